This design comes from an exercise in tuning for small area on the open sky130 flow, not from production work. RTL that was checked went through simulation tests only; none was proved equivalent to the original. Order is by start time. A run may have started before the one above it ended, and the first run may already hold edits. Some runs may be left out. An edit can pass the tests and still lose a function that they never use. Only the layout flow was run in runs 16 to 19, 21, 22, 25, 26 and 28 to 31; the RTL was not checked for function there. In runs 13 to 31 the design's own scripts or RTL, not TritonCTS, make the clock network. The flow treats the clock pin as an ideal source. Dropping or thinning the clock tree relies on that and would not hold on a real chip.

File: config.mk
export PLATFORM = sky130hd
export DESIGN_NAME = sift_front_top
export DESIGN_NICKNAME = sift_front_top
export VERILOG_FILES = /design/flow/design.v
export SDC_FILE = /design/flow/constraint.sdc
export NUM_CORES = 4
export LEC_CHECK = 0
export CAP_MARGIN = 20
export CORE_MARGIN = 2
export CORE_UTILIZATION = 40
export SLEW_MARGIN = 20
File: constraint.sdc
create_clock -name core_clock -period 10.0 [get_ports {clk_100mhz}]
set_input_delay 2.0000 -clock core_clock [delete_from_list [all_inputs] [get_ports {clk_100mhz}]]
set_output_delay 2.0000 -clock core_clock [all_outputs]
set_load 0.01 [all_outputs]
File: design.v
`default_nettype none
package sift_pkg;
    localparam int PIX_BITS    = 8;
    localparam int IMG_W       = 8;
    localparam int IMG_H       = 8;
    localparam int BASE_PIXELS = IMG_W * IMG_H;
    localparam int HALF_W      = IMG_W / 2;
    localparam int HALF_PIXELS = HALF_W * (IMG_H / 2);
    localparam int BASE_ADDR_BITS = $clog2(BASE_PIXELS);   
    localparam int HALF_ADDR_BITS = $clog2(HALF_PIXELS);   
    localparam int CLKS_PER_BAUD = 50;   
    typedef logic [PIX_BITS-1:0]              pixel_t;
    typedef logic [BASE_ADDR_BITS-1:0]        base_addr_t;
    typedef logic [HALF_ADDR_BITS-1:0]        half_addr_t;
    typedef logic [$clog2(CLKS_PER_BAUD)-1:0] baud_cnt_t;   
    typedef struct packed {
        logic   valid;
        pixel_t data;
    } rx_byte_t;
    typedef struct packed {
        logic       en;
        base_addr_t addr;
        pixel_t     data;
    } base_wr_t;
    typedef struct packed {
        logic       en;
        half_addr_t addr;
        pixel_t     data;
    } half_wr_t;
endpackage
`default_nettype wire
`timescale 1ns/1ps
`default_nettype none
module uart_rx (
    input  wire logic         clk_100mhz,
    input  wire logic         sys_rst,
    input  wire logic         rxd_i,
    output sift_pkg::rx_byte_t rx_byte_o
);
    typedef enum logic [1:0] {
        IDLE,
        START,
        DATA,
        STOP
    } rx_state_t;
    rx_state_t state;
    logic      rxd_meta;
    logic      rxd_sync;
    sift_pkg::baud_cnt_t baud_cnt;
    logic [2:0] bit_cnt;
    sift_pkg::pixel_t    shift_q;    
    logic      byte_vld;
    always_ff @(posedge clk_100mhz) begin
        if (sys_rst) begin
            rxd_meta <= 1'b1;
            rxd_sync <= 1'b1;
        end else begin
            rxd_meta <= rxd_i;
            rxd_sync <= rxd_meta;
        end
    end
    always_ff @(posedge clk_100mhz) begin
        if (sys_rst) begin
            state    <= IDLE;
            baud_cnt <= '0;
            bit_cnt  <= '0;
            byte_vld <= 1'b0;
        end else begin
            byte_vld <= 1'b0;   
            case (state)
                IDLE: begin
                    baud_cnt <= '0;
                    if (!rxd_sync) state <= START;   
                end
                START: begin
                    if (baud_cnt == sift_pkg::baud_cnt_t'(sift_pkg::CLKS_PER_BAUD / 2 - 1)) begin
                        baud_cnt <= '0;
                        bit_cnt  <= '0;
                        state    <= rxd_sync ? IDLE : DATA;   
                    end else begin
                        baud_cnt <= baud_cnt + 1'b1;
                    end
                end
                DATA: begin
                    if (baud_cnt == sift_pkg::baud_cnt_t'(sift_pkg::CLKS_PER_BAUD - 1)) begin
                        baud_cnt <= '0;
                        shift_q  <= {rxd_sync, shift_q[sift_pkg::PIX_BITS-1:1]};   
                        bit_cnt  <= bit_cnt + 1'b1;
                        if (bit_cnt == 3'd7) state <= STOP;
                    end else begin
                        baud_cnt <= baud_cnt + 1'b1;
                    end
                end
                STOP: begin
                    if (baud_cnt == sift_pkg::baud_cnt_t'(sift_pkg::CLKS_PER_BAUD - 1)) begin
                        byte_vld <= rxd_sync;   
                        state    <= IDLE;
                    end else begin
                        baud_cnt <= baud_cnt + 1'b1;
                    end
                end
                default: state <= IDLE;
            endcase
        end
    end
    assign rx_byte_o.valid = byte_vld;
    assign rx_byte_o.data  = shift_q;   
endmodule
`default_nettype wire
`timescale 1ns/1ps
`default_nettype none
module frame_loader (
    input  wire logic          clk_100mhz,
    input  wire logic          sys_rst,
    input  wire sift_pkg::rx_byte_t rx_byte_i,
    output sift_pkg::base_wr_t base_wr_o,
    output logic               frame_done_o
);
    sift_pkg::base_addr_t pix_cnt;    
    logic       wr_en;
    sift_pkg::base_addr_t wr_addr;
    sift_pkg::pixel_t     wr_data;
    always_ff @(posedge clk_100mhz) begin
        if (sys_rst) begin
            pix_cnt      <= '0;
            wr_en        <= 1'b0;
            frame_done_o <= 1'b0;
        end else begin
            wr_en        <= rx_byte_i.valid;
            frame_done_o <= 1'b0;
            if (rx_byte_i.valid) begin
                pix_cnt <= pix_cnt + 1'b1;   
                frame_done_o <= (pix_cnt == sift_pkg::base_addr_t'(sift_pkg::BASE_PIXELS - 1));
            end
        end
    end
    always_ff @(posedge clk_100mhz) begin
        if (rx_byte_i.valid) begin
            wr_addr <= pix_cnt;
            wr_data <= rx_byte_i.data;
        end
    end
    assign base_wr_o = {wr_en, wr_addr, wr_data};
endmodule
`default_nettype wire
`timescale 1ns/1ps
`default_nettype none
module pixel_ram #(
    parameter int DEPTH     = sift_pkg::BASE_PIXELS,
    parameter int ADDR_BITS = sift_pkg::BASE_ADDR_BITS
) (
    input  wire logic                 clk_100mhz,
    input  wire logic                 wr_en_i,
    input  wire logic [ADDR_BITS-1:0] wr_addr_i,
    input  wire sift_pkg::pixel_t     wr_data_i,
    input  wire logic [ADDR_BITS-1:0] rd_addr_i,
    output sift_pkg::pixel_t          rd_data_o
);
    sift_pkg::pixel_t mem [DEPTH];   
    always_ff @(posedge clk_100mhz) begin
        if (wr_en_i) begin
            mem[wr_addr_i] <= wr_data_i;
        end
        rd_data_o <= mem[rd_addr_i];   
    end
endmodule
`default_nettype wire
`timescale 1ns/1ps
`default_nettype none
module octave_downsampler (
    input  wire logic              clk_100mhz,
    input  wire logic              sys_rst,
    input  wire logic              frame_done_i,
    output sift_pkg::base_addr_t   base_rd_addr_o,
    input  wire sift_pkg::pixel_t  base_rd_data_i,
    output sift_pkg::half_wr_t     half_wr_o,
    output logic                   pyr_done_o
);
    typedef enum logic [1:0] {
        IDLE,
        READ,
        DRAIN
    } ds_state_t;
    typedef logic [sift_pkg::PIX_BITS+1:0] sum_t;   
    ds_state_t  state;
    sift_pkg::half_addr_t rd_blk;     
    logic [1:0] rd_sub;     
    logic       vld_q;      
    logic [1:0] sub_q;
    sift_pkg::half_addr_t blk_q;
    sum_t       acc;
    sum_t       sum;
    logic       wr_en;
    sift_pkg::half_addr_t wr_addr;
    sift_pkg::pixel_t     wr_data;
    always_comb begin
        int row;
        int col;
        row = 2 * (int'(rd_blk) / sift_pkg::HALF_W) + int'(rd_sub[1]);
        col = 2 * (int'(rd_blk) % sift_pkg::HALF_W) + int'(rd_sub[0]);
        base_rd_addr_o = sift_pkg::base_addr_t'(row * sift_pkg::IMG_W + col);
    end
    always_ff @(posedge clk_100mhz) begin
        if (sys_rst) begin
            state      <= IDLE;
            rd_blk     <= '0;
            rd_sub     <= '0;
            pyr_done_o <= 1'b0;
        end else begin
            pyr_done_o <= 1'b0;
            case (state)
                IDLE: begin
                    rd_blk <= '0;
                    rd_sub <= '0;
                    if (frame_done_i) state <= READ;
                end
                READ: begin
                    rd_sub <= rd_sub + 1'b1;
                    if (rd_sub == 2'd3) rd_blk <= rd_blk + 1'b1;
                    if (rd_sub == 2'd3 && rd_blk == sift_pkg::half_addr_t'(sift_pkg::HALF_PIXELS - 1)) begin
                        state <= DRAIN;
                    end
                end
                DRAIN: begin
                    if (wr_en && wr_addr == sift_pkg::half_addr_t'(sift_pkg::HALF_PIXELS - 1)) begin
                        pyr_done_o <= 1'b1;   
                        state      <= IDLE;
                    end
                end
                default: state <= IDLE;
            endcase
        end
    end
    assign sum = acc + sum_t'(base_rd_data_i);
    always_ff @(posedge clk_100mhz) begin
        if (sys_rst) begin
            vld_q <= 1'b0;
            wr_en <= 1'b0;
        end else begin
            vld_q <= (state == READ);
            wr_en <= vld_q && (sub_q == 2'd3);   
        end
    end
    always_ff @(posedge clk_100mhz) begin
        sub_q <= rd_sub;
        blk_q <= rd_blk;
        if (vld_q) begin
            acc     <= (sub_q == 2'd0) ? sum_t'(base_rd_data_i) : sum;
            wr_addr <= blk_q;
            wr_data <= sum[sift_pkg::PIX_BITS+1:2];   
        end
    end
    assign half_wr_o = {wr_en, wr_addr, wr_data};
endmodule
`default_nettype wire
`timescale 1ns/1ps
`default_nettype none
module uart_tx (
    input  wire logic             clk_100mhz,
    input  wire logic             sys_rst,
    input  wire logic             start_i,
    input  wire sift_pkg::pixel_t data_i,
    output logic                  ready_o,
    output logic                  txd_o
);
    logic                busy;
    sift_pkg::baud_cnt_t           baud_cnt;
    logic [3:0]          bit_cnt;     
    logic [sift_pkg::PIX_BITS:0]   shift_q;     
    always_ff @(posedge clk_100mhz) begin
        if (sys_rst) begin
            busy     <= 1'b0;
            txd_o    <= 1'b1;   
            baud_cnt <= '0;
            bit_cnt  <= '0;
        end else if (!busy) begin
            if (start_i) begin
                busy     <= 1'b1;
                txd_o    <= 1'b0;   
                baud_cnt <= '0;
                bit_cnt  <= '0;
            end
        end else begin
            if (baud_cnt == sift_pkg::baud_cnt_t'(sift_pkg::CLKS_PER_BAUD - 1)) begin
                baud_cnt <= '0;
                if (bit_cnt == 4'd9) begin
                    busy <= 1'b0;   
                end else begin
                    txd_o   <= shift_q[0];
                    bit_cnt <= bit_cnt + 1'b1;
                end
            end else begin
                baud_cnt <= baud_cnt + 1'b1;
            end
        end
    end
    always_ff @(posedge clk_100mhz) begin
        if (!busy && start_i) begin
            shift_q <= {1'b1, data_i};
        end else if (busy && baud_cnt == sift_pkg::baud_cnt_t'(sift_pkg::CLKS_PER_BAUD - 1)) begin
            shift_q <= {1'b1, shift_q[sift_pkg::PIX_BITS:1]};
        end
    end
    assign ready_o = !busy;
endmodule
`default_nettype wire
`timescale 1ns/1ps
`default_nettype none
module image_sender (
    input  wire logic              clk_100mhz,
    input  wire logic              sys_rst,
    input  wire logic              send_req_i,
    output sift_pkg::half_addr_t   half_rd_addr_o,
    input  wire sift_pkg::pixel_t  half_rd_data_i,
    output logic                   tx_start_o,
    output sift_pkg::pixel_t       tx_data_o,
    input  wire logic              tx_ready_i,
    output logic                   busy_o
);
    typedef enum logic [2:0] {
        IDLE,
        FETCH,
        WAIT_TX,
        NEXT,
        FINISH
    } snd_state_t;
    snd_state_t state;
    sift_pkg::half_addr_t rd_addr;
    always_ff @(posedge clk_100mhz) begin
        if (sys_rst) begin
            state      <= IDLE;
            rd_addr    <= '0;
            tx_start_o <= 1'b0;
            busy_o     <= 1'b0;
        end else begin
            tx_start_o <= 1'b0;
            case (state)
                IDLE: begin
                    if (send_req_i) begin   
                        rd_addr <= '0;
                        busy_o  <= 1'b1;
                        state   <= FETCH;
                    end
                end
                FETCH: state <= WAIT_TX;   
                WAIT_TX: begin
                    if (tx_ready_i) begin
                        tx_start_o <= 1'b1;
                        state      <= NEXT;
                    end
                end
                NEXT: begin
                    if (rd_addr == sift_pkg::half_addr_t'(sift_pkg::HALF_PIXELS - 1)) begin
                        state <= FINISH;
                    end else begin
                        rd_addr <= rd_addr + 1'b1;
                        state   <= FETCH;
                    end
                end
                FINISH: begin
                    if (tx_ready_i) begin   
                        busy_o <= 1'b0;
                        state  <= IDLE;
                    end
                end
                default: state <= IDLE;
            endcase
        end
    end
    always_ff @(posedge clk_100mhz) begin
        if (state == WAIT_TX && tx_ready_i) tx_data_o <= half_rd_data_i;
    end
    assign half_rd_addr_o = rd_addr;
endmodule
`default_nettype wire
`timescale 1ns/1ps
`default_nettype none
module sift_front_top (
    input  wire logic clk_100mhz,
    input  wire logic sys_rst,
    input  wire logic uart_rxd_i,
    input  wire logic send_req_i,
    output logic      uart_txd_o,
    output logic      frame_loaded_o,
    output logic      pyramid_done_o,
    output logic      busy_o
);
    sift_pkg::rx_byte_t   rx_byte;
    sift_pkg::base_wr_t   base_wr;
    sift_pkg::base_addr_t base_rd_addr;
    sift_pkg::pixel_t     base_rd_data;
    sift_pkg::half_wr_t   half_wr;
    sift_pkg::half_addr_t half_rd_addr;
    sift_pkg::pixel_t     half_rd_data;
    logic       tx_start;
    sift_pkg::pixel_t     tx_data;
    logic       tx_ready;
    uart_rx u_uart_rx (
        .clk_100mhz (clk_100mhz),
        .sys_rst    (sys_rst),
        .rxd_i      (uart_rxd_i),
        .rx_byte_o  (rx_byte)
    );
    frame_loader u_frame_loader (
        .clk_100mhz   (clk_100mhz),
        .sys_rst      (sys_rst),
        .rx_byte_i    (rx_byte),
        .base_wr_o    (base_wr),
        .frame_done_o (frame_loaded_o)   
    );
    pixel_ram #(.DEPTH(sift_pkg::BASE_PIXELS), .ADDR_BITS(sift_pkg::BASE_ADDR_BITS)) u_base_ram (
        .clk_100mhz (clk_100mhz),
        .wr_en_i    (base_wr.en),
        .wr_addr_i  (base_wr.addr),
        .wr_data_i  (base_wr.data),
        .rd_addr_i  (base_rd_addr),
        .rd_data_o  (base_rd_data)
    );
    octave_downsampler u_downsampler (
        .clk_100mhz     (clk_100mhz),
        .sys_rst        (sys_rst),
        .frame_done_i   (frame_loaded_o),
        .base_rd_addr_o (base_rd_addr),
        .base_rd_data_i (base_rd_data),
        .half_wr_o      (half_wr),
        .pyr_done_o     (pyramid_done_o)
    );
    pixel_ram #(.DEPTH(sift_pkg::HALF_PIXELS), .ADDR_BITS(sift_pkg::HALF_ADDR_BITS)) u_half_ram (
        .clk_100mhz (clk_100mhz),
        .wr_en_i    (half_wr.en),
        .wr_addr_i  (half_wr.addr),
        .wr_data_i  (half_wr.data),
        .rd_addr_i  (half_rd_addr),
        .rd_data_o  (half_rd_data)
    );
    image_sender u_image_sender (
        .clk_100mhz     (clk_100mhz),
        .sys_rst        (sys_rst),
        .send_req_i     (send_req_i),
        .half_rd_addr_o (half_rd_addr),
        .half_rd_data_i (half_rd_data),
        .tx_start_o     (tx_start),
        .tx_data_o      (tx_data),
        .tx_ready_i     (tx_ready),
        .busy_o         (busy_o)
    );
    uart_tx u_uart_tx (
        .clk_100mhz (clk_100mhz),
        .sys_rst    (sys_rst),
        .start_i    (tx_start),
        .data_i     (tx_data),
        .ready_o    (tx_ready),
        .txd_o      (uart_txd_o)
    );
endmodule
`default_nettype wire
File: run.sh
#!/bin/bash
# synth_recipe.tcl (not shown) runs the flow's synth.tcl, then flattens the netlist and writes it again
# the make line also repeats each setting of config.mk as NAME=value (left out here)
make -C /OpenROAD-flow-scripts/flow DESIGN_CONFIG=/design/flow/config.mk WORK_HOME=/design/flow/orfs CLKGATE_MAP_FILE= SYNTH_SCRIPT=/design/flow/synth_recipe.tcl finish
==> results.toml, run 1 <==
[timing]
period_needed_ns = 3.58
finalHoldViolations = 0
rsz0062_at_grt = "no"
worstMarginPinSlew_ns = 1.14
slew_headroom = 0.239
fmax_mhz = 280
finalCritPeriodShare = 0.358
setup_viol = 0
fin_skew_ns = 0.0302
report.final.slew_viol_count = 0
setup_tns_ns = 0

[critical_path]
crit_chain = "clkdlybuf4s50_1"
crit_path_start_kind = "flop"
slowest_delay_ns = 0.63
crit_cells = 1
arrival_ns = 1.58
endpoint_kind = "primary output"
cp.required_ns = 8.00
cp_top_family = "buffers and inverters"
crit_slowest_cell = "clkdlybuf4s50_1"
rr_worst_depth = 6
critPathKind = "flop to primary output"
path_buf_inv = 1
worstPathMaxFanout = 2

[clocking]
clockRootBuffer = "clkbuf_16"
clockBufferDepth = 3
cts_buffers = 80
cts.sinks = 776
clkTransAtPathRegs_ns = 0.06
post_cts.resized_instances = 0
clock_latency_ns = 0.62
cts_tree = "built"
post-cts-setup-buffers = 0
cts_hold_buf = 0
htreeDepth = 3

[synthesis]
yosys.area.top_type = "edfxtp_1"
synth_cell_types = 57
synthCells = 1542
async_flop_share = 0
yosysTopAreaCellShare = 0.701
synth_top_flop_cell = "edfxtp_1"
synthTopCellsByArea = "edfxtp_1, mux4_2, dfxtp_1, mux4_1, nor2_1"
avgSynthCellArea_um2 = 19.4
synth_seq_cells = 776
yosysSeqAreaShare = 0.752
syn_area_um2 = 30000
synth_nets = 1568
synth_edf_count = 700
synth_warnings = 7

[die]
rows = 100
io-pin-count = 8
dieArea_um2 = 77200
core_um2 = 74300
initial_core_util = 0.403
die_x_um = 278
fp.dieH_um = 278

[routing]
avgRoutedWirePerCell_um = 23.7
drt-initial-drc-count = 1336
vias = 14400
routed_wirelength_um = 61600
via_per_inst = 5.55
firstDrtPassIters = 5
drc = 0
antenna_left = 0

[grt]
grt_use_met3 = 0.0264
grtUsageMet2 = 0.260
use_met1 = 0.227
grt-ovfl-total = 0
track_usage = 0.161
grt_max_degree = 94
antenna_found_initial = 0
grt_pass1_vias = 14700
busiest_layer = "met2"
grt_pass1_wl_um = 93800

[job]
maxCapViolations = 0

[placed_design]
globalplace.congestion = 0.783
port_buffers = 7
dp_hpwl_um = 35600

[cells_and_area]
fin_util = 0.450
drive_gt1_frac = 0.191
diodes = 0
area_growth_pct = 11.6
nNetsFinal = 1600
most-common-layout-cells = "edfxtp_1, mux4_2, nor2_1, clkbuf_16, dfxtp_1"
layout_commonest_cell = "edfxtp_1"

[worst_hold_path]
holdPathStages = 0
hp-class = "flop to flop"

[status]
outcome = "timing/DRC/antenna clean"
area by class of cell:
| cell class | instances | area (um2) |
|---|---|---|
| fillers | 6311 | 40800 |
| flip-flops and latches | 776 | 22600 |
| multi-input cells | 676 | 6970 |
| clock buffers | 101 | 2170 |
| well taps | 969 | 1210 |
| clock inverters | 38 | 299 |
| repair buffers | 25 | 213 |
| inverters | 15 | 56.3 |
state kept, by name (all words and copies together) (netlist names), 8 cells and up, named ones only:
| name | flops |
|---|---|
| u_base_ram.mem | 512 |
| u_base_ram.rd_data_o | 8 |
| u_downsampler.acc | 10 |
| u_downsampler.wr_data | 8 |
| u_frame_loader.wr_data | 8 |
| u_half_ram.mem | 128 |
| u_half_ram.rd_data_o | 8 |
| u_image_sender.tx_data_o | 8 |
| u_uart_rx.shift_q | 8 |
| u_uart_tx.shift_q | 8 |
layer usage:
layer,share of wire,vias to the layer above
met5,0,-
met4,0.024,0
met3,0.053,116
met2,0.48,441
met1,0.44,7535
li1,-,6332
synthesized netlist by cell type (all sizes together) (3+ instances only):
| cell | count |
|---|---|
| xor2 | 8 |
| mux4 | 169 |
| ha | 21 |
| nand2b | 13 |
| mux2 | 15 |
| nand2 | 60 |
| clkbuf | 35 |
| xnor2 | 9 |
| a221oi | 11 |
| or2 | 4 |
| o21bai | 3 |
| nor3b | 5 |
| a31oi | 4 |
| and2 | 4 |
| nor2 | 133 |
| mux2i | 8 |
| a22o | 11 |
| inv | 15 |
| nor2b | 11 |
| nand3b | 8 |
| o221ai | 5 |
| nand3 | 17 |
| o21ai | 23 |
| or3 | 4 |
| dfxtp | 76 |
| buf | 40 |
| o22ai | 7 |
| a22oi | 37 |
| nand4 | 8 |
| a21oi | 31 |
| nor3 | 21 |
| or4 | 3 |
| edfxtp | 700 |
logic make-up (layout without fill, tap and decap cells):
group           Yosys count  count (layout)  share of synthesized area
flops                   776             776                      0.752
simple gates            300             300                     0.0462
mux                     192             192                      0.138
compound gates          145             145                     0.0330
buf+inv                  90             179                     0.0165
fa+ha+maj                22              22                    0.00943
xor+xnor                 17              17                    0.00497
per-stage QoR:
stage	hold slack (ns)	std cells	cell area [um2]	setup slack, ns
after global routing	0.420	2600	33500	6.36
final	0.404	2600	33500	6.42
after floorplan	0.329	1542	30000	6.77
after CTS	0.404	2600	33500	6.39
after global placement	0.386	2461	31000	6.37
after detailed placement	0.389	2461	31000	6.24
path summary, 6_finish.rpt:
path / startpoint / endpoint / slack, ns
worst min-delay path: u_downsampler.blk_q[0] / u_downsampler.wr_addr[0] / 0.40
worst max register to register: u_downsampler.rd_blk[0] / u_base_ram.rd_data_o[6] / 6.55
worst min register to register: u_downsampler.blk_q[0] / u_downsampler.wr_addr[0] / 0.40
worst max-delay path: u_frame_loader.frame_done_o / frame_loaded_o / 6.42
Power of run 1 is not shown: the default activity estimate is doubtful for this run.
==> run 2, diff against run 1 <==
==> design.v (replaced) <==
`timescale 1ns/1ps
`default_nettype none
module sift_front_top (
    input  wire logic clk_100mhz,
    input  wire logic sys_rst,
    input  wire logic uart_rxd_i,
    input  wire logic send_req_i,
    output logic      uart_txd_o,
    output logic      frame_loaded_o,
    output logic      pyramid_done_o,
    output logic      busy_o
);
    localparam logic [3:0] R_STOP = 4'd8, R_WAIT = 4'd9;
    logic       rxd_meta, rxd_sync;
    logic [3:0] rph;
    logic [5:0] rbaud;
    logic [7:0] rsh;
    logic       rx_ok;       
    logic       rx_data;
    assign rx_data = !rph[3];
    assign rx_ok   = (rph == R_STOP) && (rbaud == 6'd49) && rxd_sync;
    always_ff @(posedge clk_100mhz) begin
        if (sys_rst) begin
            rxd_meta <= 1'b1;
            rxd_sync <= 1'b1;
            rph      <= R_WAIT;
            rbaud    <= '0;
        end else begin
            rxd_meta <= uart_rxd_i;
            rxd_sync <= rxd_meta;
            if (rph == R_WAIT) begin
                if (rbaud == 6'd25) begin
                    rbaud <= '0;
                    if (!rxd_sync) rph <= 4'd0;
                end else if (rbaud != '0 || !rxd_sync) begin
                    rbaud <= rbaud + 1'b1;
                end
            end else if (rbaud == 6'd49) begin
                rbaud <= '0;
                rph   <= (rph == R_STOP) ? R_WAIT : rph + 1'b1;
            end else begin
                rbaud <= rbaud + 1'b1;
            end
        end
    end
    always_ff @(posedge clk_100mhz) begin
        if (rx_data && rbaud == 6'd49) rsh <= {rxd_sync, rsh[7:1]};
    end
    logic [7:0] ring [16];
    logic [3:0] ext;         
    logic       e2;          
    logic [3:0] ph;
    logic [5:0] pidx;        
    logic [3:0] ent;
    logic       hit;
    logic       pend;        
    logic       first;       
    logic       last;        
    logic       wr;
    logic [9:0] sum;
    logic [7:0] newv;
    assign ent   = {pidx[5:4], pidx[2:1]};
    assign hit   = (ph == ent);
    assign first = !pidx[3] && !pidx[0];
    assign last  =  pidx[3] &&  pidx[0];
    assign wr    = pend && hit && (!first || rx_data);
    assign sum   = (first ? 10'd0 : {e2 && last, ext[0], ring[0]}) + {2'b00, rsh};
    assign newv  = last ? sum[9:2] : sum[7:0];
    always_ff @(posedge clk_100mhz) begin
        for (int i = 0; i < 15; i++) ring[i] <= ring[i+1];
        ring[15] <= wr ? newv : ring[0];
        ext      <= {wr ? sum[8] : ext[0], ext[3:1]};
        if (wr) e2 <= sum[9];
    end
    localparam logic [3:0] Q_STOP = 4'd9, Q_LEAD = 4'd10, Q_WA = 4'd11, Q_WB = 4'd12, Q_IDLE = 4'd15;
    logic [3:0] seq;
    logic [5:0] tbaud;
    logic       nb;
    logic       lastc;
    logic       tz;
    assign lastc          = (ent == 4'd15);
    assign tz             = (tbaud == '0);
    assign busy_o         = (seq <= Q_LEAD);
    assign frame_loaded_o = (seq == Q_WA) && (tbaud == 6'd48);
    assign pyramid_done_o = (seq == Q_WB) && tz;
    always_ff @(posedge clk_100mhz) begin
        if (sys_rst) begin
            seq        <= Q_IDLE;
            uart_txd_o <= 1'b1;
            ph         <= '0;
            pidx       <= '0;
            pend       <= 1'b0;
        end else begin
            ph <= ph + 1'b1;
            if (rx_ok) pend <= 1'b1;
            else if (wr) begin
                pend <= 1'b0;
                pidx <= pidx + 1'b1;
            end
            if (!tz) tbaud <= tbaud - 1'b1;
            case (seq)
                Q_IDLE: begin
                    if (send_req_i) begin
                        seq   <= Q_LEAD;
                        tbaud <= 6'd2;
                    end else if (rx_ok && pidx == 6'd63) begin
                        seq   <= Q_WA;
                        tbaud <= 6'd49;
                    end
                end
                Q_WA: if (tz) begin
                    seq   <= Q_WB;
                    tbaud <= 6'd18;
                end
                Q_WB: if (tz) begin
                    seq   <= send_req_i ? Q_LEAD : Q_IDLE;
                    tbaud <= 6'd2;
                end
                Q_LEAD: if (tz) begin
                    seq        <= 4'd0;
                    tbaud      <= 6'd49;
                    uart_txd_o <= 1'b0;
                end
                Q_STOP: if (tz) begin
                    {pidx[5:4], pidx[2:1]} <= ent + 1'b1;
                    if (lastc) begin
                        seq <= Q_IDLE;
                    end else begin
                        seq        <= 4'd0;
                        tbaud      <= 6'd49;
                        uart_txd_o <= 1'b0;
                    end
                end
                4'd8: if (tz) begin
                    seq        <= Q_STOP;
                    tbaud      <= lastc ? 6'd50 : 6'd51;
                    uart_txd_o <= 1'b1;
                end
                default: if (tz) begin
                    seq        <= seq + 1'b1;
                    tbaud      <= 6'd49;
                    uart_txd_o <= nb;
                end
            endcase
        end
    end
    always_ff @(posedge clk_100mhz) begin
        if (hit) nb <= ring[0][seq[2:0]];
    end
endmodule
`default_nettype wire
==> run 2 against run 1 <==
Critical path type unchanged. Critical path depth rose by 6. Clock skew is 0.014 ns lower. Still clean on timing, DRC and antenna. Largest cell class unchanged. Clock-buffer cell count fell by 81.
==> results.toml, run 2 <==
[cells_and_area]
top_register = "ring"
most-common-layout-cells = "dfxtp_1, nand2_1, nor2_1, ha_1, inv_1"
diodes = 0
area_growth_pct = 14.0
drive_gt1_frac = 0.0898
nNetsFinal = 574
fin_util = 0.468
top_regs = "ring x128, rsh x8"
largest_register_ffs = 128
layout_commonest_cell = "dfxtp_1"
final_cells = 741

[critical_path]
critPathKind = "flop to primary output"
cp.required_ns = 8.00
rrSetupSlack_ns = 7.13
worstPathMaxFanout = 11
crit_path_start_kind = "flop"
endpoint_kind = "primary output"
r2r_end = "ring[15][6]"
slowest_delay_ns = 0.55
arrival_ns = 2.82
cp_top_family = "buffers and inverters"
timing.rr.start = "pidx[0]"
rr_worst_depth = 9
path_buf_inv = 3
crit_slowest_cell = "clkdlybuf4s50_1"
crit_chain = "inv_1 -> ha_1 -> nor2b_1 -> and2_1 -> inv_1 -> nor2_1 -> clkdlybuf4s50_1"
startpoint = "tbaud[0]"
cpMostUsedCell = "inv_1"

[synthesis]
synth_top_flop_cell = "dfxtp_1"
synth_common_cells = "dfxtp_1, nand2_1, nor2_1"
async_flop_share = 0
yosysMostFrequentCell = "dfxtp_1"
synthCells = 531
synth_cell_types = 68
syn_area_um2 = 5990
yosysTopAreaCellShare = 0.535
yosys.area.top_type = "dfxtp_1"
synth_edf_count = 16
synth_nets = 561
synth_warnings = 2
synth_seq_cells = 176
synthTopCellsByArea = "dfxtp_1, edfxtp_1, ha_1, nand2_1, nor2_1"
yosysSeqAreaShare = 0.615
avgSynthCellArea_um2 = 11.3

[routing]
vias = 3788
via_per_inst = 5.11
drc = 0
avgRoutedWirePerCell_um = 14.5
drt-initial-drc-count = 355
antenna_left = 0
firstDrtPassIters = 5
routed_wirelength_um = 10800

[worst_hold_path]
holdPathEnd = "ring[10][4]"
hp-class = "flop to flop"
worstHoldStart = "ring[11][4]"
holdPathStages = 0

[die]
initial_core_util = 0.411
die_x_um = 126
fp.dieH_um = 126
rows = 44
core_um2 = 14600
dieArea_um2 = 16000
io-pin-count = 8

[clocking]
cts_buffers = 17
cts.sinks = 176
cts_tree = "built"
clockRootBuffer = "clkbuf_16"
htreeDepth = 4
post_cts.resized_instances = 0
clockBufferDepth = 2
post-cts-setup-buffers = 0
clock_latency_ns = 0.43
cts_hold_buf = 0
clkTransAtPathRegs_ns = 0.07

[timing]
worstMarginPinSlew_ns = 0.898
setup_tns_ns = 0
setup_viol = 0
finalHoldViolations = 0
fmax_mhz = 207
report.final.slew_viol_count = 0
finalCritPeriodShare = 0.482
rsz0062_at_grt = "no"
fin_skew_ns = 0.0160
slew_headroom = 0.400
period_needed_ns = 4.82
fin_ws_ns = 5.18

[grt]
antenna_found_initial = 0
grt_pass1_wl_um = 18300
grt_pass1_vias = 3633
grt_max_degree = 26
grt-ovfl-total = 0
track_usage = 0.145

[placed_design]
dp_slack_ns = 5.62
dp_hpwl_um = 7430
place_inst = 709
port_buffers = 7
globalplace.congestion = 0.884

[job]
maxCapViolations = 0

[status]
outcome = "timing/DRC/antenna clean"
## run 2: cell types whose count changed after synthesis, moves of 13 or more
cell / change
edfxtp_1: -684
mux2_2: -15
nand2_1: -21
a22oi_1: -35
clkbuf_1: -27
nor2_1: -96
nor3_1: -13
mux4_1: -23
a21oi_1: -13
mux4_2: -144
dfxtp_1: +84
## run 2: worst max-delay path by stage
| stage | cells past startpoint | to | slack, ns |
|---|---|---|---|
| 2_1_floorplan | 5 | frame_loaded_o | 6.60 |
| 3_3_place_gp | 5 | pidx[5] | 5.68 |
| 3_5_place_dp | 5 | pidx[5] | 5.62 |
| 4_1_cts | 7 | pyramid_done_o | 5.18 |
| 5_1_grt | 7 | pyramid_done_o | 4.97 |
| 6_report | 7 | pyramid_done_o | 5.18 |
## run 2: area by class of cell
class                           instances  area, um2
Clock buffer                           20        447
Sequential cell                       176       3680
Fill cell                            1325       7760
Timing Repair Buffer                    8       77.6
Clock inverter                         12        148
Multi-Input combinational cell        318       2160
Inverter                               23       86.3
Tap cell                              184        230
## run 2: cell families after synthesis
kind of cell,after synthesis,share of synthesized area
multiplexers,8,0.0178
adder cells (fa/ha/maj),26,0.0556
AND/OR/NAND/NOR,166,0.146
XOR/XNOR,21,0.0307
buffers and inverters,37,0.0253
AO/OA/AOI/OAI,97,0.110
flip-flops,176,0.615
## run 2: per-stage QoR
step | hold WS (ns) | area (um2)
2_1_floorplan | 0.310 | 5990
3_3_place_gp | 0.310 | 6230
3_5_place_dp | 0.312 | 6230
4_1_cts | 0.322 | 6830
5_1_grt | 0.330 | 6830
6_report | 0.314 | 6830
## run 2: routing by layer
layer,vias to the layer above,part of all wire,track usage
met2,87,0.44,0.214
met3,7,0.048,0.0485
met5,-,0,0
li1,1890,-,-
met1,1804,0.50,0.198
met4,0,0.0092,0.0504
Power of run 2 is not shown: the default activity estimate is doubtful for this run.
==> run 3, diff against run 2 <==
--- a/config.mk
+++ b/config.mk
@@ -8,4 +8,7 @@
 export CAP_MARGIN = 20
 export CORE_MARGIN = 2
 export CORE_UTILIZATION = 40
+export CTS_BUF_LIST = sky130_fd_sc_hd__clkbuf_8 sky130_fd_sc_hd__clkbuf_16
+export CTS_CLUSTER_DIAMETER = 100
+export CTS_CLUSTER_SIZE = 50
 export SLEW_MARGIN = 20
==> run 3 against run 2 <==
Register-to-register slack about the same. Clock-buffer cell count down 2. Routed wire length about the same. Die area unchanged. Synthesized area unchanged. Critical path type unchanged. Critical endpoint unchanged. Highest routed layer unchanged.
==> results.toml, run 3 <==
[critical_path]
crit_path_start_kind = "flop"
r2r_end = "ring[15][6]"
critPathKind = "flop to primary output"
cp_top_family = "buffers and inverters"
cp.required_ns = 8.00
slowest_delay_ns = 0.55
path_buf_inv = 3
crit_slowest_cell = "clkdlybuf4s50_1"
rrSetupSlack_ns = 7.13
arrival_ns = 2.82
crit_chain = "inv_1 -> ha_1 -> nor2b_1 -> and2_1 -> inv_1 -> nor2_1 -> clkdlybuf4s50_1"
cpMostUsedCell = "inv_1"
endpoint_kind = "primary output"
worstPathMaxFanout = 11
rr_worst_depth = 9
timing.rr.start = "pidx[0]"

[clocking]
htreeDepth = 4
cts_hold_buf = 0
clockBufferDepth = 2
cts_tree = "built"
cts.sinks = 176
cts_buffers = 17
post-cts-setup-buffers = 0
post_cts.resized_instances = 0
clockRootBuffer = "clkbuf_16"
clkTransAtPathRegs_ns = 0.07
clock_latency_ns = 0.43

[timing]
worstMarginPinSlew_ns = 0.886
setup_tns_ns = 0
setup_viol = 0
period_needed_ns = 4.82
rsz0062_at_grt = "no"
fin_ws_ns = 5.18
fmax_mhz = 208
finalHoldViolations = 0
report.final.slew_viol_count = 0
slew_headroom = 0.407
finalCritPeriodShare = 0.482
fin_skew_ns = 0.0163

[synthesis]
synthCells = 531
avgSynthCellArea_um2 = 11.3
synth_nets = 561
synth_top_flop_cell = "dfxtp_1"
yosysMostFrequentCell = "dfxtp_1"
synth_common_cells = "dfxtp_1, nand2_1, nor2_1"
yosysTopAreaCellShare = 0.535
synth_cell_types = 68
synthTopCellsByArea = "dfxtp_1, edfxtp_1, ha_1, nand2_1, nor2_1"
synth_seq_cells = 176
syn_area_um2 = 5990
yosys.area.top_type = "dfxtp_1"
yosysSeqAreaShare = 0.615
synth_warnings = 2
synth_edf_count = 16
async_flop_share = 0

[grt]
track_usage = 0.145
grt_max_degree = 26
grt_pass1_wl_um = 18300
grt-ovfl-total = 0
antenna_found_initial = 0
grt_pass1_vias = 3633

[cells_and_area]
register_area_um2 = 3680
largest_register_ffs = 128
diodes = 0
top_register = "ring"
top_regs = "ring x128, rsh x8"
nNetsFinal = 574
layout_commonest_cell = "dfxtp_1"
fill_cells = 1325
drive_gt1_frac = 0.0898
multi_input_area_um2 = 2160
area_growth_pct = 14.0
most-common-layout-cells = "dfxtp_1, nand2_1, nor2_1, inv_1, ha_1"
final_cells = 741

[die]
initial_core_util = 0.411
io-pin-count = 8
die_x_um = 126
fp.dieH_um = 126
core_um2 = 14600
dieArea_um2 = 16000
rows = 44

[routing]
antenna_left = 0
via_per_inst = 5.12
drt-initial-drc-count = 355
firstDrtPassIters = 5
drc = 0
vias = 3793
routed_wirelength_um = 10800
avgRoutedWirePerCell_um = 14.6

[status]
outcome = "timing/DRC/antenna clean"

[worst_hold_path]
holdPathStages = 0
worstHoldStart = "ring[11][4]"
hp-class = "flop to flop"
holdPathEnd = "ring[10][4]"

[placed_design]
port_buffers = 7
place_inst = 709
globalplace.congestion = 0.884
dp_hpwl_um = 7430
dp_slack_ns = 5.62

[job]
maxCapViolations = 0
[run 3: cell counts after synthesis]
No cell type changed its count.
[run 3: logic make-up (layout without fill, tap and decap cells)]
group                      count (synthesis)  after routing  share of synthesized area
AOI/OAI and AO/OA                         97             97                      0.110
xor gates and xnor gates                  21             21                     0.0307
adders and majority gates                 26             26                     0.0556
buffers and inverters                     37             63                     0.0253
DFF                                      176            176                      0.615
muxes                                      8              8                     0.0178
and+or+nand+nor                          166            166                      0.146
[run 3: how the worst max path moves through the flow]
| stage | start | to | slack (ns) | depth (start not counted) |
|---|---|---|---|---|
| finish | tbaud[0] | pyramid_done_o | 5.18 | 7 |
| global route | tbaud[0] | pyramid_done_o | 4.97 | 7 |
| CTS | tbaud[0] | pyramid_done_o | 5.18 | 7 |
| detailed placement | sys_rst | pidx[5] | 5.62 | 5 |
| global placement | sys_rst | pidx[5] | 5.68 | 5 |
| floorplan | seq[0] | frame_loaded_o | 6.60 | 5 |
[run 3: layout make-up]
class | count | share of cell area
Clock buffer | 18 | 0.0643
Clock inverter | 14 | 0.0227
Inverter | 23 | 0.0126
Multi-Input combinational cell | 318 | 0.316
Sequential cell | 176 | 0.539
Tap cell | 184 | 0.0337
Timing Repair Buffer | 8 | 0.0114
[run 3: through the flow]
stage	util	hold slack [ns]	area [um2]
after floorplan	-	0.310	5990
after global placement	0.427	0.310	6230
after detailed placement	0.427	0.312	6230
after CTS	0.468	0.322	6830
after global routing	0.468	0.330	6830
final	0.468	0.314	6830
[run 3: layer usage]
metal | global-route usage | part of all wire
met4 | 0.0504 | 0.0092
met2 | 0.214 | 0.44
met1 | 0.198 | 0.50
met5 | 0 | 0
met3 | 0.0485 | 0.047
Power of run 3 is not shown: the default activity estimate is doubtful for this run.
==> run 4, diff against run 3 <==
--- a/config.mk
+++ b/config.mk
@@ -8,7 +8,6 @@
 export CAP_MARGIN = 20
 export CORE_MARGIN = 2
 export CORE_UTILIZATION = 40
-export CTS_BUF_LIST = sky130_fd_sc_hd__clkbuf_8 sky130_fd_sc_hd__clkbuf_16
-export CTS_CLUSTER_DIAMETER = 100
-export CTS_CLUSTER_SIZE = 50
+export CTS_BUF_LIST = sky130_fd_sc_hd__clkbuf_8
+export CTS_CLUSTER_SIZE = 30
 export SLEW_MARGIN = 20
==> run 4 against run 3 <==
Still clean. Hold slack better by 0.012 ns. Sequential share of layout area up 1.6 points. Final cell count unchanged. Synthesized cell count unchanged. Largest cell class unchanged.
==> results.toml, run 4 <==
[status]
outcome = "timing/DRC/antenna clean"

[clocking]
post-cts-setup-buffers = 0
post_cts.resized_instances = 0
htreeDepth = 4
cts_hold_buf = 0
cts_tree = "built"
cts_buffers = 17
clock_latency_ns = 0.44
clockRootBuffer = "clkbuf_8"
cts.sinks = 176
clkTransAtPathRegs_ns = 0.09
clockBufferDepth = 2

[routing]
avgRoutedWirePerCell_um = 14.4
vias = 3797
drc = 0
firstDrtPassIters = 5
drt-initial-drc-count = 330
antenna_left = 0
routed_wirelength_um = 10700
via_per_inst = 5.12

[timing]
report.final.slew_viol_count = 0
setup_viol = 0
setup_tns_ns = 0
finalHoldViolations = 0
fin_skew_ns = 0.0122
period_needed_ns = 4.86
worstMarginPinSlew_ns = 0.904
rsz0062_at_grt = "no"
fmax_mhz = 206
slew_headroom = 0.396
finalCritPeriodShare = 0.486

[critical_path]
critPathKind = "flop to primary output"
rrSetupSlack_ns = 7.10
crit_slowest_cell = "clkdlybuf4s50_1"
worstPathMaxFanout = 11
slowest_delay_ns = 0.55
crit_path_start_kind = "flop"
cp.required_ns = 8.00
arrival_ns = 2.86
endpoint_kind = "primary output"
cpMostUsedCell = "inv_1"
crit_chain = "inv_1 -> ha_1 -> nor2b_1 -> and2_1 -> inv_1 -> nor2_1 -> clkdlybuf4s50_1"

[cells_and_area]
top_register = "ring"
drive_gt1_frac = 0.0898
diodes = 0
area_growth_pct = 10.8
largest_register_ffs = 128
most-common-layout-cells = "dfxtp_1, nand2_1, nor2_1, inv_1, ha_1"
nNetsFinal = 574
layout_commonest_cell = "dfxtp_1"
top_regs = "ring x128, rsh x8"

[synthesis]
synth_cell_types = 68
yosysMostFrequentCell = "dfxtp_1"
synth_warnings = 2
synth_top_flop_cell = "dfxtp_1"
async_flop_share = 0
yosysTopAreaCellShare = 0.535
yosys.area.top_type = "dfxtp_1"
syn_area_um2 = 5990
synth_seq_cells = 176
synth_common_cells = "dfxtp_1, nand2_1, nor2_1"
synthCells = 531
avgSynthCellArea_um2 = 11.3
synthTopCellsByArea = "dfxtp_1, edfxtp_1, ha_1, nand2_1, nor2_1"
synth_nets = 561
yosysSeqAreaShare = 0.615
synth_edf_count = 16

[grt]
grt_max_degree = 26
grt_pass1_vias = 3625
antenna_found_initial = 0
grt_pass1_wl_um = 18100
track_usage = 0.143
grt-ovfl-total = 0
use_met1 = 0.198
grt_use_met3 = 0.0413
grtUsageMet2 = 0.211
busiest_layer = "met2"

[die]
initial_core_util = 0.411
die_x_um = 126
io-pin-count = 8
core_um2 = 14600
fp.dieH_um = 126
rows = 44
dieArea_um2 = 16000

[placed_design]
globalplace.congestion = 0.884
dp_hpwl_um = 7430
port_buffers = 7

[worst_hold_path]
hp-class = "flop to flop"

[job]
maxCapViolations = 0
==> run 4: cell counts after synthesis <==
Identical to the previous run, type by type.
==> run 4: worst max-delay path, delay by kind of cell (launching register included) <==
family / cells / cell delay (ns)
buf+inv: 3 / 0.94
flops: 1 / 0.44
fa+ha+maj: 1 / 0.19
simple gates: 3 / 0.85
==> run 4: logic make-up after synthesis <==
group,after synthesis,synth area share
adder cells (fa/ha/maj),26,0.0556
buffers and inverters,37,0.0253
XOR/XNOR,21,0.0307
AO/OA/AOI/OAI,97,0.110
multiplexers,8,0.0178
flip-flops,176,0.615
AND/OR/NAND/NOR,166,0.146
==> run 4: through the flow <==
| stage | util | setup slack [ns] | cell area [um2] | instances | hold WS (ns) |
|---|---|---|---|---|---|
| after floorplan | - | 6.60 | 5990 | 531 | 0.310 |
| after global placement | 0.427 | 5.68 | 6230 | 709 | 0.310 |
| after detailed placement | 0.427 | 5.62 | 6230 | 709 | 0.312 |
| after CTS | 0.455 | 5.13 | 6640 | 741 | 0.325 |
| after global routing | 0.455 | 4.92 | 6640 | 741 | 0.333 |
| final | 0.455 | 5.14 | 6640 | 741 | 0.326 |
==> run 4: layer usage <==
layer	share of wire	routed length, um
met5	0	0
met4	0.014	150
met3	0.039	416
met2	0.44	4720
met1	0.51	5410
==> run 4: final timing paths <==
check                    from        endpoint  cells after the start
setup / recovery     tbaud[0]  pyramid_done_o                      7
setup reg to reg      pidx[0]     ring[15][6]                      9
hold reg to reg   ring[14][4]     ring[13][4]                      0
hold / removal    ring[14][4]     ring[13][4]                      0
==> run 4: layout make-up <==
type / instances / area (um2)
Fill cell: 1340 / 7950
Sequential cell: 176 / 3680
Multi-Input combinational cell: 318 / 2160
Clock buffer: 18 / 248
Tap cell: 184 / 230
Clock inverter: 14 / 155
Inverter: 23 / 86.3
Timing Repair Buffer: 8 / 77.6
Power of run 4 is not shown: the default activity estimate is doubtful for this run.
==> run 5, diff against run 4 <==
--- a/config.mk
+++ b/config.mk
@@ -7,7 +7,8 @@
 export LEC_CHECK = 0
 export CAP_MARGIN = 20
 export CORE_MARGIN = 2
-export CORE_UTILIZATION = 40
+export CORE_UTILIZATION = 50
 export CTS_BUF_LIST = sky130_fd_sc_hd__clkbuf_8
+export CTS_CLUSTER_DIAMETER = 100
 export CTS_CLUSTER_SIZE = 30
 export SLEW_MARGIN = 20
==> run 5 against run 4 <==
Still clean. Core utilization grew 11 points. Final area shrank 1.4%. Synthesized cell count is the same. First-iteration DRC count shrank 23%. Via count shrank 1.6%. Die area shrank 19%. Critical path type unchanged. Largest cell class unchanged. Highest routed layer unchanged.
==> results.toml, run 5 <==
[cells_and_area]
layout_commonest_cell = "dfxtp_1"
register_area_um2 = 3680
area_growth_pct = 9.27
multi_input_area_um2 = 2160
top_regs = "ring x128, rsh x8"
diodes = 0
final_cells = 699
nNetsFinal = 574
largest_register_ffs = 128
most-common-layout-cells = "dfxtp_1, nand2_1, nor2_1, ha_1, inv_1"
drive_gt1_frac = 0.0917
top_register = "ring"
fill_cells = 1019

[critical_path]
path_buf_inv = 3
crit_chain = "inv_1 -> ha_1 -> nor2b_1 -> and2_1 -> inv_1 -> nor2_1 -> clkdlybuf4s50_1"
crit_path_start_kind = "flop"
rrSetupSlack_ns = 7.16
crit_slowest_cell = "clkdlybuf4s50_1"
cpMostUsedCell = "inv_1"
arrival_ns = 2.79
timing.rr.start = "pidx[0]"
slowest_delay_ns = 0.54
endpoint_kind = "primary output"
critPathKind = "flop to primary output"
cp_top_family = "buffers and inverters"
worstPathMaxFanout = 11
rr_worst_depth = 9
cp.required_ns = 8.00
r2r_end = "ring[15][6]"

[grt]
grt_max_degree = 26
grt_pass1_wl_um = 17800
antenna_found_initial = 0
grt-ovfl-total = 0
track_usage = 0.179
grt_pass1_vias = 3647

[synthesis]
synth_common_cells = "dfxtp_1, nand2_1, nor2_1"
yosys.area.top_type = "dfxtp_1"
async_flop_share = 0
syn_area_um2 = 5990
synth_edf_count = 16
yosysMostFrequentCell = "dfxtp_1"
synth_cell_types = 68
synth_nets = 561
synthCells = 531
yosysSeqAreaShare = 0.615
avgSynthCellArea_um2 = 11.3
yosysTopAreaCellShare = 0.535
synth_seq_cells = 176
synth_warnings = 2
synth_top_flop_cell = "dfxtp_1"
synthTopCellsByArea = "dfxtp_1, edfxtp_1, ha_1, nand2_1, nor2_1"

[clocking]
clockBufferDepth = 2
post_cts.resized_instances = 0
cts.sinks = 176
clockRootBuffer = "clkbuf_8"
clock_latency_ns = 0.44
cts_tree = "built"
cts_buffers = 17
cts_hold_buf = 0
htreeDepth = 4
clkTransAtPathRegs_ns = 0.09
post-cts-setup-buffers = 0

[placed_design]
place_inst = 668
globalplace.congestion = 0.887
port_buffers = 7
dp_hpwl_um = 7120
dp_slack_ns = 5.65

[timing]
report.final.slew_viol_count = 0
finalCritPeriodShare = 0.479
setup_viol = 0
fin_ws_ns = 5.21
setup_tns_ns = 0
worstMarginPinSlew_ns = 0.933
finalHoldViolations = 0
rsz0062_at_grt = "no"
fin_skew_ns = 0.0101
period_needed_ns = 4.79
fmax_mhz = 209
slew_headroom = 0.376

[die]
core_um2 = 11600
initial_core_util = 0.518
fp.dieH_um = 113
dieArea_um2 = 12900
die_x_um = 113
rows = 39
io-pin-count = 8

[worst_hold_path]
holdPathStages = 0
hp-class = "flop to flop"
worstHoldStart = "ring[5][0]"
holdPathEnd = "ring[4][0]"

[routing]
firstDrtPassIters = 4
via_per_inst = 5.34
avgRoutedWirePerCell_um = 14.8
routed_wirelength_um = 10400
drt-initial-drc-count = 253
antenna_left = 0
drc = 0
vias = 3735

[status]
outcome = "timing/DRC/antenna clean"

[job]
maxCapViolations = 0
[run 5: cell types whose count changed in the layout (fill, tap and decap cells not counted)]
cell,delta
bufinv_16,-2
clkinvlp_4,+2
inv_1,-2
clkbuf_8,+3
inv_8,-3
inv_4,+1
[run 5: worst max-delay path by stage]
stage / from / endpoint / cells past startpoint
2_1_floorplan: seq[0] / frame_loaded_o / 5
3_3_place_gp: sys_rst / pidx[5] / 5
3_5_place_dp: sys_rst / pidx[5] / 5
4_1_cts: tbaud[0] / pyramid_done_o / 7
5_1_grt: tbaud[0] / pyramid_done_o / 7
6_report: tbaud[0] / pyramid_done_o / 7
[run 5: area by class of cell]
| cell class | count | share of cell area |
|---|---|---|
| sequential | 176 | 0.563 |
| clock buffer | 21 | 0.0442 |
| multi-input combinational | 318 | 0.329 |
| timing repair buffer | 8 | 0.0119 |
| clock inverter | 10 | 0.0115 |
| tap | 143 | 0.0273 |
| inverter | 23 | 0.0132 |
[run 5: worst reg2reg max path, cell delays in order, from the launching register on]
cell	delay [ns]
dfxtp_1	0.39
or2_2	0.43
and2_1	0.20
ha_1	0.22
fa_1	0.40
a21oi_1	0.24
o211ai_1	0.16
o22a_1	0.23
or4_1	0.40
nand4_1	0.11
[run 5: metal layers]
layer | up-vias | part of all wire | GRT usage
met5 | - | 0 | 0
met4 | 0 | 0.019 | 0.0797
met3 | 16 | 0.044 | 0.0547
met2 | 63 | 0.42 | 0.253
met1 | 1757 | 0.52 | 0.252
li1 | 1899 | - | -
[run 5: metrics by stage]
| stage | utilization | instance area (um2) | hold slack [ns] |
|---|---|---|---|
| 2_1_floorplan | - | 5990 | 0.310 |
| 5_1_grt | 0.566 | 6550 | 0.335 |
| 4_1_cts | 0.566 | 6550 | 0.326 |
| 6_report | 0.566 | 6550 | 0.323 |
| 3_3_place_gp | 0.535 | 6180 | 0.310 |
| 3_5_place_dp | 0.535 | 6180 | 0.312 |
[run 5: cells by family (layout without fill, tap and decap cells)]
| kind of cell | Yosys count | count (layout) | synth area share |
|---|---|---|---|
| DFF | 176 | 176 | 0.615 |
| and+or+nand+nor | 166 | 166 | 0.146 |
| AOI/OAI and AO/OA | 97 | 97 | 0.110 |
| buffers and inverters | 37 | 62 | 0.0253 |
| adders and majority gates | 26 | 26 | 0.0556 |
| xor gates and xnor gates | 21 | 21 | 0.0307 |
| muxes | 8 | 8 | 0.0178 |
Power of run 5 is not shown: the default activity estimate is doubtful for this run.
==> run 6, diff against run 5 <==
==> design.v (replaced) <==
`timescale 1ns/1ps
`default_nettype none
module sift_front_top (
    input  wire logic clk_100mhz,
    input  wire logic sys_rst,
    input  wire logic uart_rxd_i,
    input  wire logic send_req_i,
    output logic      uart_txd_o,
    output logic      frame_loaded_o,
    output logic      pyramid_done_o,
    output logic      busy_o
);
    function automatic logic [5:0] lfsr(input logic [5:0] v);
        lfsr = {v[4:0], ~(v[5] ^ v[4])};
    endfunction
    function automatic logic [1:0] jstep(input logic [1:0] v);
        jstep = {v[0], ~v[1]};
    endfunction
    logic       rxd_meta, rxd_sync;
    logic [4:0] rph;
    logic [5:0] rbaud;
    logic [7:0] rsh;
    logic       rx_wait, rx_stop, rx_data;
    logic       r9, r33, r0;
    logic       rstep, rkill;
    logic       rx_ok;       
    assign rx_wait = !rph[4] && !rph[0];
    assign rx_stop =  rph[4] && !rph[3];
    assign rx_data = !rx_wait && !rx_stop;
    assign r9      = (rbaud == 6'd9);      
    assign r33     = (rbaud == 6'd33);     
    assign r0      = (rbaud == 6'd0);
    assign rx_ok   = rx_stop && r9 && rxd_sync;
    assign rstep   = rx_wait ? (r33 && !rxd_sync) : r9;
    assign rkill   = sys_rst || (rx_wait ? (r33 || (r0 && rxd_sync)) : r9);
    always_ff @(posedge clk_100mhz) begin
        rxd_meta <= uart_rxd_i || sys_rst;
        rxd_sync <= rxd_meta || sys_rst;
        rbaud    <= rkill ? 6'd0 : lfsr(rbaud);
        if (sys_rst)    rph <= '0;
        else if (rstep) rph <= {rph[3:0], !rph[4]};
        if (rx_data && r9) rsh <= {rxd_sync, rsh[7:1]};
    end
    logic [7:0] ring [16];
    logic [3:0] ext;         
    logic       e2;          
    logic [3:0] ph;          
    logic [1:0] py, px;      
    logic       pdy, pdx;    
    logic       xl, yl;
    logic       hit;
    logic       pend;        
    logic       first;       
    logic       last;        
    logic       wr;
    logic [9:0] acc;
    logic [9:0] sum;
    logic [10:0] cy;
    logic [7:0] newv;
    assign hit   = (ph == {py, px});
    assign xl    = (px == 2'b10);
    assign yl    = (py == 2'b10);
    assign first = !pdy && !pdx;
    assign last  =  pdy &&  pdx;
    assign wr    = pend && hit && (!first || rx_data);
    assign acc   = first ? 10'd0 : {e2 && last, ext[0], ring[0]};
    always_comb begin
        cy[0] = 1'b0;
        for (int i = 0; i < 10; i++) begin
            sum[i]  = acc[i] ^ (i < 8 ? rsh[i] : 1'b0) ^ cy[i];
            cy[i+1] = (acc[i] & (i < 8 ? rsh[i] : 1'b0)) | (cy[i] & (acc[i] ^ (i < 8 ? rsh[i] : 1'b0)));
        end
    end
    assign newv = last ? sum[9:2] : sum[7:0];
    always_ff @(posedge clk_100mhz) begin
        for (int i = 0; i < 15; i++) ring[i] <= ring[i+1];
        ring[15] <= wr ? newv : ring[0];
        ext      <= {wr ? sum[8] : ext[0], ext[3:1]};
        if (wr) e2 <= sum[9];
    end
    localparam logic [3:0] Q_STOP = 4'd9, Q_LEAD = 4'd10, Q_WA = 4'd11, Q_WB = 4'd12, Q_IDLE = 4'd15;
    logic [3:0] seq;
    logic [5:0] tb;
    logic       nb;
    logic       lastc;
    logic       term;
    assign lastc = xl && yl;
    assign term  = (tb == 6'd9 && (seq <= 4'd8 || seq == Q_WA)) ||
                   (seq == Q_LEAD && tb == 6'd3) ||
                   (seq == Q_STOP && tb == (lastc ? 6'd19 : 6'd38)) ||
                   (seq == Q_WB && tb == 6'd58);
    assign busy_o         = (seq <= Q_LEAD);
    assign frame_loaded_o = (seq == Q_WA) && (tb == 6'd1);
    assign pyramid_done_o = (seq == Q_WB) && term;
    always_ff @(posedge clk_100mhz) begin
        tb <= (sys_rst || seq == Q_IDLE || term) ? 6'd0 : lfsr(tb);
        if (sys_rst) begin
            seq        <= Q_IDLE;
            uart_txd_o <= 1'b1;
            ph         <= '0;
            py         <= '0;
            px         <= '0;
            pdy        <= 1'b0;
            pdx        <= 1'b0;
            pend       <= 1'b0;
        end else begin
            ph[1:0] <= jstep(ph[1:0]);
            if (ph[1:0] == 2'b10) ph[3:2] <= jstep(ph[3:2]);
            if (rx_ok) pend <= 1'b1;
            else if (wr) begin
                pend <= 1'b0;
                pdx  <= !pdx;
                if (pdx) begin
                    px <= jstep(px);
                    if (xl) begin
                        pdy <= !pdy;
                        if (pdy) py <= jstep(py);
                    end
                end
            end
            case (seq)
                Q_IDLE: begin
                    if (send_req_i)                  seq <= Q_LEAD;
                    else if (rx_ok && last && lastc) seq <= Q_WA;
                end
                Q_WA: if (term) seq <= Q_WB;
                Q_WB: if (term) seq <= send_req_i ? Q_LEAD : Q_IDLE;
                Q_LEAD: if (term) begin
                    seq        <= 4'd0;
                    uart_txd_o <= 1'b0;
                end
                Q_STOP: if (term) begin
                    px         <= jstep(px);
                    if (xl) py <= jstep(py);
                    seq        <= lastc ? Q_IDLE : 4'd0;
                    uart_txd_o <= lastc;
                end
                4'd8: if (term) begin
                    seq        <= Q_STOP;
                    uart_txd_o <= 1'b1;
                end
                default: if (term) begin
                    seq        <= seq + 1'b1;
                    uart_txd_o <= nb;
                end
            endcase
        end
    end
    always_ff @(posedge clk_100mhz) begin
        if (hit) nb <= ring[0][seq[2:0]];
    end
endmodule
`default_nettype wire
==> run 6 against run 5 <==
Register-to-register slack got worse by 1.2 ns. Critical endpoint unchanged. Core utilization is 0.19 points higher. Still clean. Hold slack worse by 0.0048 ns. Critical path depth down 2. Global-route usage fell by 3.1 points.
==> results.toml, run 6 <==
[die]
fp.dieH_um = 106
die_x_um = 106
io-pin-count = 8
initial_core_util = 0.512
core_um2 = 10200
rows = 37
dieArea_um2 = 11300

[synthesis]
synth_common_cells = "dfxtp_1, nor2_1, nand2_1"
synthCells = 420
yosysTopAreaCellShare = 0.638
synth_warnings = 2
syn_area_um2 = 5240
avgSynthCellArea_um2 = 12.5
yosysMostFrequentCell = "dfxtp_1"
synth_seq_cells = 177
synth_cell_types = 51
synth_nets = 440
async_flop_share = 0
synth_edf_count = 10
synth_top_flop_cell = "dfxtp_1"
synthTopCellsByArea = "dfxtp_1, edfxtp_1, nor2_1, fa_1, mux2i_1"
yosysSeqAreaShare = 0.695
yosys.area.top_type = "dfxtp_1"

[cells_and_area]
layout_commonest_cell = "dfxtp_1"
top_regs = "ring x128, rsh x8"
drive_gt1_frac = 0.112
nNetsFinal = 455
register_area_um2 = 3640
top_register = "ring"
largest_register_ffs = 128
multi_input_area_um2 = 1470
area_growth_pct = 10.9
diodes = 0
fill_cells = 850
most-common-layout-cells = "dfxtp_1, nor2_1, nand2_1, inv_1, clkbuf_8"
final_cells = 584

[routing]
antenna_left = 0
maxUsedRoutingLayer = "met4"
avgRoutedWirePerCell_um = 12.9
drt-initial-drc-count = 103
firstDrtPassIters = 4
wl_met1_um = 3870
vias = 2827
routed_wirelength_um = 7520
via_per_inst = 4.84
dr_wl_met2_um = 3290
met3WireLength_um = 264
drc = 0

[clocking]
clock_latency_ns = 0.44
cts_tree = "built"
clockRootBuffer = "clkbuf_8"
cts_hold_buf = 0
clockBufferDepth = 2
cts_buffers = 17
cts.sinks = 177
clkTransAtPathRegs_ns = 0.10
post-cts-setup-buffers = 0
post_cts.resized_instances = 0
htreeDepth = 4

[job]
maxCapViolations = 0

[timing]
rsz0062_at_grt = "no"
report.final.slew_viol_count = 0
worstMarginPinSlew_ns = 0.650
finalCritPeriodShare = 0.435
fin_ws_ns = 5.65
finalHoldViolations = 0
period_needed_ns = 4.35
slew_headroom = 0.565
setup_tns_ns = 0
fmax_mhz = 230
setup_viol = 0
fin_skew_ns = 0.0144

[worst_hold_path]
hp-class = "flop to flop"

[grt]
grt-ovfl-total = 0
grt_pass1_vias = 2630
antenna_found_initial = 0
grt_max_degree = 25
grt_pass1_wl_um = 12600
track_usage = 0.148

[critical_path]
endpoint_kind = "primary output"
crit_path_start_kind = "flop"
critPathKind = "flop to primary output"
cp.required_ns = 8.00
path_buf_inv = 2
cp_top_family = "buffers and inverters"
worstPathMaxFanout = 9
arrival_ns = 2.35
crit_chain = "inv_1 -> ha_1 -> nand4_1 -> nor4_1 -> clkdlybuf4s50_1"
crit_slowest_cell = "clkdlybuf4s50_1"
slowest_delay_ns = 0.62

[placed_design]
dp_hpwl_um = 4870
dp_slack_ns = 6.01
place_inst = 552
port_buffers = 7
globalplace.congestion = 0.884

[status]
outcome = "timing/DRC/antenna clean"
## run 6: worst paths after layout
| check | start | to | slack, ns | depth (start not counted) |
|---|---|---|---|---|
| max reg2reg | pdx | ring[15][7] | 6.01 | 18 |
| max | seq[0] | pyramid_done_o | 5.65 | 5 |
| min reg2reg | ring[12][1] | ring[11][1] | 0.32 | 0 |
| min | ring[12][1] | ring[11][1] | 0.32 | 0 |
## run 6: routing by layer
metal	GRT usage	vias up
met4	0.0648	0
met2	0.215	29
met1	0.198	1356
li1	-	1435
met3	0.0533	7
met5	0	-
## run 6: kinds of logic (layout without fill, tap and decap cells)
family,after synthesis,in the layout,share of synthesized area
compound gates,51,51,0.0638
mux,18,18,0.0401
flops,177,177,0.695
xor+xnor,7,7,0.0117
simple gates,118,118,0.116
buf+inv,33,61,0.0246
fa+ha+maj,16,16,0.0482
## run 6: cell type report
cell class,count,area share
flip-flops and latches,177,0.627
multi-input cells,210,0.253
clock buffers,17,0.0403
well taps,136,0.0293
clock inverters,15,0.0239
inverters,21,0.0136
repair buffers,8,0.0134
## run 6: per-stage QoR
| stage | hold slack [ns] | cell area (um2) | utilization |
|---|---|---|---|
| 2_1_floorplan | 0.310 | 5240 | - |
| 3_3_place_gp | 0.310 | 5440 | 0.531 |
| 3_5_place_dp | 0.312 | 5440 | 0.531 |
| 4_1_cts | 0.324 | 5810 | 0.568 |
| 5_1_grt | 0.329 | 5810 | 0.568 |
| 6_report | 0.319 | 5810 | 0.568 |
Power of run 6 is not shown: the default activity estimate is doubtful for this run.
==> run 7, diff against run 6 <==
==> flow/run.sh (new file) <==
#!/bin/bash
# Standard layout, with clock tree synthesis told not to add dummy loads.
set -euo pipefail
export CTS_ARGS="-sink_clustering_enable -repair_clock_nets -dont_use_dummy_load -buf_list sky130_fd_sc_hd__clkbuf_8 -sink_clustering_size 30 -sink_clustering_max_diameter 100"
bash standard.sh > standard.log 2>&1
==> standard.sh (new file) <==
#!/bin/bash
# synth_recipe.tcl (not shown) runs the flow's synth.tcl, then flattens the netlist and writes it again
# the make line also repeats each setting of config.mk as NAME=value (left out here)
make -C /OpenROAD-flow-scripts/flow DESIGN_CONFIG=/design/flow/config.mk WORK_HOME=/design/flow/orfs CLKGATE_MAP_FILE= SYNTH_SCRIPT=/design/flow/synth_recipe.tcl "${@:-finish}"
removed: run.sh
==> run 7 against run 6 <==
Synthesized area stayed put. Clock-buffer cell count stayed put. Hold slack got worse by 0.022 ns. Critical endpoint unchanged.
==> results.toml, run 7 <==
[timing]
period_needed_ns = 4.33
fmax_mhz = 231
report.final.slew_viol_count = 0
slew_headroom = 0.566
rsz0062_at_grt = "no"
setup_viol = 0
worstMarginPinSlew_ns = 0.648
finalHoldViolations = 0
fin_skew_ns = 0.0284
setup_tns_ns = 0
fin_ws_ns = 5.67
finalCritPeriodShare = 0.433

[clocking]
clockRootBuffer = "clkbuf_8"
clock_latency_ns = 0.43
cts_buffers = 17
post_cts.resized_instances = 0
clkTransAtPathRegs_ns = 0.08
post-cts-setup-buffers = 0
cts_tree = "built"
htreeDepth = 4
cts.sinks = 177
cts_hold_buf = 0
clockBufferDepth = 2

[job]
maxCapViolations = 0

[cells_and_area]
top_register = "ring"
diodes = 0
top_regs = "ring x128, rsh x8"
most-common-layout-cells = "dfxtp_1, nor2_1, nand2_1, inv_1, clkbuf_8"
area_growth_pct = 8.24
drive_gt1_frac = 0.0808
nNetsFinal = 455
largest_register_ffs = 128
layout_commonest_cell = "dfxtp_1"

[critical_path]
crit_path_start_kind = "flop"
crit_slowest_cell = "clkdlybuf4s50_1"
endpoint_kind = "primary output"
slowest_delay_ns = 0.62
arrival_ns = 2.33
worstPathMaxFanout = 9
critPathKind = "flop to primary output"
cp.required_ns = 8.00
crit_chain = "inv_1 -> ha_1 -> nand4_1 -> nor4_1 -> clkdlybuf4s50_1"

[grt]
track_usage = 0.147
grt_pass1_vias = 2606
grt-ovfl-total = 0
antenna_found_initial = 0
grt_pass1_wl_um = 12500
grt_max_degree = 25

[die]
fp.dieH_um = 106
dieArea_um2 = 11300
die_x_um = 106
initial_core_util = 0.512
rows = 37
io-pin-count = 8
core_um2 = 10200

[routing]
drt-initial-drc-count = 128
firstDrtPassIters = 4
routed_wirelength_um = 7370
avgRoutedWirePerCell_um = 12.9
antenna_left = 0
via_per_inst = 4.93
vias = 2806
drc = 0

[synthesis]
synth_top_flop_cell = "dfxtp_1"
synth_common_cells = "dfxtp_1, nor2_1, nand2_1"
synth_seq_cells = 177
synthTopCellsByArea = "dfxtp_1, edfxtp_1, nor2_1, fa_1, mux2i_1"
yosys.area_share.simple = 0.116
synthMuxAreaShare = 0.0401
synth_xor_area_frac = 0.0117
yosysMostFrequentCell = "dfxtp_1"
avgSynthCellArea_um2 = 12.5
syn_area_um2 = 5240
synth_edf_count = 10
yosys.area.top_type = "dfxtp_1"
synthAdderAreaFrac = 0.0482
yosysTopAreaCellShare = 0.638
async_flop_share = 0
synth_comb_area_leader = "simple AND/OR/NAND/NOR gates"
synth_compound_area_frac = 0.0638
synth_warnings = 2
synth_nets = 440
synthCells = 420
yosysSeqAreaShare = 0.695
synth_cell_types = 51

[status]
outcome = "timing/DRC/antenna clean"

[placed_design]
globalplace.congestion = 0.884
dp_slack_ns = 6.01
port_buffers = 7
dp_hpwl_um = 4870

[worst_hold_path]
hp-class = "flop to flop"
-- run 7: cell counts after synthesis --
No cell type changed its count.
-- run 7: worst paths after layout --
path | depth (start not counted) | start | to | slack (ns)
worst max-delay path | 5 | seq[0] | pyramid_done_o | 5.67
worst min-delay path | 0 | ring[12][1] | ring[11][1] | 0.30
worst min register to register | 0 | ring[12][1] | ring[11][1] | 0.30
worst max register to register | 18 | pdx | ring[15][7] | 6.01
-- run 7: cells by family (layout without fill, tap and decap cells) --
group,count (synthesis),in the layout
xor+xnor,7,7
buf+inv,33,46
compound gates,51,51
simple gates,118,118
fa+ha+maj,16,16
mux,18,18
flops,177,177
-- run 7: stage by stage --
stage	area [um2]	util	cells	hold slack [ns]
after floorplan	5240	-	420	0.310
after global placement	5440	0.531	552	0.310
after detailed placement	5440	0.531	552	0.312
after CTS	5670	0.554	569	0.302
after global routing	5670	0.554	569	0.305
final	5670	0.554	569	0.296
-- run 7: layout make-up --
type                    instances  area (um2)
fillers                       870        4560
repair buffers                  8        77.6
clock buffers                  17         234
multi-input cells             210        1470
inverters                      21        78.8
well taps                     136         170
flip-flops and latches        177        3640
-- run 7: metal layers --
layer | part of all wire | up-vias | GRT usage | routed length, um
met4 | 0.023 | 0 | 0.0846 | 173
met1 | 0.51 | 1343 | 0.197 | 3760
met5 | 0 | - | 0 | 0
li1 | - | 1415 | - | -
met3 | 0.038 | 13 | 0.0478 | 280
met2 | 0.43 | 35 | 0.207 | 3150
-- run 7: worst max-delay path: cells and delay by family, from the launching register on --
family                     cells  cell delay (ns)
adders and majority gates      1             0.29
buffers and inverters          2             0.74
DFF                            1             0.42
and+or+nand+nor                2             0.46
Power of run 7 is not shown: the default activity estimate is doubtful for this run.
==> run 8, diff against run 7 <==
==> flow/run.sh (replaced) <==
#!/bin/bash
# Standard layout, with clock tree synthesis told not to add dummy loads.
set -euo pipefail
export CTS_ARGS="-sink_clustering_enable -repair_clock_nets -dont_use_dummy_load -buf_list sky130_fd_sc_hd__clkbuf_8 -sink_clustering_size 50 -sink_clustering_max_diameter 200 -sink_buffer_max_cap_derate 1.0"
bash standard.sh > standard.log 2>&1
==> run 8 against run 7 <==
Synthesized cell count unchanged. Maximum frequency unchanged. Sequential share of layout area unchanged. Highest routed layer unchanged. Still clean on timing, DRC and antenna.
==> results.toml, run 8 <==
[clocking]
post-cts-setup-buffers = 0
clock_latency_ns = 0.43
htreeDepth = 4
clockBufferDepth = 2
cts_hold_buf = 0
clkTransAtPathRegs_ns = 0.08
post_cts.resized_instances = 0
clockRootBuffer = "clkbuf_8"
cts.sinks = 177
cts_buffers = 17
cts_tree = "built"

[worst_hold_path]
hp-class = "flop to flop"
holdPathStages = 0

[die]
initial_core_util = 0.512
core_um2 = 10200
dieArea_um2 = 11300
die_x_um = 106
fp.dieH_um = 106
rows = 37
io-pin-count = 8

[grt]
grt_pass1_vias = 2606
grt_pass1_wl_um = 12500
grt_max_degree = 25
track_usage = 0.147
antenna_found_initial = 0
grt-ovfl-total = 0

[synthesis]
avgSynthCellArea_um2 = 12.5
synth_seq_cells = 177
synth_nets = 440
synthTopCellsByArea = "dfxtp_1, edfxtp_1, nor2_1, fa_1, mux2i_1"
syn_area_um2 = 5240
synth_cell_types = 51
synth_top_flop_cell = "dfxtp_1"
async_flop_share = 0
yosys.area.top_type = "dfxtp_1"
synth_warnings = 2
yosysMostFrequentCell = "dfxtp_1"
synth_edf_count = 10
yosysTopAreaCellShare = 0.638
synth_common_cells = "dfxtp_1, nor2_1, nand2_1"
synthCells = 420
yosysSeqAreaShare = 0.695

[routing]
vias = 2806
drc = 0
routed_wirelength_um = 7370
drt-initial-drc-count = 128
avgRoutedWirePerCell_um = 12.9
via_per_inst = 4.93
firstDrtPassIters = 4
antenna_left = 0

[timing]
finalHoldViolations = 0
setup_viol = 0
report.final.slew_viol_count = 0
rsz0062_at_grt = "no"
fin_skew_ns = 0.0284
worstMarginPinSlew_ns = 0.648
slew_headroom = 0.566
finalCritPeriodShare = 0.433
period_needed_ns = 4.33
fmax_mhz = 231
setup_tns_ns = 0

[critical_path]
cp.required_ns = 8.00
rrSetupSlack_ns = 6.01
arrival_ns = 2.33
critPathKind = "flop to primary output"
crit_path_start_kind = "flop"
worstPathMaxFanout = 9
endpoint_kind = "primary output"
rr_worst_depth = 18

[status]
outcome = "timing/DRC/antenna clean"

[cells_and_area]
fill_cells = 870
nNetsFinal = 455
fin_util = 0.554
top_register = "ring"
top_regs = "ring x128, rsh x8"
drive_gt1_frac = 0.0808
area_growth_pct = 8.24
largest_register_ffs = 128
layout_commonest_cell = "dfxtp_1"
most-common-layout-cells = "dfxtp_1, nor2_1, nand2_1, inv_1, clkbuf_8"
diodes = 0

[placed_design]
globalplace.congestion = 0.884
dp_hpwl_um = 4870
port_buffers = 7

[job]
maxCapViolations = 0
==> run 8: cell counts in the layout (fill, tap and decap cells not counted) <==
Identical to the previous run, type by type.
==> run 8: worst max-delay path, stage by stage, from the launching register on <==
cell	delay, ns
dfxtp_1	0.42
inv_1	0.12
ha_1	0.29
nand4_1	0.12
nor4_1	0.34
clkdlybuf4s50_1	0.62
==> run 8: worst paths after layout <==
path	startpoint	endpoint
min reg2reg	ring[12][1]	ring[11][1]
max	seq[0]	pyramid_done_o
max reg2reg	pdx	ring[15][7]
min	ring[12][1]	ring[11][1]
==> run 8: layout make-up <==
type | instances | area, um2 | area share
Inverter | 21 | 78.8 | 0.0139
Clock buffer | 17 | 234 | 0.0413
Timing Repair Buffer | 8 | 77.6 | 0.0137
Sequential cell | 177 | 3640 | 0.642
Multi-Input combinational cell | 210 | 1470 | 0.259
Tap cell | 136 | 170 | 0.0300
==> run 8: cell families (layout without fill, tap and decap cells) <==
kind of cell,after synthesis,after routing,share of synthesized area
and+or+nand+nor,118,118,0.116
xor gates and xnor gates,7,7,0.0117
AOI/OAI and AO/OA,51,51,0.0638
muxes,18,18,0.0401
DFF,177,177,0.695
adders and majority gates,16,16,0.0482
buffers and inverters,33,46,0.0246
==> run 8: routing by layer <==
| layer | vias to the layer above | wire (um) | GRT usage |
|---|---|---|---|
| met1 | 1343 | 3760 | 0.197 |
| met5 | - | 0 | 0 |
| met2 | 35 | 3150 | 0.207 |
| li1 | 1415 | - | - |
| met3 | 13 | 280 | 0.0478 |
| met4 | 0 | 173 | 0.0846 |
==> run 8: through the flow <==
stage          setup slack, ns  hold WS (ns)  instances  instance area (um2)
3_5_place_dp              6.01         0.312        552                 5440
5_1_grt                   5.45         0.305        569                 5670
3_3_place_gp              6.17         0.310        552                 5440
2_1_floorplan             6.24         0.310        420                 5240
6_report                  5.67         0.296        569                 5670
4_1_cts                   5.62         0.302        569                 5670
Power of run 8 is not shown: the default activity estimate is doubtful for this run.
==> run 9, diff against run 8 <==
==> flow/run.sh (replaced) <==
#!/bin/bash
# Standard layout, with clock tree synthesis told not to add dummy loads.
set -euo pipefail
export CTS_ARGS="-sink_clustering_enable -repair_clock_nets -dont_use_dummy_load -buf_list sky130_fd_sc_hd__clkbuf_8 -sink_clustering_size 44 -sink_clustering_max_diameter 500 -sink_clustering_levels 1"
bash standard.sh > standard.log 2>&1
==> run 9 against run 8 <==
Critical path depth is the same. Die area is the same. Via count is the same. Flip-flop and latch count is the same. Still clean on timing, DRC and antenna. Clock skew is the same. Non-clock buffer count is the same. Final cell count is the same. Clock-buffer cell count is the same. Synthesized cell count is the same. Setup slack is the same. Critical path type unchanged. Routed wire length is the same.
==> results.toml, run 9 <==
[cells_and_area]
top_register = "ring"
diodes = 0
layout_commonest_cell = "dfxtp_1"
top_regs = "ring x128, rsh x8"
drive_gt1_frac = 0.0808
area_growth_pct = 8.24
final_cells = 569
nNetsFinal = 455
most-common-layout-cells = "dfxtp_1, nor2_1, nand2_1, inv_1, clkbuf_8"
largest_register_ffs = 128

[grt]
grtUsageMet2 = 0.207
track_usage = 0.147
grt-ovfl-total = 0
use_met1 = 0.197
grt_max_degree = 25
antenna_found_initial = 0
grt_pass1_vias = 2606
grt_use_met3 = 0.0478
busiest_layer = "met2"
grt_pass1_wl_um = 12500

[routing]
drc = 0
antenna_left = 0
firstDrtPassIters = 4
via_per_inst = 4.93
drt-initial-drc-count = 128
routed_wirelength_um = 7370
vias = 2806
avgRoutedWirePerCell_um = 12.9

[synthesis]
synth_edf_count = 10
synth_seq_cells = 177
synth_compound_area_frac = 0.0638
synth_common_cells = "dfxtp_1, nor2_1, nand2_1"
avgSynthCellArea_um2 = 12.5
yosysTopAreaCellShare = 0.638
synth_cell_types = 51
yosysMostFrequentCell = "dfxtp_1"
synthCells = 420
yosys.area_share.simple = 0.116
synthMuxAreaShare = 0.0401
yosysSeqAreaShare = 0.695
synthAdderAreaFrac = 0.0482
yosys.area.top_type = "dfxtp_1"
async_flop_share = 0
synthTopCellsByArea = "dfxtp_1, edfxtp_1, nor2_1, fa_1, mux2i_1"
synth_warnings = 2
synth_xor_area_frac = 0.0117
synth_nets = 440
syn_area_um2 = 5240
synth_top_flop_cell = "dfxtp_1"
synth_comb_area_leader = "simple AND/OR/NAND/NOR gates"

[timing]
setup_tns_ns = 0
report.final.slew_viol_count = 0
rsz0062_at_grt = "no"
finalHoldViolations = 0
setup_viol = 0
slew_headroom = 0.566
worstMarginPinSlew_ns = 0.648
whs_ns = 0.296
fin_skew_ns = 0.0284
fmax_mhz = 231
period_needed_ns = 4.33
finalCritPeriodShare = 0.433

[critical_path]
r2r_end = "ring[15][7]"
crit_path_start_kind = "flop"
crit_slowest_cell = "clkdlybuf4s50_1"
arrival_ns = 2.33
endpoint_kind = "primary output"
worstPathMaxFanout = 9
startpoint = "seq[0]"
timing.rr.start = "pdx"
critPathKind = "flop to primary output"
cp.required_ns = 8.00
rr_worst_depth = 18
rrSetupSlack_ns = 6.01
endpoint = "pyramid_done_o"
crit_chain = "inv_1 -> ha_1 -> nand4_1 -> nor4_1 -> clkdlybuf4s50_1"
slowest_delay_ns = 0.62

[clocking]
post-cts-setup-buffers = 0
clock_latency_ns = 0.43
clockRootBuffer = "clkbuf_8"
cts_buffers = 17
post_cts.resized_instances = 0
cts_hold_buf = 0
clkTransAtPathRegs_ns = 0.08
cts.sinks = 177
clockBufferDepth = 2
htreeDepth = 4
cts_tree = "built"

[die]
fp.dieH_um = 106
initial_core_util = 0.512
io-pin-count = 8
die_x_um = 106
rows = 37
core_um2 = 10200
dieArea_um2 = 11300

[placed_design]
place_inst = 552
globalplace.congestion = 0.884
dp_hpwl_um = 4870
port_buffers = 7

[worst_hold_path]
worstHoldStart = "ring[12][1]"
hp-class = "flop to flop"

[job]
maxCapViolations = 0

[status]
outcome = "timing/DRC/antenna clean"
==> run 9: cell counts in the layout (fill, tap and decap cells not counted) <==
Identical to the previous run, type by type.
==> run 9: cell type report <==
cell class	count	area [um2]
sequential	177	3640
multi-input combinational	210	1470
clock buffer	17	234
timing repair buffer	8	77.6
inverter	21	78.8
fill	870	4560
tap	136	170
==> run 9: worst min-delay path by stage <==
| stage | cells after the start | to |
|---|---|---|
| 6_report | 0 | ring[11][1] |
| 5_1_grt | 0 | ring[11][1] |
| 4_1_cts | 0 | ring[11][1] |
| 3_5_place_dp | 0 | ring[14][2] |
| 3_3_place_gp | 0 | ring[11][4] |
| 2_1_floorplan | 0 | ext[0] |
==> run 9: logic make-up after synthesis <==
family	Yosys count
AOI/OAI and AO/OA	51
xor gates and xnor gates	7
adders and majority gates	16
buffers and inverters	33
DFF	177
muxes	18
and+or+nand+nor	118
==> run 9: per-stage QoR <==
step                      setup WS [ns]   util  area [um2]
after floorplan                    6.24      -        5240
after global placement             6.17  0.531        5440
after detailed placement           6.01  0.531        5440
after CTS                          5.62  0.554        5670
after global routing               5.45  0.554        5670
final                              5.67  0.554        5670
==> run 9: critical path, delay by kind of cell, from the launching register on <==
family                     cells  cell delay [ns]
buffers and inverters          2             0.74
and+or+nand+nor                2             0.46
DFF                            1             0.42
adders and majority gates      1             0.29
==> run 9: layer usage <==
| metal | up-vias | wire [um] |
|---|---|---|
| li1 | 1415 | - |
| met1 | 1343 | 3760 |
| met2 | 35 | 3150 |
| met3 | 13 | 280 |
| met4 | 0 | 173 |
| met5 | - | 0 |
Power of run 9 is not shown: the default activity estimate is doubtful for this run.
==> run 10, diff against run 9 <==
==> flow/run.sh (replaced) <==
#!/bin/bash
# Standard layout, with clock tree synthesis told not to add dummy loads.
set -euo pipefail
export CTS_ARGS="-repair_clock_nets -dont_use_dummy_load -buf_list sky130_fd_sc_hd__clkbuf_16 -distance_between_buffers 500 -branching_point_buffers_distance 500"
bash standard.sh > standard.log 2>&1
==> run 10 against run 9 <==
Synthesized cell count is the same. Routed wire length increased by 0.48%. Hold slack gained 0.0067 ns. Global-route usage grew 0.32 points. Via count down 0.61%. First-iteration DRC count is 10% lower. Critical path type unchanged. Largest cell class unchanged. Highest routed layer unchanged.
==> results.toml, run 10 <==
[timing]
period_needed_ns = 4.31
fmax_mhz = 232
rsz0062_at_grt = "no"
setup_viol = 0
finalHoldViolations = 0
finalCritPeriodShare = 0.431
setup_tns_ns = 0
slew_headroom = 0.555
worstMarginPinSlew_ns = 0.664
fin_skew_ns = 0.0220
report.final.slew_viol_count = 0

[synthesis]
synth_common_cells = "dfxtp_1, nor2_1, nand2_1"
yosys.area.top_type = "dfxtp_1"
synth_top_flop_cell = "dfxtp_1"
synthTopCellsByArea = "dfxtp_1, edfxtp_1, nor2_1, fa_1, mux2i_1"
yosysMostFrequentCell = "dfxtp_1"
synth_nets = 440
synthCells = 420
synth_edf_count = 10
yosysSeqAreaShare = 0.695
yosysTopAreaCellShare = 0.638
synth_seq_cells = 177
avgSynthCellArea_um2 = 12.5
synth_cell_types = 51
syn_area_um2 = 5240
async_flop_share = 0
synth_warnings = 2

[clocking]
htreeDepth = 4
clockBufferDepth = 2
clock_latency_ns = 0.41
cts_hold_buf = 0
post_cts.resized_instances = 0
cts_buffers = 17
post-cts-setup-buffers = 0
clkTransAtPathRegs_ns = 0.06
cts_tree = "built"
cts.sinks = 177
clockRootBuffer = "clkbuf_16"

[cells_and_area]
diodes = 0
area_growth_pct = 11.9
fill_cells = 837
nNetsFinal = 455
top_regs = "ring x128, rsh x8"
largest_register_ffs = 128
top_register = "ring"
most-common-layout-cells = "dfxtp_1, nor2_1, nand2_1, inv_1, clkbuf_16"
layout_commonest_cell = "dfxtp_1"
drive_gt1_frac = 0.0808

[routing]
avgRoutedWirePerCell_um = 13.0
firstDrtPassIters = 5
vias = 2789
drt-initial-drc-count = 115
drc = 0
via_per_inst = 4.90
antenna_left = 0
routed_wirelength_um = 7400

[critical_path]
r2r_end = "ring[15][7]"
crit_slowest_cell = "clkdlybuf4s50_1"
slowest_delay_ns = 0.62
worstPathMaxFanout = 9
arrival_ns = 2.31
rr_worst_depth = 18
crit_cells = 5
cp.required_ns = 8.00
rrSetupSlack_ns = 6.03
crit_chain = "inv_1 -> ha_1 -> nand4_1 -> nor4_1 -> clkdlybuf4s50_1"
crit_path_start_kind = "flop"
endpoint_kind = "primary output"
path_buf_inv = 2
critPathKind = "flop to primary output"
cp_top_family = "buffers and inverters"
timing.rr.start = "pdx"

[die]
dieArea_um2 = 11300
fp.dieH_um = 106
die_x_um = 106
initial_core_util = 0.512
io-pin-count = 8
rows = 37
core_um2 = 10200

[placed_design]
dp_hpwl_um = 4870
globalplace.congestion = 0.884
port_buffers = 7

[worst_hold_path]
worstHoldStart = "ring[12][1]"
holdPathEnd = "ring[11][1]"
holdPathStages = 0
hp-class = "flop to flop"

[grt]
grt-ovfl-total = 0
track_usage = 0.150
antenna_found_initial = 0
grt_pass1_vias = 2612
grt_pass1_wl_um = 12600
grt_max_degree = 25

[job]
maxCapViolations = 0

[status]
outcome = "timing/DRC/antenna clean"
run 10: metrics by stage:
stage          instance area [um2]  worst slack, ns  cells  utilization  hold slack [ns]
2_1_floorplan                 5240             6.24    420            -            0.310
3_3_place_gp                  5440             6.17    552        0.531            0.310
3_5_place_dp                  5440             6.01    552        0.531            0.312
4_1_cts                       5860             5.65    569        0.573            0.306
5_1_grt                       5860             5.48    569        0.573            0.312
6_report                      5860             5.69    569        0.573            0.303
run 10: worst reg2reg max path: cells and delay by family (launching register included):
family / cells / cell delay [ns]
simple gates: 2 / 0.48
mux: 2 / 0.25
buf+inv: 4 / 0.24
xor+xnor: 1 / 0.19
flops: 1 / 0.38
fa+ha+maj: 9 / 2.38
run 10: area by class of cell:
cell class              instances  area, um2  area share
clock buffers                  17        425      0.0726
inverters                      21       78.8      0.0134
multi-input cells             210       1470       0.250
flip-flops and latches        177       3640       0.621
well taps                     136        170      0.0290
repair buffers                  8       77.6      0.0132
run 10: routing by layer:
| metal | track usage | part of all wire |
|---|---|---|
| met1 | 0.196 | 0.49 |
| met3 | 0.0644 | 0.051 |
| met4 | 0.0733 | 0.015 |
| met2 | 0.213 | 0.44 |
| met5 | 0 | 0 |
run 10: how the worst max path moves through the flow:
stage               startpoint             end  slack, ns
floorplan                  pdx          ext[3]       6.24
CTS                     seq[0]  pyramid_done_o       5.65
global route            seq[0]  pyramid_done_o       5.48
finish                  seq[0]  pyramid_done_o       5.69
global placement        seq[0]  pyramid_done_o       6.17
detailed placement         pdx     ring[15][7]       6.01
run 10: cell families (layout without fill, tap and decap cells):
kind of cell,after synthesis,count (layout),share of synthesized area
XOR/XNOR,7,7,0.0117
multiplexers,18,18,0.0401
adder cells (fa/ha/maj),16,16,0.0482
AND/OR/NAND/NOR,118,118,0.116
AO/OA/AOI/OAI,51,51,0.0638
flip-flops,177,177,0.695
buffers and inverters,33,46,0.0246
Power of run 10 is not shown: the default activity estimate is doubtful for this run.
==> run 11, diff against run 10 <==
==> flow/run.sh (replaced) <==
#!/bin/bash
# The standard layout (standard.sh, standard synthesis unchanged), with two changes:
# clock tree synthesis adds no dummy loads, and the port buffers are buf_1 cells.
set -euo pipefail
export CTS_ARGS="-sink_clustering_enable -repair_clock_nets -dont_use_dummy_load -buf_list sky130_fd_sc_hd__clkbuf_8 -sink_clustering_size 30 -sink_clustering_max_diameter 100"
export BUFFER_PORTS_ARGS="-buffer_cell sky130_fd_sc_hd__buf_1"
bash standard.sh > standard.log 2>&1
==> run 11 against run 10 <==
Highest routed layer unchanged. Global-route usage shrank 0.35 points. Still clean on timing, DRC and antenna. Clock skew grew 0.0086 ns. First-iteration DRC count grew 6.1%. Hold slack gained 0.0033 ns. Final cell count is the same. Clock-buffer cell count is the same. Critical path type is now flop to flop. Register-to-register slack lost 0.12 ns. Maximum frequency grew 5.4%. Final area shrank 4.0%. Non-clock buffer count is the same. Critical path depth grew 13.
==> results.toml, run 11 <==
[cells_and_area]
diodes = 0
most-common-layout-cells = "dfxtp_1, nor2_1, nand2_1, inv_1, clkbuf_8"
fill_cells = 886
nNetsFinal = 455
register_area_um2 = 3640
top_regs = "ring x128, rsh x8"
layout_commonest_cell = "dfxtp_1"
multi_input_area_um2 = 1470
top_register = "ring"
largest_register_ffs = 128
drive_gt1_frac = 0.0808
area_growth_pct = 7.40

[die]
initial_core_util = 0.512
io-pin-count = 8
core_um2 = 10200
dieArea_um2 = 11300
die_x_um = 106
rows = 37
fp.dieH_um = 106

[grt]
grt_pass1_vias = 2648
track_usage = 0.146
antenna_found_initial = 0
use_met1 = 0.197
grt_use_met3 = 0.0521
grt-ovfl-total = 0
grt_pass1_wl_um = 12600
grtUsageMet2 = 0.207
grt_max_degree = 25
busiest_layer = "met2"

[timing]
rsz0062_at_grt = "no"
fin_ws_ns = 5.91
period_needed_ns = 4.09
fmax_mhz = 244
setup_tns_ns = 0
setup_viol = 0
whs_ns = 0.306
slew_headroom = 0.579
worstMarginPinSlew_ns = 0.629
fin_skew_ns = 0.0306
finalCritPeriodShare = 0.409
finalHoldViolations = 0
report.final.slew_viol_count = 0

[clocking]
post_cts.resized_instances = 0
cts_buffers = 17
post-cts-setup-buffers = 0
clkTransAtPathRegs_ns = 0.09
clockBufferDepth = 2
cts.sinks = 177
cts_tree = "built"
cts_hold_buf = 0
clockRootBuffer = "clkbuf_8"
clock_latency_ns = 0.44
htreeDepth = 4

[critical_path]
crit_slowest_cell = "dfxtp_1"
crit_chain = "nor2_1 -> nor2b_1 -> ha_1 -> inv_1 -> fa_1 -> fa_1 -> inv_1 -> fa_1 -> fa_1 -> inv_1 -> fa_1 -> inv_1 -> fa_1 -> fa_1 -> ha_1 -> xnor2_1 -> mux2i_1 -> mux2i_1"
slowest_delay_ns = 0.40
critPathKind = "flop to flop"
cp_top_family = "adder cells"
worstPathMaxFanout = 9
path_buf_inv = 4
endpoint_kind = "flop"
cpMostUsedCell = "fa_1"
crit_path_start_kind = "flop"
arrival_ns = 4.44
cp.required_ns = 10.35

[routing]
drt-initial-drc-count = 122
routed_wirelength_um = 7370
antenna_left = 0
vias = 2801
firstDrtPassIters = 5
via_per_inst = 4.92
drc = 0
avgRoutedWirePerCell_um = 13.0

[synthesis]
synth_common_cells = "dfxtp_1, nor2_1, nand2_1"
synth_seq_cells = 177
avgSynthCellArea_um2 = 12.5
yosysSeqAreaShare = 0.695
synth_cell_types = 51
yosysTopAreaCellShare = 0.638
synth_nets = 440
synth_edf_count = 10
synthCells = 420
synthTopCellsByArea = "dfxtp_1, edfxtp_1, nor2_1, fa_1, mux2i_1"
syn_area_um2 = 5240
yosys.area.top_type = "dfxtp_1"
synth_top_flop_cell = "dfxtp_1"
yosysMostFrequentCell = "dfxtp_1"
async_flop_share = 0
synth_warnings = 2

[placed_design]
dp_slack_ns = 5.95
dp_hpwl_um = 4910
globalplace.congestion = 0.852
port_buffers = 7

[job]
maxCapViolations = 0

[status]
outcome = "timing/DRC/antenna clean"

[worst_hold_path]
hp-class = "flop to flop"
[run 11: cell counts after synthesis]
Identical to the previous run, type by type.
[run 11: worst paths after layout]
kind	from	endpoint	cells after the start	slack (ns)
max reg2reg	pdx	ring[15][7]	18	5.91
min	ring[13][5]	ring[12][5]	0	0.31
min reg2reg	ring[13][5]	ring[12][5]	0	0.31
max	pdx	ring[15][7]	18	5.91
[run 11: kinds of logic after synthesis]
group           Yosys count  synth area share
mux                      18            0.0401
compound gates           51            0.0638
simple gates            118             0.116
buf+inv                  33            0.0246
flops                   177             0.695
xor+xnor                  7            0.0117
fa+ha+maj                16            0.0482
[run 11: worst reg2reg max path: stages, from the launching register on]
cell     delay [ns]
dfxtp_1        0.40
nor2_1         0.40
nor2b_1        0.11
ha_1           0.20
inv_1          0.07
fa_1           0.18
fa_1           0.16
inv_1          0.05
fa_1           0.38
fa_1           0.37
inv_1          0.08
fa_1           0.15
inv_1          0.05
fa_1           0.38
fa_1           0.38
ha_1           0.20
xnor2_1        0.21
mux2i_1        0.11
mux2i_1        0.14
[run 11: cell type report]
class,count,share of cell area
repair buffers,8,0.00600
flip-flops and latches,177,0.647
clock buffers,17,0.0416
inverters,21,0.0140
multi-input cells,210,0.261
well taps,136,0.0302
[run 11: metal layers]
metal	vias up	wire length, um
met1	1315	3750
met2	58	3140
met4	0	142
li1	1413	-
met5	-	0
met3	15	345
[run 11: through the flow]
stage	utilization	instances	instance area, um2
global placement	0.527	552	5390
finish	0.550	569	5630
floorplan	-	420	5240
global route	0.550	569	5630
detailed placement	0.527	552	5390
CTS	0.550	569	5630
Power of run 11 is not shown: the default activity estimate is doubtful for this run.
==> run 12, diff against run 11 <==
==> flow/run.sh (replaced) <==
#!/bin/bash
# The standard layout (standard.sh, standard synthesis unchanged), with the clock
# tree replaced after clock tree synthesis by a flat one (flow/cts_post.tcl): the clock port
# drives four clock buffers, each driving the flip-flops of one quarter of the placement.
set -euo pipefail
here=$(pwd)
export POST_CTS_TCL="$here/flow/cts_post.tcl"
export CTS_ARGS="-sink_clustering_enable -repair_clock_nets -dont_use_dummy_load -buf_list sky130_fd_sc_hd__clkbuf_8"
export BUFFER_PORTS_ARGS="-buffer_cell sky130_fd_sc_hd__buf_1"
bash standard.sh > standard.log 2>&1
==> flow/cts_post.tcl (new file) <==
# Replace the clock tree that clock_tree_synthesis built with a flat one: the clock port
# drives NLEAF clock buffers, each driving the clock pins of one group of flip-flops,
# grouped by placement. Then legalize and repair hold as cts.tcl does.
set nleaf 4
set leaf_master_name sky130_fd_sc_hd__clkbuf_8
if { [info exists ::env(MANUAL_CTS_LEAVES)] } { set nleaf $::env(MANUAL_CTS_LEAVES) }
if { [info exists ::env(MANUAL_CTS_BUF)] } { set leaf_master_name $::env(MANUAL_CTS_BUF) }

set db [ord::get_db]
set block [ord::get_db_block]
set clk_net [$block findNet clk_100mhz]

# walk the tree: sinks are the clock pins of non-buffer cells
set sinks {}
set tree_insts {}
set tree_nets {}
proc walk { net } {
  global sinks tree_insts tree_nets
  foreach it [$net getITerms] {
    if { [$it isOutputSignal] } { continue }
    set inst [$it getInst]
    set m [[$inst getMaster] getName]
    if { [string match "sky130_fd_sc_hd__clkbuf_*" $m] || [string match "sky130_fd_sc_hd__clkinv*" $m] } {
      lappend tree_insts $inst
      foreach o [$inst getITerms] {
        if { [$o isOutputSignal] && [$o getNet] ne "NULL" } {
          lappend tree_nets [$o getNet]
          walk [$o getNet]
        }
      }
    } else {
      lappend sinks $it
    }
  }
}
walk $clk_net
puts "manual cts: [llength $sinks] sinks, removing [llength $tree_insts] tree cells"

foreach s $sinks { $s disconnect }
foreach inst $tree_insts { odb::dbInst_destroy $inst }
foreach n $tree_nets { odb::dbNet_destroy $n }

# group sinks by placement: split on x into columns, then each column on y
proc sink_xy { it } {
  set inst [$it getInst]
  set bb [$inst getBBox]
  return [list [expr {([$bb xMin] + [$bb xMax]) / 2}] [expr {([$bb yMin] + [$bb yMax]) / 2}]]
}
set pts {}
foreach s $sinks { lappend pts [concat [sink_xy $s] [list $s]] }
set ncol [expr {$nleaf >= 4 ? 2 : 1}]
set nrow [expr {$nleaf / $ncol}]
set pts [lsort -integer -index 0 $pts]
set groups {}
set n [llength $pts]
for {set c 0} {$c < $ncol} {incr c} {
  set col [lrange $pts [expr {$c * $n / $ncol}] [expr {($c + 1) * $n / $ncol - 1}]]
  set col [lsort -integer -index 1 $col]
  set m [llength $col]
  for {set r 0} {$r < $nrow} {incr r} {
    lappend groups [lrange $col [expr {$r * $m / $nrow}] [expr {($r + 1) * $m / $nrow - 1}]]
  }
}

set master [$db findMaster $leaf_master_name]
set k 0
foreach g $groups {
  set sx 0; set sy 0
  foreach p $g { incr sx [lindex $p 0]; incr sy [lindex $p 1] }
  set cx [expr {$sx / [llength $g]}]
  set cy [expr {$sy / [llength $g]}]
  set inst [odb::dbInst_create $block $master "clkleaf_$k"]
  $inst setLocation $cx $cy
  $inst setPlacementStatus PLACED
  set net [odb::dbNet_create $block "clknet_leaf_$k"]
  $net setSigType CLOCK
  [$inst findITerm A] connect $clk_net
  [$inst findITerm X] connect $net
  foreach p $g { [lindex $p 2] connect $net }
  puts "manual cts: leaf $k at ($cx, $cy) drives [llength $g] sinks"
  incr k
}

detailed_placement
estimate_parasitics -placement
repair_timing_helper -hold
detailed_placement
check_placement -verbose
estimate_parasitics -placement
report_clock_skew
report_check_types -max_slew -max_capacitance
==> run 12 against run 11 <==
The flow now stops in clock tree synthesis (4_1_cts). Synthesized area unchanged. Synthesized cell count unchanged.
==> results.toml, run 12 <==
[die]
io-pin-count = 8
initial_core_util = 0.512
die_x_um = 106
fp.dieH_um = 106
rows = 37

[placed_design]
port_buffers = 7
globalplace.congestion = 0.852
dp_hpwl_um = 4910

[synthesis]
synth_cell_types = 51
yosysTopAreaCellShare = 0.638
synth_warnings = 2
yosysSeqAreaShare = 0.695
synth_seq_cells = 177
async_flop_share = 0
synthCells = 420
synth_edf_count = 10
avgSynthCellArea_um2 = 12.5
synth_common_cells = "dfxtp_1, nor2_1, nand2_1"
syn_area_um2 = 5240
yosysMostFrequentCell = "dfxtp_1"
yosys.area.top_type = "dfxtp_1"
synth_top_flop_cell = "dfxtp_1"
synthTopCellsByArea = "dfxtp_1, edfxtp_1, nor2_1, fa_1, mux2i_1"
synth_nets = 440

[status]
firstError = "Error: cts.tcl, 90 divide by zero"
lastStage = "clock tree synthesis (4_1_cts)"
outcome = "stopped before the end"

[clocking]
cts.sinks = 177
==> run 12: cell counts after synthesis <==
No cell type changed its count.
==> run 12: cell families after synthesis <==
logic type / share of synthesized area
AO/OA/AOI/OAI: 0.0638
AND/OR/NAND/NOR: 0.116
buffers and inverters: 0.0246
adder cells (fa/ha/maj): 0.0482
XOR/XNOR: 0.0117
multiplexers: 0.0401
flip-flops: 0.695
==> run 12: metrics by stage <==
step / cells / setup WS (ns) / cell area [um2]
2_1_floorplan: 420 / 6.24 / 5240
3_3_place_gp: 552 / 6.19 / 5390
3_5_place_dp: 552 / 5.95 / 5390
==> run 12: worst max-delay path by stage <==
stage          start           to  slack [ns]  cells past startpoint
2_1_floorplan    pdx       ext[3]        6.24                     17
3_3_place_gp     pdx  ring[15][7]        6.19                     18
3_5_place_dp     pdx  ring[15][7]        5.95                     18
==> run 13, diff against run 12 <==
--- a/flow/run.sh
+++ b/flow/run.sh
@@ -1,7 +1,8 @@
 #!/bin/bash
 # The standard layout (standard.sh, standard synthesis unchanged), with the clock
 # tree replaced after clock tree synthesis by a flat one (flow/cts_post.tcl): the clock port
-# drives four clock buffers, each driving the flip-flops of one quarter of the placement.
+# drives a root clock inverter, which drives six leaf inverters, each driving the flip-flops
+# of one sixth of the placement.
 set -euo pipefail
 here=$(pwd)
 export POST_CTS_TCL="$here/flow/cts_post.tcl"
--- a/flow/cts_post.tcl
+++ b/flow/cts_post.tcl
@@ -1,39 +1,44 @@
 # Replace the clock tree that clock_tree_synthesis built with a flat one: the clock port
 # drives NLEAF clock buffers, each driving the clock pins of one group of flip-flops,
 # grouped by placement. Then legalize and repair hold as cts.tcl does.
-set nleaf 4
+# ncol x nrow leaves of leaf_master, fed by one root_master cell at their centre;
+# with inverters both levels invert, so the flip-flops see the clock's own polarity
+set ncol 3
+set nrow 3
 set leaf_master_name sky130_fd_sc_hd__clkbuf_8
-if { [info exists ::env(MANUAL_CTS_LEAVES)] } { set nleaf $::env(MANUAL_CTS_LEAVES) }
-if { [info exists ::env(MANUAL_CTS_BUF)] } { set leaf_master_name $::env(MANUAL_CTS_BUF) }
+set root_master_name sky130_fd_sc_hd__clkbuf_8
 
 set db [ord::get_db]
 set block [ord::get_db_block]
 set clk_net [$block findNet clk_100mhz]
 
 # walk the tree: sinks are the clock pins of non-buffer cells
-set sinks {}
-set tree_insts {}
-set tree_nets {}
-proc walk { net } {
-  global sinks tree_insts tree_nets
+# this file is sourced from inside a proc, so the walk's lists live in ::
+set ::mcts_sinks {}
+set ::mcts_insts {}
+set ::mcts_nets {}
+proc mcts_walk { net } {
   foreach it [$net getITerms] {
     if { [$it isOutputSignal] } { continue }
     set inst [$it getInst]
     set m [[$inst getMaster] getName]
     if { [string match "sky130_fd_sc_hd__clkbuf_*" $m] || [string match "sky130_fd_sc_hd__clkinv*" $m] } {
-      lappend tree_insts $inst
+      lappend ::mcts_insts $inst
       foreach o [$inst getITerms] {
         if { [$o isOutputSignal] && [$o getNet] ne "NULL" } {
-          lappend tree_nets [$o getNet]
-          walk [$o getNet]
+          lappend ::mcts_nets [$o getNet]
+          mcts_walk [$o getNet]
         }
       }
     } else {
-      lappend sinks $it
+      lappend ::mcts_sinks $it
     }
   }
 }
-walk $clk_net
+mcts_walk $clk_net
+set sinks $::mcts_sinks
+set tree_insts $::mcts_insts
+set tree_nets $::mcts_nets
 puts "manual cts: [llength $sinks] sinks, removing [llength $tree_insts] tree cells"
 
 foreach s $sinks { $s disconnect }
@@ -48,8 +53,6 @@
 }
 set pts {}
 foreach s $sinks { lappend pts [concat [sink_xy $s] [list $s]] }
-set ncol [expr {$nleaf >= 4 ? 2 : 1}]
-set nrow [expr {$nleaf / $ncol}]
 set pts [lsort -integer -index 0 $pts]
 set groups {}
 set n [llength $pts]
@@ -62,7 +65,24 @@
   }
 }
 
+proc mcts_pins { master } {
+  set in ""; set out ""
+  foreach mt [$master getMTerms] {
+    if { [$mt getSigType] ne "SIGNAL" } { continue }
+    if { [$mt getIoType] eq "OUTPUT" } { set out [$mt getName] } else { set in [$mt getName] }
+  }
+  return [list $in $out]
+}
 set master [$db findMaster $leaf_master_name]
+lassign [mcts_pins $master] leaf_in leaf_out
+set rmaster [$db findMaster $root_master_name]
+lassign [mcts_pins $rmaster] root_in root_out
+set root [odb::dbInst_create $block $rmaster "clkroot"]
+set root_net [odb::dbNet_create $block "clknet_root"]
+$root_net setSigType CLOCK
+[$root findITerm $root_in] connect $clk_net
+[$root findITerm $root_out] connect $root_net
+set rx 0; set ry 0
 set k 0
 foreach g $groups {
   set sx 0; set sy 0
@@ -74,12 +94,16 @@
   $inst setPlacementStatus PLACED
   set net [odb::dbNet_create $block "clknet_leaf_$k"]
   $net setSigType CLOCK
-  [$inst findITerm A] connect $clk_net
-  [$inst findITerm X] connect $net
+  [$inst findITerm $leaf_in] connect $root_net
+  [$inst findITerm $leaf_out] connect $net
+  incr rx $cx; incr ry $cy
   foreach p $g { [lindex $p 2] connect $net }
   puts "manual cts: leaf $k at ($cx, $cy) drives [llength $g] sinks"
   incr k
 }
+
+$root setLocation [expr {$rx / $k}] [expr {$ry / $k}]
+$root setPlacementStatus PLACED
 
 detailed_placement
 estimate_parasitics -placement
==> run 13 against run 12 <==
The run now finishes clean. Synthesized area unchanged. Synthesized cell count unchanged.
==> results.toml, run 13 <==
[status]
outcome = "timing/DRC/antenna clean"

[cells_and_area]
largest_register_ffs = 128
layout_commonest_cell = "dfxtp_1"
fill_cells = 899
top_regs = "ring x128, rsh x8"
top_register = "ring"
most-common-layout-cells = "dfxtp_1, nor2_1, nand2_1, inv_1, a21oi_1"
final_cells = 562
diodes = 0
fin_util = 0.541
nNetsFinal = 448
drive_gt1_frac = 0.0657
area_growth_pct = 5.56

[critical_path]
rr_worst_depth = 18
endpoint_kind = "flop"
rrSetupSlack_ns = 5.90
worstPathMaxFanout = 9
crit_path_start_kind = "flop"
r2r_end = "ring[15][7]"
arrival_ns = 4.43
cp.required_ns = 10.33
critPathKind = "flop to flop"
timing.rr.start = "pdx"

[die]
core_um2 = 10200
die_x_um = 106
fp.dieH_um = 106
rows = 37
io-pin-count = 8
initial_core_util = 0.512
dieArea_um2 = 11300

[synthesis]
yosysTopAreaCellShare = 0.638
yosysSeqAreaShare = 0.695
synth_cell_types = 51
yosysMostFrequentCell = "dfxtp_1"
synthCells = 420
synth_seq_cells = 177
synth_common_cells = "dfxtp_1, nor2_1, nand2_1"
synth_top_flop_cell = "dfxtp_1"
synth_edf_count = 10
synthTopCellsByArea = "dfxtp_1, edfxtp_1, nor2_1, fa_1, mux2i_1"
syn_area_um2 = 5240
async_flop_share = 0
yosys.area.top_type = "dfxtp_1"
avgSynthCellArea_um2 = 12.5
synth_warnings = 2
synth_nets = 440

[placed_design]
port_buffers = 7
place_inst = 552
globalplace.congestion = 0.852
dp_hpwl_um = 4910
dp_slack_ns = 5.95

[grt]
track_usage = 0.134
grt-ovfl-total = 0
grt_pass1_wl_um = 12400
antenna_found_initial = 0
grt_pass1_vias = 2584
grt_max_degree = 25

[worst_hold_path]
holdPathEnd = "ring[6][1]"
holdPathStages = 0
hp-class = "flop to flop"
worstHoldStart = "ring[7][1]"

[routing]
maxUsedRoutingLayer = "met4"
antenna_left = 0
firstDrtPassIters = 5
dr_wl_met2_um = 3140
drt-initial-drc-count = 123
vias = 2770
drc = 0
wl_met1_um = 3750
via_per_inst = 4.93
avgRoutedWirePerCell_um = 13.0
routed_wirelength_um = 7310
met3WireLength_um = 271

[timing]
period_needed_ns = 4.10
finalHoldViolations = 0
finalCritPeriodShare = 0.410
report.final.slew_viol_count = 0
fin_ws_ns = 5.90
worstMarginPinSlew_ns = 0.620
slew_headroom = 0.585
fin_skew_ns = 0.0174
rsz0062_at_grt = "no"
fmax_mhz = 244
setup_viol = 0
setup_tns_ns = 0

[job]
maxCapViolations = 0

[clocking]
clock_latency_ns = 0.41
cts.sinks = 177
clkTransAtPathRegs_ns = 0.12
## run 13: cell counts after synthesis
Identical to the previous run, type by type.
## run 13: cell families (layout without fill, tap and decap cells)
group           count (synthesis)  in the layout  share of synthesized area
mux                            18             18                     0.0401
xor+xnor                        7              7                     0.0117
simple gates                  118            118                      0.116
flops                         177            177                      0.695
fa+ha+maj                      16             16                     0.0482
buf+inv                        33             39                     0.0246
compound gates                 51             51                     0.0638
## run 13: cell type report
type | instances | area, um2 | area share
Sequential cell | 177 | 3640 | 0.659
Multi-Input combinational cell | 210 | 1470 | 0.265
Tap cell | 136 | 170 | 0.0308
Buffer | 10 | 138 | 0.0249
Inverter | 21 | 78.8 | 0.0143
Timing Repair Buffer | 8 | 33.8 | 0.00611
## run 13: worst max-delay path by stage
stage,startpoint,to,slack [ns],cells past startpoint
finish,pdx,ring[15][7],5.90,18
floorplan,pdx,ext[3],6.24,17
detailed placement,pdx,ring[15][7],5.95,18
global placement,pdx,ring[15][7],6.19,18
global route,pdx,ring[15][7],5.61,18
## run 13: critical path, stage by stage, from the launching register on
cell,delay [ns]
dfxtp_1,0.41
nor2_1,0.40
nor2b_1,0.11
ha_1,0.20
inv_1,0.07
fa_1,0.18
fa_1,0.16
inv_1,0.05
fa_1,0.38
fa_1,0.37
inv_1,0.08
fa_1,0.15
inv_1,0.05
fa_1,0.38
fa_1,0.38
ha_1,0.20
xnor2_1,0.22
mux2i_1,0.11
mux2i_1,0.14
## run 13: routing by layer
layer / GRT usage / vias to the layer above
met5: 0 / -
met4: 0.0395 / 0
met3: 0.0227 / 11
met2: 0.207 / 48
met1: 0.195 / 1311
li1: - / 1400
## run 13: metrics by stage
step / hold WS [ns] / cell area, um2
3_3_place_gp: 0.310 / 5390
2_1_floorplan: 0.310 / 5240
5_1_grt: 0.342 / 5530
6_report: 0.326 / 5530
3_5_place_dp: 0.312 / 5390
Power of run 13 is not shown: the default activity estimate is doubtful for this run.
==> run 14, diff against run 13 <==
--- a/flow/cts_post.tcl
+++ b/flow/cts_post.tcl
@@ -3,10 +3,10 @@
 # grouped by placement. Then legalize and repair hold as cts.tcl does.
 # ncol x nrow leaves of leaf_master, fed by one root_master cell at their centre;
 # with inverters both levels invert, so the flip-flops see the clock's own polarity
-set ncol 3
+set ncol 2
 set nrow 3
-set leaf_master_name sky130_fd_sc_hd__clkbuf_8
-set root_master_name sky130_fd_sc_hd__clkbuf_8
+set leaf_master_name sky130_fd_sc_hd__clkinv_8
+set root_master_name sky130_fd_sc_hd__clkinv_8
 
 set db [ord::get_db]
 set block [ord::get_db_block]
==> run 14 against run 13 <==
Maximum frequency rose by 0.26%. Setup slack gained 0.011 ns. Register-to-register slack barely moved. Synthesized cell count unchanged. Critical path depth is the same. Flip-flop and latch count unchanged. Routed wire length shrank 0.33%. Final area decreased by 0.43%.
==> results.toml, run 14 <==
[die]
dieArea_um2 = 11300
io-pin-count = 8
fp.dieH_um = 106
rows = 37
die_x_um = 106
core_um2 = 10200
initial_core_util = 0.512

[synthesis]
synthTopCellsByArea = "dfxtp_1, edfxtp_1, nor2_1, fa_1, mux2i_1"
syn_area_um2 = 5240
yosysTopAreaCellShare = 0.638
synth_seq_cells = 177
avgSynthCellArea_um2 = 12.5
yosysMostFrequentCell = "dfxtp_1"
synth_nets = 440
synth_top_flop_cell = "dfxtp_1"
synth_edf_count = 10
async_flop_share = 0
yosys.area.top_type = "dfxtp_1"
yosysSeqAreaShare = 0.695
synth_cell_types = 51
synthCells = 420
synth_warnings = 2
synth_common_cells = "dfxtp_1, nor2_1, nand2_1"

[cells_and_area]
diodes = 0
top_register = "ring"
drive_gt1_frac = 0.0591
final_cells = 559
layout_commonest_cell = "dfxtp_1"
top_regs = "ring x128, rsh x8"
most-common-layout-cells = "dfxtp_1, nor2_1, nand2_1, inv_1, a21oi_1"
largest_register_ffs = 128
area_growth_pct = 5.11
fin_util = 0.538
nNetsFinal = 445

[placed_design]
dp_hpwl_um = 4910
globalplace.congestion = 0.852
port_buffers = 7
place_inst = 552

[routing]
drc = 0
avgRoutedWirePerCell_um = 13.0
via_per_inst = 4.94
vias = 2760
routed_wirelength_um = 7290
firstDrtPassIters = 4
drt-initial-drc-count = 111
antenna_left = 0

[timing]
report.final.slew_viol_count = 0
setup_tns_ns = 0
worstMarginPinSlew_ns = 0.622
setup_viol = 0
finalHoldViolations = 0
fmax_mhz = 244
period_needed_ns = 4.09
rsz0062_at_grt = "no"
whs_ns = 0.325
fin_skew_ns = 0.0135
slew_headroom = 0.584
finalCritPeriodShare = 0.409

[grt]
use_met1 = 0.199
busiest_layer = "met2"
grt_use_met3 = 0.0190
grt_pass1_vias = 2548
grt_pass1_wl_um = 12300
track_usage = 0.132
grtUsageMet2 = 0.201
grt_max_degree = 31
antenna_found_initial = 0
grt-ovfl-total = 0

[critical_path]
endpoint_kind = "flop"
r2r_end = "ring[15][7]"
rr_worst_depth = 18
rrSetupSlack_ns = 5.91
crit_path_start_kind = "flop"
arrival_ns = 4.29
timing.rr.start = "pdx"
cp.required_ns = 10.20
critPathKind = "flop to flop"
worstPathMaxFanout = 9

[worst_hold_path]
holdPathEnd = "ring[6][1]"
holdPathStages = 0
hp-class = "flop to flop"
worstHoldStart = "ring[7][1]"

[clocking]
clock_latency_ns = 0.28
cts.sinks = 177
clkTransAtPathRegs_ns = 0.12

[status]
outcome = "timing/DRC/antenna clean"

[job]
maxCapViolations = 0
==> run 14: cell counts after synthesis <==
No cell type changed its count.
==> run 14: area by class of cell <==
cell class                      count  area [um2]
Sequential cell                   177        3640
Inverter                           28         193
Timing Repair Buffer                8        33.8
Multi-Input combinational cell    210        1470
Fill cell                         893        4720
Tap cell                          136         170
==> run 14: metal layers <==
layer / wire length [um] / vias up / part of all wire
met3: 265 / 11 / 0.036
li1: - / 1395 / -
met5: 0 / - / 0
met4: 118 / 0 / 0.016
met1: 3880 / 1310 / 0.53
met2: 3020 / 44 / 0.41
==> run 14: kinds of logic (layout without fill, tap and decap cells) <==
group	after synthesis	in the layout	share of synthesized area
xor gates and xnor gates	7	7	0.0117
AOI/OAI and AO/OA	51	51	0.0638
adders and majority gates	16	16	0.0482
buffers and inverters	33	36	0.0246
and+or+nand+nor	118	118	0.116
muxes	18	18	0.0401
DFF	177	177	0.695
==> run 14: worst max-delay path by stage <==
stage | startpoint | end | slack, ns | depth (start not counted)
after global placement | pdx | ring[15][7] | 6.19 | 18
after detailed placement | pdx | ring[15][7] | 5.95 | 18
after global routing | pdx | ring[15][7] | 5.62 | 18
final | pdx | ring[15][7] | 5.91 | 18
after floorplan | pdx | ext[3] | 6.24 | 17
==> run 14: critical path: stages (launching register included) <==
cell and delay, ns:
dfxtp_1 0.41, nor2_1 0.38, nor2b_1 0.11, ha_1 0.20
inv_1 0.07, fa_1 0.18, fa_1 0.16, inv_1 0.05
fa_1 0.38, fa_1 0.37, inv_1 0.08, fa_1 0.15
inv_1 0.05, fa_1 0.38, fa_1 0.38, ha_1 0.20
xnor2_1 0.21, mux2i_1 0.11, mux2i_1 0.15
==> run 14: through the flow <==
| stage | instance area, um2 | setup WS, ns |
|---|---|---|
| 6_report | 5510 | 5.91 |
| 5_1_grt | 5510 | 5.62 |
| 3_5_place_dp | 5390 | 5.95 |
| 3_3_place_gp | 5390 | 6.19 |
| 2_1_floorplan | 5240 | 6.24 |
Power of run 14 is not shown: the default activity estimate is doubtful for this run.
==> run 15, diff against run 14 <==
--- a/flow/run.sh
+++ b/flow/run.sh
@@ -8,4 +8,5 @@
 export POST_CTS_TCL="$here/flow/cts_post.tcl"
 export CTS_ARGS="-sink_clustering_enable -repair_clock_nets -dont_use_dummy_load -buf_list sky130_fd_sc_hd__clkbuf_8"
 export BUFFER_PORTS_ARGS="-buffer_cell sky130_fd_sc_hd__buf_1"
+export RECOVER_POWER=100
 bash standard.sh > standard.log 2>&1
==> run 15 against run 14 <==
Core utilization about the same. Flip-flop and latch count unchanged. Routed wire length barely moved. Synthesized cell count is the same. Critical path type unchanged. Critical endpoint unchanged. Still clean on timing, DRC and antenna. First-iteration DRC count shrank 2.7%. Setup slack is essentially flat. Final cell count unchanged. Final area hardly changed. Register-to-register slack about the same. Via count is essentially flat.
==> results.toml, run 15 <==
[placed_design]
dp_hpwl_um = 4910
dp_slack_ns = 5.95
port_buffers = 7
globalplace.congestion = 0.852

[synthesis]
synth_edf_count = 10
yosysSeqAreaShare = 0.695
synthTopCellsByArea = "dfxtp_1, edfxtp_1, nor2_1, fa_1, mux2i_1"
syn_area_um2 = 5240
synth_top_flop_cell = "dfxtp_1"
avgSynthCellArea_um2 = 12.5
yosysMostFrequentCell = "dfxtp_1"
synth_common_cells = "dfxtp_1, nor2_1, nand2_1"
synth_nets = 440
synth_warnings = 2
synthCells = 420
synth_seq_cells = 177
async_flop_share = 0
yosys.area.top_type = "dfxtp_1"
yosysTopAreaCellShare = 0.638
synth_cell_types = 51

[grt]
grt-ovfl-total = 0
antenna_found_initial = 0
grt_pass1_wl_um = 12300
grt_max_degree = 31
track_usage = 0.132
grt_pass1_vias = 2548

[cells_and_area]
most-common-layout-cells = "dfxtp_1, nor2_1, nand2_1, inv_1, a21oi_1"
top_register = "ring"
diodes = 0
drive_gt1_frac = 0.0544
nNetsFinal = 445
layout_commonest_cell = "dfxtp_1"
top_regs = "ring x128, rsh x8"
fill_cells = 893
largest_register_ffs = 128
area_growth_pct = 5.04

[die]
rows = 37
io-pin-count = 8
core_um2 = 10200
die_x_um = 106
initial_core_util = 0.512
fp.dieH_um = 106
dieArea_um2 = 11300

[routing]
avgRoutedWirePerCell_um = 13.0
via_per_inst = 4.94
routed_wirelength_um = 7280
drc = 0
drt-initial-drc-count = 108
vias = 2761
antenna_left = 0
firstDrtPassIters = 4

[worst_hold_path]
holdPathEnd = "ring[6][1]"
hp-class = "flop to flop"
holdPathStages = 0
worstHoldStart = "ring[7][1]"

[timing]
setup_viol = 0
finalHoldViolations = 0
period_needed_ns = 4.09
fin_skew_ns = 0.0133
fin_ws_ns = 5.91
slew_headroom = 0.297
finalCritPeriodShare = 0.409
report.final.slew_viol_count = 0
rsz0062_at_grt = "no"
whs_ns = 0.325
worstMarginPinSlew_ns = 1.05
fmax_mhz = 244
setup_tns_ns = 0

[critical_path]
critPathKind = "flop to flop"
startpoint = "pdx"
rr_worst_depth = 18
r2r_end = "ring[15][7]"
endpoint_kind = "flop"
crit_path_start_kind = "flop"
worstPathMaxFanout = 9
cp.required_ns = 10.20
rrSetupSlack_ns = 5.91
timing.rr.start = "pdx"
arrival_ns = 4.29

[clocking]
cts.sinks = 177
clock_latency_ns = 0.28
clkTransAtPathRegs_ns = 0.12

[status]
outcome = "timing/DRC/antenna clean"

[job]
maxCapViolations = 0
run 15: cell counts after synthesis:
Identical to the previous run, type by type.
run 15: critical path: stages (launching register included):
cell and delay [ns]:
dfxtp_1 0.41, nor2_1 0.38, nor2b_1 0.11, ha_1 0.20, inv_1 0.07, fa_1 0.18, fa_1 0.16, inv_1 0.05
fa_1 0.38, fa_1 0.37, inv_1 0.08, fa_1 0.15, inv_1 0.05, fa_1 0.38, fa_1 0.38, ha_1 0.20
xnor2_1 0.21, mux2i_1 0.11, mux2i_1 0.15
run 15: cell families after synthesis:
| family | share of synthesized area |
|---|---|
| DFF | 0.695 |
| and+or+nand+nor | 0.116 |
| AOI/OAI and AO/OA | 0.0638 |
| buffers and inverters | 0.0246 |
| muxes | 0.0401 |
| adders and majority gates | 0.0482 |
| xor gates and xnor gates | 0.0117 |
run 15: worst max-delay path by stage:
stage / cells after the start / endpoint
final: 18 / ring[15][7]
after floorplan: 17 / ext[3]
after global placement: 18 / ring[15][7]
after global routing: 18 / ring[15][7]
after detailed placement: 18 / ring[15][7]
run 15: stage by stage:
step           instance area (um2)  utilization  instances
3_5_place_dp                  5390        0.527        552
5_1_grt                       5500        0.538        559
3_3_place_gp                  5390        0.527        552
6_report                      5500        0.538        559
2_1_floorplan                 5240            -        420
run 15: final cells by class:
class / count / area (um2) / area share
inverter: 28 / 193 / 0.0350
sequential: 177 / 3640 / 0.662
tap: 136 / 170 / 0.0309
timing repair buffer: 8 / 30.0 / 0.00546
multi-input combinational: 210 / 1470 / 0.267
run 15: layer usage:
layer,global-route usage,share of wire,up-vias
li1,-,-,1394
met1,0.199,0.53,1311
met2,0.201,0.42,47
met3,0.0190,0.035,9
met4,0.0338,0.015,0
met5,0,0,-
Power of run 15 is not shown: the default activity estimate is doubtful for this run.
==> run 16, diff against run 15 <==
--- a/design.v
+++ b/design.v
@@ -85,15 +85,12 @@
     logic       lastc;
     logic       term;
     assign lastc = xl && yl;
-    assign term  = (tb == 6'd9 && (seq <= 4'd8 || seq == Q_WA)) ||
-                   (seq == Q_LEAD && tb == 6'd3) ||
-                   (seq == Q_STOP && tb == (lastc ? 6'd19 : 6'd38)) ||
-                   (seq == Q_WB && tb == 6'd58);
+    assign term  = (tb == 6'd9);
     assign busy_o         = (seq <= Q_LEAD);
     assign frame_loaded_o = (seq == Q_WA) && (tb == 6'd1);
     assign pyramid_done_o = (seq == Q_WB) && term;
     always_ff @(posedge clk_100mhz) begin
-        tb <= (sys_rst || seq == Q_IDLE || term) ? 6'd0 : lfsr(tb);
+        tb <= lfsr(tb);
         if (sys_rst) begin
             seq        <= Q_IDLE;
             uart_txd_o <= 1'b1;
@@ -120,27 +117,42 @@
             end
             case (seq)
                 Q_IDLE: begin
-                    if (send_req_i)                  seq <= Q_LEAD;
-                    else if (rx_ok && last && lastc) seq <= Q_WA;
+                    if (send_req_i) begin
+                        seq <= Q_LEAD;
+                        tb  <= 6'd34;
+                    end else if (rx_ok && last && lastc) begin
+                        seq <= Q_WA;
+                        tb  <= 6'd0;
+                    end
                 end
-                Q_WA: if (term) seq <= Q_WB;
-                Q_WB: if (term) seq <= send_req_i ? Q_LEAD : Q_IDLE;
+                Q_WA: if (term) begin
+                    seq <= Q_WB;
+                    tb  <= 6'd28;
+                end
+                Q_WB: if (term) begin
+                    seq <= send_req_i ? Q_LEAD : Q_IDLE;
+                    tb  <= 6'd34;
+                end
                 Q_LEAD: if (term) begin
                     seq        <= 4'd0;
+                    tb         <= 6'd0;
                     uart_txd_o <= 1'b0;
                 end
                 Q_STOP: if (term) begin
                     px         <= jstep(px);
                     if (xl) py <= jstep(py);
                     seq        <= lastc ? Q_IDLE : 4'd0;
+                    tb         <= 6'd0;
                     uart_txd_o <= lastc;
                 end
                 4'd8: if (term) begin
                     seq        <= Q_STOP;
+                    tb         <= lastc ? 6'd32 : 6'd16;
                     uart_txd_o <= 1'b1;
                 end
                 default: if (term) begin
                     seq        <= seq + 1'b1;
+                    tb         <= 6'd0;
                     uart_txd_o <= nb;
                 end
             endcase
--- a/flow/run.sh
+++ b/flow/run.sh
@@ -8,5 +8,4 @@
 export POST_CTS_TCL="$here/flow/cts_post.tcl"
 export CTS_ARGS="-sink_clustering_enable -repair_clock_nets -dont_use_dummy_load -buf_list sky130_fd_sc_hd__clkbuf_8"
 export BUFFER_PORTS_ARGS="-buffer_cell sky130_fd_sc_hd__buf_1"
-export RECOVER_POWER=100
 bash standard.sh > standard.log 2>&1
--- a/flow/cts_post.tcl
+++ b/flow/cts_post.tcl
@@ -105,8 +105,30 @@
 $root setLocation [expr {$rx / $k}] [expr {$ry / $k}]
 $root setPlacementStatus PLACED
 
+# timing has several ns of slack everywhere: give every logic gate that synthesis
+# sized up the smallest drive of the same function, if that has less area
+set nswap 0
+foreach inst [$block getInsts] {
+  set m [$inst getMaster]
+  set mn [$m getName]
+  if { ![regexp {^(sky130_fd_sc_hd__[a-z0-9]+)_([0-9]+)$} $mn -> base drive] } { continue }
+  if { $drive <= 1 } { continue }
+  if { [regexp {__(df|edf|sdf|dl|clk|buf|inv|tap|fill|decap|conb|lpflow|probe)} $base] } { continue }
+  foreach d {1 0} {
+    set nm [$db findMaster ${base}_$d]
+    if { $nm eq "NULL" } { continue }
+    if { [$nm getWidth] < [$m getWidth] } {
+      $inst swapMaster $nm
+      incr nswap
+      break
+    }
+  }
+}
+puts "manual cts: $nswap gates sized down"
+
 detailed_placement
 estimate_parasitics -placement
+repair_design_helper
 repair_timing_helper -hold
 detailed_placement
 check_placement -verbose
==> run 16 against run 15 <==
Core utilization decreased by 0.58 points. Final area down 0.18%. Die area rose by 1.3%. Maximum frequency up 2.5%. Synthesized area rose by 1.4%. Routed wire length up 1.9%. Via count is 0.36% lower. Critical endpoint unchanged. Largest cell class unchanged. Sequential share of layout area increased by 0.12 points.
==> results.toml, run 16 <==
[synthesis]
synth_top_flop_cell = "dfxtp_1"
yosysTopAreaCellShare = 0.629
synth_edf_count = 10
syn_area_um2 = 5310
yosys.area.top_type = "dfxtp_1"
yosysMostFrequentCell = "dfxtp_1"
synth_cell_types = 58
synthCells = 423
yosysSeqAreaShare = 0.686
synth_seq_cells = 177
synth_warnings = 2
synth_common_cells = "dfxtp_1, nor2_1, a21oi_1, nand2_1, inv_1"
synth_nets = 443
async_flop_share = 0
synthTopCellsByArea = "dfxtp_1, edfxtp_1, mux2i_1, fa_1, nor2_1"
avgSynthCellArea_um2 = 12.6

[timing]
period_needed_ns = 3.99
setup_tns_ns = 0
worstMarginPinSlew_ns = 0.813
fmax_mhz = 250
finalCritPeriodShare = 0.399
setup_viol = 0
slew_headroom = 0.453
finalHoldViolations = 0
rsz0062_at_grt = "no"
report.final.slew_viol_count = 0
fin_skew_ns = 0.0112

[cells_and_area]
largest_register_ffs = 128
top_register = "ring"
most-common-layout-cells = "dfxtp_1, nor2_1, a21oi_1, nand2_1, inv_1"
drive_gt1_frac = 0.0473
diodes = 0
nNetsFinal = 445
layout_commonest_cell = "dfxtp_1"
top_regs = "ring x128, rsh x8"
area_growth_pct = 3.41

[critical_path]
cpMostUsedCell = "fa_1"
cp.required_ns = 10.20
slowest_delay_ns = 0.39
cp_top_family = "adder cells"
crit_slowest_cell = "dfxtp_1"
worstPathMaxFanout = 8
r2r_end = "ring[15][7]"
critPathKind = "flop to flop"
rr_worst_depth = 18
endpoint_kind = "flop"
crit_cells = 18
arrival_ns = 4.20
crit_chain = "nor2_1 -> nor2b_1 -> ha_1 -> inv_1 -> fa_1 -> fa_1 -> inv_1 -> fa_1 -> fa_1 -> inv_1 -> fa_1 -> inv_1 -> fa_1 -> fa_1 -> ha_1 -> xnor2_1 -> mux2i_1 -> mux2i_1"
path_buf_inv = 4
endpoint = "ring[15][7]"
crit_path_start_kind = "flop"
rrSetupSlack_ns = 6.01
timing.rr.start = "pdx"
startpoint = "pdx"

[grt]
grt_max_degree = 33
grt_pass1_vias = 2684
grt_pass1_wl_um = 12900
track_usage = 0.137
grtUsageMet2 = 0.212
antenna_found_initial = 0
use_met1 = 0.204
busiest_layer = "met2"
grt_use_met3 = 0.0213
grt-ovfl-total = 0

[die]
fp.dieH_um = 107
dieArea_um2 = 11500
io-pin-count = 8
rows = 37
die_x_um = 107
core_um2 = 10300
initial_core_util = 0.515

[routing]
drt-initial-drc-count = 115
drc = 0
routed_wirelength_um = 7420
antenna_left = 0
vias = 2751
avgRoutedWirePerCell_um = 13.3
via_per_inst = 4.92
firstDrtPassIters = 6

[status]
outcome = "timing/DRC/antenna clean"

[clocking]
clock_latency_ns = 0.28
cts.sinks = 177
clkTransAtPathRegs_ns = 0.11

[placed_design]
globalplace.congestion = 0.820
dp_hpwl_um = 4960
port_buffers = 7

[job]
maxCapViolations = 0

[worst_hold_path]
hp-class = "flop to flop"
-- run 16: cell type report --
cell class	count	area [um2]
fillers	890	4830
flip-flops and latches	177	3640
multi-input cells	212	1460
inverters	26	185
well taps	136	170
repair buffers	8	33.8
-- run 16: per-stage QoR --
step / hold WS (ns) / worst slack, ns / instances / area, um2 / utilization
floorplan: 0.310 / 6.42 / 423 / 5310 / -
global placement: 0.310 / 6.37 / 552 / 5430 / 0.526
detailed placement: 0.312 / 6.19 / 552 / 5430 / 0.526
global route: 0.338 / 5.68 / 559 / 5490 / 0.532
finish: 0.332 / 6.01 / 559 / 5490 / 0.532
-- run 16: worst min-delay path by stage --
stage                     start          end  depth (start not counted)
finish              ring[14][1]  ring[13][1]                          0
global placement     ring[9][4]   ring[8][4]                          0
floorplan                ext[1]       ext[0]                          0
global route         ring[4][6]   ring[3][6]                          0
detailed placement       ext[1]       ext[0]                          0
-- run 16: routing by layer --
layer  part of all wire  wire length (um)  vias to the layer above
met3              0.023               172                       11
met5                  0                 0                        -
met1               0.53              3930                     1293
met4              0.018               133                        0
met2               0.43              3190                       28
li1                   -                 -                     1419
-- run 16: kinds of logic (layout without fill, tap and decap cells) --
family / count (synthesis) / count (layout) / share of synthesized area
AO/OA/AOI/OAI: 62 / 62 / 0.0758
XOR/XNOR: 6 / 6 / 0.00989
adder cells (fa/ha/maj): 16 / 16 / 0.0476
buffers and inverters: 34 / 34 / 0.0299
flip-flops: 177 / 177 / 0.686
multiplexers: 20 / 20 / 0.0431
AND/OR/NAND/NOR: 108 / 108 / 0.108
-- run 16: worst register-to-register path: stages (launching register included) --
cell and delay, ns:
dfxtp_1 0.39, nor2_1 0.38, nor2b_1 0.11, ha_1 0.20
inv_1 0.07, fa_1 0.18, fa_1 0.16, inv_1 0.05
fa_1 0.38, fa_1 0.37, inv_1 0.07, fa_1 0.16
inv_1 0.05, fa_1 0.37, fa_1 0.37, ha_1 0.20
xnor2_1 0.21, mux2i_1 0.10, mux2i_1 0.12
Power of run 16 is not shown: the default activity estimate is doubtful for this run.
==> run 17, diff against run 16 <==
--- a/design.v
+++ b/design.v
@@ -78,19 +78,24 @@
         ext      <= {wr ? sum[8] : ext[0], ext[3:1]};
         if (wr) e2 <= sum[9];
     end
-    localparam logic [3:0] Q_STOP = 4'd9, Q_LEAD = 4'd10, Q_WA = 4'd11, Q_WB = 4'd12, Q_IDLE = 4'd15;
+    localparam logic [3:0] Q_STOP = 4'd9, Q_WA = 4'd12, Q_WB = 4'd13, Q_IDLE = 4'd14, Q_LEAD = 4'd15;
     logic [3:0] seq;
     logic [5:0] tb;
     logic       nb;
     logic       lastc;
     logic       term;
+    logic       idle;
     assign lastc = xl && yl;
-    assign term  = (tb == 6'd9);
-    assign busy_o         = (seq <= Q_LEAD);
+    assign idle  = (seq == Q_IDLE);
+    assign term  = (tb == 6'd9 && (seq <= 4'd8 || seq == Q_WA)) ||
+                   (seq == Q_LEAD && tb == 6'd3) ||
+                   (seq == Q_STOP && tb == (lastc ? 6'd19 : 6'd38)) ||
+                   (seq == Q_WB && tb == 6'd58);
+    assign busy_o         = (seq <= Q_STOP) || (seq == Q_LEAD);
     assign frame_loaded_o = (seq == Q_WA) && (tb == 6'd1);
     assign pyramid_done_o = (seq == Q_WB) && term;
     always_ff @(posedge clk_100mhz) begin
-        tb <= lfsr(tb);
+        tb <= (sys_rst || idle || term) ? 6'd0 : lfsr(tb);
         if (sys_rst) begin
             seq        <= Q_IDLE;
             uart_txd_o <= 1'b1;
@@ -115,47 +120,20 @@
                     end
                 end
             end
-            case (seq)
-                Q_IDLE: begin
-                    if (send_req_i) begin
-                        seq <= Q_LEAD;
-                        tb  <= 6'd34;
-                    end else if (rx_ok && last && lastc) begin
-                        seq <= Q_WA;
-                        tb  <= 6'd0;
-                    end
-                end
-                Q_WA: if (term) begin
-                    seq <= Q_WB;
-                    tb  <= 6'd28;
-                end
-                Q_WB: if (term) begin
-                    seq <= send_req_i ? Q_LEAD : Q_IDLE;
-                    tb  <= 6'd34;
-                end
-                Q_LEAD: if (term) begin
-                    seq        <= 4'd0;
-                    tb         <= 6'd0;
-                    uart_txd_o <= 1'b0;
-                end
-                Q_STOP: if (term) begin
+            if (idle) begin
+                if (send_req_i)                  seq <= Q_LEAD;
+                else if (rx_ok && last && lastc) seq <= Q_WA;
+            end else if (term) begin
+                if (seq == Q_STOP)                    seq <= lastc ? Q_IDLE : 4'd0;
+                else if (seq == Q_WB && send_req_i)   seq <= Q_LEAD;
+                else                                  seq <= seq + 1'b1;
+                if (busy_o) uart_txd_o <= (seq == Q_LEAD || (seq == Q_STOP && !lastc)) ? 1'b0 :
+                                          (seq <= 4'd7) ? nb : 1'b1;
+                if (seq == Q_STOP) begin
                     px         <= jstep(px);
                     if (xl) py <= jstep(py);
-                    seq        <= lastc ? Q_IDLE : 4'd0;
-                    tb         <= 6'd0;
-                    uart_txd_o <= lastc;
                 end
-                4'd8: if (term) begin
-                    seq        <= Q_STOP;
-                    tb         <= lastc ? 6'd32 : 6'd16;
-                    uart_txd_o <= 1'b1;
-                end
-                default: if (term) begin
-                    seq        <= seq + 1'b1;
-                    tb         <= 6'd0;
-                    uart_txd_o <= nb;
-                end
-            endcase
+            end
         end
     end
     always_ff @(posedge clk_100mhz) begin
==> run 17 against run 16 <==
Hold slack worse by 0.0048 ns. First-iteration DRC count is 13% lower. Register-to-register slack worse by 0.24 ns.
==> results.toml, run 17 <==
[synthesis]
synth_edf_count = 10
synth_comb_area_leader = "simple AND/OR/NAND/NOR gates"
synth_common_cells = "dfxtp_1, nor2_1, a21oi_1"
async_flop_share = 0
synth_seq_cells = 177
synth_compound_area_frac = 0.0600
synthMuxAreaShare = 0.0537
synth_warnings = 2
synthTopCellsByArea = "dfxtp_1, edfxtp_1, mux2i_1, fa_1, ha_1"
synth_cell_types = 53
synthAdderAreaFrac = 0.0523
synth_top_flop_cell = "dfxtp_1"
syn_area_um2 = 5320
yosysSeqAreaShare = 0.685
yosys.area.top_type = "dfxtp_1"
synth_xor_area_frac = 0.00989
yosys.area_share.simple = 0.118
avgSynthCellArea_um2 = 12.8
synth_nets = 438
yosysTopAreaCellShare = 0.629
yosysMostFrequentCell = "dfxtp_1"
synthCells = 416

[critical_path]
rr_worst_depth = 18
endpoint_kind = "primary output"
path_buf_inv = 1
r2r_end = "ring[15][7]"
timing.rr.start = "pdx"
crit_slowest_cell = "o32ai_2"
worstPathMaxFanout = 10
crit_cells = 6
arrival_ns = 2.58
slowest_delay_ns = 0.68
crit_path_start_kind = "flop"
cp.required_ns = 8.00
rrSetupSlack_ns = 5.77
cp_top_family = "compound AO/OA/AOI/OAI gates"
endpoint = "pyramid_done_o"
startpoint = "seq[0]"
crit_chain = "ha_1 -> nand2_1 -> o32ai_2 -> and2b_1 -> nor2_1 -> buf_1"
critPathKind = "flop to primary output"

[cells_and_area]
most-common-layout-cells = "dfxtp_1, nor2_1, a21oi_1, mux2i_1, nand2_1"
register_area_um2 = 3640
area_growth_pct = 4.54
drive_gt1_frac = 0.0647
top_register = "ring"
layout_commonest_cell = "dfxtp_1"
fill_cells = 909
top_regs = "ring x128, rsh x8"
multi_input_area_um2 = 1540
nNetsFinal = 441
largest_register_ffs = 128
diodes = 0

[timing]
report.final.slew_viol_count = 0
setup_viol = 0
finalHoldViolations = 0
slew_headroom = 0.542
rsz0062_at_grt = "no"
fin_skew_ns = 0.0143
fmax_mhz = 218
finalCritPeriodShare = 0.458
fin_ws_ns = 5.42
setup_tns_ns = 0
period_needed_ns = 4.58
worstMarginPinSlew_ns = 0.685

[placed_design]
port_buffers = 7
dp_slack_ns = 5.78
globalplace.congestion = 0.826
dp_hpwl_um = 4680

[routing]
avgRoutedWirePerCell_um = 12.9
via_per_inst = 4.97
routed_wirelength_um = 7140
drc = 0
antenna_left = 0
drt-initial-drc-count = 100
firstDrtPassIters = 4
vias = 2749

[status]
outcome = "timing/DRC/antenna clean"

[grt]
track_usage = 0.131
grt_pass1_wl_um = 12300
grt-ovfl-total = 0
antenna_found_initial = 0
grt_max_degree = 31
grt_pass1_vias = 2617

[clocking]
cts.sinks = 177
clock_latency_ns = 0.28
clkTransAtPathRegs_ns = 0.11

[die]
fp.dieH_um = 107
io-pin-count = 8
dieArea_um2 = 11500
die_x_um = 107
rows = 37
core_um2 = 10300
initial_core_util = 0.515

[worst_hold_path]
hp-class = "flop to flop"

[job]
maxCapViolations = 0
==> run 17: logic make-up after synthesis <==
kind of cell / Yosys count
multiplexers: 25
XOR/XNOR: 6
buffers and inverters: 28
AND/OR/NAND/NOR: 114
flip-flops: 177
adder cells (fa/ha/maj): 18
AO/OA/AOI/OAI: 48
==> run 17: worst reg2reg max path, cell delays in order (launching register included) <==
cell     delay (ns)
dfxtp_1        0.41
nor2_1         0.39
nor2b_1        0.09
ha_1           0.19
inv_1          0.06
fa_1           0.18
fa_1           0.16
inv_1          0.04
fa_1           0.37
fa_1           0.37
inv_1          0.07
fa_1           0.15
inv_1          0.05
fa_1           0.37
fa_1           0.37
ha_1           0.20
xnor2_1        0.13
mux2_2         0.25
mux2_2         0.26
==> run 17: final cells by class <==
cell class	count	area share
Sequential cell	177	0.656
Multi-Input combinational cell	211	0.278
Tap cell	136	0.0306
Inverter	21	0.0299
Timing Repair Buffer	8	0.00608
==> run 17: stage by stage <==
step / utilization / std cells / hold WS, ns / instance area, um2
floorplan: - / 416 / 0.310 / 5320
global placement: 0.529 / 546 / 0.310 / 5460
detailed placement: 0.529 / 546 / 0.312 / 5460
global route: 0.538 / 553 / 0.343 / 5560
finish: 0.538 / 553 / 0.327 / 5560
==> run 17: worst min path at each step <==
stage                      from     endpoint  slack, ns  cells past startpoint
floorplan                ext[1]       ext[0]       0.31                      0
global placement     ring[7][5]   ring[6][5]       0.31                      0
detailed placement  ring[14][6]  ring[13][6]       0.31                      0
global route         ring[6][4]   ring[5][4]       0.34                      0
finish              ring[15][2]  ring[14][2]       0.33                      0
==> run 17: layer usage <==
layer | vias to the layer above | routed length, um | GRT usage
met3 | 10 | 140 | 0.0182
met4 | 0 | 122 | 0.0260
met5 | - | 0 | 0
met1 | 1337 | 3690 | 0.184
met2 | 18 | 3190 | 0.217
li1 | 1384 | - | -
Power of run 17 is not shown: the default activity estimate is doubtful for this run.
==> run 18, diff against run 17 <==
--- a/design.v
+++ b/design.v
@@ -17,15 +17,15 @@
         jstep = {v[0], ~v[1]};
     endfunction
     logic       rxd_meta, rxd_sync;
-    logic [4:0] rph;
+    logic [3:0] rph;
     logic [5:0] rbaud;
     logic [7:0] rsh;
     logic       rx_wait, rx_stop, rx_data;
     logic       r9, r33, r0;
     logic       rstep, rkill;
     logic       rx_ok;       
-    assign rx_wait = !rph[4] && !rph[0];
-    assign rx_stop =  rph[4] && !rph[3];
+    assign rx_wait = (rph == 4'd9);
+    assign rx_stop = (rph == 4'd8);
     assign rx_data = !rx_wait && !rx_stop;
     assign r9      = (rbaud == 6'd9);      
     assign r33     = (rbaud == 6'd33);     
@@ -37,8 +37,8 @@
         rxd_meta <= uart_rxd_i || sys_rst;
         rxd_sync <= rxd_meta || sys_rst;
         rbaud    <= rkill ? 6'd0 : lfsr(rbaud);
-        if (sys_rst)    rph <= '0;
-        else if (rstep) rph <= {rph[3:0], !rph[4]};
+        if (sys_rst)    rph <= 4'd9;
+        else if (rstep) rph <= rx_stop ? 4'd9 : rx_wait ? 4'd0 : rph + 1'b1;
         if (rx_data && r9) rsh <= {rxd_sync, rsh[7:1]};
     end
     logic [7:0] ring [16];
@@ -78,24 +78,22 @@
         ext      <= {wr ? sum[8] : ext[0], ext[3:1]};
         if (wr) e2 <= sum[9];
     end
-    localparam logic [3:0] Q_STOP = 4'd9, Q_WA = 4'd12, Q_WB = 4'd13, Q_IDLE = 4'd14, Q_LEAD = 4'd15;
+    localparam logic [3:0] Q_STOP = 4'd9, Q_LEAD = 4'd10, Q_WA = 4'd11, Q_WB = 4'd12, Q_IDLE = 4'd15;
     logic [3:0] seq;
     logic [5:0] tb;
     logic       nb;
     logic       lastc;
     logic       term;
-    logic       idle;
     assign lastc = xl && yl;
-    assign idle  = (seq == Q_IDLE);
     assign term  = (tb == 6'd9 && (seq <= 4'd8 || seq == Q_WA)) ||
                    (seq == Q_LEAD && tb == 6'd3) ||
                    (seq == Q_STOP && tb == (lastc ? 6'd19 : 6'd38)) ||
                    (seq == Q_WB && tb == 6'd58);
-    assign busy_o         = (seq <= Q_STOP) || (seq == Q_LEAD);
+    assign busy_o         = (seq <= Q_LEAD);
     assign frame_loaded_o = (seq == Q_WA) && (tb == 6'd1);
     assign pyramid_done_o = (seq == Q_WB) && term;
     always_ff @(posedge clk_100mhz) begin
-        tb <= (sys_rst || idle || term) ? 6'd0 : lfsr(tb);
+        tb <= (sys_rst || seq == Q_IDLE || term) ? 6'd0 : lfsr(tb);
         if (sys_rst) begin
             seq        <= Q_IDLE;
             uart_txd_o <= 1'b1;
@@ -120,20 +118,32 @@
                     end
                 end
             end
-            if (idle) begin
-                if (send_req_i)                  seq <= Q_LEAD;
-                else if (rx_ok && last && lastc) seq <= Q_WA;
-            end else if (term) begin
-                if (seq == Q_STOP)                    seq <= lastc ? Q_IDLE : 4'd0;
-                else if (seq == Q_WB && send_req_i)   seq <= Q_LEAD;
-                else                                  seq <= seq + 1'b1;
-                if (busy_o) uart_txd_o <= (seq == Q_LEAD || (seq == Q_STOP && !lastc)) ? 1'b0 :
-                                          (seq <= 4'd7) ? nb : 1'b1;
-                if (seq == Q_STOP) begin
+            case (seq)
+                Q_IDLE: begin
+                    if (send_req_i)                  seq <= Q_LEAD;
+                    else if (rx_ok && last && lastc) seq <= Q_WA;
+                end
+                Q_WA: if (term) seq <= Q_WB;
+                Q_WB: if (term) seq <= send_req_i ? Q_LEAD : Q_IDLE;
+                Q_LEAD: if (term) begin
+                    seq        <= 4'd0;
+                    uart_txd_o <= 1'b0;
+                end
+                Q_STOP: if (term) begin
                     px         <= jstep(px);
                     if (xl) py <= jstep(py);
+                    seq        <= lastc ? Q_IDLE : 4'd0;
+                    uart_txd_o <= lastc;
                 end
-            end
+                4'd8: if (term) begin
+                    seq        <= Q_STOP;
+                    uart_txd_o <= 1'b1;
+                end
+                default: if (term) begin
+                    seq        <= seq + 1'b1;
+                    uart_txd_o <= nb;
+                end
+            endcase
         end
     end
     always_ff @(posedge clk_100mhz) begin
==> run 18 against run 17 <==
Still clean. Setup slack better by 0.33 ns. Die area is 1.1% higher. Synthesized cell count increased by 1.7%. Via count grew 1.7%. Final area fell by 0.23%. Flip-flop and latch count fell by 1. Register-to-register slack got worse by 0.02 ns. Highest routed layer unchanged.
==> results.toml, run 18 <==
[status]
outcome = "timing/DRC/antenna clean"

[critical_path]
arrival_ns = 4.41
rrSetupSlack_ns = 5.75
r2r_end = "ring[15][7]"
cp.required_ns = 10.16
worstPathMaxFanout = 10
crit_path_start_kind = "flop"
critPathKind = "flop to flop"
startpoint = "pdy"
endpoint_kind = "flop"
timing.rr.start = "pdy"
rr_worst_depth = 18

[synthesis]
yosys.area_share.simple = 0.119
synth_compound_area_frac = 0.0740
syn_area_um2 = 5380
yosysTopAreaCellShare = 0.618
synth_nets = 446
synthTopCellsByArea = "dfxtp_1, edfxtp_1, ha_1, fa_1, nor2_1"
synthAdderAreaFrac = 0.0540
synth_comb_area_leader = "simple AND/OR/NAND/NOR gates"
yosys.area.top_type = "dfxtp_1"
yosysSeqAreaShare = 0.674
synth_warnings = 2
synth_xor_area_frac = 0.0147
synth_top_flop_cell = "dfxtp_1"
avgSynthCellArea_um2 = 12.7
synthCells = 423
synth_cell_types = 56
synth_common_cells = "dfxtp_1, nor2_1, a21oi_1"
yosysMostFrequentCell = "dfxtp_1"
synth_edf_count = 10
async_flop_share = 0
synthMuxAreaShare = 0.0400
synth_seq_cells = 176

[routing]
drt-initial-drc-count = 143
vias = 2796
antenna_left = 0
firstDrtPassIters = 4
via_per_inst = 4.98
drc = 0
routed_wirelength_um = 7460
avgRoutedWirePerCell_um = 13.3

[timing]
report.final.slew_viol_count = 0
fmax_mhz = 235
worstMarginPinSlew_ns = 0.751
setup_tns_ns = 0
finalHoldViolations = 0
rsz0062_at_grt = "no"
finalCritPeriodShare = 0.425
fin_ws_ns = 5.75
period_needed_ns = 4.25
fin_skew_ns = 0.0145
slew_headroom = 0.499
setup_viol = 0

[worst_hold_path]
worstHoldStart = "ring[15][2]"
holdPathEnd = "ring[14][2]"
holdPathStages = 0
hp-class = "flop to flop"

[cells_and_area]
diodes = 0
layout_commonest_cell = "dfxtp_1"
most-common-layout-cells = "dfxtp_1, nor2_1, a21oi_1, nand2_1, inv_1"
area_growth_pct = 3.09
drive_gt1_frac = 0.0494
largest_register_ffs = 128
top_regs = "ring x128, rsh x8"
top_register = "ring"
nNetsFinal = 450
final_area_um2 = 5540

[die]
core_um2 = 10400
die_x_um = 108
dieArea_um2 = 11600
rows = 37
io-pin-count = 8
initial_core_util = 0.519
fp.dieH_um = 108

[placed_design]
dp_slack_ns = 5.71
placed_area_um2 = 5520
port_buffers = 7
globalplace.congestion = 0.837
dp_hpwl_um = 4940

[grt]
grt_pass1_wl_um = 12700
antenna_found_initial = 0
grt-ovfl-total = 0
grt_pass1_vias = 2693
grt_max_degree = 31
track_usage = 0.133

[clocking]
clock_latency_ns = 0.27
cts.sinks = 176
clkTransAtPathRegs_ns = 0.11

[job]
maxCapViolations = 0
run 18: how the worst max path moves through the flow:
stage	end	depth (start not counted)	slack (ns)
after global placement	ring[15][7]	18	5.90
final	ring[15][7]	18	5.75
after detailed placement	ring[15][7]	18	5.71
after global routing	ring[15][7]	18	5.46
after floorplan	ring[15][7]	19	5.91
run 18: final cells by class:
cell class	count	area, um2
repair buffers	8	33.8
inverters	25	181
well taps	136	170
multi-input cells	216	1540
flip-flops and latches	176	3620
fillers	893	4830
run 18: critical path, cell delays in order (launching register included):
cell     delay, ns
dfxtp_1       0.43
nor2_1        0.36
nor2b_1       0.10
ha_1          0.19
inv_1         0.06
fa_1          0.18
fa_1          0.16
inv_1         0.04
fa_1          0.37
fa_1          0.36
inv_1         0.07
fa_1          0.15
inv_1         0.05
fa_1          0.37
fa_1          0.37
ha_1          0.20
xnor2_1       0.14
mux2_2        0.27
mux2_2        0.27
run 18: cell families (layout without fill, tap and decap cells):
family / Yosys count / count (layout)
simple gates: 114 / 114
flops: 176 / 176
compound gates: 57 / 57
fa+ha+maj: 19 / 19
xor+xnor: 9 / 9
buf+inv: 31 / 33
mux: 17 / 17
run 18: metrics by stage:
stage,hold WS (ns),instances,utilization
global route,0.337,561,0.535
floorplan,0.310,423,-
finish,0.332,561,0.535
detailed placement,0.312,554,0.532
global placement,0.310,554,0.532
run 18: layer usage:
| metal | global-route usage | vias up | share of wire |
|---|---|---|---|
| met2 | 0.209 | 37 | 0.44 |
| met1 | 0.198 | 1331 | 0.52 |
| li1 | - | 1419 | - |
| met5 | 0 | - | 0 |
| met3 | 0.0194 | 9 | 0.025 |
| met4 | 0.0256 | 0 | 0.014 |
Power of run 18 is not shown: the default activity estimate is doubtful for this run.
==> run 19, diff against run 18 <==
--- a/design.v
+++ b/design.v
@@ -17,15 +17,15 @@
         jstep = {v[0], ~v[1]};
     endfunction
     logic       rxd_meta, rxd_sync;
-    logic [3:0] rph;
+    logic [4:0] rph;
     logic [5:0] rbaud;
     logic [7:0] rsh;
     logic       rx_wait, rx_stop, rx_data;
     logic       r9, r33, r0;
     logic       rstep, rkill;
     logic       rx_ok;       
-    assign rx_wait = (rph == 4'd9);
-    assign rx_stop = (rph == 4'd8);
+    assign rx_wait = !rph[4] && !rph[0];
+    assign rx_stop =  rph[4] && !rph[3];
     assign rx_data = !rx_wait && !rx_stop;
     assign r9      = (rbaud == 6'd9);      
     assign r33     = (rbaud == 6'd33);     
@@ -37,8 +37,8 @@
         rxd_meta <= uart_rxd_i || sys_rst;
         rxd_sync <= rxd_meta || sys_rst;
         rbaud    <= rkill ? 6'd0 : lfsr(rbaud);
-        if (sys_rst)    rph <= 4'd9;
-        else if (rstep) rph <= rx_stop ? 4'd9 : rx_wait ? 4'd0 : rph + 1'b1;
+        if (sys_rst)    rph <= '0;
+        else if (rstep) rph <= {rph[3:0], !rph[4]};
         if (rx_data && r9) rsh <= {rxd_sync, rsh[7:1]};
     end
     logic [7:0] ring [16];
@@ -93,7 +93,7 @@
     assign frame_loaded_o = (seq == Q_WA) && (tb == 6'd1);
     assign pyramid_done_o = (seq == Q_WB) && term;
     always_ff @(posedge clk_100mhz) begin
-        tb <= (sys_rst || seq == Q_IDLE || term) ? 6'd0 : lfsr(tb);
+        tb <= (seq == Q_IDLE || term) ? 6'd0 : lfsr(tb);
         if (sys_rst) begin
             seq        <= Q_IDLE;
             uart_txd_o <= 1'b1;
==> run 19 against run 18 <==
Still clean on timing, DRC and antenna. Global-route usage grew 0.67 points. First-iteration DRC count grew 8.4%. Clock skew grew 0.0046 ns. Synthesized area shrank 2.2%. Largest cell class unchanged.
==> results.toml, run 19 <==
[grt]
grt_pass1_wl_um = 12900
track_usage = 0.140
grt-ovfl-total = 0
grt_max_degree = 31
grt_pass1_vias = 2722
antenna_found_initial = 0

[synthesis]
synthCells = 424
synth_cell_types = 51
synth_warnings = 2
synth_edf_count = 10
async_flop_share = 0
synthTopCellsByArea = "dfxtp_1, edfxtp_1, fa_1, nor2_1, mux2i_1"
synth_seq_cells = 177
synth_nets = 444
synth_top_flop_cell = "dfxtp_1"
avgSynthCellArea_um2 = 12.4
syn_area_um2 = 5260
yosysTopAreaCellShare = 0.636
yosysMostFrequentCell = "dfxtp_1"
synth_common_cells = "dfxtp_1, nor2_1, nand2_1"
yosys.area.top_type = "dfxtp_1"
yosysSeqAreaShare = 0.693

[timing]
slew_headroom = 0.527
fmax_mhz = 248
rsz0062_at_grt = "no"
fin_skew_ns = 0.0191
period_needed_ns = 4.03
setup_tns_ns = 0
finalCritPeriodShare = 0.403
fin_ws_ns = 5.97
finalHoldViolations = 0
worstMarginPinSlew_ns = 0.707
report.final.slew_viol_count = 0
setup_viol = 0
whs_ns = 0.325

[cells_and_area]
fin_util = 0.533
largest_register_ffs = 128
nNetsFinal = 448
drive_gt1_frac = 0.0423
top_register = "ring"
area_growth_pct = 4.09
top_regs = "ring x128, rsh x8"
most-common-layout-cells = "dfxtp_1, nor2_1, nand2_1, o21ai_0, inv_1"
layout_commonest_cell = "dfxtp_1"
diodes = 0
fill_cells = 947

[placed_design]
dp_hpwl_um = 4790
port_buffers = 7
dp_slack_ns = 5.99
globalplace.congestion = 0.823

[routing]
antenna_left = 0
drc = 0
firstDrtPassIters = 4
routed_wirelength_um = 7330
drt-initial-drc-count = 155
vias = 2692
via_per_inst = 4.79
avgRoutedWirePerCell_um = 13.0

[critical_path]
arrival_ns = 4.21
worstPathMaxFanout = 10
endpoint_kind = "flop"
cp.required_ns = 10.19
crit_path_start_kind = "flop"
rrSetupSlack_ns = 5.97
critPathKind = "flop to flop"

[die]
io-pin-count = 8
core_um2 = 10300
die_x_um = 107
initial_core_util = 0.512
fp.dieH_um = 107
rows = 37
dieArea_um2 = 11400

[status]
outcome = "timing/DRC/antenna clean"

[clocking]
cts.sinks = 177
clkTransAtPathRegs_ns = 0.12
clock_latency_ns = 0.28

[worst_hold_path]
hp-class = "flop to flop"

[job]
maxCapViolations = 0
## run 19: cell types whose count changed in the layout (fill, tap and decap cells not counted), moves of 5 or more
cell / delta
nand2_1: +16
a21oi_1: -8
nor2_1: +7
a31oi_1: -6
nand3_1: -5
o21ai_0: +5
## run 19: layout make-up
cell class	count	area [um2]	area share
Tap cell	136	170	0.0311
Multi-Input combinational cell	215	1440	0.263
Timing Repair Buffer	8	33.8	0.00617
Inverter	26	185	0.0338
Sequential cell	177	3640	0.665
## run 19: cell families after synthesis
family | share of synthesized area
fa+ha+maj | 0.0480
mux | 0.0376
compound gates | 0.0630
flops | 0.693
simple gates | 0.123
buf+inv | 0.0238
xor+xnor | 0.0117
## run 19: through the flow
step,instance area (um2),instances
after detailed placement,5410,555
after global routing,5480,562
after global placement,5410,555
final,5480,562
after floorplan,5260,424
## run 19: final timing paths
| path | from | end | cells after the start |
|---|---|---|---|
| worst max-delay path | pdx | ring[15][7] | 18 |
| worst min-delay path | ring[12][1] | ring[11][1] | 0 |
| worst max register to register | pdx | ring[15][7] | 18 |
| worst min register to register | ring[12][1] | ring[11][1] | 0 |
## run 19: routing by layer
layer	routed length [um]	GRT usage	vias to the layer above
met5	0	0	-
met2	3150	0.215	25
met1	3780	0.205	1262
li1	-	-	1394
met4	184	0.0464	0
met3	221	0.0190	11
## run 19: critical path, cell delays in order (launching register included)
cell and delay [ns]:
dfxtp_1 0.42, nor2_1 0.37, nor2b_1 0.09, ha_1 0.19, inv_1 0.06, fa_1 0.17
fa_1 0.16, inv_1 0.05, fa_1 0.37, fa_1 0.36, inv_1 0.07, fa_1 0.15
inv_1 0.05, fa_1 0.37, fa_1 0.38, ha_1 0.20, xnor2_1 0.19, nor2_1 0.06
o31ai_1 0.21
Power of run 19 is not shown: the default activity estimate is doubtful for this run.
==> run 20, diff against run 19 <==
--- a/design.v
+++ b/design.v
@@ -93,7 +93,7 @@
     assign frame_loaded_o = (seq == Q_WA) && (tb == 6'd1);
     assign pyramid_done_o = (seq == Q_WB) && term;
     always_ff @(posedge clk_100mhz) begin
-        tb <= (seq == Q_IDLE || term) ? 6'd0 : lfsr(tb);
+        tb <= (sys_rst || seq == Q_IDLE || term) ? 6'd0 : lfsr(tb);
         if (sys_rst) begin
             seq        <= Q_IDLE;
             uart_txd_o <= 1'b1;
==> run 20 against run 19 <==
Still clean on timing, DRC and antenna. Die area is 0.37% lower. Final cell count is 0.53% lower. Setup slack worse by 0.076 ns. Critical endpoint unchanged. Core utilization is 0.34 points higher. Highest routed layer unchanged.
==> results.toml, run 20 <==
[die]
initial_core_util = 0.512
core_um2 = 10200
die_x_um = 106
io-pin-count = 8
fp.dieH_um = 106
rows = 37
dieArea_um2 = 11300

[critical_path]
critPathKind = "flop to flop"
slowest_delay_ns = 0.41
crit_slowest_cell = "dfxtp_1"
endpoint_kind = "flop"
arrival_ns = 4.30
cp.required_ns = 10.20
crit_chain = "nor2_1 -> nor2b_1 -> ha_1 -> inv_1 -> fa_1 -> fa_1 -> inv_1 -> fa_1 -> fa_1 -> inv_1 -> fa_1 -> inv_1 -> fa_1 -> fa_1 -> ha_1 -> xnor2_1 -> mux2i_1 -> mux2i_1"
worstPathMaxFanout = 9
cpMostUsedCell = "fa_1"
crit_path_start_kind = "flop"

[cells_and_area]
fill_cells = 895
nNetsFinal = 445
top_regs = "ring x128, rsh x8"
layout_commonest_cell = "dfxtp_1"
area_growth_pct = 4.68
drive_gt1_frac = 0.0520
largest_register_ffs = 128
most-common-layout-cells = "dfxtp_1, nor2_1, nand2_1, inv_1, a21oi_1"
top_register = "ring"
multi_input_area_um2 = 1450
register_area_um2 = 3640
diodes = 0

[routing]
drc = 0
avgRoutedWirePerCell_um = 13.0
via_per_inst = 4.91
routed_wirelength_um = 7280
drt-initial-drc-count = 100
firstDrtPassIters = 4
vias = 2745
antenna_left = 0

[synthesis]
synthMuxAreaShare = 0.0401
synth_xor_area_frac = 0.0117
synth_edf_count = 10
synthTopCellsByArea = "dfxtp_1, edfxtp_1, nor2_1, fa_1, mux2i_1"
synth_nets = 440
synthCells = 420
synth_top_flop_cell = "dfxtp_1"
yosysSeqAreaShare = 0.695
synth_comb_area_leader = "simple AND/OR/NAND/NOR gates"
yosys.area_share.simple = 0.116
syn_area_um2 = 5240
yosys.area.top_type = "dfxtp_1"
yosysMostFrequentCell = "dfxtp_1"
async_flop_share = 0
synth_common_cells = "dfxtp_1, nor2_1, nand2_1"
yosysTopAreaCellShare = 0.638
synth_seq_cells = 177
avgSynthCellArea_um2 = 12.5
synth_cell_types = 51
synthAdderAreaFrac = 0.0482
synth_warnings = 2
synth_compound_area_frac = 0.0638

[grt]
grt_pass1_vias = 2552
track_usage = 0.132
grt_max_degree = 31
grt-ovfl-total = 0
grt_pass1_wl_um = 12300
antenna_found_initial = 0

[timing]
finalCritPeriodShare = 0.410
fin_skew_ns = 0.0133
slew_headroom = 0.561
rsz0062_at_grt = "no"
setup_tns_ns = 0
setup_viol = 0
period_needed_ns = 4.10
finalHoldViolations = 0
worstMarginPinSlew_ns = 0.655
report.final.slew_viol_count = 0
fmax_mhz = 244

[clocking]
clock_latency_ns = 0.28
clkTransAtPathRegs_ns = 0.12
cts.sinks = 177

[placed_design]
port_buffers = 7
globalplace.congestion = 0.852
dp_hpwl_um = 4910

[status]
outcome = "timing/DRC/antenna clean"

[worst_hold_path]
hp-class = "flop to flop"

[job]
maxCapViolations = 0
==> run 20: changes by cell type after synthesis, sizes merged, moves of 3 or more <==
cell	change
a21oi	+4
a31oi	+4
and2	+3
and4	+3
nand2	-10
nand4	-3
o21ai	-7
o31ai	-3
==> run 20: logic make-up after synthesis <==
logic type,Yosys count
xor gates and xnor gates,7
muxes,18
buffers and inverters,33
AOI/OAI and AO/OA,51
adders and majority gates,16
and+or+nand+nor,118
DFF,177
==> run 20: critical path, delay by kind of cell, from the launching register on <==
kind | cells | cell delay (ns)
buffers and inverters | 4 | 0.25
DFF | 1 | 0.41
muxes | 2 | 0.26
xor gates and xnor gates | 1 | 0.21
and+or+nand+nor | 2 | 0.50
adders and majority gates | 9 | 2.40
==> run 20: cell type report <==
class,count,share of cell area
flip-flops and latches,177,0.664
well taps,136,0.0310
repair buffers,8,0.00616
multi-input cells,210,0.263
inverters,28,0.0351
==> run 20: path summary, 6_finish.rpt <==
check	from	endpoint	slack, ns	cells after the start
setup / recovery	pdx	ring[15][7]	5.90	18
hold / removal	ring[7][1]	ring[6][1]	0.33	0
setup reg to reg	pdx	ring[15][7]	5.90	18
hold reg to reg	ring[7][1]	ring[6][1]	0.33	0
==> run 20: metal layers <==
layer	GRT usage	wire [um]	vias to the layer above	part of all wire
li1	-	-	1394	-
met1	0.199	3840	1296	0.53
met2	0.201	3040	46	0.42
met3	0.0190	298	9	0.041
met4	0.0338	108	0	0.015
met5	0	0	-	0
==> run 20: metrics by stage <==
step | util | hold slack, ns | std cells | worst slack, ns | area, um2
final | 0.536 | 0.325 | 559 | 5.90 | 5490
after global routing | 0.536 | 0.338 | 559 | 5.62 | 5490
after detailed placement | 0.527 | 0.312 | 552 | 5.95 | 5390
after global placement | 0.527 | 0.310 | 552 | 6.19 | 5390
after floorplan | - | 0.310 | 420 | 6.24 | 5240
Power of run 20 is not shown: the default activity estimate is doubtful for this run.
==> run 21, diff against run 20 <==
--- a/design.v
+++ b/design.v
@@ -57,25 +57,27 @@
     logic [9:0] sum;
     logic [10:0] cy;
     logic [7:0] newv;
+    logic [7:0] opnd;
     assign hit   = (ph == {py, px});
     assign xl    = (px == 2'b10);
     assign yl    = (py == 2'b10);
     assign first = !pdy && !pdx;
     assign last  =  pdy &&  pdx;
     assign wr    = pend && hit && (!first || rx_data);
-    assign acc   = first ? 10'd0 : {e2 && last, ext[0], ring[0]};
+    assign opnd  = wr ? rsh : 8'd0;
+    assign acc   = (first && wr) ? 10'd0 : {e2 && last, ext[0], ring[0]};
     always_comb begin
         cy[0] = 1'b0;
         for (int i = 0; i < 10; i++) begin
-            sum[i]  = acc[i] ^ (i < 8 ? rsh[i] : 1'b0) ^ cy[i];
-            cy[i+1] = (acc[i] & (i < 8 ? rsh[i] : 1'b0)) | (cy[i] & (acc[i] ^ (i < 8 ? rsh[i] : 1'b0)));
+            sum[i]  = acc[i] ^ (i < 8 ? opnd[i] : 1'b0) ^ cy[i];
+            cy[i+1] = (acc[i] & (i < 8 ? opnd[i] : 1'b0)) | (cy[i] & (acc[i] ^ (i < 8 ? opnd[i] : 1'b0)));
         end
     end
-    assign newv = last ? sum[9:2] : sum[7:0];
+    assign newv = (wr && last) ? sum[9:2] : sum[7:0];
     always_ff @(posedge clk_100mhz) begin
         for (int i = 0; i < 15; i++) ring[i] <= ring[i+1];
-        ring[15] <= wr ? newv : ring[0];
-        ext      <= {wr ? sum[8] : ext[0], ext[3:1]};
+        ring[15] <= newv;
+        ext      <= {sum[8], ext[3:1]};
         if (wr) e2 <= sum[9];
     end
     localparam logic [3:0] Q_STOP = 4'd9, Q_LEAD = 4'd10, Q_WA = 4'd11, Q_WB = 4'd12, Q_IDLE = 4'd15;
==> run 21 against run 20 <==
Clock skew rose by 0.0025 ns. Core utilization fell by 0.059 points. Maximum frequency fell by 20%. Critical path depth rose by 2. First-iteration DRC count rose by 29%.
==> results.toml, run 21 <==
[routing]
met3WireLength_um = 228
vias = 2734
antenna_left = 0
drt-initial-drc-count = 129
via_per_inst = 4.93
drc = 0
wl_met1_um = 4000
dr_wl_met2_um = 3100
routed_wirelength_um = 7530
firstDrtPassIters = 6
maxUsedRoutingLayer = "met4"
avgRoutedWirePerCell_um = 13.6

[die]
rows = 37
initial_core_util = 0.512
fp.dieH_um = 107
io-pin-count = 8
dieArea_um2 = 11400
die_x_um = 107
core_um2 = 10300

[critical_path]
rrSetupSlack_ns = 4.88
worstPathMaxFanout = 11
rr_worst_depth = 20
endpoint_kind = "flop"
arrival_ns = 5.32
critPathKind = "flop to flop"
crit_path_start_kind = "flop"
cp.required_ns = 10.20

[worst_hold_path]
holdPathStages = 0
hp-class = "flop to flop"

[job]
maxCapViolations = 0

[cells_and_area]
top_regs = "ring x128, rsh x8"
fill_cells = 921
top_register = "ring"
area_growth_pct = 4.51
register_area_um2 = 3640
multi_input_area_um2 = 1480
drive_gt1_frac = 0.0477
nNetsFinal = 441
layout_commonest_cell = "dfxtp_1"
most-common-layout-cells = "dfxtp_1, nand2_1, nor2_1, and2_1, inv_1"
diodes = 0
largest_register_ffs = 128

[placed_design]
port_buffers = 7
globalplace.congestion = 0.785
dp_hpwl_um = 4920

[synthesis]
synthTopCellsByArea = "dfxtp_1, edfxtp_1, fa_1, mux2i_1, nand2_1"
synth_seq_cells = 177
synth_warnings = 2
synth_nets = 434
yosysMostFrequentCell = "dfxtp_1"
syn_area_um2 = 5270
synthCells = 414
synth_top_flop_cell = "dfxtp_1"
yosysTopAreaCellShare = 0.635
yosysSeqAreaShare = 0.692
synth_edf_count = 10
async_flop_share = 0
synth_common_cells = "dfxtp_1, nand2_1, nor2_1"
synth_cell_types = 57
yosys.area.top_type = "dfxtp_1"
avgSynthCellArea_um2 = 12.7

[grt]
grt_max_degree = 31
antenna_found_initial = 0
grt-ovfl-total = 0
track_usage = 0.136
grt_pass1_vias = 2663
grt_pass1_wl_um = 12800

[timing]
rsz0062_at_grt = "no"
fin_skew_ns = 0.0157
fmax_mhz = 195
finalHoldViolations = 0
period_needed_ns = 5.12
worstMarginPinSlew_ns = 0.962
report.final.slew_viol_count = 0
setup_tns_ns = 0
setup_viol = 0
finalCritPeriodShare = 0.512
slew_headroom = 0.353

[status]
outcome = "timing/DRC/antenna clean"

[clocking]
clkTransAtPathRegs_ns = 0.12
clock_latency_ns = 0.29
cts.sinks = 177
## run 21: final timing paths
check                  start          end
setup / recovery       px[1]  ring[15][7]
hold / removal    ring[5][7]   ring[4][7]
setup reg to reg       px[1]  ring[15][7]
hold reg to reg   ring[5][7]   ring[4][7]
## run 21: layer usage
metal  GRT usage  vias to the layer above
li1            -                     1398
met1       0.214                     1286
met2       0.195                       35
met3      0.0182                       15
met4      0.0455                        0
met5           0                        -
## run 21: cells by family after synthesis
group / share of synthesized area
XOR/XNOR: 0.0116
AND/OR/NAND/NOR: 0.132
adder cells (fa/ha/maj): 0.0480
AO/OA/AOI/OAI: 0.0611
multiplexers: 0.0335
buffers and inverters: 0.0221
flip-flops: 0.692
## run 21: cell type report
class | count | share of cell area
Inverter | 24 | 0.0323
Sequential cell | 177 | 0.662
Timing Repair Buffer | 8 | 0.00614
Multi-Input combinational cell | 210 | 0.269
Tap cell | 136 | 0.0309
## run 21: metrics by stage
step	hold WS, ns	setup slack [ns]	utilization	area [um2]	instances
final	0.325	4.88	0.536	5500	555
after global routing	0.330	4.48	0.536	5500	555
after detailed placement	0.312	5.34	0.527	5420	548
after global placement	0.310	5.45	0.527	5420	548
after floorplan	0.310	5.56	-	5270	414
## run 21: critical path, cell delays in order (launching register included)
cell and delay (ns):
dfxtp_1 0.36, xor2_1 0.17, nor4_1 0.83, and3_1 0.47, and2_1 0.18, ha_1 0.13
inv_1 0.05, fa_1 0.37, fa_1 0.38, fa_1 0.37, inv_1 0.07, fa_1 0.17
fa_1 0.16, inv_1 0.05, fa_1 0.37, fa_1 0.37, inv_1 0.06, ha_1 0.14
xnor2_1 0.13, nor2_1 0.06, a21oi_1 0.13
Power of run 21 is not shown: the default activity estimate is doubtful for this run.
==> run 22, diff against run 21 <==
--- a/design.v
+++ b/design.v
@@ -95,7 +95,7 @@
     assign frame_loaded_o = (seq == Q_WA) && (tb == 6'd1);
     assign pyramid_done_o = (seq == Q_WB) && term;
     always_ff @(posedge clk_100mhz) begin
-        tb <= (sys_rst || seq == Q_IDLE || term) ? 6'd0 : lfsr(tb);
+        tb <= (seq == Q_IDLE || term) ? 6'd0 : lfsr(tb);
         if (sys_rst) begin
             seq        <= Q_IDLE;
             uart_txd_o <= 1'b1;
==> run 22 against run 21 <==
Setup slack better by 0.26 ns. Hold slack improved by 0.0051 ns. Critical endpoint is now ring[15][6]. Die area shrank 0.23%. Sequential share of layout area about the same.
==> results.toml, run 22 <==
[critical_path]
critPathKind = "flop to flop"
cp_top_family = "adder cells"
crit_cells = 20
path_buf_inv = 4
crit_path_start_kind = "flop"
crit_slowest_cell = "dfxtp_1"
cp.required_ns = 10.14
slowest_delay_ns = 0.42
crit_chain = "mux2_2 -> o31ai_1 -> or2_2 -> or3_1 -> and2_1 -> ha_1 -> inv_1 -> fa_1 -> fa_1 -> fa_1 -> inv_1 -> fa_1 -> fa_1 -> inv_1 -> fa_1 -> fa_1 -> inv_1 -> ha_1 -> nor2_1 -> a21oi_1"
arrival_ns = 5.00
endpoint_kind = "flop"
cpMostUsedCell = "fa_1"
worstPathMaxFanout = 9
rr_worst_depth = 20

[timing]
setup_tns_ns = 0
finalCritPeriodShare = 0.486
fmax_mhz = 206
report.final.slew_viol_count = 0
finalHoldViolations = 0
worstMarginPinSlew_ns = 0.755
setup_viol = 0
rsz0062_at_grt = "no"
slew_headroom = 0.496
period_needed_ns = 4.86
fin_skew_ns = 0.0123

[die]
io-pin-count = 8
rows = 37
dieArea_um2 = 11300
core_um2 = 10300
fp.dieH_um = 107
die_x_um = 107
initial_core_util = 0.511

[routing]
antenna_left = 0
avgRoutedWirePerCell_um = 12.9
dr_wl_met2_um = 3030
via_per_inst = 4.90
maxUsedRoutingLayer = "met4"
drc = 0
routed_wirelength_um = 7160
firstDrtPassIters = 4
met3WireLength_um = 258
vias = 2707
wl_met1_um = 3740
drt-initial-drc-count = 153

[synthesis]
synth_warnings = 2
yosysMostFrequentCell = "dfxtp_1"
yosysSeqAreaShare = 0.693
syn_area_um2 = 5250
synth_edf_count = 10
synthCells = 413
synth_compound_area_frac = 0.0586
synth_comb_area_leader = "simple AND/OR/NAND/NOR gates"
synthAdderAreaFrac = 0.0481
synth_seq_cells = 177
synth_top_flop_cell = "dfxtp_1"
yosysTopAreaCellShare = 0.636
synthTopCellsByArea = "dfxtp_1, edfxtp_1, fa_1, mux2i_1, ha_1"
synth_cell_types = 53
synth_xor_area_frac = 0.0133
yosys.area.top_type = "dfxtp_1"
async_flop_share = 0
synthMuxAreaShare = 0.0376
synth_nets = 433
yosys.area_share.simple = 0.124
synth_common_cells = "dfxtp_1, nor2_1, nand2_1"
avgSynthCellArea_um2 = 12.7

[cells_and_area]
nNetsFinal = 439
largest_register_ffs = 128
layout_commonest_cell = "dfxtp_1"
top_regs = "ring x128, rsh x8"
area_growth_pct = 4.74
fill_cells = 903
diodes = 0
most-common-layout-cells = "dfxtp_1, nor2_1, nand2_1, inv_1, and2_1"
top_register = "ring"
drive_gt1_frac = 0.0480

[grt]
grt_pass1_vias = 2573
track_usage = 0.132
antenna_found_initial = 0
grt_pass1_wl_um = 12300
grt-ovfl-total = 0
grt_max_degree = 31

[clocking]
clkTransAtPathRegs_ns = 0.11
clock_latency_ns = 0.27
cts.sinks = 177

[placed_design]
globalplace.congestion = 0.799
dp_hpwl_um = 4960
port_buffers = 7

[worst_hold_path]
hp-class = "flop to flop"
holdPathStages = 0

[status]
outcome = "timing/DRC/antenna clean"

[job]
maxCapViolations = 0
-- run 22: cell count changes after synthesis, sizes merged, moves of 4 or more --
cell,previous run,this run
inv,17,21
nand2,31,27
nand4,5,1
nor2,22,30
nor3,6,2
o21ai,13,7
xnor2,2,8
xor2,5,0
-- run 22: layout make-up --
type | count | area (um2) | area share
tap | 136 | 170 | 0.0309
sequential | 177 | 3640 | 0.662
inverter | 29 | 196 | 0.0357
multi-input combinational | 203 | 1460 | 0.265
timing repair buffer | 8 | 33.8 | 0.00614
-- run 22: worst register-to-register path, delay by kind of cell (launching register included) --
family          cells  cell delay, ns
flops               1            0.42
fa+ha+maj           9            2.57
mux                 1            0.37
compound gates      2            0.38
buf+inv             4            0.24
simple gates        4            0.76
-- run 22: worst paths after layout --
path	slack (ns)	start	to
setup / recovery	5.14	rph[4]	ring[15][6]
hold / removal	0.33	ring[1][3]	ring[0][3]
setup reg to reg	5.14	rph[4]	ring[15][6]
hold reg to reg	0.33	ring[1][3]	ring[0][3]
-- run 22: layer usage --
layer | vias up | GRT usage
met5 | - | 0
met4 | 0 | 0.0380
met3 | 8 | 0.0196
met2 | 36 | 0.199
met1 | 1274 | 0.200
li1 | 1389 | -
-- run 22: metrics by stage --
stage / instance area [um2] / util / hold WS (ns) / setup WS, ns / std cells
after floorplan: 5250 / - / 0.310 / 5.42 / 413
after global placement: 5410 / 0.526 / 0.310 / 5.35 / 546
after detailed placement: 5410 / 0.526 / 0.312 / 5.16 / 546
after global routing: 5500 / 0.535 / 0.341 / 4.74 / 553
final: 5500 / 0.535 / 0.330 / 5.14 / 553
-- run 22: logic make-up after synthesis --
logic type | count (synthesis)
xor+xnor | 8
simple gates | 120
compound gates | 42
mux | 17
buf+inv | 33
fa+ha+maj | 16
flops | 177
Power of run 22 is not shown: the default activity estimate is doubtful for this run.
==> run 23, diff against run 22 <==
--- a/design.v
+++ b/design.v
@@ -57,27 +57,25 @@
     logic [9:0] sum;
     logic [10:0] cy;
     logic [7:0] newv;
-    logic [7:0] opnd;
     assign hit   = (ph == {py, px});
     assign xl    = (px == 2'b10);
     assign yl    = (py == 2'b10);
     assign first = !pdy && !pdx;
     assign last  =  pdy &&  pdx;
     assign wr    = pend && hit && (!first || rx_data);
-    assign opnd  = wr ? rsh : 8'd0;
-    assign acc   = (first && wr) ? 10'd0 : {e2 && last, ext[0], ring[0]};
+    assign acc   = first ? 10'd0 : {e2 && last, ext[0], ring[0]};
     always_comb begin
         cy[0] = 1'b0;
         for (int i = 0; i < 10; i++) begin
-            sum[i]  = acc[i] ^ (i < 8 ? opnd[i] : 1'b0) ^ cy[i];
-            cy[i+1] = (acc[i] & (i < 8 ? opnd[i] : 1'b0)) | (cy[i] & (acc[i] ^ (i < 8 ? opnd[i] : 1'b0)));
+            sum[i]  = acc[i] ^ (i < 8 ? rsh[i] : 1'b0) ^ cy[i];
+            cy[i+1] = (acc[i] & (i < 8 ? rsh[i] : 1'b0)) | (cy[i] & (acc[i] ^ (i < 8 ? rsh[i] : 1'b0)));
         end
     end
-    assign newv = (wr && last) ? sum[9:2] : sum[7:0];
+    assign newv = last ? sum[9:2] : sum[7:0];
     always_ff @(posedge clk_100mhz) begin
         for (int i = 0; i < 15; i++) ring[i] <= ring[i+1];
-        ring[15] <= newv;
-        ext      <= {sum[8], ext[3:1]};
+        ring[15] <= wr ? newv : ring[0];
+        ext      <= {wr ? sum[8] : ext[0], ext[3:1]};
         if (wr) e2 <= sum[9];
     end
     localparam logic [3:0] Q_STOP = 4'd9, Q_LEAD = 4'd10, Q_WA = 4'd11, Q_WB = 4'd12, Q_IDLE = 4'd15;
@@ -95,7 +93,7 @@
     assign frame_loaded_o = (seq == Q_WA) && (tb == 6'd1);
     assign pyramid_done_o = (seq == Q_WB) && term;
     always_ff @(posedge clk_100mhz) begin
-        tb <= (seq == Q_IDLE || term) ? 6'd0 : lfsr(tb);
+        tb <= (sys_rst || seq == Q_IDLE || term) ? 6'd0 : lfsr(tb);
         if (sys_rst) begin
             seq        <= Q_IDLE;
             uart_txd_o <= 1'b1;
--- a/flow/cts_post.tcl
+++ b/flow/cts_post.tcl
@@ -4,8 +4,8 @@
 # ncol x nrow leaves of leaf_master, fed by one root_master cell at their centre;
 # with inverters both levels invert, so the flip-flops see the clock's own polarity
 set ncol 2
-set nrow 3
-set leaf_master_name sky130_fd_sc_hd__clkinv_8
+set nrow 5
+set leaf_master_name sky130_fd_sc_hd__clkinv_4
 set root_master_name sky130_fd_sc_hd__clkinv_8
 
 set db [ord::get_db]
==> run 23 against run 22 <==
Still clean on timing, DRC and antenna. Critical path depth is 2 lower. Hold slack worse by 0.0051 ns. First-iteration DRC count is 42% lower. Synthesized cell count is 1.7% higher. Critical path type unchanged.
==> results.toml, run 23 <==
[die]
initial_core_util = 0.512
fp.dieH_um = 106
die_x_um = 106
core_um2 = 10200
rows = 37
io-pin-count = 8
dieArea_um2 = 11300

[critical_path]
cp.required_ns = 10.19
timing.rr.start = "pdx"
rr_worst_depth = 18
startpoint = "pdx"
rrSetupSlack_ns = 5.90
crit_path_start_kind = "flop"
worstPathMaxFanout = 9
critPathKind = "flop to flop"
arrival_ns = 4.30
endpoint_kind = "flop"

[grt]
track_usage = 0.134
grt_pass1_wl_um = 12400
grt-ovfl-total = 0
grt_pass1_vias = 2591
antenna_found_initial = 0
grt_max_degree = 25

[job]
maxCapViolations = 0

[routing]
routed_wirelength_um = 7370
antenna_left = 0
via_per_inst = 4.91
drt-initial-drc-count = 88
firstDrtPassIters = 4
drc = 0
vias = 2762
avgRoutedWirePerCell_um = 13.1

[timing]
fmax_mhz = 244
slew_headroom = 0.568
report.final.slew_viol_count = 0
rsz0062_at_grt = "no"
setup_tns_ns = 0
worstMarginPinSlew_ns = 0.645
fin_skew_ns = 0.0145
finalCritPeriodShare = 0.410
setup_viol = 0
finalHoldViolations = 0
period_needed_ns = 4.10

[synthesis]
synthTopCellsByArea = "dfxtp_1, edfxtp_1, nor2_1, fa_1, mux2i_1"
yosysMostFrequentCell = "dfxtp_1"
synth_nets = 440
synth_cell_types = 51
synth_warnings = 2
syn_area_um2 = 5240
async_flop_share = 0
synthCells = 420
yosysTopAreaCellShare = 0.638
yosys.area.top_type = "dfxtp_1"
synth_seq_cells = 177
synth_top_flop_cell = "dfxtp_1"
avgSynthCellArea_um2 = 12.5
synth_common_cells = "dfxtp_1, nor2_1, nand2_1"
yosysSeqAreaShare = 0.695
synth_edf_count = 10

[cells_and_area]
nNetsFinal = 449
diodes = 0
most-common-layout-cells = "dfxtp_1, nor2_1, nand2_1, inv_1, a21oi_1"
top_register = "ring"
drive_gt1_frac = 0.0609
area_growth_pct = 4.49
top_regs = "ring x128, rsh x8"
layout_commonest_cell = "dfxtp_1"
largest_register_ffs = 128

[worst_hold_path]
holdPathStages = 0
worstHoldStart = "ring[8][7]"
hp-class = "flop to flop"

[clocking]
clock_latency_ns = 0.27
clkTransAtPathRegs_ns = 0.12
cts.sinks = 177

[status]
outcome = "timing/DRC/antenna clean"

[placed_design]
globalplace.congestion = 0.852
dp_hpwl_um = 4910
port_buffers = 7
==> run 23: changes by cell type after synthesis, moves of 3 or more <==
cell,previous run,this run
and2_1,17,8
nor2_1,30,39
nor2b_1,5,11
xnor2_1,8,2
o21ai_0,7,12
xor2_1,0,5
a31oi_1,0,3
and4_1,0,3
nor4_1,5,2
==> run 23: critical path: stages (launching register included) <==
cell,delay (ns)
dfxtp_1,0.41
nor2_1,0.39
nor2b_1,0.11
ha_1,0.20
inv_1,0.07
fa_1,0.18
fa_1,0.16
inv_1,0.05
fa_1,0.38
fa_1,0.37
inv_1,0.07
fa_1,0.15
inv_1,0.05
fa_1,0.38
fa_1,0.38
ha_1,0.20
xnor2_1,0.21
mux2i_1,0.11
mux2i_1,0.15
==> run 23: cell type report <==
class                      count  area [um2]
fill                         900        4760
inverter                      32         183
sequential                   177        3640
tap                          136         170
multi-input combinational    210        1450
timing repair buffer           8        33.8
==> run 23: kinds of logic (layout without fill, tap and decap cells) <==
| kind of cell | Yosys count | after routing | share of synthesized area |
|---|---|---|---|
| multiplexers | 18 | 18 | 0.0401 |
| adder cells (fa/ha/maj) | 16 | 16 | 0.0482 |
| AND/OR/NAND/NOR | 118 | 118 | 0.116 |
| flip-flops | 177 | 177 | 0.695 |
| buffers and inverters | 33 | 40 | 0.0246 |
| AO/OA/AOI/OAI | 51 | 51 | 0.0638 |
| XOR/XNOR | 7 | 7 | 0.0117 |
==> run 23: routing by layer <==
layer  global-route usage  share of wire  up-vias
li1                     -              -     1407
met1                0.198           0.53     1303
met2                0.203           0.42       40
met3               0.0208          0.032       12
met4               0.0442          0.022        0
met5                    0              0        -
==> run 23: through the flow <==
stage	hold WS (ns)	instances	area, um2	setup slack, ns	util
floorplan	0.310	420	5240	6.24	-
global placement	0.310	552	5390	6.19	0.527
detailed placement	0.312	552	5390	5.95	0.527
global route	0.338	563	5480	5.61	0.535
finish	0.325	563	5480	5.90	0.535
==> run 23: final timing paths <==
kind,to
hold / removal,ring[7][7]
setup reg to reg,ring[15][7]
setup / recovery,ring[15][7]
hold reg to reg,ring[7][7]
Power of run 23 is not shown: the default activity estimate is doubtful for this run.
==> run 24, diff against run 23 <==
==> flow/run.sh (replaced) <==
#!/bin/bash
# The standard layout (standard.sh, standard synthesis unchanged), with:
# - after floorplan, the logic between the registers re-mapped for area (flow/restructure.tcl);
# - after clock tree synthesis, the clock tree replaced by a flat one (flow/cts_post.tcl): the
#   clock port drives a root clock inverter, which drives six leaf inverters, each driving the
#   flip-flops of one sixth of the placement; logic gates get their smallest drive;
# - port buffers of the smallest size.
set -euo pipefail
here=$(pwd)
export FLOW_DIR_OWN="$here/flow"
export POST_FLOORPLAN_TCL="$here/flow/restructure.tcl"
export POST_CTS_TCL="$here/flow/cts_post.tcl"
export CTS_ARGS="-sink_clustering_enable -repair_clock_nets -dont_use_dummy_load -buf_list sky130_fd_sc_hd__clkbuf_8"
export BUFFER_PORTS_ARGS="-buffer_cell sky130_fd_sc_hd__buf_1"
bash standard.sh > standard.log 2>&1
--- a/flow/cts_post.tcl
+++ b/flow/cts_post.tcl
@@ -4,8 +4,8 @@
 # ncol x nrow leaves of leaf_master, fed by one root_master cell at their centre;
 # with inverters both levels invert, so the flip-flops see the clock's own polarity
 set ncol 2
-set nrow 5
-set leaf_master_name sky130_fd_sc_hd__clkinv_4
+set nrow 3
+set leaf_master_name sky130_fd_sc_hd__clkinv_8
 set root_master_name sky130_fd_sc_hd__clkinv_8
 
 set db [ord::get_db]
==> flow/filter_lib.py (new file) <==
"""Copy a liberty file without the given cells: filter_lib.py IN OUT CELL..."""
import re
import sys

src, dst, drop = sys.argv[1], sys.argv[2], set(sys.argv[3:])
text = open(src).read()
out = []
pos = 0
for m in re.finditer(r'^\s*cell\s*\(\s*"?([\w]+)"?\s*\)\s*\{', text, re.M):
    if m.start() < pos or m.group(1) not in drop:
        continue
    depth = 0
    i = m.end() - 1
    while True:
        c = text[i]
        if c == '{':
            depth += 1
        elif c == '}':
            depth -= 1
            if depth == 0:
                break
        i += 1
    out.append(text[pos:m.start()])
    pos = i + 1
out.append(text[pos:])
open(dst, 'w').write(''.join(out))
==> flow/restructure.tcl (new file) <==
# After floorplan: re-map the logic between the registers for area with OpenROAD's
# restructure (ABC), from a copy of the library without the platform's don't-use cells.
# Registers are not touched.
set lib [lindex $::env(LIB_FILES) 0]
set wd $::env(RESULTS_DIR)/rmp
file mkdir $wd
set flib $wd/area.lib
exec python3 $::env(FLOW_DIR_OWN)/filter_lib.py $lib $flib {*}$::env(DONT_USE_CELLS)
report_design_area
restructure -target area -liberty_file $flib \
  -tielo_port sky130_fd_sc_hd__conb_1/LO -tiehi_port sky130_fd_sc_hd__conb_1/HI \
  -work_dir $wd -abc_logfile $wd/abc.log
report_design_area
file delete $flib
==> run 24 against run 23 <==
Still clean on timing, DRC and antenna. Register-to-register slack improved by 0.02 ns. Global-route usage rose by 0.21 points. Synthesized area did not move. Hold slack barely moved. Via count rose by 5.6%. Maximum frequency rose by 0.53%. First-iteration DRC count rose by 84%. Final area fell by 4.8%. Synthesized cell count did not move. Flip-flop and latch count did not move. Sequential share of layout area rose by 3.3 points. Largest cell class unchanged. Highest routed layer unchanged.
==> results.toml, run 24 <==
[status]
outcome = "timing/DRC/antenna clean"

[die]
initial_core_util = 0.512
dieArea_um2 = 11300
fp.dieH_um = 106
core_um2 = 10200
rows = 37
die_x_um = 106
io-pin-count = 8

[synthesis]
synth_common_cells = "dfxtp_1, nor2_1, nand2_1"
synthCells = 420
yosys.area_share.simple = 0.116
yosysSeqAreaShare = 0.695
avgSynthCellArea_um2 = 12.5
synthMuxAreaShare = 0.0401
synth_warnings = 2
async_flop_share = 0
synth_nets = 440
yosys.area.top_type = "dfxtp_1"
yosysMostFrequentCell = "dfxtp_1"
synth_comb_area_leader = "simple AND/OR/NAND/NOR gates"
synth_seq_cells = 177
synthAdderAreaFrac = 0.0482
synth_xor_area_frac = 0.0117
synth_top_flop_cell = "dfxtp_1"
synth_compound_area_frac = 0.0638
syn_area_um2 = 5240
yosysTopAreaCellShare = 0.638
synthTopCellsByArea = "dfxtp_1, edfxtp_1, nor2_1, fa_1, mux2i_1"
synth_edf_count = 10
synth_cell_types = 51

[critical_path]
cp_top_family = "compound AO/OA/AOI/OAI gates"
crit_slowest_cell = "nor2_1"
path_buf_inv = 0
arrival_ns = 4.22
endpoint_kind = "flop"
cp.required_ns = 10.14
crit_chain = "nor2_1 -> nor3_1 -> o22ai_1 -> nor3_1 -> o21ai_0 -> nor3_1 -> o21ai_0 -> nor3_1 -> o21ai_0 -> nor3_1 -> o21ai_0 -> nor3_1 -> o21ai_0 -> nor3_1 -> o21ai_0 -> nor2_1 -> xnor2_1 -> o22ai_1 -> o22ai_1"
crit_path_start_kind = "flop"
slowest_delay_ns = 0.71
worstPathMaxFanout = 17
cpMostUsedCell = "nor3_1"
critPathKind = "flop to flop"
rrSetupSlack_ns = 5.92

[cells_and_area]
diodes = 0
top_register = "ring"
layout_commonest_cell = "dfxtp_1"
drive_gt1_frac = 0.0162
largest_register_ffs = 128
nNetsFinal = 438
top_regs = "ring x128, rsh x8"
area_growth_pct = -0.501
most-common-layout-cells = "dfxtp_1, clkinv_1, nor2_1, o21ai_0, a21oi_1"

[timing]
period_needed_ns = 4.08
fmax_mhz = 245
fin_skew_ns = 0.0123
slew_headroom = 0.402
finalCritPeriodShare = 0.408
setup_tns_ns = 0
report.final.slew_viol_count = 0
setup_viol = 0
worstMarginPinSlew_ns = 0.894
finalHoldViolations = 0
rsz0062_at_grt = "no"

[placed_design]
port_buffers = 7
globalplace.congestion = 0.881
dp_hpwl_um = 4960

[routing]
drt-initial-drc-count = 162
via_per_inst = 5.14
firstDrtPassIters = 4
antenna_left = 0
vias = 2917
drc = 0
routed_wirelength_um = 7420
avgRoutedWirePerCell_um = 13.1

[worst_hold_path]
hp-class = "flop to flop"

[clocking]
clock_latency_ns = 0.28
cts.sinks = 177
clkTransAtPathRegs_ns = 0.11

[grt]
grt-ovfl-total = 0
track_usage = 0.137
antenna_found_initial = 0
grt_pass1_vias = 2673
grt_max_degree = 31
grt_pass1_wl_um = 12600

[job]
maxCapViolations = 0
[run 24: cell counts after synthesis]
Identical to the previous run, type by type.
[run 24: area by class of cell]
cell class | count | area, um2
Tap cell | 136 | 170
Inverter | 51 | 279
Timing Repair Buffer | 7 | 26.3
Sequential cell | 177 | 3640
Fill cell | 911 | 5020
Multi-Input combinational cell | 197 | 1090
[run 24: logic make-up (layout without fill, tap and decap cells)]
family	after synthesis	count (layout)
flip-flops	177	177
AND/OR/NAND/NOR	118	89
AO/OA/AOI/OAI	51	105
buffers and inverters	33	58
multiplexers	18	0
adder cells (fa/ha/maj)	16	0
XOR/XNOR	7	3
[run 24: metrics by stage]
stage	hold slack (ns)	instance area, um2	instances	utilization	worst slack, ns
2_1_floorplan	0.310	5240	420	-	6.24
3_3_place_gp	0.311	5100	561	0.498	6.29
3_5_place_dp	0.312	5100	561	0.498	6.04
5_1_grt	0.334	5210	568	0.510	5.39
6_report	0.324	5210	568	0.510	5.92
[run 24: final timing paths]
kind            endpoint  depth (start not counted)        from
min reg2reg   ring[2][6]                          0  ring[3][6]
max reg2reg  ring[15][7]                         19         pdx
max          ring[15][7]                         19         pdx
min           ring[2][6]                          0  ring[3][6]
[run 24: layer usage]
layer | vias up | share of wire | track usage
met1 | 1353 | 0.51 | 0.202
li1 | 1489 | - | -
met3 | 13 | 0.039 | 0.0190
met5 | - | 0 | 0
met4 | 0 | 0.024 | 0.0423
met2 | 62 | 0.42 | 0.208
Power of run 24 is not shown: the default activity estimate is doubtful for this run.
==> run 25, diff against run 24 <==
--- a/design.v
+++ b/design.v
@@ -57,25 +57,27 @@
     logic [9:0] sum;
     logic [10:0] cy;
     logic [7:0] newv;
+    logic [7:0] opnd;
     assign hit   = (ph == {py, px});
     assign xl    = (px == 2'b10);
     assign yl    = (py == 2'b10);
     assign first = !pdy && !pdx;
     assign last  =  pdy &&  pdx;
     assign wr    = pend && hit && (!first || rx_data);
-    assign acc   = first ? 10'd0 : {e2 && last, ext[0], ring[0]};
+    assign opnd  = wr ? rsh : 8'd0;
+    assign acc   = (first && wr) ? 10'd0 : {e2 && last, ext[0], ring[0]};
     always_comb begin
         cy[0] = 1'b0;
         for (int i = 0; i < 10; i++) begin
-            sum[i]  = acc[i] ^ (i < 8 ? rsh[i] : 1'b0) ^ cy[i];
-            cy[i+1] = (acc[i] & (i < 8 ? rsh[i] : 1'b0)) | (cy[i] & (acc[i] ^ (i < 8 ? rsh[i] : 1'b0)));
+            sum[i]  = acc[i] ^ (i < 8 ? opnd[i] : 1'b0) ^ cy[i];
+            cy[i+1] = (acc[i] & (i < 8 ? opnd[i] : 1'b0)) | (cy[i] & (acc[i] ^ (i < 8 ? opnd[i] : 1'b0)));
         end
     end
-    assign newv = last ? sum[9:2] : sum[7:0];
+    assign newv = (wr && last) ? sum[9:2] : sum[7:0];
     always_ff @(posedge clk_100mhz) begin
         for (int i = 0; i < 15; i++) ring[i] <= ring[i+1];
-        ring[15] <= wr ? newv : ring[0];
-        ext      <= {wr ? sum[8] : ext[0], ext[3:1]};
+        ring[15] <= newv;
+        ext      <= {sum[8], ext[3:1]};
         if (wr) e2 <= sum[9];
     end
     localparam logic [3:0] Q_STOP = 4'd9, Q_LEAD = 4'd10, Q_WA = 4'd11, Q_WB = 4'd12, Q_IDLE = 4'd15;
==> run 25 against run 24 <==
Via count down 4.1%. Hold slack better by 0.0016 ns. Register-to-register slack got worse by 1.1 ns. Maximum frequency decreased by 21%. Synthesized area is 0.50% higher. Global-route usage fell by 0.78 points. Die area rose by 0.49%. Routed wire length shrank 4.1%. Critical endpoint is now ring[15][6].
==> results.toml, run 25 <==
[timing]
finalCritPeriodShare = 0.517
slew_headroom = 0.441
fmax_mhz = 193
finalHoldViolations = 0
setup_tns_ns = 0
report.final.slew_viol_count = 0
fin_skew_ns = 0.0175
fin_ws_ns = 4.83
worstMarginPinSlew_ns = 0.829
setup_viol = 0
rsz0062_at_grt = "no"
period_needed_ns = 5.17

[worst_hold_path]
hp-class = "flop to flop"
holdPathEnd = "ring[2][0]"
holdPathStages = 0
worstHoldStart = "ring[3][0]"

[routing]
avgRoutedWirePerCell_um = 12.7
via_per_inst = 4.98
antenna_left = 0
routed_wirelength_um = 7110
drt-initial-drc-count = 119
drc = 0
firstDrtPassIters = 4
vias = 2796

[synthesis]
synthCells = 414
synth_seq_cells = 177
yosysTopAreaCellShare = 0.635
yosys.area.top_type = "dfxtp_1"
synth_warnings = 2
avgSynthCellArea_um2 = 12.7
synth_common_cells = "dfxtp_1, nand2_1, nor2_1"
async_flop_share = 0
yosysMostFrequentCell = "dfxtp_1"
yosysSeqAreaShare = 0.692
synthTopCellsByArea = "dfxtp_1, edfxtp_1, fa_1, mux2i_1, nand2_1"
synth_edf_count = 10
syn_area_um2 = 5270
synth_top_flop_cell = "dfxtp_1"
synth_cell_types = 57
synth_nets = 434

[placed_design]
placed_area_um2 = 5070
dp_hpwl_um = 4810
port_buffers = 7
globalplace.congestion = 0.831
dp_slack_ns = 4.68

[grt]
grt-ovfl-total = 0
track_usage = 0.129
grt_pass1_vias = 2548
grt_pass1_wl_um = 12100
antenna_found_initial = 0
grt_max_degree = 31

[die]
io-pin-count = 8
dieArea_um2 = 11400
core_um2 = 10300
die_x_um = 107
initial_core_util = 0.512
rows = 37
fp.dieH_um = 107

[cells_and_area]
nNetsFinal = 432
drive_gt1_frac = 0.0188
area_growth_pct = -1.50
top_register = "ring"
final_area_um2 = 5190
most-common-layout-cells = "dfxtp_1, nor2_1, clkinv_1, o21ai_0, a21oi_1"
diodes = 0
top_regs = "ring x128, rsh x8"
largest_register_ffs = 128
layout_commonest_cell = "dfxtp_1"

[critical_path]
slowest_delay_ns = 0.59
rrSetupSlack_ns = 4.83
cp_top_family = "compound AO/OA/AOI/OAI gates"
endpoint_kind = "flop"
timing.rr.start = "py[1]"
rr_worst_depth = 23
crit_path_start_kind = "flop"
crit_cells = 23
worstPathMaxFanout = 11
cp.required_ns = 10.19
path_buf_inv = 1
arrival_ns = 5.36
crit_slowest_cell = "nor3_2"
crit_chain = "a2bb2oi_1 -> nor4_1 -> o311ai_0 -> nor3_2 -> nor3_1 -> clkinv_1 -> nor2_1 -> o21ai_0 -> nor2_1 -> o21ai_0 -> nor2_1 -> o21ai_0 -> nor2_1 -> o21ai_0 -> nor2_1 -> o21ai_0 -> nor2_1 -> o21ai_0 -> nor2_1 -> o21ai_0 -> or3_1 -> a21boi_0 -> a2bb2oi_1"
critPathKind = "flop to flop"
startpoint = "py[1]"
r2r_end = "ring[15][6]"

[clocking]
cts.sinks = 177
clock_latency_ns = 0.27
clkTransAtPathRegs_ns = 0.12

[job]
maxCapViolations = 0

[status]
outcome = "timing/DRC/antenna clean"
run 25: cell type report:
| class | count | area [um2] |
|---|---|---|
| inverter | 45 | 256 |
| timing repair buffer | 7 | 26.3 |
| sequential | 177 | 3640 |
| multi-input combinational | 197 | 1090 |
| fill | 907 | 5090 |
| tap | 136 | 170 |
run 25: how the worst max path moves through the flow:
stage,end
after floorplan,ring[15][6]
final,ring[15][6]
after detailed placement,ring[15][6]
after global placement,ring[15][6]
after global routing,ring[15][6]
run 25: kinds of logic (layout without fill, tap and decap cells):
family                   Yosys count  after routing  share of synthesized area
multiplexers                      15              0                     0.0335
flip-flops                       177            177                      0.692
AND/OR/NAND/NOR                  123            107                      0.132
XOR/XNOR                           7              2                     0.0116
AO/OA/AOI/OAI                     49             88                     0.0611
adder cells (fa/ha/maj)           16              0                     0.0480
buffers and inverters             27             52                     0.0221
run 25: through the flow:
stage	hold slack, ns	util	std cells
floorplan	0.310	-	414
global route	0.333	0.505	562
detailed placement	0.312	0.493	555
finish	0.326	0.505	562
global placement	0.311	0.493	555
run 25: metal layers:
layer,routed length [um],GRT usage
met3,299,0.0207
met5,0,0
met4,122,0.0269
met1,3720,0.197
met2,2970,0.194
Power of run 25 is not shown: the default activity estimate is doubtful for this run.
==> run 26, diff against run 25 <==
--- a/design.v
+++ b/design.v
@@ -65,7 +65,7 @@
     assign last  =  pdy &&  pdx;
     assign wr    = pend && hit && (!first || rx_data);
     assign opnd  = wr ? rsh : 8'd0;
-    assign acc   = (first && wr) ? 10'd0 : {e2 && last, ext[0], ring[0]};
+    assign acc   = (first && wr) ? 10'd0 : {e2 && (last || !wr), ext[0], ring[0]};
     always_comb begin
         cy[0] = 1'b0;
         for (int i = 0; i < 10; i++) begin
@@ -78,24 +78,26 @@
         for (int i = 0; i < 15; i++) ring[i] <= ring[i+1];
         ring[15] <= newv;
         ext      <= {sum[8], ext[3:1]};
-        if (wr) e2 <= sum[9];
+        e2       <= sum[9];
     end
-    localparam logic [3:0] Q_STOP = 4'd9, Q_LEAD = 4'd10, Q_WA = 4'd11, Q_WB = 4'd12, Q_IDLE = 4'd15;
+    localparam logic [3:0] Q_STOP = 4'd9, Q_WA = 4'd12, Q_WB = 4'd13, Q_IDLE = 4'd14, Q_LEAD = 4'd15;
     logic [3:0] seq;
     logic [5:0] tb;
     logic       nb;
     logic       lastc;
     logic       term;
+    logic       idle;
     assign lastc = xl && yl;
+    assign idle  = (seq == Q_IDLE);
     assign term  = (tb == 6'd9 && (seq <= 4'd8 || seq == Q_WA)) ||
                    (seq == Q_LEAD && tb == 6'd3) ||
                    (seq == Q_STOP && tb == (lastc ? 6'd19 : 6'd38)) ||
                    (seq == Q_WB && tb == 6'd58);
-    assign busy_o         = (seq <= Q_LEAD);
+    assign busy_o         = (seq <= Q_STOP) || (seq == Q_LEAD);
     assign frame_loaded_o = (seq == Q_WA) && (tb == 6'd1);
     assign pyramid_done_o = (seq == Q_WB) && term;
     always_ff @(posedge clk_100mhz) begin
-        tb <= (sys_rst || seq == Q_IDLE || term) ? 6'd0 : lfsr(tb);
+        tb <= (sys_rst || idle || term) ? 6'd0 : lfsr(tb);
         if (sys_rst) begin
             seq        <= Q_IDLE;
             uart_txd_o <= 1'b1;
@@ -120,32 +122,20 @@
                     end
                 end
             end
-            case (seq)
-                Q_IDLE: begin
-                    if (send_req_i)                  seq <= Q_LEAD;
-                    else if (rx_ok && last && lastc) seq <= Q_WA;
-                end
-                Q_WA: if (term) seq <= Q_WB;
-                Q_WB: if (term) seq <= send_req_i ? Q_LEAD : Q_IDLE;
-                Q_LEAD: if (term) begin
-                    seq        <= 4'd0;
-                    uart_txd_o <= 1'b0;
-                end
-                Q_STOP: if (term) begin
+            if (idle) begin
+                if (send_req_i)                  seq <= Q_LEAD;
+                else if (rx_ok && last && lastc) seq <= Q_WA;
+            end else if (term) begin
+                if (seq == Q_STOP)                    seq <= lastc ? Q_IDLE : 4'd0;
+                else if (seq == Q_WB && send_req_i)   seq <= Q_LEAD;
+                else                                  seq <= seq + 1'b1;
+                if (busy_o) uart_txd_o <= (seq == Q_LEAD || (seq == Q_STOP && !lastc)) ? 1'b0 :
+                                          (seq <= 4'd7) ? nb : 1'b1;
+                if (seq == Q_STOP) begin
                     px         <= jstep(px);
                     if (xl) py <= jstep(py);
-                    seq        <= lastc ? Q_IDLE : 4'd0;
-                    uart_txd_o <= lastc;
                 end
-                4'd8: if (term) begin
-                    seq        <= Q_STOP;
-                    uart_txd_o <= 1'b1;
-                end
-                default: if (term) begin
-                    seq        <= seq + 1'b1;
-                    uart_txd_o <= nb;
-                end
-            endcase
+            end
         end
     end
     always_ff @(posedge clk_100mhz) begin
==> run 26 against run 25 <==
Register-to-register slack got worse by 0.12 ns. Via count is 2.2% higher. Global-route usage increased by 0.14 points. Flip-flop and latch count stayed put. Critical path depth increased by 2. Routed wire length up 1.8%. Hold slack lost 0.0016 ns. Synthesized area rose by 0.86%. Clock skew decreased by 0.0014 ns. Synthesized cell count is 2.7% lower. Final area increased by 0.68%.
==> results.toml, run 26 <==
[timing]
rsz0062_at_grt = "no"
worstMarginPinSlew_ns = 1.03
fin_skew_ns = 0.0161
finalCritPeriodShare = 0.529
period_needed_ns = 5.29
slew_headroom = 0.308
setup_tns_ns = 0
fmax_mhz = 189
setup_viol = 0
finalHoldViolations = 0
report.final.slew_viol_count = 0

[grt]
antenna_found_initial = 0
grt_pass1_wl_um = 12200
track_usage = 0.130
grt_pass1_vias = 2561
grt-ovfl-total = 0
grt_max_degree = 31

[cells_and_area]
top_regs = "ring x128, rsh x8"
drive_gt1_frac = 0.0183
area_growth_pct = -1.67
top_register = "ring"
nNetsFinal = 442
layout_commonest_cell = "dfxtp_1"
final_cells = 572
largest_register_ffs = 128
most-common-layout-cells = "dfxtp_1, nor2_1, clkinv_1, o21ai_0, a21oi_1"
final_area_um2 = 5220
diodes = 0

[status]
outcome = "timing/DRC/antenna clean"

[critical_path]
endpoint_kind = "flop"
critPathKind = "flop to flop"
cpMostUsedCell = "nor2_1"
arrival_ns = 5.49
cp.required_ns = 10.20
slowest_delay_ns = 0.71
worstPathMaxFanout = 11
crit_path_start_kind = "flop"
crit_slowest_cell = "nor3_1"

[synthesis]
yosys.area.top_type = "dfxtp_1"
avgSynthCellArea_um2 = 13.2
syn_area_um2 = 5310
synth_cell_types = 57
synth_common_cells = "dfxtp_1, nand2_1, mux2i_1"
yosysSeqAreaShare = 0.684
synthTopCellsByArea = "dfxtp_1, edfxtp_1, mux2i_1, fa_1, ha_1"
synth_warnings = 2
yosysMostFrequentCell = "dfxtp_1"
synth_edf_count = 9
synthCells = 403
yosysTopAreaCellShare = 0.633
synth_nets = 425
synth_seq_cells = 177
synth_top_flop_cell = "dfxtp_1"
async_flop_share = 0

[clocking]
clock_latency_ns = 0.28
cts.sinks = 177
clkTransAtPathRegs_ns = 0.12

[routing]
vias = 2857
antenna_left = 0
avgRoutedWirePerCell_um = 12.7
drc = 0
routed_wirelength_um = 7240
firstDrtPassIters = 4
via_per_inst = 4.99
drt-initial-drc-count = 171

[die]
initial_core_util = 0.514
fp.dieH_um = 107
rows = 37
die_x_um = 107
dieArea_um2 = 11500
core_um2 = 10300
io-pin-count = 8

[placed_design]
globalplace.congestion = 0.867
dp_hpwl_um = 4920
port_buffers = 7
placed_area_um2 = 5110
place_inst = 565

[job]
maxCapViolations = 0

[worst_hold_path]
hp-class = "flop to flop"
==> run 26: cell count changes after synthesis, moves of 3 or more <==
cell | previous run | this run
and3_2 | 1 | 4
mux2i_1 | 12 | 20
nand2_1 | 31 | 24
nor2_1 | 22 | 18
nor4b_1 | 3 | 0
nor4bb_1 | 0 | 3
o21ai_0 | 13 | 8
or3_1 | 4 | 0
==> run 26: final cells by class <==
type	count	area [um2]
Sequential cell	177	3630
Fill cell	905	5100
Inverter	50	275
Timing Repair Buffer	8	33.8
Tap cell	136	170
Multi-Input combinational cell	201	1110
==> run 26: cells by family after synthesis <==
kind of cell,after synthesis,synth area share
muxes,26,0.0554
adders and majority gates,18,0.0523
DFF,177,0.684
and+or+nand+nor,107,0.121
AOI/OAI and AO/OA,43,0.0544
xor gates and xnor gates,7,0.0115
buffers and inverters,25,0.0217
==> run 26: through the flow <==
stage | hold WS [ns] | utilization | setup WS [ns]
2_1_floorplan | 0.310 | - | 5.84
3_5_place_dp | 0.312 | 0.495 | 4.82
3_3_place_gp | 0.311 | 0.495 | 5.24
6_report | 0.324 | 0.506 | 4.71
5_1_grt | 0.329 | 0.506 | 3.94
==> run 26: critical path: cells and delay by family, from the launching register on <==
family                 cells  cell delay, ns
DFF                        1            0.34
AOI/OAI and AO/OA         11            2.54
buffers and inverters      3            0.40
and+or+nand+nor           11            1.91
==> run 26: path summary, 6_finish.rpt <==
| check | slack (ns) | endpoint | cells after the start | from |
|---|---|---|---|---|
| hold / removal | 0.32 | ring[5][0] | 0 | ring[6][0] |
| setup reg to reg | 4.71 | ring[15][7] | 25 | py[0] |
| setup / recovery | 4.71 | ring[15][7] | 25 | py[0] |
| hold reg to reg | 0.32 | ring[5][0] | 0 | ring[6][0] |
==> run 26: layer usage <==
| metal | up-vias | track usage | routed length [um] |
|---|---|---|---|
| met1 | 1328 | 0.190 | 3780 |
| met4 | 0 | 0.0334 | 138 |
| met5 | - | 0 | 0 |
| met3 | 12 | 0.0225 | 281 |
| met2 | 40 | 0.200 | 3050 |
| li1 | 1477 | - | - |
Power of run 26 is not shown: the default activity estimate is doubtful for this run.
==> run 27, diff against run 26 <==
--- a/design.v
+++ b/design.v
@@ -65,7 +65,7 @@
     assign last  =  pdy &&  pdx;
     assign wr    = pend && hit && (!first || rx_data);
     assign opnd  = wr ? rsh : 8'd0;
-    assign acc   = (first && wr) ? 10'd0 : {e2 && (last || !wr), ext[0], ring[0]};
+    assign acc   = (first && wr) ? 10'd0 : {e2 && last, ext[0], ring[0]};
     always_comb begin
         cy[0] = 1'b0;
         for (int i = 0; i < 10; i++) begin
@@ -78,7 +78,7 @@
         for (int i = 0; i < 15; i++) ring[i] <= ring[i+1];
         ring[15] <= newv;
         ext      <= {sum[8], ext[3:1]};
-        e2       <= sum[9];
+        if (wr) e2 <= sum[9];
     end
     localparam logic [3:0] Q_STOP = 4'd9, Q_WA = 4'd12, Q_WB = 4'd13, Q_IDLE = 4'd14, Q_LEAD = 4'd15;
     logic [3:0] seq;
==> run 27 against run 26 <==
Still clean. Setup slack worse by 0.060 ns. Hold slack is essentially flat. Register-to-register slack worse by 0.06 ns. Maximum frequency fell by 1.1%. Routed wire length shrank 3.2%. Critical endpoint is now e2. Highest routed layer unchanged.
==> results.toml, run 27 <==
[critical_path]
arrival_ns = 5.38
crit_chain = "clkinv_1 -> a22oi_1 -> nor4_1 -> o311ai_0 -> nor3_1 -> nor3_1 -> clkinv_1 -> nor2_1 -> o21ai_0 -> nor2_1 -> o21ai_0 -> nor2_1 -> o21ai_0 -> nor2_1 -> o21ai_0 -> nor2_1 -> o21ai_0 -> nor2_1 -> o21ai_0 -> nor2_1 -> o21ai_0 -> nor2_1 -> a2bb2oi_1 -> clkinv_1"
crit_path_start_kind = "flop"
cpMostUsedCell = "nor2_1"
critPathKind = "flop to flop"
endpoint_kind = "flop"
crit_slowest_cell = "nor3_1"
worstPathMaxFanout = 10
slowest_delay_ns = 0.77
cp.required_ns = 10.03

[worst_hold_path]
hp-class = "flop to flop"

[routing]
antenna_left = 0
avgRoutedWirePerCell_um = 12.5
drt-initial-drc-count = 124
via_per_inst = 4.98
vias = 2797
drc = 0
routed_wirelength_um = 7010
firstDrtPassIters = 4

[timing]
whs_ns = 0.325
finalCritPeriodShare = 0.535
finalHoldViolations = 0
period_needed_ns = 5.35
report.final.slew_viol_count = 0
worstMarginPinSlew_ns = 0.890
slew_headroom = 0.402
setup_viol = 0
setup_tns_ns = 0
fin_skew_ns = 0.0190
fmax_mhz = 187
rsz0062_at_grt = "no"

[grt]
grt_max_degree = 31
antenna_found_initial = 0
use_met1 = 0.183
grt_use_met3 = 0.0260
grtUsageMet2 = 0.204
busiest_layer = "met2"
grt_pass1_vias = 2618
grt_pass1_wl_um = 11900
track_usage = 0.129
grt-ovfl-total = 0

[cells_and_area]
top_register = "ring"
drive_gt1_frac = 0.0188
layout_commonest_cell = "dfxtp_1"
largest_register_ffs = 128
nNetsFinal = 432
final_area_um2 = 5170
fill_cells = 923
top_regs = "ring x128, rsh x8"
fin_util = 0.508
area_growth_pct = 0.218
most-common-layout-cells = "dfxtp_1, nor2_1, clkinv_1, o21ai_0, nand2_1"
diodes = 0

[synthesis]
synth_seq_cells = 177
synth_edf_count = 10
yosys.area.top_type = "dfxtp_1"
synth_warnings = 2
synth_common_cells = "dfxtp_1, nor2_1, nand2_1"
yosysSeqAreaShare = 0.706
synth_nets = 412
synth_cell_types = 56
syn_area_um2 = 5160
avgSynthCellArea_um2 = 13.2
yosysTopAreaCellShare = 0.648
synthTopCellsByArea = "dfxtp_1, edfxtp_1, mux2i_1, fa_1, ha_1"
synthCells = 390
yosysMostFrequentCell = "dfxtp_1"
async_flop_share = 0
synth_top_flop_cell = "dfxtp_1"

[die]
fp.dieH_um = 106
dieArea_um2 = 11200
die_x_um = 106
io-pin-count = 8
initial_core_util = 0.507
core_um2 = 10200
rows = 37

[status]
outcome = "timing/DRC/antenna clean"

[placed_design]
placed_area_um2 = 5060
port_buffers = 7
globalplace.congestion = 0.852
dp_hpwl_um = 4900

[clocking]
clkTransAtPathRegs_ns = 0.12
cts.sinks = 177
clock_latency_ns = 0.28

[job]
maxCapViolations = 0
[run 27: cell types whose count changed in the layout (fill, tap and decap cells not counted), sizes merged, moves of 2 or more]
cell / change
nand4: -2
o21a: -3
o221ai: +2
nand2b: -7
nor4: +4
a31o: -2
nand2: +10
nor2: -4
nor3: -5
clkinv: -3
[run 27: metrics by stage]
step           setup slack [ns]  instances
5_1_grt                    3.86        562
6_report                   4.65        562
3_5_place_dp               4.71        555
3_3_place_gp               5.07        555
2_1_floorplan              5.52        390
[run 27: worst paths after layout]
kind	to	startpoint	depth (start not counted)	slack, ns
hold reg to reg	ring[2][6]	ring[3][6]	0	0.32
setup reg to reg	e2	py[0]	24	4.65
setup / recovery	e2	py[0]	24	4.65
hold / removal	ring[2][6]	ring[3][6]	0	0.32
[run 27: cells by family after synthesis]
family,share of synthesized area
AND/OR/NAND/NOR,0.114
flip-flops,0.706
buffers and inverters,0.0259
AO/OA/AOI/OAI,0.0419
XOR/XNOR,0.0119
adder cells (fa/ha/maj),0.0538
multiplexers,0.0461
[run 27: layout make-up]
type | instances | area (um2) | area share
Inverter | 47 | 264 | 0.0510
Timing Repair Buffer | 8 | 33.8 | 0.00653
Sequential cell | 177 | 3640 | 0.704
Multi-Input combinational cell | 194 | 1060 | 0.205
Tap cell | 136 | 170 | 0.0329
[run 27: routing by layer]
metal  share of wire  wire (um)
met1            0.51       3540
met2            0.43       3000
met3           0.053        373
met4           0.014        101
met5               0          0
[run 27: worst max-delay path: cells and delay by family (launching register included)]
family | cells | cell delay, ns
buffers and inverters | 3 | 0.26
AOI/OAI and AO/OA | 10 | 2.47
DFF | 1 | 0.36
and+or+nand+nor | 11 | 2.01
Power of run 27 is not shown: the default activity estimate is doubtful for this run.
==> run 28, diff against run 27 <==
--- a/design.v
+++ b/design.v
@@ -80,7 +80,7 @@
         ext      <= {sum[8], ext[3:1]};
         if (wr) e2 <= sum[9];
     end
-    localparam logic [3:0] Q_STOP = 4'd9, Q_WA = 4'd12, Q_WB = 4'd13, Q_IDLE = 4'd14, Q_LEAD = 4'd15;
+    localparam logic [3:0] Q_STOP = 4'd9, Q_WA = 4'd10, Q_WB = 4'd11, Q_IDLE = 4'd12, Q_LEAD = 4'd15;
     logic [3:0] seq;
     logic [5:0] tb;
     logic       nb;
==> run 28 against run 27 <==
Via count grew 0.43%. Die area is 2.1% higher. Critical endpoint is now ring[15][7]. Final cell count is 0.18% lower. Core utilization shrank 0.37 points.
==> results.toml, run 28 <==
[status]
outcome = "timing/DRC/antenna clean"

[synthesis]
avgSynthCellArea_um2 = 13.4
yosysSeqAreaShare = 0.691
synthTopCellsByArea = "dfxtp_1, edfxtp_1, fa_1, mux2i_1, ha_1"
synth_edf_count = 10
synth_common_cells = "dfxtp_1, nor2_1, nand2_1"
synthCells = 394
yosys.area.top_type = "dfxtp_1"
async_flop_share = 0
syn_area_um2 = 5270
synth_warnings = 2
synth_seq_cells = 177
synth_nets = 415
yosysMostFrequentCell = "dfxtp_1"
yosysTopAreaCellShare = 0.634
synth_cell_types = 57
synth_top_flop_cell = "dfxtp_1"

[critical_path]
critPathKind = "flop to flop"
cpMostUsedCell = "nor2_1"
crit_path_start_kind = "flop"
timing.rr.start = "py[1]"
startpoint = "py[1]"
crit_chain = "clkinv_1 -> o2bb2ai_1 -> nor4_1 -> o311ai_0 -> nor3_1 -> nor3_1 -> clkinv_1 -> nor2_1 -> o21ai_0 -> nor2_1 -> o21ai_0 -> nor2_1 -> o21ai_0 -> nor2_1 -> o21ai_0 -> nor2_1 -> o21ai_0 -> nor2_1 -> o21ai_0 -> nor2_1 -> o21ai_0 -> nor2_1 -> xnor2_1 -> a2bb2oi_1"
crit_slowest_cell = "nor3_1"
rr_worst_depth = 24
r2r_end = "ring[15][7]"
rrSetupSlack_ns = 4.67
worstPathMaxFanout = 10
arrival_ns = 5.51
endpoint_kind = "flop"
slowest_delay_ns = 0.78
cp.required_ns = 10.18

[timing]
slew_headroom = 0.394
report.final.slew_viol_count = 0
worstMarginPinSlew_ns = 0.902
finalCritPeriodShare = 0.533
period_needed_ns = 5.33
setup_tns_ns = 0
rsz0062_at_grt = "no"
fin_skew_ns = 0.0128
whs_ns = 0.333
setup_viol = 0
finalHoldViolations = 0
fmax_mhz = 188

[die]
rows = 37
dieArea_um2 = 11400
fp.dieH_um = 107
die_x_um = 107
initial_core_util = 0.513
core_um2 = 10300
io-pin-count = 8

[routing]
maxUsedRoutingLayer = "met4"
dr_wl_met2_um = 2790
antenna_left = 0
firstDrtPassIters = 4
vias = 2809
avgRoutedWirePerCell_um = 12.3
drt-initial-drc-count = 135
drc = 0
routed_wirelength_um = 6890
via_per_inst = 5.01
wl_met1_um = 3670
met3WireLength_um = 317

[placed_design]
place_inst = 554
dp_hpwl_um = 4710
port_buffers = 7
globalplace.congestion = 0.875
placed_area_um2 = 5070

[worst_hold_path]
worstHoldStart = "ext[1]"
holdPathStages = 0
hp-class = "flop to flop"
holdPathEnd = "ext[0]"

[job]
maxCapViolations = 0

[grt]
grt-ovfl-total = 0
track_usage = 0.124
grt_pass1_vias = 2593
grt_pass1_wl_um = 11700
grt_max_degree = 31
antenna_found_initial = 0

[cells_and_area]
top_regs = "ring x128, rsh x8"
multi_input_area_um2 = 1080
fill_cells = 921
nNetsFinal = 431
area_growth_pct = -1.76
final_area_um2 = 5180
register_area_um2 = 3640
diodes = 0
final_cells = 561
most-common-layout-cells = "dfxtp_1, clkinv_1, nor2_1, o21ai_0, nand2_1"
top_register = "ring"
layout_commonest_cell = "dfxtp_1"
largest_register_ffs = 128
drive_gt1_frac = 0.0165

[clocking]
clock_latency_ns = 0.27
clkTransAtPathRegs_ns = 0.11
cts.sinks = 177
[run 28: worst max path at each step]
stage	depth (start not counted)	endpoint
2_1_floorplan	21	ring[15][6]
3_3_place_gp	24	ring[15][7]
3_5_place_dp	24	ring[15][7]
5_1_grt	24	ring[15][7]
6_report	24	ring[15][7]
[run 28: per-layer routing]
metal,GRT usage,vias to the layer above
met2,0.192,47
met3,0.0213,11
met5,0,-
met4,0.0306,0
li1,-,1448
met1,0.181,1303
[run 28: cell type report]
cell class                      count  area share
Tap cell                          136      0.0328
Multi-Input combinational cell    194       0.208
Inverter                           47      0.0510
Sequential cell                   177       0.703
Timing Repair Buffer                7     0.00507
[run 28: kinds of logic (layout without fill, tap and decap cells)]
family	Yosys count	in the layout	synth area share
AOI/OAI and AO/OA	36	91	0.0439
xor gates and xnor gates	8	1	0.0133
adders and majority gates	17	0	0.0503
buffers and inverters	21	54	0.0266
DFF	177	177	0.691
muxes	17	0	0.0382
and+or+nand+nor	118	102	0.137
[run 28: worst max-delay path, delay by kind of cell (launching register included)]
family | cells | cell delay (ns)
AND/OR/NAND/NOR | 11 | 1.91
flip-flops | 1 | 0.37
XOR/XNOR | 1 | 0.24
buffers and inverters | 2 | 0.20
AO/OA/AOI/OAI | 10 | 2.50
[run 28: metrics by stage]
step | util | worst slack, ns
6_report | 0.504 | 4.67
5_1_grt | 0.504 | 3.87
3_5_place_dp | 0.493 | 4.80
3_3_place_gp | 0.493 | 5.10
2_1_floorplan | - | 5.69
Power of run 28 is not shown: the default activity estimate is doubtful for this run.
==> run 29, diff against run 28 <==
--- a/design.v
+++ b/design.v
@@ -17,15 +17,15 @@
         jstep = {v[0], ~v[1]};
     endfunction
     logic       rxd_meta, rxd_sync;
-    logic [4:0] rph;
+    logic [3:0] rph;
     logic [5:0] rbaud;
     logic [7:0] rsh;
     logic       rx_wait, rx_stop, rx_data;
     logic       r9, r33, r0;
     logic       rstep, rkill;
     logic       rx_ok;       
-    assign rx_wait = !rph[4] && !rph[0];
-    assign rx_stop =  rph[4] && !rph[3];
+    assign rx_wait = (rph == 4'd9);
+    assign rx_stop = (rph == 4'd8);
     assign rx_data = !rx_wait && !rx_stop;
     assign r9      = (rbaud == 6'd9);      
     assign r33     = (rbaud == 6'd33);     
@@ -37,8 +37,8 @@
         rxd_meta <= uart_rxd_i || sys_rst;
         rxd_sync <= rxd_meta || sys_rst;
         rbaud    <= rkill ? 6'd0 : lfsr(rbaud);
-        if (sys_rst)    rph <= '0;
-        else if (rstep) rph <= {rph[3:0], !rph[4]};
+        if (sys_rst)    rph <= 4'd9;
+        else if (rstep) rph <= rx_stop ? 4'd9 : rx_wait ? 4'd0 : rph + 1'b1;
         if (rx_data && r9) rsh <= {rxd_sync, rsh[7:1]};
     end
     logic [7:0] ring [16];
@@ -80,7 +80,7 @@
         ext      <= {sum[8], ext[3:1]};
         if (wr) e2 <= sum[9];
     end
-    localparam logic [3:0] Q_STOP = 4'd9, Q_WA = 4'd10, Q_WB = 4'd11, Q_IDLE = 4'd12, Q_LEAD = 4'd15;
+    localparam logic [3:0] Q_STOP = 4'd9, Q_WA = 4'd12, Q_WB = 4'd13, Q_IDLE = 4'd14, Q_LEAD = 4'd15;
     logic [3:0] seq;
     logic [5:0] tb;
     logic       nb;
==> run 29 against run 28 <==
Flip-flop and latch count down 1. Critical path type unchanged. Final area unchanged. Highest routed layer unchanged. Critical path depth unchanged. Synthesized area down 1.2%. Hold slack worse by 0.013 ns. Maximum frequency up 0.35%. Sequential share of layout area down 0.39 points. Global-route usage up 0.17 points.
==> results.toml, run 29 <==
[synthesis]
async_flop_share = 0
synthAdderAreaFrac = 0.0605
synth_nets = 435
synthMuxAreaShare = 0.0341
synth_top_flop_cell = "dfxtp_1"
synth_comb_area_leader = "simple AND/OR/NAND/NOR gates"
synth_seq_cells = 176
synth_xor_area_frac = 0.0151
synthTopCellsByArea = "dfxtp_1, edfxtp_1, ha_1, fa_1, mux2i_1"
synth_cell_types = 45
yosysSeqAreaShare = 0.695
synth_warnings = 2
synth_common_cells = "dfxtp_1, nand2_1, inv_1, nor2_1, and2_1"
yosysTopAreaCellShare = 0.638
synthCells = 410
syn_area_um2 = 5210
yosys.area.top_type = "dfxtp_1"
yosys.area_share.simple = 0.129
yosysMostFrequentCell = "dfxtp_1"
synth_edf_count = 10
avgSynthCellArea_um2 = 12.7
synth_compound_area_frac = 0.0442

[grt]
grt_pass1_vias = 2561
grt_pass1_wl_um = 11700
grt_max_degree = 31
grt-ovfl-total = 0
antenna_found_initial = 0
track_usage = 0.125

[cells_and_area]
layout_commonest_cell = "dfxtp_1"
area_growth_pct = -0.600
diodes = 0
drive_gt1_frac = 0.0162
top_register = "ring"
fill_cells = 904
top_regs = "ring x128, rsh x8"
nNetsFinal = 437
largest_register_ffs = 128
most-common-layout-cells = "dfxtp_1, clkinv_1, nor2_1, o21ai_0, nand2_1"

[critical_path]
crit_slowest_cell = "nor3_1"
cpMostUsedCell = "nor2_1"
worstPathMaxFanout = 10
cp.required_ns = 10.03
path_buf_inv = 3
crit_chain = "clkinv_1 -> o2bb2ai_1 -> nor4_1 -> o311ai_0 -> nor3_1 -> nor3_1 -> clkinv_1 -> nor2_1 -> o21ai_0 -> nor2_1 -> o21ai_0 -> nor2_1 -> o21ai_0 -> nor2_1 -> o21ai_0 -> nor2_1 -> o21ai_0 -> nor2_1 -> o21ai_0 -> nor2_1 -> o21ai_0 -> nor2_1 -> a2bb2oi_1 -> clkinv_1"
slowest_delay_ns = 0.73
cp_top_family = "compound AO/OA/AOI/OAI gates"
critPathKind = "flop to flop"
endpoint_kind = "flop"
arrival_ns = 5.34
crit_path_start_kind = "flop"

[clocking]
clkTransAtPathRegs_ns = 0.11
cts.sinks = 176
clock_latency_ns = 0.28

[die]
dieArea_um2 = 11300
die_x_um = 106
io-pin-count = 8
core_um2 = 10200
initial_core_util = 0.509
fp.dieH_um = 106
rows = 37

[placed_design]
dp_hpwl_um = 4660
globalplace.congestion = 0.834
port_buffers = 7

[status]
outcome = "timing/DRC/antenna clean"

[timing]
finalCritPeriodShare = 0.531
period_needed_ns = 5.31
rsz0062_at_grt = "no"
report.final.slew_viol_count = 0
fin_skew_ns = 0.0160
slew_headroom = 0.446
finalHoldViolations = 0
worstMarginPinSlew_ns = 0.825
setup_tns_ns = 0
setup_viol = 0
fmax_mhz = 188

[routing]
drc = 0
vias = 2779
drt-initial-drc-count = 122
avgRoutedWirePerCell_um = 12.1
routed_wirelength_um = 6880
antenna_left = 0
firstDrtPassIters = 4
via_per_inst = 4.90

[worst_hold_path]
hp-class = "flop to flop"

[job]
maxCapViolations = 0
==> run 29: layout make-up <==
| cell class | count | area [um2] | share of cell area |
|---|---|---|---|
| inverter | 51 | 279 | 0.0539 |
| multi-input combinational | 197 | 1080 | 0.209 |
| sequential | 176 | 3620 | 0.699 |
| tap | 136 | 170 | 0.0328 |
| timing repair buffer | 7 | 26.3 | 0.00507 |
==> run 29: metrics by stage <==
| stage | hold WS [ns] | cell area, um2 | util | cells | setup slack (ns) |
|---|---|---|---|---|---|
| floorplan | 0.310 | 5210 | - | 410 | 5.49 |
| global placement | 0.310 | 5070 | 0.495 | 560 | 5.03 |
| detailed placement | 0.312 | 5070 | 0.495 | 560 | 4.76 |
| global route | 0.335 | 5180 | 0.506 | 567 | 3.81 |
| finish | 0.320 | 5180 | 0.506 | 567 | 4.69 |
==> run 29: cells by family after synthesis <==
| kind of cell | Yosys count |
|---|---|
| compound gates | 36 |
| xor+xnor | 9 |
| fa+ha+maj | 21 |
| buf+inv | 31 |
| flops | 176 |
| mux | 15 |
| simple gates | 122 |
==> run 29: per-layer routing <==
layer	up-vias	GRT usage	share of wire
li1	1461	-	-
met1	1268	0.186	0.53
met2	41	0.192	0.41
met3	9	0.0202	0.045
met4	0	0.0291	0.015
met5	-	0	0
==> run 29: final timing paths <==
kind              depth (start not counted)    endpoint  slack [ns]  startpoint
setup / recovery                         24          e2        4.69       py[1]
hold / removal                            0  ring[0][1]        0.32  ring[1][1]
setup reg to reg                         24          e2        4.69       py[1]
hold reg to reg                           0  ring[0][1]        0.32  ring[1][1]
Power of run 29 is not shown: the default activity estimate is doubtful for this run.
==> run 30, diff against run 29 <==
--- a/design.v
+++ b/design.v
@@ -42,8 +42,7 @@
         if (rx_data && r9) rsh <= {rxd_sync, rsh[7:1]};
     end
     logic [7:0] ring [16];
-    logic [3:0] ext;         
-    logic       e2;          
+    logic [3:0] lo0, lo1;    
     logic [3:0] ph;          
     logic [1:0] py, px;      
     logic       pdy, pdx;    
@@ -65,7 +64,7 @@
     assign last  =  pdy &&  pdx;
     assign wr    = pend && hit && (!first || rx_data);
     assign opnd  = wr ? rsh : 8'd0;
-    assign acc   = (first && wr) ? 10'd0 : {e2 && last, ext[0], ring[0]};
+    assign acc   = (first && wr) ? 10'd0 : {ring[0], lo1[0], lo0[0]};
     always_comb begin
         cy[0] = 1'b0;
         for (int i = 0; i < 10; i++) begin
@@ -73,12 +72,12 @@
             cy[i+1] = (acc[i] & (i < 8 ? opnd[i] : 1'b0)) | (cy[i] & (acc[i] ^ (i < 8 ? opnd[i] : 1'b0)));
         end
     end
-    assign newv = (wr && last) ? sum[9:2] : sum[7:0];
+    assign newv = sum[9:2];
     always_ff @(posedge clk_100mhz) begin
         for (int i = 0; i < 15; i++) ring[i] <= ring[i+1];
         ring[15] <= newv;
-        ext      <= {sum[8], ext[3:1]};
-        if (wr) e2 <= sum[9];
+        lo0      <= {sum[0], lo0[3:1]};
+        lo1      <= {sum[1], lo1[3:1]};
     end
     localparam logic [3:0] Q_STOP = 4'd9, Q_WA = 4'd12, Q_WB = 4'd13, Q_IDLE = 4'd14, Q_LEAD = 4'd15;
     logic [3:0] seq;
==> run 30 against run 29 <==
Hold slack better by 0.010 ns. Via count is 2.4% lower. Critical path depth is 1 higher. First-iteration DRC count is 7.4% lower. Global-route usage hardly changed. Setup slack better by 0.55 ns. Register-to-register slack better by 0.55 ns. Maximum frequency is 12% higher.
==> results.toml, run 30 <==
[timing]
finalCritPeriodShare = 0.476
worstMarginPinSlew_ns = 0.637
fmax_mhz = 210
slew_headroom = 0.572
finalHoldViolations = 0
rsz0062_at_grt = "no"
fin_skew_ns = 0.0127
setup_tns_ns = 0
period_needed_ns = 4.76
setup_viol = 0
report.final.slew_viol_count = 0

[routing]
wl_met1_um = 3550
routed_wirelength_um = 6870
met3WireLength_um = 205
avgRoutedWirePerCell_um = 12.1
via_per_inst = 4.79
vias = 2712
antenna_left = 0
drc = 0
maxUsedRoutingLayer = "met4"
dr_wl_met2_um = 2950
firstDrtPassIters = 4
drt-initial-drc-count = 113

[cells_and_area]
most-common-layout-cells = "dfxtp_1, nor2_1, clkinv_1, o21ai_0, nand2_1"
nNetsFinal = 436
top_regs = "ring x128, rsh x8"
diodes = 0
largest_register_ffs = 128
layout_commonest_cell = "dfxtp_1"
fin_util = 0.507
area_growth_pct = -0.668
drive_gt1_frac = 0.0233
top_register = "ring"

[synthesis]
yosysSeqAreaShare = 0.700
synth_common_cells = "dfxtp_1, nor2_1, and2_1"
async_flop_share = 0
avgSynthCellArea_um2 = 13.5
synth_edf_count = 9
synthTopCellsByArea = "dfxtp_1, edfxtp_1, ha_1, fa_1, and2_1"
synth_warnings = 2
synth_nets = 415
synthCells = 390
syn_area_um2 = 5250
yosys.area.top_type = "dfxtp_1"
synth_top_flop_cell = "dfxtp_1"
synth_cell_types = 61
synth_seq_cells = 179
yosysMostFrequentCell = "dfxtp_1"
yosysTopAreaCellShare = 0.649

[grt]
grt_pass1_vias = 2546
grt_pass1_wl_um = 11600
grt-ovfl-total = 0
grt_max_degree = 31
antenna_found_initial = 0
track_usage = 0.125

[die]
initial_core_util = 0.510
fp.dieH_um = 106
rows = 37
io-pin-count = 8
core_um2 = 10300
die_x_um = 106
dieArea_um2 = 11300

[critical_path]
timing.rr.start = "py[1]"
crit_path_start_kind = "flop"
cp.required_ns = 10.18
worstPathMaxFanout = 12
critPathKind = "flop to flop"
r2r_end = "ring[15][7]"
rr_worst_depth = 25
arrival_ns = 4.94
endpoint_kind = "flop"
rrSetupSlack_ns = 5.24

[placed_design]
port_buffers = 7
dp_hpwl_um = 4700
globalplace.congestion = 0.862

[worst_hold_path]
holdPathEnd = "ring[14][0]"
hp-class = "flop to flop"
worstHoldStart = "ring[15][0]"
holdPathStages = 0

[clocking]
clock_latency_ns = 0.28
clkTransAtPathRegs_ns = 0.11
cts.sinks = 179

[job]
maxCapViolations = 0

[status]
outcome = "timing/DRC/antenna clean"
[run 30: cell types whose count changed after synthesis, moves of 5 or more]
cell / before / now
nor2_1: 22 / 17
nor2b_1: 4 / 12
nand2b_1: 2 / 8
nand2_1: 28 / 12
clkbuf_1: 9 / 4
xnor2_1: 8 / 3
inv_1: 22 / 12
[run 30: worst max path at each step]
| stage | cells past startpoint | from | slack [ns] | end |
|---|---|---|---|---|
| global route | 25 | py[1] | 4.49 | ring[15][7] |
| floorplan | 16 | rph[0] | 5.15 | ring[15][7] |
| detailed placement | 25 | py[1] | 4.89 | ring[15][7] |
| global placement | 25 | py[1] | 5.23 | ring[15][7] |
| finish | 25 | py[1] | 5.24 | ring[15][7] |
[run 30: cell type report]
class,count,area [um2]
fill,918,5070
sequential,179,3670
multi-input combinational,192,1050
inverter,50,275
tap,136,170
timing repair buffer,9,41.3
[run 30: kinds of logic (layout without fill, tap and decap cells)]
kind of cell,Yosys count,after routing,share of synthesized area
xor+xnor,8,1,0.0134
mux,11,0,0.0262
buf+inv,21,59,0.0184
fa+ha+maj,21,0,0.0601
compound gates,39,76,0.0584
flops,179,179,0.700
simple gates,111,115,0.123
[run 30: worst max-delay path: stages, from the launching register on]
cell and delay, ns:
dfxtp_1 0.36, clkinv_1 0.11, o2bb2ai_1 0.13, nor4_1 0.36, o311ai_0 0.22, buf_4 0.21
nor3_2 0.48, nor3_1 0.15, clkinv_1 0.08, nor2_1 0.05, o21ai_0 0.28, nor2_1 0.06
o21ai_0 0.25, nor2_1 0.06, o21ai_0 0.26, nor2_1 0.07, o21ai_0 0.25, nor2_1 0.06
o21ai_0 0.25, nor2_1 0.07, o21ai_0 0.24, nor2_1 0.06, o21ai_0 0.20, or3_1 0.17
o21ai_0 0.09, o21a_1 0.13
[run 30: per-stage QoR]
stage                     instance area, um2  worst slack, ns  std cells  hold slack [ns]
after floorplan                         5250             5.15        390            0.310
after global placement                  5090             5.23        559            0.310
after detailed placement                5090             4.89        559            0.312
after global routing                    5210             4.49        566            0.341
final                                   5210             5.24        566            0.330
[run 30: metal layers]
layer | GRT usage | vias up
met5 | 0 | -
met4 | 0.0436 | 0
met3 | 0.0251 | 10
met2 | 0.196 | 32
met1 | 0.173 | 1232
li1 | - | 1438
Power of run 30 is not shown: the default activity estimate is doubtful for this run.
==> run 31, diff against run 30 <==
--- a/design.v
+++ b/design.v
@@ -17,15 +17,15 @@
         jstep = {v[0], ~v[1]};
     endfunction
     logic       rxd_meta, rxd_sync;
-    logic [3:0] rph;
+    logic [4:0] rph;
     logic [5:0] rbaud;
     logic [7:0] rsh;
     logic       rx_wait, rx_stop, rx_data;
     logic       r9, r33, r0;
     logic       rstep, rkill;
     logic       rx_ok;       
-    assign rx_wait = (rph == 4'd9);
-    assign rx_stop = (rph == 4'd8);
+    assign rx_wait = !rph[4] && !rph[0];
+    assign rx_stop =  rph[4] && !rph[3];
     assign rx_data = !rx_wait && !rx_stop;
     assign r9      = (rbaud == 6'd9);      
     assign r33     = (rbaud == 6'd33);     
@@ -37,8 +37,8 @@
         rxd_meta <= uart_rxd_i || sys_rst;
         rxd_sync <= rxd_meta || sys_rst;
         rbaud    <= rkill ? 6'd0 : lfsr(rbaud);
-        if (sys_rst)    rph <= 4'd9;
-        else if (rstep) rph <= rx_stop ? 4'd9 : rx_wait ? 4'd0 : rph + 1'b1;
+        if (sys_rst)    rph <= '0;
+        else if (rstep) rph <= {rph[3:0], !rph[4]};
         if (rx_data && r9) rsh <= {rxd_sync, rsh[7:1]};
     end
     logic [7:0] ring [16];
==> run 31 against run 30 <==
First-iteration DRC count fell by 8.0%. Flip-flop and latch count rose by 1. Critical endpoint unchanged. Clock skew fell by 0.0037 ns. Setup slack improved by 0.60 ns. Maximum frequency rose by 14%. Routed wire length fell by 3.3%. Core utilization barely moved. Die area fell by 0.39%. Critical path depth fell by 2.
==> results.toml, run 31 <==
[status]
outcome = "timing/DRC/antenna clean"

[placed_design]
dp_slack_ns = 5.86
port_buffers = 7
dp_hpwl_um = 4480
globalplace.congestion = 0.821

[worst_hold_path]
holdPathStages = 0
hp-class = "flop to flop"

[synthesis]
synth_nets = 415
synthTopCellsByArea = "dfxtp_1, edfxtp_1, and2_1, fa_1, mux2i_1"
synth_edf_count = 9
yosys.area.top_type = "dfxtp_1"
synth_common_cells = "dfxtp_1, and2_1, nor2_1"
synth_cell_types = 55
yosysTopAreaCellShare = 0.655
yosysMostFrequentCell = "dfxtp_1"
async_flop_share = 0
avgSynthCellArea_um2 = 13.3
synth_top_flop_cell = "dfxtp_1"
synth_seq_cells = 180
syn_area_um2 = 5230
yosysSeqAreaShare = 0.707
synthCells = 393
synth_warnings = 2

[cells_and_area]
fill_cells = 913
nNetsFinal = 428
fin_util = 0.507
layout_commonest_cell = "dfxtp_1"
multi_input_area_um2 = 1030
largest_register_ffs = 128
register_area_um2 = 3690
top_register = "ring"
drive_gt1_frac = 0.0213
diodes = 0
most-common-layout-cells = "dfxtp_1, nor2_1, clkinv_1, o21ai_0, nand2_1"
top_regs = "ring x128, rsh x8"
area_growth_pct = -0.766

[routing]
drt-initial-drc-count = 104
dr_wl_met2_um = 2680
firstDrtPassIters = 4
via_per_inst = 4.78
maxUsedRoutingLayer = "met4"
vias = 2669
wl_met1_um = 3580
antenna_left = 0
avgRoutedWirePerCell_um = 11.9
drc = 0
routed_wirelength_um = 6650
met3WireLength_um = 241

[grt]
grt_max_degree = 31
grt_pass1_wl_um = 11200
antenna_found_initial = 0
grt-ovfl-total = 0
grt_pass1_vias = 2411
track_usage = 0.121

[critical_path]
endpoint_kind = "flop"
cp.required_ns = 10.17
worstPathMaxFanout = 10
critPathKind = "flop to flop"
arrival_ns = 4.33
crit_path_start_kind = "flop"
rr_worst_depth = 23

[timing]
fmax_mhz = 241
setup_tns_ns = 0
worstMarginPinSlew_ns = 0.903
setup_viol = 0
report.final.slew_viol_count = 0
finalCritPeriodShare = 0.416
finalHoldViolations = 0
slew_headroom = 0.392
fin_ws_ns = 5.84
period_needed_ns = 4.16
fin_skew_ns = 0.00896
rsz0062_at_grt = "no"

[job]
maxCapViolations = 0

[die]
rows = 37
fp.dieH_um = 106
io-pin-count = 8
initial_core_util = 0.511
dieArea_um2 = 11300
die_x_um = 106
core_um2 = 10200

[clocking]
clock_latency_ns = 0.27
clkTransAtPathRegs_ns = 0.11
cts.sinks = 180
[run 31: changes by cell type in the layout (fill, tap and decap cells not counted), sizes merged, moves of 3 or more]
cell and change:
nor2b +4, and3 -3, xnor2 +3, nor4 +7, o221ai -3, nor2 -5, o22ai +9, clkinv -8
[run 31: cells by family (layout without fill, tap and decap cells)]
group,count (synthesis),count (layout),share of synthesized area
AOI/OAI and AO/OA,32,79,0.0438
xor gates and xnor gates,6,3,0.0101
adders and majority gates,18,0,0.0532
buffers and inverters,23,51,0.0182
DFF,180,180,0.707
muxes,18,0,0.0397
and+or+nand+nor,116,109,0.128
[run 31: per-stage QoR]
stage,hold WS (ns),std cells,cell area (um2)
finish,0.331,558,5180
floorplan,0.310,393,5230
global placement,0.311,551,5070
detailed placement,0.312,551,5070
global route,0.336,558,5180
[run 31: final timing paths]
kind	from	end	slack [ns]
max	ph[3]	ring[15][7]	5.84
min	ring[8][7]	ring[7][7]	0.33
max reg2reg	ph[3]	ring[15][7]	5.84
min reg2reg	ring[8][7]	ring[7][7]	0.33
[run 31: area by class of cell]
cell class | count | share of cell area
well taps | 136 | 0.0328
repair buffers | 9 | 0.00796
multi-input cells | 191 | 0.200
flip-flops and latches | 180 | 0.712
inverters | 42 | 0.0473
[run 31: critical path, stage by stage (launching register included)]
cell and delay [ns]:
dfxtp_1 0.35, a2bb2oi_1 0.15, nor4_1 0.45, nand2_1 0.13
nor4_1 0.20, buf_4 0.21, nor2b_1 0.08, nand2_1 0.10
o21a_1 0.15, o22ai_1 0.11, and2_0 0.18, o22ai_1 0.20
nor2_1 0.06, o21ai_0 0.25, nor2_1 0.06, o21ai_0 0.25
nor2_1 0.06, o21ai_0 0.25, nor2_1 0.06, o21ai_0 0.24
nor2_1 0.06, o21ai_0 0.25, nor2b_1 0.10, xnor2_1 0.13
[run 31: metal layers]
layer	vias up	track usage
met5	-	0
met4	0	0.0376
met3	11	0.0251
met2	43	0.179
met1	1208	0.179
li1	1407	-
Power of run 31 is not shown: the default activity estimate is doubtful for this run.

==> afterwards: timing with drivers on the ports <==
In the flow no input, the clock included, has a driving cell. The finished layouts below were timed again as built, in two steps. Step 1 (the two cells are an assumption about what drives the block):
set clk [get_ports {clk_100mhz}]
set_driving_cell -lib_cell sky130_fd_sc_hd__clkbuf_16 $clk
set_driving_cell -lib_cell sky130_fd_sc_hd__buf_2 [delete_from_list [all_inputs] $clk]
Step 2 adds t to the input delays and takes it off the output delays; t is the mean of the earliest and latest rising clock arrival at the registers after step 1. Input paths then give back, and output paths get back, about the clock's delay inside the block. a / b / c = ideal / step 1 / step 2; a / b = the first two.
| run | t (ns) | setup WS [ns] | slew at the worst register clock pin (ns) |
|---|---|---|---|
| run 1 | 0.669 | 6.423 / 6.360 / 6.254 | 0.06 / 0.06 |
| run 2 | 0.460 | 5.179 / 5.137 / 5.597 | 0.07 / 0.07 |
| run 3 | 0.461 | 5.184 / 5.142 / 5.603 | 0.07 / 0.07 |
| run 4 | 0.468 | 5.142 / 5.108 / 5.576 | 0.09 / 0.09 |
| run 5 | 0.470 | 5.211 / 5.177 / 5.646 | 0.09 / 0.09 |
| run 6 | 0.467 | 5.652 / 5.618 / 6.012 | 0.10 / 0.10 |
| run 7 | 0.460 | 5.670 / 5.635 / 6.008 | 0.10 / 0.10 |
| run 8 | 0.460 | 5.670 / 5.635 / 6.008 | 0.10 / 0.10 |
| run 9 | 0.460 | 5.670 / 5.635 / 6.008 | 0.10 / 0.10 |
| run 10 | 0.446 | 5.687 / 5.649 / 6.031 | 0.07 / 0.07 |
| run 11 | 0.454 | 5.909 / 5.909 / 5.909 | 0.09 / 0.09 |
| run 13 | 0.429 | 5.896 / 5.896 / 5.896 | 0.12 / 0.12 |
| run 14 | 0.322 | 5.907 / 5.907 / 5.907 | 0.12 / 0.12 |
| run 15 | 0.322 | 5.907 / 5.907 / 5.907 | 0.12 / 0.12 |
| run 16 | 0.323 | 6.007 / 6.007 / 6.007 | 0.11 / 0.11 |
| run 17 | 0.321 | 5.421 / 5.372 / 5.692 | 0.11 / 0.11 |
| run 18 | 0.316 | 5.752 / 5.752 / 5.752 | 0.11 / 0.11 |
| run 19 | 0.327 | 5.973 / 5.973 / 5.973 | 0.12 / 0.12 |
| run 20 | 0.322 | 5.897 / 5.897 / 5.897 | 0.12 / 0.12 |
| run 21 | 0.337 | 4.882 / 4.882 / 4.882 | 0.12 / 0.12 |
| run 22 | 0.318 | 5.139 / 5.139 / 5.139 | 0.11 / 0.11 |
| run 23 | 0.317 | 5.898 / 5.898 / 5.898 | 0.12 / 0.12 |
| run 24 | 0.326 | 5.920 / 5.920 / 5.920 | 0.11 / 0.11 |
| run 25 | 0.315 | 4.828 / 4.828 / 4.828 | 0.12 / 0.12 |
| run 26 | 0.327 | 4.711 / 4.711 / 4.711 | 0.12 / 0.12 |
| run 27 | 0.324 | 4.651 / 4.651 / 4.651 | 0.12 / 0.12 |
| run 28 | 0.317 | 4.671 / 4.671 / 4.671 | 0.11 / 0.11 |
| run 29 | 0.319 | 4.690 / 4.690 / 4.690 | 0.11 / 0.11 |
| run 30 | 0.327 | 5.240 / 5.240 / 5.240 | 0.11 / 0.11 |
| run 31 | 0.325 | 5.843 / 5.843 / 5.843 | 0.11 / 0.11 |
After both steps every run listed still meets setup and hold. The setup slack of run 1, which loses most, moves by -0.063 ns with the drivers and by -0.169 ns with both steps.
